What follows belongs to an exercise in optimizing a design on an open flow for small area and a short achievable clock period; a production flow would make more cautious choices.
RTL that was checked went through simulation tests only; none was proved equivalent to the original.
Order is by start time. A run may have started before the one above it ended, and the first run may already hold edits.
Some runs may be left out. An edit can pass the tests and still lose a function that they never use.
The RTL of runs 2, 3, 5 to 7, 16 to 18, 21 and 22 was laid out without a check of its function.
No driver is modelled on the clock port, so clocking that relies on it looks cheaper here than on a real chip.
No activity file was given, so power comes from the tool's default toggle rates.

## flow/constraint.sdc

```tcl
create_clock -name core_clock -period 4.2 [get_ports {clk}]
set_input_delay 0.8400 -clock core_clock [delete_from_list [all_inputs] [get_ports {clk}]]
set_output_delay 0.8400 -clock core_clock [all_outputs]
set_load 0.01 [all_outputs]
```

## flow/config.mk

```make
export PLATFORM = sky130hd
export DESIGN_NAME = fpga_host
export DESIGN_NICKNAME = fpga_host
export VERILOG_FILES = /design/flow/design.v
export SDC_FILE = /design/flow/constraint.sdc
export NUM_CORES = 4
export LEC_CHECK = 0
export CAP_MARGIN = 20
export CORE_MARGIN = 2
export CORE_UTILIZATION = 40
export SLEW_MARGIN = 20
```

## flow/design.v

```verilog
`default_nettype none
package fpga_host_pkg;
  localparam int CSR_DATA_W = 32;
  localparam int CSR_ADDR_W = 4;
  localparam int NBF_ADDR_W   = 64;
  localparam int NBF_DATA_W   = 64;
  localparam int NBF_OPCODE_W = 8;
  localparam int NBF_FLITS    = 5;
  localparam logic [CSR_ADDR_W-1:0] CSR_NBF            = 4'h0;
  localparam logic [CSR_ADDR_W-1:0] CSR_HOST_TO_BP     = 4'h4;
  localparam logic [CSR_ADDR_W-1:0] CSR_BP_TO_HOST_CNT = 4'h8;
  localparam logic [CSR_ADDR_W-1:0] CSR_BP_TO_HOST     = 4'hC;
  localparam logic [NBF_OPCODE_W-1:0] OP_WRITE32 = 8'h02;
  localparam logic [NBF_OPCODE_W-1:0] OP_WRITE64 = 8'h03;
  localparam logic [NBF_OPCODE_W-1:0] OP_FENCE   = 8'hFE;
  localparam logic [NBF_OPCODE_W-1:0] OP_FINISH  = 8'hFF;
  localparam logic [1:0] SIZE_32 = 2'd2;
  localparam logic [1:0] SIZE_64 = 2'd3;
  typedef logic [CSR_DATA_W-1:0] word_t;
  typedef struct packed {
    logic [NBF_OPCODE_W-1:0] opcode;
    logic [NBF_ADDR_W-1:0]   addr;
    logic [NBF_DATA_W-1:0]   data;
  } nbf_pkt_t;
endpackage
`default_nettype wire
`timescale 1ns/1ps
`default_nettype none
module word_fifo #(
  parameter int  MMIO_ELS  = 16,
  parameter int  WIDTH     = 32
) (
  input  wire                              clk,
  input  wire                              reset,
  input  wire                              push_valid_i,
  input  wire [WIDTH-1:0]                  push_data_i,
  output logic                             push_ready_o,
  output logic                             pop_valid_o,
  output logic [WIDTH-1:0]                 pop_data_o,
  input  wire                              pop_yumi_i,
  output logic [$clog2(MMIO_ELS+1)-1:0]    count_o
);
  localparam int PTR_W = (MMIO_ELS > 1) ? $clog2(MMIO_ELS) : 1;
  localparam int CNT_W = $clog2(MMIO_ELS + 1);
  logic [WIDTH-1:0] mem [MMIO_ELS];
  logic [PTR_W-1:0] wr_ptr_q;
  logic [PTR_W-1:0] rd_ptr_q;
  logic [CNT_W-1:0] count_q;
  logic             push_fire;
  logic             pop_fire;
  function automatic logic [PTR_W-1:0] ptr_inc(input logic [PTR_W-1:0] ptr);
    ptr_inc = (ptr == PTR_W'(MMIO_ELS - 1)) ? '0 : ptr + 1'b1;
  endfunction
  assign push_ready_o = (count_q != CNT_W'(MMIO_ELS));
  assign pop_valid_o  = (count_q != '0);
  assign pop_data_o   = mem[rd_ptr_q];
  assign count_o      = count_q;
  assign push_fire = push_valid_i & push_ready_o;
  assign pop_fire  = pop_yumi_i & pop_valid_o;
  always_ff @(posedge clk) begin
    if (push_fire) begin
      mem[wr_ptr_q] <= push_data_i;
    end
  end
  always_ff @(posedge clk) begin
    if (reset) begin
      wr_ptr_q <= '0;
      rd_ptr_q <= '0;
      count_q  <= '0;
    end else begin
      if (push_fire) begin
        wr_ptr_q <= ptr_inc(wr_ptr_q);
      end
      if (pop_fire) begin
        rd_ptr_q <= ptr_inc(rd_ptr_q);
      end
      case ({push_fire, pop_fire})
        2'b10:   count_q <= count_q + 1'b1;
        2'b01:   count_q <= count_q - 1'b1;
        default: count_q <= count_q;
      endcase
    end
  end
endmodule
`default_nettype wire
`timescale 1ns/1ps
`default_nettype none
import fpga_host_pkg::*;
module csr_apb #(
  parameter int MMIO_ELS = 16
) (
  input  wire                                   clk,
  input  wire                                   reset,
  input  wire                                   psel_i,
  input  wire                                   penable_i,
  input  wire                                   pwrite_i,
  input  wire [fpga_host_pkg::CSR_ADDR_W-1:0]   paddr_i,
  input  wire fpga_host_pkg::word_t             pwdata_i,
  output fpga_host_pkg::word_t                  prdata_o,
  output logic                                  pready_o,
  output logic                                  pslverr_o,
  output logic                                  flit_valid_o,
  output fpga_host_pkg::word_t                  flit_data_o,
  input  wire                                   flit_ready_i,
  output logic                                  h2b_valid_o,
  output fpga_host_pkg::word_t                  h2b_data_o,
  input  wire                                   h2b_ready_i,
  input  wire                                   b2h_valid_i,
  input  wire fpga_host_pkg::word_t             b2h_data_i,
  output logic                                  b2h_yumi_o,
  input  wire [$clog2(MMIO_ELS+1)-1:0]          b2h_count_i
);
  logic  setup;
  logic  access;
  logic  hit_nbf;
  logic  hit_h2b;
  logic  hit_cnt;
  logic  hit_b2h;
  logic  mapped;
  logic  err_d;
  fpga_host_pkg::word_t rdata_d;
  assign setup  = psel_i & ~penable_i;
  assign access = psel_i & penable_i;
  assign hit_nbf = (paddr_i == CSR_NBF);
  assign hit_h2b = (paddr_i == CSR_HOST_TO_BP);
  assign hit_cnt = (paddr_i == CSR_BP_TO_HOST_CNT);
  assign hit_b2h = (paddr_i == CSR_BP_TO_HOST);
  assign mapped  = hit_nbf | hit_h2b | hit_cnt | hit_b2h;
  assign flit_valid_o = access & pwrite_i & hit_nbf;
  assign flit_data_o  = pwdata_i;
  assign h2b_valid_o  = access & pwrite_i & hit_h2b;
  assign h2b_data_o   = pwdata_i;
  always_comb begin
    pready_o = 1'b1;
    if (pwrite_i && hit_nbf) begin
      pready_o = flit_ready_i;
    end else if (pwrite_i && hit_h2b) begin
      pready_o = h2b_ready_i;
    end
  end
  assign err_d = ~mapped | (pwrite_i & (hit_cnt | hit_b2h));
  assign b2h_yumi_o = setup & ~pwrite_i & hit_b2h & b2h_valid_i;
  always_comb begin
    rdata_d = '0;
    if (!pwrite_i && hit_cnt) begin
      rdata_d = CSR_DATA_W'(b2h_count_i);
    end else if (!pwrite_i && hit_b2h && b2h_valid_i) begin
      rdata_d = b2h_data_i;
    end
  end
  always_ff @(posedge clk) begin
    if (reset) begin
      pslverr_o <= 1'b0;
    end else if (setup) begin
      pslverr_o <= err_d;
    end else if (access && pready_o) begin
      pslverr_o <= 1'b0;
    end
  end
  always_ff @(posedge clk) begin
    if (setup) begin
      prdata_o <= rdata_d;
    end
  end
endmodule
`default_nettype wire
`timescale 1ns/1ps
`default_nettype none
import fpga_host_pkg::*;
module nbf_deserializer (
  input  wire                      clk,
  input  wire                      reset,
  input  wire                      flit_valid_i,
  input  wire fpga_host_pkg::word_t flit_data_i,
  output logic                     flit_ready_o,
  output logic                     pkt_valid_o,
  output fpga_host_pkg::nbf_pkt_t  pkt_o,
  input  wire                      pkt_ready_i
);
  localparam int CNT_W = $clog2(NBF_FLITS + 1);
  logic [CNT_W-1:0]            cnt_q;
  fpga_host_pkg::word_t [NBF_FLITS-1:0]       flit_q;
  logic                        flit_fire;
  logic                        pkt_fire;
  assign flit_ready_o = (cnt_q != CNT_W'(NBF_FLITS));
  assign pkt_valid_o  = (cnt_q == CNT_W'(NBF_FLITS));
  assign flit_fire = flit_valid_i & flit_ready_o;
  assign pkt_fire  = pkt_valid_o & pkt_ready_i;
  always_ff @(posedge clk) begin
    if (flit_fire) begin
      flit_q <= {flit_data_i, flit_q[NBF_FLITS-1:1]};
    end
  end
  always_ff @(posedge clk) begin
    if (reset) begin
      cnt_q <= '0;
    end else if (pkt_fire) begin
      cnt_q <= '0;
    end else if (flit_fire) begin
      cnt_q <= cnt_q + 1'b1;
    end
  end
  assign pkt_o = fpga_host_pkg::nbf_pkt_t'({flit_q[NBF_FLITS-1][NBF_OPCODE_W-1:0],
                             flit_q[NBF_FLITS-2:0]});
endmodule
`default_nettype wire
`timescale 1ns/1ps
`default_nettype none
import fpga_host_pkg::*;
module nbf_issue #(
  parameter int NBF_MAX_WRITES = 4
) (
  input  wire                                   clk,
  input  wire                                   reset,
  input  wire                                   pkt_valid_i,
  input  wire fpga_host_pkg::nbf_pkt_t          pkt_i,
  output logic                                  pkt_yumi_o,
  output logic                                  wr_valid_o,
  input  wire                                   wr_ready_i,
  output logic [fpga_host_pkg::NBF_ADDR_W-1:0]  wr_addr_o,
  output logic [fpga_host_pkg::NBF_DATA_W-1:0]  wr_data_o,
  output logic [1:0]                            wr_size_o,
  input  wire                                   wr_done_i
);
  localparam int CRED_W = $clog2(NBF_MAX_WRITES + 1);
  logic [CRED_W-1:0] credits_q;
  logic              launch;
  logic              retire;
  logic              can_issue;
  logic              drained;
  logic              load_wr;
  logic              is_w32;
  assign launch = wr_valid_o & wr_ready_i;
  assign retire = wr_done_i & (credits_q != '0);
  assign can_issue = ~wr_valid_o & (credits_q < CRED_W'(NBF_MAX_WRITES));
  assign drained   = ~wr_valid_o & (credits_q == '0);
  assign is_w32    = (pkt_i.opcode == OP_WRITE32);
  always_comb begin
    load_wr    = 1'b0;
    pkt_yumi_o = 1'b0;
    case (pkt_i.opcode)
      OP_WRITE32, OP_WRITE64: begin
        load_wr    = pkt_valid_i & can_issue;
        pkt_yumi_o = load_wr;
      end
      OP_FENCE: begin
        pkt_yumi_o = pkt_valid_i & drained;
      end
      OP_FINISH: begin
        pkt_yumi_o = pkt_valid_i;
      end
      default: begin
        pkt_yumi_o = pkt_valid_i;
      end
    endcase
  end
  always_ff @(posedge clk) begin
    if (reset) begin
      wr_valid_o <= 1'b0;
    end else if (load_wr) begin
      wr_valid_o <= 1'b1;
    end else if (launch) begin
      wr_valid_o <= 1'b0;
    end
  end
  always_ff @(posedge clk) begin
    if (load_wr) begin
      wr_addr_o <= pkt_i.addr;
      wr_data_o <= is_w32 ? {2{pkt_i.data[31:0]}} : pkt_i.data;
      wr_size_o <= is_w32 ? SIZE_32 : SIZE_64;
    end
  end
  always_ff @(posedge clk) begin
    if (reset) begin
      credits_q <= '0;
    end else begin
      case ({launch, retire})
        2'b10:   credits_q <= credits_q + 1'b1;
        2'b01:   credits_q <= credits_q - 1'b1;
        default: credits_q <= credits_q;
      endcase
    end
  end
endmodule
`default_nettype wire
`timescale 1ns/1ps
`default_nettype none
import fpga_host_pkg::*;
module fpga_host #(
  parameter int MMIO_ELS       = 16,
  parameter int NBF_MAX_WRITES = 4
) (
  input  wire                                   clk,
  input  wire                                   reset,
  input  wire                                   psel_i,
  input  wire                                   penable_i,
  input  wire                                   pwrite_i,
  input  wire [fpga_host_pkg::CSR_ADDR_W-1:0]   paddr_i,
  input  wire fpga_host_pkg::word_t             pwdata_i,
  output fpga_host_pkg::word_t                  prdata_o,
  output logic                                  pready_o,
  output logic                                  pslverr_o,
  output logic                                  wr_valid_o,
  input  wire                                   wr_ready_i,
  output logic [fpga_host_pkg::NBF_ADDR_W-1:0]  wr_addr_o,
  output logic [fpga_host_pkg::NBF_DATA_W-1:0]  wr_data_o,
  output logic [1:0]                            wr_size_o,
  input  wire                                   wr_done_i,
  output logic                                  bp_in_valid_o,
  input  wire                                   bp_in_ready_i,
  output fpga_host_pkg::word_t                  bp_in_data_o,
  input  wire                                   bp_out_valid_i,
  output logic                                  bp_out_ready_o,
  input  wire fpga_host_pkg::word_t             bp_out_data_i
);
  localparam int CNT_W = $clog2(MMIO_ELS + 1);
  logic             flit_valid;
  fpga_host_pkg::word_t            flit_data;
  logic             flit_ready;
  logic             h2b_valid;
  fpga_host_pkg::word_t            h2b_data;
  logic             h2b_ready;
  logic             b2h_valid;
  fpga_host_pkg::word_t            b2h_data;
  logic             b2h_yumi;
  logic [CNT_W-1:0] b2h_count;
  logic             dsr_valid;
  fpga_host_pkg::nbf_pkt_t         dsr_pkt;
  logic             dsr_ready;
  logic             q_valid;
  fpga_host_pkg::nbf_pkt_t         q_pkt;
  logic             q_yumi;
  csr_apb #(
    .MMIO_ELS(MMIO_ELS)
  ) u_csr_apb (
    .clk          (clk),
    .reset        (reset),
    .psel_i       (psel_i),
    .penable_i    (penable_i),
    .pwrite_i     (pwrite_i),
    .paddr_i      (paddr_i),
    .pwdata_i     (pwdata_i),
    .prdata_o     (prdata_o),
    .pready_o     (pready_o),
    .pslverr_o    (pslverr_o),
    .flit_valid_o (flit_valid),
    .flit_data_o  (flit_data),
    .flit_ready_i (flit_ready),
    .h2b_valid_o  (h2b_valid),
    .h2b_data_o   (h2b_data),
    .h2b_ready_i  (h2b_ready),
    .b2h_valid_i  (b2h_valid),
    .b2h_data_i   (b2h_data),
    .b2h_yumi_o   (b2h_yumi),
    .b2h_count_i  (b2h_count)
  );
  nbf_deserializer u_nbf_deserializer (
    .clk          (clk),
    .reset        (reset),
    .flit_valid_i (flit_valid),
    .flit_data_i  (flit_data),
    .flit_ready_o (flit_ready),
    .pkt_valid_o  (dsr_valid),
    .pkt_o        (dsr_pkt),
    .pkt_ready_i  (dsr_ready)
  );
  word_fifo #(
    .MMIO_ELS  (MMIO_ELS),
    .WIDTH     (NBF_OPCODE_W + NBF_ADDR_W + NBF_DATA_W)
  ) pkt_queue (
    .clk          (clk),
    .reset        (reset),
    .push_valid_i (dsr_valid),
    .push_data_i  (dsr_pkt),
    .push_ready_o (dsr_ready),
    .pop_valid_o  (q_valid),
    .pop_data_o   (q_pkt),
    .pop_yumi_i   (q_yumi),
    .count_o      ()
  );
  nbf_issue #(
    .NBF_MAX_WRITES(NBF_MAX_WRITES)
  ) u_nbf_issue (
    .clk         (clk),
    .reset       (reset),
    .pkt_valid_i (q_valid),
    .pkt_i       (q_pkt),
    .pkt_yumi_o  (q_yumi),
    .wr_valid_o  (wr_valid_o),
    .wr_ready_i  (wr_ready_i),
    .wr_addr_o   (wr_addr_o),
    .wr_data_o   (wr_data_o),
    .wr_size_o   (wr_size_o),
    .wr_done_i   (wr_done_i)
  );
  word_fifo #(
    .MMIO_ELS  (MMIO_ELS),
    .WIDTH     (CSR_DATA_W)
  ) h2b_buffer (
    .clk          (clk),
    .reset        (reset),
    .push_valid_i (h2b_valid),
    .push_data_i  (h2b_data),
    .push_ready_o (h2b_ready),
    .pop_valid_o  (bp_in_valid_o),
    .pop_data_o   (bp_in_data_o),
    .pop_yumi_i   (bp_in_ready_i),
    .count_o      ()
  );
  word_fifo #(
    .MMIO_ELS  (MMIO_ELS),
    .WIDTH     (CSR_DATA_W)
  ) b2h_buffer (
    .clk          (clk),
    .reset        (reset),
    .push_valid_i (bp_out_valid_i),
    .push_data_i  (bp_out_data_i),
    .push_ready_o (bp_out_ready_o),
    .pop_valid_o  (b2h_valid),
    .pop_data_o   (b2h_data),
    .pop_yumi_i   (b2h_yumi),
    .count_o      (b2h_count)
  );
endmodule
`default_nettype wire
```

## flow/run.sh

```bash
#!/bin/bash
# synth_recipe.tcl (not shown) runs the flow's synth.tcl, then flattens the netlist and writes it again
# the make line also repeats each setting of config.mk as NAME=value (left out here)
make -C /OpenROAD-flow-scripts/flow DESIGN_CONFIG=/design/flow/config.mk WORK_HOME=/design/flow/orfs CLKGATE_MAP_FILE= SYNTH_SCRIPT=/design/flow/synth_recipe.tcl finish
```

==> reports/metrics.csv, run 1 <==
stage,metric,value,unit
sta,minimum clock period,4.08,ns
synth,YS warnings,5,
sta,RSZ-0062 raised after global routing,yes,
outcome,outcome,timing/DRC/antenna clean,
setup_path,Worst Reg-to-Reg Cells,18,
global_route,global-route wire length before repair,446000,microns
sta,clk_skew,0.0549,ns
worst_hold_path,Hold Path Cell Cnt,0,
global_route,GRT Resource Usage Total,18.2,%
sta,Final Hold Fails,0,
global_route,gr ovfl total,0,
setup_path,Critical Path Max Stage Delay,0.55,ns
pwr,Leak,0.0469,uW
floorplan,boundary pin count,276,
routing,met3 wire length,20800,microns
routing,number of routed nets with antenna violations,0,
synth,mapped cell area,0.133,sq mm
routing,M1 WL,127000,microns
sta,"Slew Viols, Final",0,
sta,Least-Margin Pin Slew,1.09,ns
clocking,clock latency (worst-skew pair),0.94,ns
setup_path,CP bufs+invs,3,
synth,number of synthesized register bits,3580,
pwr,Max VDD drop,0.699,mV
global_route,largest net degree at the start of global routing,151,
setup_path,"setup slack, reg-to-reg",0.20,ns
pwr,Final Power,82100,uW
finish,share of post-route cells with drive strength above 1,29.0,%
clocking,clock sink count,3580,
sta,fin crit share,97.1,%
sta,Hold WS,0.425,ns
synth,Netlist cell types,45,
routing,Avg WL per Cell,29.3,microns
clocking,Num CTS Buffers,369,
floorplan,Die Ht,581,microns
routing,DR iter-0 viols,6389,
sta,max frequency,245,MHz
clocking,Worst-path clk slew,0.06,ns
setup_path,"CP delay by family, top",multiplexers,
routing,highest routed layer,met5,
routing,met2 wire length,156000,microns
routing,Routed WL,310000,microns
routing,DRC,0,
setup_path,critical path arrival,3.24,ns
setup_path,worst reg2reg path endpoint,pkt_queue.count_q[4],
worst_hold_path,min-delay src,u_nbf_deserializer.flit_q[152],
routing,Vias per Instance,5.60,
setup_path,WS Path Type,flip-flop to output pin,
synth,post-synth net total,5442,
synth,ys async rst share,0,%
clocking,H-tree depth,5,
synth,largest cells by area after synthesis,"edfxtp_1 (79%), mux4_2 (16%), dfxtp_1 (0.89%)",
synth,Post-Syn Instances,5332,
sta,final setup vio count,0,
synth,area share of the largest cell type after synthesis,79.3,%
floorplan,Rows,211,
finish,most frequent cells in the layout,"edfxtp_1 (3521), mux4_2 (971), clkbuf_16 (372), clkdlybuf4s50_1 (249), buf_4 (105)",
finish,area growth from synthesis to layout,16.7,%
place,# port buffers,274,
setup_path,WP data required,3.36,ns
flow_run,max cap viols,0,
place,global placement routability congestion,0.737,
finish,nets,6035,
setup_path,CP startpoint kind,flip-flop,
synth,"Seq/Total Area, Yosys",80.2,%
clocking,root buf cell,clkbuf_16,
synth,Synth Flop Type,edfxtp_1,
setup_path,CP cell instances,buf_12 -> bufbuf_16 -> mux4_2 -> mux4_2 -> dlygate4sd2_1,
floorplan,core area,0.331,sq mm
floorplan,initial core utilization,40.3,%
routing,total number of vias,59400,
worst_hold_path,min-delay worst type,flip-flop to flip-flop,
worst_hold_path,worst hold endpoint,u_nbf_deserializer.flit_q[120],
sta,Slew HR,27.2,%
clocking,CTS tree,done,
place,Post-DP HPWL,160000,microns
pwr,PD cells,528,mW/mm^2
setup_path,Worst setup EP type,output pin,
global_route,vias in the first global route,62000,
floorplan,Die ar.,0.338,sq mm
floorplan,Die X,581,microns
setup_path,most frequent CP cell,mux4_2,
global_route,initial antenna violation count,41,
routing,drt pass-1 iters,7,
setup_path,CP Max Fanout,17,
synth,largest area contributor in the netlist,edfxtp_1,
synth,number of synthesized flops with an enable pin,3521,
clocking,CTS Buffer Depth,4,
setup_path,"Slowest-stage cell, CP",mux4_2,
synth,Mean Syn Cell Area,25.0,sq um
clocking,hold_buf cts,0,
finish,"commonest non-fill, non-tap cell in the layout",edfxtp_1,
==> per-layer routing <==
metal	track usage, %	up-vias
met5	0	-
met3	2.86	416
li1	-	24200
met1	25.1	32700
met2	30.5	2089
met4	4.27	26
==> kinds of logic after synthesis <==
family	synth area share [%]
fa+ha+maj	0.327
xor+xnor	0.184
compound gates	0.544
flops	80.2
buf+inv	0.894
other cells	0.00281
simple gates	0.943
mux	16.9
==> metrics by stage <==
step	area, sq um	TNS, ns	utilization (%)	setup WS, ns	instances
after floorplan	134000	-614.95	-	-2.18	5332
after global placement	143000	0	43.3	0.147	9903
after detailed placement	143000	0	43.3	0.170	9903
after CTS	155000	-0.186	46.9	-0.0615	10600
after global routing	155000	-0.0431	47.0	-0.0431	10600
final	155000	0	47.0	0.121	10600
==> sequential cells by signal, summed over array words and instances, names as in the netlist, 32 cells and up, named ones only <==
register and cells:
h2b_buffer.mem 512, u_nbf_deserializer.flit_q 160, u_csr_apb.prdata_o 32, u_nbf_issue.wr_addr_o 64, pkt_queue.mem 2176, u_nbf_issue.wr_data_o 64, b2h_buffer.mem 512
==> cell usage after synthesis, types with 3 or more instances <==
cell      instances
xor2_1           22
a22o_1            3
a22oi_1          12
nor2_1           82
dfxtp_1          59
nand3_1           7
buf_4             5
inv_1            29
and2_1            4
nor3_1           21
buf_2            67
clkbuf_1        140
a21oi_1          53
o21ai_0          16
nand4_1           4
fa_1              3
mux4_2          971
mux2i_1          29
or3_1             8
nor2b_1          54
ha_1             30
a211oi_1         22
nor4b_1           4
buf_1            43
nor4_1            3
mux2_2           32
xnor2_1           6
nand2_1          46
nand2b_1         14
edfxtp_1       3521
a21o_1            4
==> what timing repair did <==
item,4_1_cts,5_1_grt
setup buffers,4,9
gates cloned,1,1
setup endpoints to repair,30,8
hold endpoints to repair,0,0
gates resized for setup,28,15
==> cell type report <==
type                    instances  area, sq um
multi-input cells            1466        25700
inverters                      29          109
clock buffers                 438         9540
diodes                          9         22.5
repair buffers                479         5530
fillers                     26700       176000
well taps                    4366         5460
flip-flops and latches       3580       107000
clock inverters               229         2200
==> where the power goes <==
group | internal (uW) | switching (uW) | total [uW]
registers | 39200 | 184 | 39400
logic | 5950 | 4950 | 10900
clock network | 18200 | 13600 | 31800
total | 63400 | 18800 | 82100
==> how the worst max path moves through the flow <==
stage               from                  endpoint  depth (start not counted)
2_1_floorplan  flip-flop  u_nbf_issue.wr_addr_o[0]                          8
3_3_place_gp   flip-flop      pkt_queue.count_q[4]                         18
3_5_place_dp   flip-flop      pkt_queue.count_q[4]                         18
4_1_cts        flip-flop          bp_in_data_o[17]                          5
5_1_grt        flip-flop      pkt_queue.count_q[4]                         18
6_report       flip-flop          bp_in_data_o[31]                          5
==> run 2, diff against run 1 <==
==> flow/design.v (replaced) <==
`default_nettype none
package fpga_host_pkg;
  localparam int CSR_DATA_W = 32;
  localparam int CSR_ADDR_W = 4;
  localparam int NBF_ADDR_W   = 64;
  localparam int NBF_DATA_W   = 64;
  localparam int NBF_OPCODE_W = 8;
  localparam int NBF_FLITS    = 5;
  localparam logic [CSR_ADDR_W-1:0] CSR_NBF            = 4'h0;
  localparam logic [CSR_ADDR_W-1:0] CSR_HOST_TO_BP     = 4'h4;
  localparam logic [CSR_ADDR_W-1:0] CSR_BP_TO_HOST_CNT = 4'h8;
  localparam logic [CSR_ADDR_W-1:0] CSR_BP_TO_HOST     = 4'hC;
  localparam logic [NBF_OPCODE_W-1:0] OP_WRITE32 = 8'h02;
  localparam logic [NBF_OPCODE_W-1:0] OP_WRITE64 = 8'h03;
  localparam logic [NBF_OPCODE_W-1:0] OP_FENCE   = 8'hFE;
  localparam logic [NBF_OPCODE_W-1:0] OP_FINISH  = 8'hFF;
  localparam logic [1:0] SIZE_32 = 2'd2;
  localparam logic [1:0] SIZE_64 = 2'd3;
  typedef logic [CSR_DATA_W-1:0] word_t;
  typedef struct packed {
    logic [NBF_OPCODE_W-1:0] opcode;
    logic [NBF_ADDR_W-1:0]   addr;
    logic [NBF_DATA_W-1:0]   data;
  } nbf_pkt_t;
endpackage
`default_nettype wire
`timescale 1ns/1ps
`default_nettype none
import fpga_host_pkg::*;
module fpga_host #(
  parameter int MMIO_ELS       = 16,
  parameter int NBF_MAX_WRITES = 4
) (
  input  wire                                   clk,
  input  wire                                   reset,
  input  wire                                   psel_i,
  input  wire                                   penable_i,
  input  wire                                   pwrite_i,
  input  wire [fpga_host_pkg::CSR_ADDR_W-1:0]   paddr_i,
  input  wire fpga_host_pkg::word_t             pwdata_i,
  output fpga_host_pkg::word_t                  prdata_o,
  output logic                                  pready_o,
  output logic                                  pslverr_o,
  output logic                                  wr_valid_o,
  input  wire                                   wr_ready_i,
  output logic [fpga_host_pkg::NBF_ADDR_W-1:0]  wr_addr_o,
  output logic [fpga_host_pkg::NBF_DATA_W-1:0]  wr_data_o,
  output logic [1:0]                            wr_size_o,
  input  wire                                   wr_done_i,
  output logic                                  bp_in_valid_o,
  input  wire                                   bp_in_ready_i,
  output fpga_host_pkg::word_t                  bp_in_data_o,
  input  wire                                   bp_out_valid_i,
  output logic                                  bp_out_ready_o,
  input  wire fpga_host_pkg::word_t             bp_out_data_i
);
  localparam int PKT_W = 2 + 4 * CSR_DATA_W;
  logic setup, access;
  logic hit_nbf, hit_h2b, hit_cnt, hit_b2h;
  assign setup   = psel_i & ~penable_i;
  assign access  = psel_i &  penable_i;
  assign hit_nbf = (paddr_i == CSR_NBF);
  assign hit_h2b = (paddr_i == CSR_HOST_TO_BP);
  assign hit_cnt = (paddr_i == CSR_BP_TO_HOST_CNT);
  assign hit_b2h = (paddr_i == CSR_BP_TO_HOST);
  logic [4:0]      dsel_q;      
  logic            dfull_q;     
  logic [31:0]           dw_q [4];    
  logic [1:0]      dcls_q;
  logic            flit_fire;
  logic            pkt_fire;
  logic            dfull_n;
  logic            qfull_q;
  assign flit_fire = access & pwrite_i & hit_nbf & ~dfull_q;
  assign pkt_fire  = dfull_q & ~qfull_q;
  assign dfull_n   = ~reset & ((dfull_q & qfull_q) | (flit_fire & dsel_q[4]));
  always_ff @(posedge clk) begin
    if (reset) begin
      dsel_q  <= 5'b00001;
      dfull_q <= 1'b0;
    end else begin
      dfull_q <= dfull_n;
      if (flit_fire) dsel_q <= {dsel_q[3:0], dsel_q[4]};
    end
  end
  always_ff @(posedge clk) begin
    for (int k = 0; k < 4; k++) begin
      if (flit_fire && dsel_q[k]) dw_q[k] <= pwdata_i;
    end
    if (flit_fire && dsel_q[4]) begin
      dcls_q[1] <= (pwdata_i[7:0] == OP_WRITE32) | (pwdata_i[7:0] == OP_WRITE64);
      dcls_q[0] <= (pwdata_i[7:0] == OP_WRITE64) | (pwdata_i[7:0] == OP_FENCE);
    end
  end
  logic [PKT_W-1:0] qmem [16];
  logic [3:0]       qwr_q, qrd_q;
  logic [4:0]       qcnt_q;
  logic             qne_q;
  logic             q_pop;
  logic [PKT_W-1:0] qhead;
  always_ff @(posedge clk) begin
    for (int i = 0; i < 16; i++) begin
      if (pkt_fire && qwr_q == 4'(i)) qmem[i] <= {dcls_q, dw_q[3], dw_q[2], dw_q[1], dw_q[0]};
    end
  end
  always_comb begin
    qhead = '0;
    for (int i = 0; i < 16; i++) qhead = qhead | (qmem[i] & {PKT_W{qrd_q == 4'(i)}});
  end
  always_ff @(posedge clk) begin
    if (reset) begin
      qwr_q   <= '0;
      qrd_q   <= '0;
      qcnt_q  <= '0;
      qne_q   <= 1'b0;
      qfull_q <= 1'b0;
    end else begin
      if (pkt_fire) qwr_q <= qwr_q + 1'b1;
      if (q_pop)    qrd_q <= qrd_q + 1'b1;
      case ({pkt_fire, q_pop})
        2'b10: begin
          qcnt_q  <= qcnt_q + 1'b1;
          qne_q   <= 1'b1;
          qfull_q <= (qcnt_q == 5'd15);
        end
        2'b01: begin
          qcnt_q  <= qcnt_q - 1'b1;
          qne_q   <= (qcnt_q != 5'd1);
          qfull_q <= 1'b0;
        end
        default: ;
      endcase
    end
  end
  logic [2:0] cred_q;
  logic       w64_q;
  logic       launch, retire, can_issue, drained, load_wr;
  logic       h_wr, h_x;
  assign h_wr = qhead[PKT_W-1];
  assign h_x  = qhead[PKT_W-2];
  assign launch    = wr_valid_o & wr_ready_i;
  assign retire    = wr_done_i & (cred_q != 3'd0);
  assign can_issue = ~wr_valid_o & ~cred_q[2];
  assign drained   = ~wr_valid_o & (cred_q == 3'd0);
  assign load_wr   = qne_q & h_wr & can_issue;
  assign q_pop     = qne_q & (h_wr ? can_issue : (~h_x | drained));
  always_ff @(posedge clk) begin
    if (reset) begin
      wr_valid_o <= 1'b0;
    end else if (load_wr) begin
      wr_valid_o <= 1'b1;
    end else if (launch) begin
      wr_valid_o <= 1'b0;
    end
  end
  always_ff @(posedge clk) begin
    if (load_wr) begin
      wr_addr_o          <= qhead[4*CSR_DATA_W-1:2*CSR_DATA_W];
      wr_data_o[31:0]    <= qhead[CSR_DATA_W-1:0];
      wr_data_o[63:32]   <= h_x ? qhead[2*CSR_DATA_W-1:CSR_DATA_W] : qhead[CSR_DATA_W-1:0];
      w64_q              <= h_x;
    end
  end
  assign wr_size_o = {1'b1, w64_q};
  always_ff @(posedge clk) begin
    if (reset) begin
      cred_q <= '0;
    end else begin
      case ({launch, retire})
        2'b10:   cred_q <= cred_q + 1'b1;
        2'b01:   cred_q <= cred_q - 1'b1;
        default: ;
      endcase
    end
  end
  logic [31:0]      hmem [15];
  logic [3:0] hwr_q, hrd_q;
  logic [4:0] hcnt_q;
  logic       hfull_q;
  logic       hfull_n;
  logic       h_push, h_pop, h_one, h_from_in, h_from_ring, h_ring_push;
  logic [31:0]      hring_head;
  assign h_push      = access & pwrite_i & hit_h2b & ~hfull_q;
  assign h_pop       = bp_in_ready_i & bp_in_valid_o;
  assign h_one       = (hcnt_q == 5'd1);
  assign h_from_in   = h_push & (~bp_in_valid_o | (h_one & h_pop));
  assign h_from_ring = h_pop & ~h_one;
  assign h_ring_push = h_push & ~h_from_in;
  assign hfull_n     = ~reset & ((hfull_q & ~h_pop) | ((hcnt_q == 5'd15) & h_push & ~h_pop));
  always_comb begin
    hring_head = '0;
    for (int i = 0; i < 15; i++) hring_head = hring_head | (hmem[i] & {CSR_DATA_W{hrd_q == 4'(i)}});
  end
  always_ff @(posedge clk) begin
    for (int i = 0; i < 15; i++) begin
      if (h_ring_push && hwr_q == 4'(i)) hmem[i] <= pwdata_i;
    end
    if (h_from_in) begin
      bp_in_data_o <= pwdata_i;
    end else if (h_from_ring) begin
      bp_in_data_o <= hring_head;
    end
  end
  always_ff @(posedge clk) begin
    if (reset) begin
      hwr_q         <= '0;
      hrd_q         <= '0;
      hcnt_q        <= '0;
      bp_in_valid_o <= 1'b0;
      hfull_q       <= 1'b0;
    end else begin
      if (h_ring_push) hwr_q <= (hwr_q == 4'd14) ? 4'd0 : hwr_q + 1'b1;
      if (h_from_ring) hrd_q <= (hrd_q == 4'd14) ? 4'd0 : hrd_q + 1'b1;
      hfull_q <= hfull_n;
      case ({h_push, h_pop})
        2'b10: begin
          hcnt_q        <= hcnt_q + 1'b1;
          bp_in_valid_o <= 1'b1;
        end
        2'b01: begin
          hcnt_q        <= hcnt_q - 1'b1;
          bp_in_valid_o <= ~h_one;
        end
        default: ;
      endcase
    end
  end
  logic [31:0]      bmem [16];
  logic [3:0] bwr_q, brd_q;
  logic [4:0] bcnt_q;
  logic       bne_q;
  logic       b_push, b_pop;
  logic [31:0]      bhead;
  assign b_push = bp_out_valid_i & bp_out_ready_o;
  assign b_pop  = setup & ~pwrite_i & hit_b2h & bne_q;
  always_ff @(posedge clk) begin
    for (int i = 0; i < 16; i++) begin
      if (b_push && bwr_q == 4'(i)) bmem[i] <= bp_out_data_i;
    end
  end
  always_comb begin
    bhead = '0;
    for (int i = 0; i < 16; i++) bhead = bhead | (bmem[i] & {CSR_DATA_W{brd_q == 4'(i)}});
  end
  always_ff @(posedge clk) begin
    if (reset) begin
      bwr_q          <= '0;
      brd_q          <= '0;
      bcnt_q         <= '0;
      bne_q          <= 1'b0;
      bp_out_ready_o <= 1'b1;
    end else begin
      if (b_push) bwr_q <= bwr_q + 1'b1;
      if (b_pop)  brd_q <= brd_q + 1'b1;
      case ({b_push, b_pop})
        2'b10: begin
          bcnt_q         <= bcnt_q + 1'b1;
          bne_q          <= 1'b1;
          bp_out_ready_o <= (bcnt_q != 5'd15);
        end
        2'b01: begin
          bcnt_q         <= bcnt_q - 1'b1;
          bne_q          <= (bcnt_q != 5'd1);
          bp_out_ready_o <= 1'b1;
        end
        default: ;
      endcase
    end
  end
  always_ff @(posedge clk) begin
    pready_o  <= ~(pwrite_i & ((hit_nbf & dfull_n) | (hit_h2b & hfull_n)));
    pslverr_o <= ~(hit_nbf | hit_h2b | hit_cnt | hit_b2h) | (pwrite_i & (hit_cnt | hit_b2h));
    if (pwrite_i) begin
      prdata_o <= '0;
    end else if (hit_cnt) begin
      prdata_o <= CSR_DATA_W'(bcnt_q);
    end else if (hit_b2h && bne_q) begin
      prdata_o <= bhead;
    end else begin
      prdata_o <= '0;
    end
  end
endmodule
`default_nettype wire
--- a/flow/config.mk
+++ b/flow/config.mk
@@ -6,6 +6,8 @@
 export NUM_CORES = 4
 export LEC_CHECK = 0
+export ABC_CLOCK_PERIOD_IN_PS = 2600
 export CAP_MARGIN = 20
 export CORE_MARGIN = 2
 export CORE_UTILIZATION = 40
+export SETUP_SLACK_MARGIN = 1.6
 export SLEW_MARGIN = 20
==> reports/metrics.csv, run 2 <==
stage,metric,value,unit
outcome,outcome,timing/DRC/antenna clean,
clocking,root buf cell,clkbuf_16,
floorplan,core area,0.312,sq mm
floorplan,boundary pin count,276,
clocking,H-tree depth,5,
synth,largest area contributor in the netlist,edfxtp_1,
sta,Final Hold Fails,0,
synth,Post-Syn Instances,6822,
floorplan,Die Ht,565,microns
clocking,hold_buf cts,0,
place,Post-DP HPWL,225000,microns
finish,design area,0.154,sq mm
setup_path,CP Max Fanout,6,
floorplan,initial core utilization,40.3,%
sta,max frequency,314,MHz
routing,Avg WL per Cell,35.3,microns
pwr,Max VDD drop,0.359,mV
finish,Post-Layout Cell Count,12200,
worst_hold_path,min-delay worst type,input port to flip-flop,
floorplan,Die ar.,0.319,sq mm
sta,RSZ-0062 raised after global routing,yes,
floorplan,Die X,565,microns
sta,minimum clock period,3.18,ns
place,# port buffers,274,
finish,share of post-route cells with drive strength above 1,21.5,%
routing,DR iter-0 viols,12900,
synth,mapped cell area,0.126,sq mm
global_route,vias in the first global route,72100,
routing,Routed WL,430000,microns
finish,Largest regs,"qmem: 2080 flops, bmem: 512 flops, hmem: 480 flops",
routing,drt pass-1 iters,7,
finish,area growth from synthesis to layout,22.5,%
routing,number of routed nets with antenna violations,0,
sta,clk_skew,0.120,ns
sta,Slew HR,24.8,%
global_route,gr ovfl total,0,
synth,YS warnings,5,
synth,number of synthesized flops with an enable pin,3363,
global_route,global-route wire length before repair,576000,microns
routing,total number of vias,76800,
setup_path,CP bufs+invs,5,
flow_run,max cap viols,0,
sta,Least-Margin Pin Slew,1.12,ns
finish,Multi-input gate area,0.0234,sq mm
finish,max FFs per register,2080,
place,Placed Cells,11200,
sta,"Slew Viols, Final",0,
synth,Netlist cell types,87,
synth,ys async rst share,0,%
clocking,CTS Buffer Depth,4,
clocking,Num CTS Buffers,354,
finish,most flop-heavy register,qmem,
synth,Synth Flop Type,edfxtp_1,
synth,number of synthesized register bits,3452,
global_route,largest net degree at the start of global routing,86,
setup_path,WP data required,4.99,ns
finish,fillcell total,25300,
sta,fin crit share,75.8,%
synth,Post-synth top cells,"edfxtp_1 (3363), a22oi_1 (518), nand2_1 (265)",
synth,post-synth net total,6933,
clocking,Worst-path clk slew,0.06,ns
synth,most common cell in the netlist,edfxtp_1,
place,Placed Area,0.137,sq mm
global_route,initial antenna violation count,41,
global_route,GRT Resource Usage Total,25.8,%
routing,DRC,0,
synth,largest cells by area after synthesis,"edfxtp_1 (80%), a22oi_1 (3.1%), a221oi_1 (1.6%)",
synth,"Seq/Total Area, Yosys",81.7,%
setup_path,"Slowest-stage cell, CP",a222oi_1,
setup_path,CP startpoint kind,flip-flop,
setup_path,"CP delay by family, top",compound AO/OA/AOI/OAI gates,
clocking,CTS tree,done,
pwr,PD cells,470,mW/mm^2
finish,nets,7842,
setup_path,critical path arrival,3.98,ns
setup_path,CP cell instances,inv_6 -> ha_4 -> a222oi_1 -> a311oi_2 -> a2111oi_4 -> buf_6 -> nor2_4 -> a31oi_4 -> inv_2 -> buf_4 -> ha_4 -> buf_4 -> or3_1 -> a21oi_1,
clocking,clock sink count,3452,
pwr,Leak,0.0488,uW
place,global placement routability congestion,0.832,
floorplan,Rows,205,
sta,final setup vio count,0,
finish,"commonest non-fill, non-tap cell in the layout",edfxtp_1,
routing,Vias per Instance,6.30,
setup_path,Critical Path Max Stage Delay,0.49,ns
finish,Reg area,0.103,sq mm
clocking,clock latency (worst-skew pair),0.97,ns
finish,most frequent cells in the layout,"edfxtp_1 (3363), a22oi_1 (476), clkbuf_16 (375), buf_4 (375), nand2_1 (248)",
synth,Mean Syn Cell Area,18.4,sq um
setup_path,Worst setup EP type,flip-flop,
setup_path,WS Path Type,flip-flop to flip-flop,
synth,area share of the largest cell type after synthesis,80.3,%
-- run 2: cell count changes in the layout (fill, tap and decap cells not counted), sizes merged, moves of 115 or more --
cell	change
a22o	+205
edfxtp	-158
nor2	+164
a221oi	+235
nand2	+219
clkdlybuf4s50	-184
a222oi	+193
mux4	-960
o21ai	+144
a22oi	+507
dlygate4sd2	+124
mux2i	+115
buf	+509
-- run 2: layout make-up --
| type | count | area share, % |
|---|---|---|
| antenna | 27 | 0.0438 |
| clock buffer | 447 | 6.05 |
| clock inverter | 196 | 1.20 |
| inverter | 39 | 0.114 |
| multi-input combinational | 2906 | 15.2 |
| sequential | 3452 | 66.7 |
| tap | 4140 | 3.36 |
| timing repair buffer | 978 | 7.35 |
-- run 2: cell families after synthesis --
| group | share of synthesized area, % |
|---|---|
| AO/OA/AOI/OAI | 10.9 |
| other | 0.00298 |
| buffers and inverters | 1.69 |
| adder cells (fa/ha/maj) | 0.344 |
| XOR/XNOR | 0.132 |
| AND/OR/NAND/NOR | 3.26 |
| flip-flops | 81.7 |
| multiplexers | 1.99 |
-- run 2: power by group --
part,total (uW),switching (uW),internal [uW]
registers,37700,105,37600
clock network,30600,13400,17200
logic,4110,2460,1650
-- run 2: stage by stage --
stage	power (uW)	utilization, %	TNS (ns)	setup WS, ns	hold slack, ns
floorplan	39700	-	-49.14	-0.228	0.429
global placement	41300	43.7	0	0.438	0.440
detailed placement	41400	43.7	0	0.423	0.447
CTS	72200	48.5	0	1.21	0.416
global route	74100	49.3	0	0.961	0.254
finish	72500	49.3	0	1.02	0.270
-- run 2: worst paths after layout --
path	end	slack, ns	depth (start not counted)	startpoint
max reg2reg	qcnt_q[2]	1.02	14	qrd_q[1]
min	pslverr_o	0.27	2	paddr_i[0]
max	qcnt_q[2]	1.02	14	qrd_q[1]
min reg2reg	dsel_q[0]	0.46	2	dsel_q[0]
-- run 2: routing by layer --
metal,track usage [%],wire length (microns),up-vias
met5,0,94,-
met2,40.1,197000,5858
met4,9.15,16500,14
met1,35.2,158000,39700
met3,6.53,58400,859
li1,-,-,30300
-- run 2: repair_timing --
item	4_1_cts	5_1_grt
cloned	30	21
endpoints found under the setup margin	1052	761
endpoints found under the hold margin	0	0
pin swaps	133	216
setup buffers	189	94
resized for setup	671	292
==> run 3, diff against run 2 <==
--- a/flow/design.v
+++ b/flow/design.v
@@ -99,4 +99,7 @@
   logic             q_pop;
   logic [PKT_W-1:0] qhead;
+  logic [3:0]       qrd1_q;     
+  logic [1:0]       hcls_q;     
+  logic [1:0]       ncls;       
   always_ff @(posedge clk) begin
     for (int i = 0; i < 16; i++) begin
@@ -108,8 +111,20 @@
     for (int i = 0; i < 16; i++) qhead = qhead | (qmem[i] & {PKT_W{qrd_q == 4'(i)}});
   end
+  always_comb begin
+    ncls = '0;
+    for (int i = 0; i < 16; i++) ncls = ncls | (qmem[i][PKT_W-1:PKT_W-2] & {2{qrd1_q == 4'(i)}});
+  end
+  always_ff @(posedge clk) begin
+    if (q_pop) begin
+      hcls_q <= (qcnt_q != 5'd1) ? ncls : dcls_q;
+    end else if (!qne_q) begin
+      hcls_q <= dcls_q;
+    end
+  end
   always_ff @(posedge clk) begin
     if (reset) begin
       qwr_q   <= '0;
       qrd_q   <= '0;
+      qrd1_q  <= 4'd1;
       qcnt_q  <= '0;
       qne_q   <= 1'b0;
@@ -117,5 +132,8 @@
     end else begin
       if (pkt_fire) qwr_q <= qwr_q + 1'b1;
-      if (q_pop)    qrd_q <= qrd_q + 1'b1;
+      if (q_pop) begin
+        qrd_q  <= qrd1_q;
+        qrd1_q <= qrd1_q + 1'b1;
+      end
       case ({pkt_fire, q_pop})
         2'b10: begin
@@ -137,6 +155,6 @@
   logic       launch, retire, can_issue, drained, load_wr;
   logic       h_wr, h_x;
-  assign h_wr = qhead[PKT_W-1];
-  assign h_x  = qhead[PKT_W-2];
+  assign h_wr = hcls_q[1];
+  assign h_x  = hcls_q[0];
   assign launch    = wr_valid_o & wr_ready_i;
   assign retire    = wr_done_i & (cred_q != 3'd0);
--- a/flow/config.mk
+++ b/flow/config.mk
@@ -6,8 +6,8 @@
 export NUM_CORES = 4
 export LEC_CHECK = 0
-export ABC_CLOCK_PERIOD_IN_PS = 2600
+export ABC_CLOCK_PERIOD_IN_PS = 2300
 export CAP_MARGIN = 20
 export CORE_MARGIN = 2
 export CORE_UTILIZATION = 40
-export SETUP_SLACK_MARGIN = 1.6
+export SETUP_SLACK_MARGIN = 1.9
 export SLEW_MARGIN = 20
==> reports/metrics.csv, run 3 <==
stage,metric,value,unit
clocking,CTS Buffer Depth,4,
sta,Slew HR,20.1,%
global_route,met3 GRT Util,10.4,%
clocking,H-tree depth,5,
routing,number of routed nets with antenna violations,0,
finish,nets,8723,
finish,most flop-heavy register,qmem,
global_route,grt met2 use,43.7,%
floorplan,initial core utilization,40.2,%
pwr,Max VDD drop,0.347,mV
floorplan,Die ar.,0.327,sq mm
setup_path,Critical Path Max Stage Delay,0.43,ns
floorplan,boundary pin count,276,
sta,fin crit share,65.1,%
routing,drt pass-1 iters,10,
synth,most common cell in the netlist,edfxtp_1,
synth,mux contribution to synthesized area,3.23,%
clocking,Num CTS Buffers,357,
clocking,hold_buf cts,0,
routing,DRC,0,
place,Post-DP HPWL,262000,microns
setup_path,CP cell instances,buf_12 -> buf_12 -> buf_16 -> and4b_4 -> buf_12 -> buf_12 -> buf_12 -> buf_16 -> a22oi_2 -> nand2_1 -> a21oi_1 -> o211ai_1,
clocking,clock latency (worst-skew pair),0.99,ns
clocking,root buf cell,clkbuf_16,
global_route,gr busiest metal,met2,
global_route,gr ovfl total,0,
setup_path,"Slowest-stage cell, CP",dfxtp_4,
clocking,CTS tree,done,
finish,max FFs per register,2080,
finish,share of post-route cells with drive strength above 1,31.2,%
pwr,Sw Pwr,15300,uW
sta,final setup vio count,0,
setup_path,WP data required,4.73,ns
pwr,switching share of power,21.4,%
finish,design area,0.166,sq mm
routing,total number of vias,86000,
sta,"Slew Viols, Final",0,
setup_path,WS Path Type,flip-flop to flip-flop,
global_route,M1 GR Usage,38.4,%
setup_path,"CP delay by family, top",buffers and inverters,
synth,number of synthesized flops with an enable pin,3365,
pwr,combinational share of power,3.8,%
finish,Post-Layout Cell Count,13200,
global_route,initial antenna violation count,43,
place,# port buffers,274,
pwr,Leak,0.0541,uW
synth,YS warnings,5,
flow_run,max cap viols,0,
clocking,Worst-path clk slew,0.06,ns
synth,largest area contributor in the netlist,edfxtp_1,
finish,Largest regs,"qmem: 2080 flops, bmem: 512 flops, hmem: 480 flops",
setup_path,Worst setup EP type,flip-flop,
synth,Post-synth top cells,"edfxtp_1 (3365), a22oi_1 (497), nand2_1 (261)",
sta,clk_skew,0.125,ns
worst_hold_path,min-delay worst type,input port to flip-flop,
setup_path,CP bufs+invs,7,
setup_path,CP startpoint kind,flip-flop,
global_route,GRT Resource Usage Total,29.7,%
place,Placed Cells,11700,
clocking,clock sink count,3458,
pwr,PD cells,428,mW/mm^2
synth,post-synthesis xor/xnor area fraction,0.150,%
routing,Avg WL per Cell,38.4,microns
global_route,largest net degree at the start of global routing,81,
finish,fillcell total,25000,
synth,mapped cell area,0.129,sq mm
synth,largest family of logic cells by synthesized area,compound AO/OA/AOI/OAI gates,
floorplan,Die X,571,microns
routing,Routed WL,507000,microns
synth,adder-cell share of the synthesized area,0.326,%
outcome,outcome,timing/DRC/antenna clean,
pwr,Internal,55900,uW
routing,DR iter-0 viols,16400,
synth,"Seq/Total Area, Yosys",79.9,%
floorplan,core area,0.321,sq mm
floorplan,Rows,208,
synth,area share of the largest cell type after synthesis,78.5,%
setup_path,CP Max Fanout,8,
finish,area growth from synthesis to layout,29.1,%
finish,"commonest non-fill, non-tap cell in the layout",edfxtp_1,
pwr,clock power share,43.4,%
sta,Least-Margin Pin Slew,1.20,ns
sta,Setup TNS,0,ns
synth,post-synth net total,7263,
sta,Hold WS,0.302,ns
floorplan,Die Ht,571,microns
synth,Mean Syn Cell Area,18.0,sq um
setup_path,critical path arrival,3.27,ns
synth,Simple-Gate Fraction of Synth Area,3.47,%
global_route,vias in the first global route,79600,
global_route,global-route wire length before repair,668000,microns
sta,RSZ-0062 raised after global routing,yes,
synth,number of synthesized register bits,3458,
place,global placement routability congestion,0.863,
routing,Vias per Instance,6.50,
sta,minimum clock period,2.73,ns
place,Placed Area,0.140,sq mm
synth,post-synthesis compound-gate area fraction,11.1,%
setup_path,most frequent CP cell,buf_12,
pwr,sequential share of power,52.9,%
synth,largest cells by area after synthesis,"edfxtp_1 (78%), a22oi_1 (2.9%), mux2i_1 (1.7%)",
synth,ys async rst share,0,%
sta,max frequency,366,MHz
sta,Final Hold Fails,0,
finish,most frequent cells in the layout,"edfxtp_1 (3365), buf_4 (571), a22oi_1 (402), clkbuf_16 (383), buf_12 (292)",
synth,Netlist cell types,93,
synth,Synth Flop Type,edfxtp_1,
synth,Post-Syn Instances,7153,
-- run 3: cell types whose count changed in the layout (fill, tap and decap cells not counted), sizes merged, moves of 35 or more --
cell         before   now
dlygate4sd2     145     4
buf             713  1469
nand4            72    18
mux2i           144   219
a221oi          236   199
o22ai            18   103
a32oi            13    48
a222oi          193   111
mux2             71   133
-- run 3: path summary, 6_finish.rpt --
check	startpoint	endpoint	slack, ns	cells past startpoint
hold reg to reg	qmem[14][117]	wr_addr_o[53]	0.47	2
setup reg to reg	qrd_q[1]	wr_addr_o[50]	1.47	12
hold / removal	paddr_i[3]	pslverr_o	0.30	3
setup / recovery	qrd_q[1]	wr_addr_o[50]	1.47	12
-- run 3: per-stage QoR --
step | power [uW] | worst slack, ns | utilization [%]
after floorplan | 39100 | -0.140 | -
after global placement | 40300 | 0.144 | 43.7
after detailed placement | 40300 | 0.156 | 43.7
after CTS | 70900 | 1.46 | 50.8
after global routing | 72600 | 1.46 | 51.9
final | 71200 | 1.47 | 51.9
-- run 3: cell families after synthesis --
family,count (synthesis)
other,1
adders and majority gates,33
buffers and inverters,516
muxes,373
DFF,3458
xor gates and xnor gates,22
AOI/OAI and AO/OA,1860
and+or+nand+nor,890
-- run 3: power groups by stage --
stage | combinational, uW | clock, uW | sequential (uW)
floorplan | 776 | 0 | 38400
global placement | 1870 | 0 | 38400
detailed placement | 1900 | 0 | 38400
CTS | 2440 | 30900 | 37600
global route | 2690 | 32300 | 37600
finish | 2680 | 30900 | 37600
-- run 3: layer usage --
metal	share of wire (%)	vias to the layer above
li1	-	32700
met4	6.9	32
met5	0.11	-
met1	34	43500
met2	43	8050
met3	16	1698
-- run 3: repair_timing --
item / 4_1_cts / 5_1_grt
endpoints found under the setup margin: 2532 / 1720
cloned: 85 / 22
resized for setup: 1844 / 327
pin swaps: 304 / 232
setup buffers: 596 / 166
-- run 3: layout make-up --
type | instances | area [sq um] | share of cell area [%]
Sequential cell | 3458 | 103000 | 61.9
Multi-Input combinational cell | 3184 | 27400 | 16.4
Timing Repair Buffer | 1570 | 19200 | 11.5
Clock buffer | 446 | 9460 | 5.69
Tap cell | 4305 | 5390 | 3.24
Clock inverter | 183 | 1710 | 1.03
Inverter | 42 | 193 | 0.116
Antenna cell | 28 | 70.1 | 0.0421
-- run 3: worst min-delay path, delay by kind of cell --
family	cells	cell delay, ns
simple gates	2	0.13
buf+inv	1	0.25
==> run 4, diff against run 3 <==
--- a/flow/design.v
+++ b/flow/design.v
@@ -86,7 +86,7 @@
   always_ff @(posedge clk) begin
     for (int k = 0; k < 4; k++) begin
-      if (flit_fire && dsel_q[k]) dw_q[k] <= pwdata_i;
+      if (!dfull_q && dsel_q[k]) dw_q[k] <= pwdata_i;
     end
-    if (flit_fire && dsel_q[4]) begin
+    if (!dfull_q && dsel_q[4]) begin
       dcls_q[1] <= (pwdata_i[7:0] == OP_WRITE32) | (pwdata_i[7:0] == OP_WRITE64);
       dcls_q[0] <= (pwdata_i[7:0] == OP_WRITE64) | (pwdata_i[7:0] == OP_FENCE);
@@ -94,24 +94,24 @@
   end
   logic [PKT_W-1:0] qmem [16];
-  logic [3:0]       qwr_q, qrd_q;
+  logic [3:0]       qwr_q;
   logic [4:0]       qcnt_q;
   logic             qne_q;
   logic             q_pop;
   logic [PKT_W-1:0] qhead;
-  logic [3:0]       qrd1_q;     
+  logic [15:0]      qrd_oh_q;   
   logic [1:0]       hcls_q;     
   logic [1:0]       ncls;       
   always_ff @(posedge clk) begin
     for (int i = 0; i < 16; i++) begin
-      if (pkt_fire && qwr_q == 4'(i)) qmem[i] <= {dcls_q, dw_q[3], dw_q[2], dw_q[1], dw_q[0]};
+      if (!qfull_q && qwr_q == 4'(i)) qmem[i] <= {dcls_q, dw_q[3], dw_q[2], dw_q[1], dw_q[0]};
     end
   end
   always_comb begin
     qhead = '0;
-    for (int i = 0; i < 16; i++) qhead = qhead | (qmem[i] & {PKT_W{qrd_q == 4'(i)}});
+    for (int i = 0; i < 16; i++) qhead = qhead | (qmem[i] & {PKT_W{qrd_oh_q[i]}});
   end
   always_comb begin
     ncls = '0;
-    for (int i = 0; i < 16; i++) ncls = ncls | (qmem[i][PKT_W-1:PKT_W-2] & {2{qrd1_q == 4'(i)}});
+    for (int i = 0; i < 16; i++) ncls = ncls | (qmem[i][PKT_W-1:PKT_W-2] & {2{qrd_oh_q[(i+15)%16]}});
   end
   always_ff @(posedge clk) begin
@@ -125,6 +125,5 @@
     if (reset) begin
       qwr_q   <= '0;
-      qrd_q   <= '0;
-      qrd1_q  <= 4'd1;
+      qrd_oh_q <= 16'd1;
       qcnt_q  <= '0;
       qne_q   <= 1'b0;
@@ -132,8 +131,5 @@
     end else begin
       if (pkt_fire) qwr_q <= qwr_q + 1'b1;
-      if (q_pop) begin
-        qrd_q  <= qrd1_q;
-        qrd1_q <= qrd1_q + 1'b1;
-      end
+      if (q_pop) qrd_oh_q <= {qrd_oh_q[14:0], qrd_oh_q[15]};
       case ({pkt_fire, q_pop})
         2'b10: begin
@@ -173,5 +169,5 @@
   end
   always_ff @(posedge clk) begin
-    if (load_wr) begin
+    if (!wr_valid_o) begin
       wr_addr_o          <= qhead[4*CSR_DATA_W-1:2*CSR_DATA_W];
       wr_data_o[31:0]    <= qhead[CSR_DATA_W-1:0];
@@ -193,5 +189,6 @@
   end
   logic [31:0]      hmem [15];
-  logic [3:0] hwr_q, hrd_q;
+  logic [3:0] hwr_q;
+  logic [14:0] hrd_oh_q;   
   logic [4:0] hcnt_q;
   logic       hfull_q;
@@ -208,9 +205,9 @@
   always_comb begin
     hring_head = '0;
-    for (int i = 0; i < 15; i++) hring_head = hring_head | (hmem[i] & {CSR_DATA_W{hrd_q == 4'(i)}});
+    for (int i = 0; i < 15; i++) hring_head = hring_head | (hmem[i] & {CSR_DATA_W{hrd_oh_q[i]}});
   end
   always_ff @(posedge clk) begin
     for (int i = 0; i < 15; i++) begin
-      if (h_ring_push && hwr_q == 4'(i)) hmem[i] <= pwdata_i;
+      if (!hfull_q && hwr_q == 4'(i)) hmem[i] <= pwdata_i;
     end
     if (h_from_in) begin
@@ -223,5 +220,5 @@
     if (reset) begin
       hwr_q         <= '0;
-      hrd_q         <= '0;
+      hrd_oh_q      <= 15'd1;
       hcnt_q        <= '0;
       bp_in_valid_o <= 1'b0;
@@ -229,5 +226,5 @@
     end else begin
       if (h_ring_push) hwr_q <= (hwr_q == 4'd14) ? 4'd0 : hwr_q + 1'b1;
-      if (h_from_ring) hrd_q <= (hrd_q == 4'd14) ? 4'd0 : hrd_q + 1'b1;
+      if (h_from_ring) hrd_oh_q <= {hrd_oh_q[13:0], hrd_oh_q[14]};
       hfull_q <= hfull_n;
       case ({h_push, h_pop})
@@ -245,5 +242,6 @@
   end
   logic [31:0]      bmem [16];
-  logic [3:0] bwr_q, brd_q;
+  logic [3:0] bwr_q;
+  logic [15:0] brd_oh_q;   
   logic [4:0] bcnt_q;
   logic       bne_q;
@@ -254,15 +252,15 @@
   always_ff @(posedge clk) begin
     for (int i = 0; i < 16; i++) begin
-      if (b_push && bwr_q == 4'(i)) bmem[i] <= bp_out_data_i;
+      if (bp_out_ready_o && bwr_q == 4'(i)) bmem[i] <= bp_out_data_i;
     end
   end
   always_comb begin
     bhead = '0;
-    for (int i = 0; i < 16; i++) bhead = bhead | (bmem[i] & {CSR_DATA_W{brd_q == 4'(i)}});
+    for (int i = 0; i < 16; i++) bhead = bhead | (bmem[i] & {CSR_DATA_W{brd_oh_q[i]}});
   end
   always_ff @(posedge clk) begin
     if (reset) begin
       bwr_q          <= '0;
-      brd_q          <= '0;
+      brd_oh_q       <= 16'd1;
       bcnt_q         <= '0;
       bne_q          <= 1'b0;
@@ -270,5 +268,5 @@
     end else begin
       if (b_push) bwr_q <= bwr_q + 1'b1;
-      if (b_pop)  brd_q <= brd_q + 1'b1;
+      if (b_pop)  brd_oh_q <= {brd_oh_q[14:0], brd_oh_q[15]};
       case ({b_push, b_pop})
         2'b10: begin
--- a/flow/config.mk
+++ b/flow/config.mk
@@ -9,5 +9,7 @@
 export CAP_MARGIN = 20
 export CORE_MARGIN = 2
-export CORE_UTILIZATION = 40
-export SETUP_SLACK_MARGIN = 1.9
+export CORE_UTILIZATION = 55
+export CTS_CLUSTER_DIAMETER = 80
+export CTS_CLUSTER_SIZE = 24
+export SETUP_SLACK_MARGIN = 1.8
 export SLEW_MARGIN = 20
==> reports/metrics.csv, run 4 <==
stage,metric,value,unit
pwr,Leak,0.0428,uW
finish,max FFs per register,2080,
setup_path,CP Max Fanout,1,
synth,Netlist cell types,65,
synth,post-synth net total,6282,
pwr,switching share of power,23.0,%
setup_path,"setup slack, reg-to-reg",1.79,ns
place,# port buffers,274,
sta,Setup TNS,0,ns
routing,Avg WL per Cell,38.4,microns
routing,M1 WL,147000,microns
finish,area growth from synthesis to layout,11.0,%
routing,total number of vias,67500,
synth,most common cell in the netlist,edfxtp_1,
synth,largest cells by area after synthesis,"edfxtp_1 (82%), a221oi_1 (4.6%), a22o_1 (4.6%)",
setup_path,CP startpoint kind,flip-flop,
setup_path,"Slowest-stage cell, CP",edfxtp_1,
clocking,CTS Buffer Depth,3,
pwr,clock power share,28.5,%
finish,"commonest non-fill, non-tap cell in the layout",edfxtp_1,
synth,number of synthesized flops with an enable pin,3365,
worst_hold_path,min-delay worst type,input port to flip-flop,
synth,area share of the largest cell type after synthesis,81.8,%
clocking,Num CTS Buffers,167,
sta,Slew HR,21.7,%
clocking,hold_buf cts,0,
setup_path,"CP delay by family, top",flip-flops,
sta,"Slew Viols, Final",0,
clocking,Worst-path clk slew,0.09,ns
routing,highest routed layer,met5,
global_route,GRT Resource Usage Total,31.3,%
setup_path,critical path arrival,1.65,ns
pwr,combinational share of power,8.7,%
global_route,initial antenna violation count,27,
clocking,clock latency (worst-skew pair),0.88,ns
synth,"Seq/Total Area, Yosys",83.9,%
setup_path,CP endpoint,wr_data_o[29],
global_route,global-route wire length before repair,503000,microns
synth,Mean Syn Cell Area,20.0,sq um
setup_path,Worst setup EP type,output pin,
floorplan,initial core utilization,55.4,%
setup_path,worst r2r src,hcnt_q[1],
routing,drt pass-1 iters,6,
pwr,Max VDD drop,0.493,mV
setup_path,Critical Path Max Stage Delay,0.58,ns
synth,YS warnings,5,
outcome,outcome,timing/DRC/antenna clean,
setup_path,CP bufs+invs,1,
routing,DR iter-0 viols,9654,
setup_path,Levels on crit path,1,
finish,Largest regs,"qmem: 2080 flops, bmem: 512 flops, hmem: 480 flops",
setup_path,worst reg2reg path endpoint,bp_in_data_o[15],
finish,most frequent cells in the layout,"edfxtp_1 (3365), a221oi_1 (654), a22o_1 (653), buf_4 (243), a22oi_1 (183)",
global_route,gr ovfl total,0,
synth,largest area contributor in the netlist,edfxtp_1,
global_route,vias in the first global route,64500,
flow_run,max cap viols,0,
floorplan,Die X,478,microns
finish,most flop-heavy register,qmem,
finish,utilization of the core after routing,61.5,%
synth,number of synthesized register bits,3489,
synth,mapped cell area,0.123,sq mm
pwr,Internal,48800,uW
sta,RSZ-0062 raised after global routing,yes,
sta,max frequency,401,MHz
place,global placement routability congestion,0.778,
clocking,clock sink count,3489,
place,Post-DP HPWL,182000,microns
routing,met2 wire length,177000,microns
sta,clk_skew,0.0271,ns
setup_path,Worst Reg-to-Reg Cells,8,
synth,ys async rst share,0,%
synth,Synth Flop Type,edfxtp_1,
pwr,Final Power,63400,uW
place,Placed Cells,9255,
clocking,root buf cell,clkbuf_16,
pwr,PD cells,463,mW/mm^2
pwr,sequential share of power,62.8,%
place,Setup WS pre-CTS,0.650,ns
finish,nets,6670,
synth,Post-synth top cells,"edfxtp_1 (3365), a221oi_1 (654), a22o_1 (653)",
sta,Least-Margin Pin Slew,1.17,ns
setup_path,crit path launch,wr_data_o[29],
floorplan,Die Ht,478,microns
sta,Final Hold Fails,0,
synth,Post-Syn Instances,6180,
floorplan,boundary pin count,276,
floorplan,core area,0.223,sq mm
finish,fillcell total,15600,
routing,Vias per Instance,7.01,
clocking,CTS tree,done,
pwr,Sw Pwr,14600,uW
global_route,largest net degree at the start of global routing,93,
routing,met3 wire length,34900,microns
floorplan,Rows,173,
floorplan,Die ar.,0.228,sq mm
routing,DRC,0,
routing,Routed WL,369000,microns
setup_path,WP data required,3.36,ns
clocking,H-tree depth,4,
sta,post-route setup slack,1.71,ns
setup_path,CP cell instances,buf_6,
finish,share of post-route cells with drive strength above 1,13.2,%
sta,final setup vio count,0,
sta,fin crit share,59.3,%
setup_path,WS Path Type,flip-flop to output pin,
finish,Post-Layout Cell Count,9632,
sta,minimum clock period,2.49,ns
routing,number of routed nets with antenna violations,0,
run 4: cell types whose count changed after synthesis, moves of 79 or more:
cell	previous run	this run
buf_2	161	17
mux2_2	131	36
nor2_1	226	87
a221oi_1	198	654
o22ai_1	103	2
o21ai_0	153	15
a22oi_1	497	183
nand4_1	18	167
a22o_1	215	653
nand2_1	261	59
clkbuf_1	225	327
a21oi_1	161	38
a222oi_1	111	32
mux2i_1	219	38
run 4: layer usage:
| metal | track usage [%] | vias to the layer above |
|---|---|---|
| met1 | 45.2 | 36300 |
| met2 | 50.7 | 3770 |
| met3 | 4.44 | 427 |
| met5 | 0 | - |
| li1 | - | 27100 |
| met4 | 7.68 | 14 |
run 4: what timing repair did:
item	in CTS	in global routing
endpoints found under the setup margin	1008	1166
gates resized for setup	644	61
pin swaps	14	21
gates cloned	5	15
setup buffers	36	63
run 4: area by class of cell:
| cell class | instances | area (sq um) | area share [%] |
|---|---|---|---|
| flip-flops and latches | 3489 | 104000 | 75.6 |
| multi-input cells | 2267 | 18800 | 13.7 |
| repair buffers | 611 | 6030 | 4.40 |
| clock buffers | 216 | 4410 | 3.22 |
| well taps | 2975 | 3720 | 2.72 |
| clock inverters | 28 | 295 | 0.216 |
| inverters | 32 | 131 | 0.0959 |
| diodes | 14 | 35.0 | 0.0256 |
run 4: through the flow:
step                      hold slack (ns)  area, sq um
final                               0.285       137000
after global routing                0.273       137000
after CTS                           0.476       136000
after detailed placement            0.463       131000
after global placement              0.456       131000
after floorplan                     0.424       124000
run 4: power by group through the flow:
stage	Combinational (uW)	Clock, uW	Sequential, uW
finish	5500	18100	39800
global route	5770	19400	39900
CTS	5340	18300	39800
detailed placement	5580	0	40700
global placement	5550	0	40600
floorplan	2490	0	40200
run 4: worst register-to-register path, cell delays in order (launching register included):
cell       delay, ns
dfxtp_4         0.37
inv_4           0.06
ha_4            0.12
or4b_4          0.49
o21ai_4         0.20
and4_4          0.25
buf_12          0.16
clkbuf_16       0.21
mux2_4          0.30
run 4: worst min path at each step:
stage / start / depth (start not counted) / to
CTS: hrd_oh_q[10] / 2 / hrd_oh_q[11]
detailed placement: hrd_oh_q[10] / 2 / hrd_oh_q[11]
global route: pwrite_i / 2 / pready_o
finish: paddr_i[3] / 3 / pslverr_o
global placement: hrd_oh_q[10] / 2 / hrd_oh_q[11]
floorplan: hcls_q[0] / 0 / w64_q
run 4: cells by family (layout without fill, tap and decap cells):
group / after synthesis / count (layout) / synth area share, %
AND/OR/NAND/NOR: 480 / 495 / 2.19
buffers and inverters: 439 / 887 / 1.42
adder cells (fa/ha/maj): 25 / 25 / 0.259
other: 1 / 15 / 0.00304
XOR/XNOR: 16 / 16 / 0.114
flip-flops: 3489 / 3489 / 83.9
AO/OA/AOI/OAI: 1626 / 1626 / 11.2
multiplexers: 104 / 104 / 1.00
==> run 5, diff against run 4 <==
--- a/flow/design.v
+++ b/flow/design.v
@@ -95,4 +95,5 @@
   logic [PKT_W-1:0] qmem [16];
   logic [3:0]       qwr_q;
+  logic [15:0]      qwe_q;      
   logic [4:0]       qcnt_q;
   logic             qne_q;
@@ -104,5 +105,5 @@
   always_ff @(posedge clk) begin
     for (int i = 0; i < 16; i++) begin
-      if (!qfull_q && qwr_q == 4'(i)) qmem[i] <= {dcls_q, dw_q[3], dw_q[2], dw_q[1], dw_q[0]};
+      if (qwe_q[i]) qmem[i] <= {dcls_q, dw_q[3], dw_q[2], dw_q[1], dw_q[0]};
     end
   end
@@ -125,4 +126,5 @@
     if (reset) begin
       qwr_q   <= '0;
+      qwe_q   <= 16'd1;
       qrd_oh_q <= 16'd1;
       qcnt_q  <= '0;
@@ -131,4 +133,8 @@
     end else begin
       if (pkt_fire) qwr_q <= qwr_q + 1'b1;
+      for (int i = 0; i < 16; i++) begin
+        qwe_q[i] <= ((pkt_fire ? qwr_q + 1'b1 : qwr_q) == 4'(i)) &
+                    ~(pkt_fire & ~q_pop & (qcnt_q == 5'd15)) & ~(qfull_q & ~q_pop);
+      end
       if (q_pop) qrd_oh_q <= {qrd_oh_q[14:0], qrd_oh_q[15]};
       case ({pkt_fire, q_pop})
@@ -190,13 +196,15 @@
   logic [31:0]      hmem [15];
   logic [3:0] hwr_q;
+  logic [14:0] hwe_q;      
   logic [14:0] hrd_oh_q;   
   logic [4:0] hcnt_q;
   logic       hfull_q;
   logic       hfull_n;
+  logic       h_one_q;     
   logic       h_push, h_pop, h_one, h_from_in, h_from_ring, h_ring_push;
   logic [31:0]      hring_head;
   assign h_push      = access & pwrite_i & hit_h2b & ~hfull_q;
   assign h_pop       = bp_in_ready_i & bp_in_valid_o;
-  assign h_one       = (hcnt_q == 5'd1);
+  assign h_one       = h_one_q;
   assign h_from_in   = h_push & (~bp_in_valid_o | (h_one & h_pop));
   assign h_from_ring = h_pop & ~h_one;
@@ -209,10 +217,8 @@
   always_ff @(posedge clk) begin
     for (int i = 0; i < 15; i++) begin
-      if (!hfull_q && hwr_q == 4'(i)) hmem[i] <= pwdata_i;
+      if (hwe_q[i]) hmem[i] <= pwdata_i;
     end
-    if (h_from_in) begin
-      bp_in_data_o <= pwdata_i;
-    end else if (h_from_ring) begin
-      bp_in_data_o <= hring_head;
+    if (h_from_in || h_from_ring) begin
+      bp_in_data_o <= (!bp_in_valid_o || h_one_q) ? pwdata_i : hring_head;
     end
   end
@@ -220,10 +226,15 @@
     if (reset) begin
       hwr_q         <= '0;
+      hwe_q         <= 15'd1;
       hrd_oh_q      <= 15'd1;
       hcnt_q        <= '0;
+      h_one_q       <= 1'b0;
       bp_in_valid_o <= 1'b0;
       hfull_q       <= 1'b0;
     end else begin
       if (h_ring_push) hwr_q <= (hwr_q == 4'd14) ? 4'd0 : hwr_q + 1'b1;
+      for (int i = 0; i < 15; i++) begin
+        hwe_q[i] <= ((h_ring_push ? ((hwr_q == 4'd14) ? 4'd0 : hwr_q + 1'b1) : hwr_q) == 4'(i)) & ~hfull_n;
+      end
       if (h_from_ring) hrd_oh_q <= {hrd_oh_q[13:0], hrd_oh_q[14]};
       hfull_q <= hfull_n;
@@ -231,8 +242,10 @@
         2'b10: begin
           hcnt_q        <= hcnt_q + 1'b1;
+          h_one_q       <= ~bp_in_valid_o;
           bp_in_valid_o <= 1'b1;
         end
         2'b01: begin
           hcnt_q        <= hcnt_q - 1'b1;
+          h_one_q       <= (hcnt_q == 5'd2);
           bp_in_valid_o <= ~h_one;
         end
@@ -243,4 +256,5 @@
   logic [31:0]      bmem [16];
   logic [3:0] bwr_q;
+  logic [15:0] bwe_q;      
   logic [15:0] brd_oh_q;   
   logic [4:0] bcnt_q;
@@ -252,5 +266,5 @@
   always_ff @(posedge clk) begin
     for (int i = 0; i < 16; i++) begin
-      if (bp_out_ready_o && bwr_q == 4'(i)) bmem[i] <= bp_out_data_i;
+      if (bwe_q[i]) bmem[i] <= bp_out_data_i;
     end
   end
@@ -262,4 +276,5 @@
     if (reset) begin
       bwr_q          <= '0;
+      bwe_q          <= 16'd1;
       brd_oh_q       <= 16'd1;
       bcnt_q         <= '0;
@@ -268,4 +283,8 @@
     end else begin
       if (b_push) bwr_q <= bwr_q + 1'b1;
+      for (int i = 0; i < 16; i++) begin
+        bwe_q[i] <= ((b_push ? bwr_q + 1'b1 : bwr_q) == 4'(i)) &
+                    ~(b_push & ~b_pop & (bcnt_q == 5'd15)) & ~(~bp_out_ready_o & ~b_pop);
+      end
       if (b_pop)  brd_oh_q <= {brd_oh_q[14:0], brd_oh_q[15]};
       case ({b_push, b_pop})
==> flow/flow/run.sh (new file) <==
#!/bin/bash
# Standard layout, with the resizer free to pick any cell size (not only same-footprint ones).
set -euo pipefail
bash standard.sh MATCH_CELL_FOOTPRINT=0 finish > standard_flow.log 2>&1
==> flow/standard.sh (new file) <==
#!/bin/bash
# synth_recipe.tcl (not shown) runs the flow's synth.tcl, then flattens the netlist and writes it again
# the make line also repeats each setting of config.mk as NAME=value (left out here)
make -C /OpenROAD-flow-scripts/flow DESIGN_CONFIG=/design/flow/config.mk WORK_HOME=/design/flow/orfs CLKGATE_MAP_FILE= SYNTH_SCRIPT=/design/flow/synth_recipe.tcl "${@:-finish}"
removed: flow/run.sh
==> reports/metrics.csv, run 5 <==
stage,metric,value,unit
finish,Largest regs,"qmem: 2080 flops, bmem: 512 flops, hmem: 480 flops",
finish,area growth from synthesis to layout,10.4,%
pwr,Sw Pwr,14400,uW
finish,most flop-heavy register,qmem,
finish,max FFs per register,2080,
place,Placed Cells,9425,
floorplan,Rows,174,
place,Post-DP HPWL,182000,microns
routing,Routed WL,364000,microns
pwr,Internal,49200,uW
finish,"commonest non-fill, non-tap cell in the layout",edfxtp_1,
clocking,clock sink count,3537,
sta,max frequency,387,MHz
synth,largest cells by area after synthesis,"edfxtp_1 (81%), a221oi_1 (4.3%), a22o_1 (4.3%)",
clocking,root buf cell,clkbuf_16,
floorplan,initial core utilization,55.3,%
global_route,largest net degree at the start of global routing,96,
synth,mapped cell area,0.124,sq mm
place,Placed Area,0.132,sq mm
clocking,CTS tree,done,
synth,Synth Flop Type,edfxtp_1,
setup_path,CP Max Fanout,4,
global_route,gr ovfl total,0,
pwr,sequential share of power,63.1,%
global_route,initial antenna violation count,28,
pwr,Leak,0.0436,uW
setup_path,CP startpoint kind,input port,
synth,"Seq/Total Area, Yosys",84.1,%
synth,ys async rst share,0,%
sta,Hold WS,0.258,ns
synth,Netlist cell types,63,
routing,drt pass-1 iters,6,
synth,number of synthesized flops with an enable pin,3365,
setup_path,Worst setup EP type,flip-flop,
setup_path,WS Path Type,input port to flip-flop,
finish,Post-Layout Cell Count,9716,
synth,Mean Syn Cell Area,19.6,sq um
clocking,Num CTS Buffers,168,
clocking,H-tree depth,4,
routing,DRC,0,
clocking,Worst-path clk slew,0.09,ns
synth,YS warnings,5,
synth,number of synthesized register bits,3537,
flow_run,max cap viols,0,
pwr,Final Power,63600,uW
setup_path,WP data required,4.95,ns
sta,Slew HR,20.1,%
pwr,switching share of power,22.6,%
global_route,vias in the first global route,65400,
floorplan,core area,0.225,sq mm
pwr,combinational share of power,7.9,%
finish,most frequent cells in the layout,"edfxtp_1 (3365), a221oi_1 (611), a22o_1 (609), a22oi_1 (304), buf_4 (178)",
sta,RSZ-0062 raised after global routing,yes,
floorplan,Die ar.,0.230,sq mm
sta,Setup TNS,0,ns
sta,final setup vio count,0,
finish,fillcell total,16000,
synth,area share of the largest cell type after synthesis,81.3,%
finish,design area,0.137,sq mm
routing,number of routed nets with antenna violations,0,
floorplan,Die X,479,microns
worst_hold_path,min-delay worst type,input port to flip-flop,
routing,Avg WL per Cell,37.4,microns
place,# port buffers,274,
synth,largest area contributor in the netlist,edfxtp_1,
routing,Vias per Instance,6.97,
global_route,global-route wire length before repair,503000,microns
synth,Post-synth top cells,"edfxtp_1 (3365), a221oi_1 (611), a22o_1 (609)",
sta,clk_skew,0.0284,ns
pwr,Max VDD drop,0.469,mV
sta,Final Hold Fails,0,
routing,DR iter-0 viols,9128,
routing,total number of vias,67700,
sta,fin crit share,61.5,%
sta,"Slew Viols, Final",0,
synth,Post-Syn Instances,6345,
floorplan,Die Ht,479,microns
sta,minimum clock period,2.58,ns
synth,most common cell in the netlist,edfxtp_1,
sta,Least-Margin Pin Slew,1.19,ns
finish,nets,6719,
clocking,clock latency (worst-skew pair),0.87,ns
pwr,PD cells,463,mW/mm^2
finish,share of post-route cells with drive strength above 1,9.32,%
setup_path,critical path arrival,3.33,ns
place,global placement routability congestion,0.764,
floorplan,boundary pin count,276,
outcome,outcome,timing/DRC/antenna clean,
pwr,clock power share,29.0,%
clocking,CTS Buffer Depth,3,
synth,post-synth net total,6443,
global_route,GRT Resource Usage Total,31.1,%
[run 5: worst paths after layout]
check	from	end	slack [ns]	cells after the start
hold / removal	pwrite_i	pready_o	0.26	2
setup / recovery	paddr_i[1]	hcnt_q[4]	1.62	10
hold reg to reg	dsel_q[4]	dfull_q	0.47	2
setup reg to reg	qrd_oh_q[15]	wr_addr_o[61]	1.81	5
[run 5: area by class of cell]
cell class | instances | area (sq um) | share of cell area, %
tap | 2992 | 3740 | 2.73
clock inverter | 22 | 256 | 0.187
antenna | 27 | 67.6 | 0.0492
inverter | 24 | 96.3 | 0.0702
sequential | 3537 | 105000 | 76.3
clock buffer | 224 | 4590 | 3.35
multi-input combinational | 2369 | 18300 | 13.3
timing repair buffer | 521 | 5520 | 4.02
[run 5: power groups by stage]
stage | clock network [uW] | logic, uW | registers, uW
6_report | 18400 | 5030 | 40100
5_1_grt | 19800 | 5320 | 40200
4_1_cts | 18700 | 5010 | 40200
3_5_place_dp | 0 | 5130 | 41100
3_3_place_gp | 0 | 5110 | 41000
2_1_floorplan | 0 | 2080 | 40700
[run 5: routing by layer]
metal  vias to the layer above  track usage (%)  part of all wire [%]
met5                         -                0                 0.037
met4                        20             7.92                   2.8
met3                       478             4.66                   9.2
met2                      3706             51.1                    49
met1                     36200             44.3                    39
li1                      27300                -                     -
[run 5: critical path: stages]
cell and delay (ns):
dlymetal6s2s_1 0.13, or4b_4 0.53, or3_4 0.37, ha_4 0.20, ha_4 0.21, nor2b_2 0.16, o21ai_2 0.15, a21oi_1 0.09
or3b_4 0.37, mux2_2 0.27
[run 5: kinds of logic after synthesis]
group,share of synthesized area (%)
DFF,84.1
AOI/OAI and AO/OA,11.6
and+or+nand+nor,2.29
buffers and inverters,1.34
muxes,0.323
adders and majority gates,0.224
xor gates and xnor gates,0.113
other,0.00302
[run 5: stage by stage]
step | utilization (%) | setup slack [ns]
finish | 61.1 | 1.62
detailed placement | 58.6 | 0.0665
floorplan | - | 0.422
CTS | 61.0 | 1.53
global route | 61.1 | 1.58
global placement | 58.6 | 0.0643
[run 5: what timing repair did]
item                                    CTS  global route
hold buffers                              0             0
setup buffers                            12             6
gates resized for setup                 289            23
endpoints found under the setup margin  264            56
pin swaps                                 5             5
==> run 6, diff against run 5 <==
==> flow/run.sh (new file) <==
#!/bin/bash
# synth_recipe.tcl (not shown) runs the flow's synth.tcl, then flattens the netlist and writes it again
# the make line also repeats each setting of config.mk as NAME=value (left out here)
make -C /OpenROAD-flow-scripts/flow DESIGN_CONFIG=/design/flow/config.mk WORK_HOME=/design/flow/orfs CLKGATE_MAP_FILE= SYNTH_SCRIPT=/design/flow/synth_recipe.tcl finish
removed: flow/flow/run.sh
removed: flow/standard.sh
==> reports/metrics.csv, run 6 <==
stage,metric,value,unit
outcome,outcome,timing/DRC/antenna clean,
setup_path,Worst setup EP type,flip-flop,
routing,Routed WL,359000,microns
synth,post-synth net total,6443,
routing,DR iter-0 viols,9601,
global_route,initial antenna violation count,26,
synth,largest area contributor in the netlist,edfxtp_1,
sta,clk_skew,0.0362,ns
clocking,H-tree depth,4,
floorplan,boundary pin count,276,
finish,max FFs per register,2080,
routing,number of routed nets with antenna violations,0,
sta,Setup TNS,0,ns
sta,minimum clock period,2.58,ns
sta,post-route setup slack,1.62,ns
synth,number of synthesized flops with an enable pin,3365,
clocking,hold_buf cts,0,
sta,Least-Margin Pin Slew,1.17,ns
synth,ys async rst share,0,%
synth,most common cell in the netlist,edfxtp_1,
global_route,largest net degree at the start of global routing,75,
finish,Largest regs,"qmem: 2080 flops, bmem: 512 flops, hmem: 480 flops",
pwr,Max VDD drop,0.362,mV
floorplan,Die ar.,0.230,sq mm
setup_path,CP startpoint kind,input port,
finish,area growth from synthesis to layout,10.0,%
synth,Mean Syn Cell Area,19.6,sq um
synth,largest cells by area after synthesis,"edfxtp_1 (81%), a221oi_1 (4.3%), a22o_1 (4.3%)",
setup_path,"Slowest-stage cell, CP",or4b_4,
routing,Vias per Instance,6.96,
place,Post-DP HPWL,177000,microns
clocking,Num CTS Buffers,167,
setup_path,CP Max Fanout,4,
setup_path,worst reg2reg path endpoint,wr_data_o[49],
global_route,vias in the first global route,65200,
sta,"Slew Viols, Final",0,
setup_path,Critical Path Max Stage Delay,0.53,ns
routing,DRC,0,
place,Setup WS pre-CTS,0.108,ns
floorplan,Rows,174,
worst_hold_path,min-delay src,paddr_i[3],
synth,Post-Syn Instances,6345,
setup_path,CP cell instances,buf_6 -> or4b_4 -> or3_4 -> ha_4 -> ha_4 -> nor2b_4 -> o21ai_4 -> nand3_1 -> or3b_4 -> mux2_4,
floorplan,initial core utilization,55.3,%
sta,max frequency,387,MHz
synth,Netlist cell types,63,
setup_path,worst r2r src,qrd_oh_q[6],
pwr,Leak,0.0422,uW
finish,"commonest non-fill, non-tap cell in the layout",edfxtp_1,
place,global placement routability congestion,0.769,
routing,total number of vias,67600,
synth,Synth Flop Type,edfxtp_1,
routing,drt pass-1 iters,5,
setup_path,"setup slack, reg-to-reg",1.75,ns
global_route,GRT Resource Usage Total,30.8,%
place,# port buffers,274,
setup_path,most frequent CP cell,ha_4,
finish,nets,6731,
clocking,CTS Buffer Depth,3,
pwr,PD cells,462,mW/mm^2
finish,most flop-heavy register,qmem,
floorplan,core area,0.225,sq mm
clocking,clock latency (worst-skew pair),0.87,ns
sta,fin crit share,61.5,%
floorplan,Die Ht,479,microns
sta,Final Hold Fails,0,
sta,final setup vio count,0,
clocking,Worst-path clk slew,0.09,ns
worst_hold_path,worst hold endpoint,pslverr_o,
synth,area share of the largest cell type after synthesis,81.3,%
synth,"Seq/Total Area, Yosys",84.1,%
clocking,root buf cell,clkbuf_16,
routing,Avg WL per Cell,37.0,microns
clocking,clock sink count,3537,
synth,YS warnings,5,
synth,Post-synth top cells,"edfxtp_1 (3365), a221oi_1 (611), a22o_1 (609)",
floorplan,Die X,479,microns
synth,number of synthesized register bits,3537,
setup_path,critical path arrival,3.34,ns
global_route,global-route wire length before repair,498000,microns
flow_run,max cap viols,0,
setup_path,WS Path Type,input port to flip-flop,
sta,Slew HR,22.3,%
setup_path,Worst Reg-to-Reg Cells,4,
global_route,gr ovfl total,0,
pwr,Final Power,63100,uW
finish,most frequent cells in the layout,"edfxtp_1 (3365), a221oi_1 (611), a22o_1 (609), a22oi_1 (304), buf_4 (187)",
sta,RSZ-0062 raised after global routing,yes,
finish,share of post-route cells with drive strength above 1,9.96,%
worst_hold_path,Hold Path Cell Cnt,3,
clocking,CTS tree,done,
setup_path,WP data required,4.95,ns
synth,mapped cell area,0.124,sq mm
worst_hold_path,min-delay worst type,input port to flip-flop,
[run 6: per-layer routing]
| layer | share of wire [%] | vias up | GRT usage [%] |
|---|---|---|---|
| met5 | 0.025 | - | 0 |
| met4 | 2.4 | 14 | 7.28 |
| met3 | 9.7 | 451 | 4.44 |
| met2 | 48 | 3761 | 50.2 |
| met1 | 40 | 36100 | 44.5 |
| li1 | - | 27300 | - |
[run 6: where the power goes]
group          internal (uW)  switching (uW)
logic                   1950            3150
clock network           7620           10400
registers              39300             671
[run 6: kinds of logic after synthesis]
kind of cell	Yosys count	share of synthesized area [%]
flip-flops	3537	84.1
other	1	0.00302
AO/OA/AOI/OAI	1745	11.6
AND/OR/NAND/NOR	546	2.29
adder cells (fa/ha/maj)	21	0.224
XOR/XNOR	16	0.113
multiplexers	40	0.323
buffers and inverters	439	1.34
[run 6: how the worst max path moves through the flow]
stage	startpoint	end	slack, ns	cells past startpoint
floorplan	wr_valid_o	qcnt_q[3]	0.38	10
global placement	paddr_i[1]	hcnt_q[4]	0.06	10
detailed placement	paddr_i[1]	hcnt_q[4]	0.11	10
CTS	paddr_i[0]	hcnt_q[4]	1.57	10
global route	paddr_i[1]	hcnt_q[4]	1.59	10
finish	paddr_i[1]	hcnt_q[4]	1.62	10
[run 6: repair_timing]
action                     in CTS  in global routing
setup buffers                  21                  4
setup endpoints to repair     297                 83
pin swaps                       6                 10
resized for setup             540                 41
[run 6: stage by stage]
stage          utilization [%]  hold slack [ns]  std cells  cell area [sq um]
6_report                  60.8            0.239       9710             137000
5_1_grt                   60.8            0.222       9696             137000
4_1_cts                   60.8            0.337       9688             137000
3_5_place_dp              58.6            0.452       9431             132000
3_3_place_gp              58.6            0.456       9431             132000
2_1_floorplan                -            0.450       6345             124000
[run 6: critical path: cells and delay by family]
kind            cells  cell delay (ns)
mux                 1             0.30
compound gates      1             0.07
fa+ha+maj           2             0.47
buf+inv             1             0.09
simple gates        5             1.56
[run 6: layout make-up]
cell class,instances,area (sq um)
clock buffer,222,4540
timing repair buffer,534,5180
multi-input combinational,2369,18300
sequential,3537,105000
inverter,24,96.3
fill,16200,88000
clock inverter,14,101
tap,2992,3740
antenna,18,45.0
==> run 7, diff against run 6 <==
--- a/flow/design.v
+++ b/flow/design.v
@@ -194,21 +194,24 @@
     end
   end
-  logic [31:0]      hmem [15];
-  logic [3:0] hwr_q;
+  logic [31:0] hmem [15];
+  logic [3:0]  hwr_q;
   logic [14:0] hwe_q;      
   logic [14:0] hrd_oh_q;   
-  logic [4:0] hcnt_q;
-  logic       hfull_q;
-  logic       hfull_n;
-  logic       h_one_q;     
-  logic       h_push, h_pop, h_one, h_from_in, h_from_ring, h_ring_push;
-  logic [31:0]      hring_head;
+  logic [15:0] hth_q;      
+  logic [15:0] hth_n;
+  logic        hfull_q, hfull_n;
+  logic        h_push, h_pop, h_up, h_dn, h_one, h_from_in, h_from_ring, h_ring_push;
+  logic [31:0] hring_head;
+  assign hfull_q     = hth_q[15];
   assign h_push      = access & pwrite_i & hit_h2b & ~hfull_q;
   assign h_pop       = bp_in_ready_i & bp_in_valid_o;
-  assign h_one       = h_one_q;
+  assign h_up        = h_push & ~h_pop;
+  assign h_dn        = h_pop & ~h_push;
+  assign h_one       = hth_q[0] & ~hth_q[1];
   assign h_from_in   = h_push & (~bp_in_valid_o | (h_one & h_pop));
   assign h_from_ring = h_pop & ~h_one;
   assign h_ring_push = h_push & ~h_from_in;
-  assign hfull_n     = ~reset & ((hfull_q & ~h_pop) | ((hcnt_q == 5'd15) & h_push & ~h_pop));
+  assign hth_n       = reset ? '0 : h_up ? {hth_q[14:0], 1'b1} : h_dn ? {1'b0, hth_q[15:1]} : hth_q;
+  assign hfull_n     = hth_n[15];
   always_comb begin
     hring_head = '0;
@@ -220,48 +223,44 @@
     end
     if (h_from_in || h_from_ring) begin
-      bp_in_data_o <= (!bp_in_valid_o || h_one_q) ? pwdata_i : hring_head;
+      bp_in_data_o <= (!bp_in_valid_o || h_one) ? pwdata_i : hring_head;
     end
   end
   always_ff @(posedge clk) begin
+    hth_q         <= hth_n;
+    bp_in_valid_o <= hth_n[0];
     if (reset) begin
       hwr_q         <= '0;
       hwe_q         <= 15'd1;
       hrd_oh_q      <= 15'd1;
-      hcnt_q        <= '0;
-      h_one_q       <= 1'b0;
-      bp_in_valid_o <= 1'b0;
-      hfull_q       <= 1'b0;
     end else begin
       if (h_ring_push) hwr_q <= (hwr_q == 4'd14) ? 4'd0 : hwr_q + 1'b1;
       for (int i = 0; i < 15; i++) begin
-        hwe_q[i] <= ((h_ring_push ? ((hwr_q == 4'd14) ? 4'd0 : hwr_q + 1'b1) : hwr_q) == 4'(i)) & ~hfull_n;
+        hwe_q[i] <= (h_ring_push ? (hwr_q == 4'((i + 14) % 15)) : (hwr_q == 4'(i))) & ~hfull_n;
       end
       if (h_from_ring) hrd_oh_q <= {hrd_oh_q[13:0], hrd_oh_q[14]};
-      hfull_q <= hfull_n;
-      case ({h_push, h_pop})
-        2'b10: begin
-          hcnt_q        <= hcnt_q + 1'b1;
-          h_one_q       <= ~bp_in_valid_o;
-          bp_in_valid_o <= 1'b1;
-        end
-        2'b01: begin
-          hcnt_q        <= hcnt_q - 1'b1;
-          h_one_q       <= (hcnt_q == 5'd2);
-          bp_in_valid_o <= ~h_one;
-        end
-        default: ;
-      endcase
     end
   end
-  logic [31:0]      bmem [16];
-  logic [3:0] bwr_q;
+  logic [31:0] bmem [16];
+  logic [3:0]  bwr_q;
   logic [15:0] bwe_q;      
   logic [15:0] brd_oh_q;   
-  logic [4:0] bcnt_q;
-  logic       bne_q;
-  logic       b_push, b_pop;
-  logic [31:0]      bhead;
+  logic [15:0] bth_q;      
+  logic [15:0] bth_n;
+  logic [4:0]  bcnt;
+  logic        bne_q;
+  logic        b_push, b_pop, b_up, b_dn;
+  logic [31:0] bhead;
+  assign bne_q  = bth_q[0];
   assign b_push = bp_out_valid_i & bp_out_ready_o;
   assign b_pop  = setup & ~pwrite_i & hit_b2h & bne_q;
+  assign b_up   = b_push & ~b_pop;
+  assign b_dn   = b_pop & ~b_push;
+  assign bth_n  = reset ? '0 : b_up ? {bth_q[14:0], 1'b1} : b_dn ? {1'b0, bth_q[15:1]} : bth_q;
+  always_comb begin
+    bcnt = '0;
+    for (int k = 0; k < 16; k++) begin
+      if (bth_q[k]) bcnt = 5'(k + 1);
+    end
+  end
   always_ff @(posedge clk) begin
     for (int i = 0; i < 16; i++) begin
@@ -274,31 +273,16 @@
   end
   always_ff @(posedge clk) begin
+    bth_q          <= bth_n;
+    bp_out_ready_o <= ~bth_n[15];
     if (reset) begin
       bwr_q          <= '0;
       bwe_q          <= 16'd1;
       brd_oh_q       <= 16'd1;
-      bcnt_q         <= '0;
-      bne_q          <= 1'b0;
-      bp_out_ready_o <= 1'b1;
     end else begin
       if (b_push) bwr_q <= bwr_q + 1'b1;
       for (int i = 0; i < 16; i++) begin
-        bwe_q[i] <= ((b_push ? bwr_q + 1'b1 : bwr_q) == 4'(i)) &
-                    ~(b_push & ~b_pop & (bcnt_q == 5'd15)) & ~(~bp_out_ready_o & ~b_pop);
+        bwe_q[i] <= (b_push ? (bwr_q == 4'((i + 15) % 16)) : (bwr_q == 4'(i))) & ~bth_n[15];
       end
       if (b_pop)  brd_oh_q <= {brd_oh_q[14:0], brd_oh_q[15]};
-      case ({b_push, b_pop})
-        2'b10: begin
-          bcnt_q         <= bcnt_q + 1'b1;
-          bne_q          <= 1'b1;
-          bp_out_ready_o <= (bcnt_q != 5'd15);
-        end
-        2'b01: begin
-          bcnt_q         <= bcnt_q - 1'b1;
-          bne_q          <= (bcnt_q != 5'd1);
-          bp_out_ready_o <= 1'b1;
-        end
-        default: ;
-      endcase
     end
   end
@@ -309,5 +293,5 @@
       prdata_o <= '0;
     end else if (hit_cnt) begin
-      prdata_o <= CSR_DATA_W'(bcnt_q);
+      prdata_o <= CSR_DATA_W'(bcnt);
     end else if (hit_b2h && bne_q) begin
       prdata_o <= bhead;
==> reports/metrics.csv, run 7 <==
stage,metric,value,unit
outcome,outcome,timing/DRC/antenna clean,
setup_path,"CP delay by family, top",flip-flops,
synth,YS warnings,5,
global_route,vias in the first global route,65900,
floorplan,boundary pin count,276,
sta,clk_skew,0.0274,ns
sta,Setup TNS,0,ns
finish,share of post-route cells with drive strength above 1,10.7,%
pwr,PD cells,468,mW/mm^2
setup_path,CP bufs+invs,1,
setup_path,"Slowest-stage cell, CP",edfxtp_1,
synth,Post-synth top cells,"edfxtp_1 (3365), a221oi_1 (683), a22o_1 (680)",
sta,"Slew Viols, Final",0,
pwr,Final Power,64600,uW
synth,Post-Syn Instances,6453,
clocking,H-tree depth,4,
sta,Least-Margin Pin Slew,1.23,ns
floorplan,Die ar.,0.232,sq mm
routing,total number of vias,68500,
finish,"commonest non-fill, non-tap cell in the layout",edfxtp_1,
global_route,initial antenna violation count,31,
setup_path,CP startpoint kind,flip-flop,
finish,max FFs per register,2080,
routing,number of routed nets with antenna violations,0,
floorplan,Die X,482,microns
setup_path,Worst setup EP type,output pin,
routing,Avg WL per Cell,37.0,microns
synth,"Seq/Total Area, Yosys",83.6,%
routing,Vias per Instance,6.95,
synth,post-synth net total,6547,
finish,utilization of the core after routing,60.8,%
global_route,largest net degree at the start of global routing,85,
floorplan,initial core utilization,55.3,%
place,global placement routability congestion,0.766,
clocking,root buf cell,clkbuf_16,
clocking,Worst-path clk slew,0.10,ns
synth,Synth Flop Type,edfxtp_1,
setup_path,CP Max Fanout,1,
finish,most flop-heavy register,qmem,
place,# port buffers,274,
floorplan,Rows,175,
setup_path,WP data required,3.36,ns
synth,mapped cell area,0.125,sq mm
sta,minimum clock period,2.47,ns
global_route,global-route wire length before repair,502000,microns
setup_path,worst r2r src,qrd_oh_q[13],
clocking,CTS tree,done,
finish,fillcell total,16300,
setup_path,Critical Path Max Stage Delay,0.55,ns
sta,Slew HR,17.7,%
synth,Mean Syn Cell Area,19.4,sq um
clocking,CTS Buffer Depth,3,
clocking,clock latency (worst-skew pair),0.88,ns
synth,most common cell in the netlist,edfxtp_1,
clocking,Num CTS Buffers,169,
flow_run,max cap viols,0,
clocking,hold_buf cts,0,
global_route,gr ovfl total,0,
floorplan,Die Ht,482,microns
synth,area share of the largest cell type after synthesis,80.5,%
pwr,Max VDD drop,0.429,mV
synth,number of synthesized register bits,3555,
setup_path,WS Path Type,flip-flop to output pin,
sta,final setup vio count,0,
floorplan,core area,0.227,sq mm
finish,most frequent cells in the layout,"edfxtp_1 (3365), a221oi_1 (681), a22o_1 (680), buf_4 (188), clkbuf_16 (179)",
setup_path,critical path arrival,1.63,ns
worst_hold_path,min-delay src,paddr_i[3],
clocking,clock sink count,3555,
routing,drt pass-1 iters,5,
finish,nets,6814,
synth,Netlist cell types,76,
pwr,Leak,0.0428,uW
routing,Routed WL,364000,microns
synth,number of synthesized flops with an enable pin,3365,
worst_hold_path,min-delay worst type,input port to flip-flop,
setup_path,crit path launch,bp_in_data_o[4],
synth,largest area contributor in the netlist,edfxtp_1,
setup_path,CP cell instances,buf_2,
finish,Largest regs,"qmem: 2080 flops, bmem: 512 flops, hmem: 480 flops",
sta,Final Hold Fails,0,
sta,RSZ-0062 raised after global routing,yes,
synth,ys async rst share,0,%
finish,area growth from synthesis to layout,9.95,%
place,Post-DP HPWL,182000,microns
global_route,GRT Resource Usage Total,30.8,%
sta,max frequency,404,MHz
routing,DRC,0,
sta,fin crit share,58.9,%
synth,largest cells by area after synthesis,"edfxtp_1 (81%), a221oi_1 (4.8%), a22o_1 (4.7%)",
routing,DR iter-0 viols,9037,
-- run 7: cell types whose count changed after synthesis, moves of 27 or more --
cell / previous run / this run
a221oi_1: 611 / 683
a21oi_1: 77 / 125
nand2_1: 65 / 92
and4_1: 1 / 33
mux2_2: 1 / 37
a41oi_1: 35 / 0
a22oi_1: 304 / 160
nand4_1: 132 / 164
buf_1: 71 / 35
a31oi_1: 31 / 4
buf_2: 3 / 31
and3_1: 63 / 3
a22o_1: 609 / 680
-- run 7: logic make-up after synthesis --
logic type / Yosys count / synth area share, %
compound gates: 1742 / 11.6
other cells: 1 / 0.00299
simple gates: 593 / 2.58
fa+ha+maj: 17 / 0.175
flops: 3555 / 83.6
mux: 73 / 0.619
buf+inv: 461 / 1.44
xor+xnor: 11 / 0.0768
-- run 7: power breakdown --
| group | internal (uW) | switching, uW |
|---|---|---|
| Clock | 8020 | 10700 |
| Combinational | 2370 | 3310 |
| Sequential | 39400 | 745 |
| Total | 49800 | 14800 |
-- run 7: layer usage --
layer	GRT usage (%)	part of all wire, %	up-vias
met2	50.7	49	3496
li1	-	-	27800
met3	4.09	8.6	440
met5	0	0.035	-
met1	43.8	40	36800
met4	8.02	2.7	20
-- run 7: worst paths after layout --
check	depth (start not counted)	slack, ns	end
max	1	1.73	bp_in_data_o[4]
min	3	0.44	pslverr_o
max reg2reg	4	1.75	wr_addr_o[42]
min reg2reg	2	0.47	hrd_oh_q[1]
-- run 7: what timing repair did --
item / CTS / global route
endpoints found under the setup margin: 251 / 71
setup buffers: 13 / 14
pin swaps: 4 / 7
gates cloned: 1 / 2
resized for setup: 623 / 11
-- run 7: worst reg2reg max path, stage by stage, from the launching register on --
cell and delay [ns]:
dfxtp_4 0.85, buf_4 0.71, a22o_1 0.25, a221oi_1 0.05, nand4_1 0.36
-- run 7: cell type report --
class                           instances  area (sq um)  share of cell area, %
Sequential cell                      3555        105000                   76.1
Timing Repair Buffer                  527          5050                   3.66
Clock inverter                         22           234                  0.170
Inverter                               30           119                 0.0861
Multi-Input combinational cell       2437         19000                   13.8
Clock buffer                          253          4730                   3.43
Antenna cell                           18          45.0                 0.0326
Tap cell                             3009          3760                   2.73
-- run 7: through the flow --
stage               hold slack, ns  cells  area, sq um  worst slack, ns
finish                       0.445   9851       138000             1.73
global route                 0.432   9839       138000             1.68
CTS                          0.378   9817       138000             1.63
detailed placement           0.465   9528       133000            0.678
global placement             0.461   9528       133000            0.718
floorplan                    0.425   6453       126000             1.35
==> run 8, diff against run 7 <==
--- a/flow/design.v
+++ b/flow/design.v
@@ -56,4 +56,10 @@
 );
   localparam int PKT_W = 2 + 4 * CSR_DATA_W;
+  function automatic logic [4:0] inc5(input logic [4:0] c);
+    inc5 = c ^ {&c[3:0], &c[2:0], &c[1:0], c[0], 1'b1};
+  endfunction
+  function automatic logic [4:0] dec5(input logic [4:0] c);
+    dec5 = c ^ {~|c[3:0], ~|c[2:0], ~|c[1:0], ~c[0], 1'b1};
+  endfunction
   logic setup, access;
   logic hit_nbf, hit_h2b, hit_cnt, hit_b2h;
@@ -134,5 +140,5 @@
       if (pkt_fire) qwr_q <= qwr_q + 1'b1;
       for (int i = 0; i < 16; i++) begin
-        qwe_q[i] <= ((pkt_fire ? qwr_q + 1'b1 : qwr_q) == 4'(i)) &
+        qwe_q[i] <= (pkt_fire ? (qwr_q == 4'((i + 15) % 16)) : (qwr_q == 4'(i))) &
                     ~(pkt_fire & ~q_pop & (qcnt_q == 5'd15)) & ~(qfull_q & ~q_pop);
       end
@@ -140,10 +146,10 @@
       case ({pkt_fire, q_pop})
         2'b10: begin
-          qcnt_q  <= qcnt_q + 1'b1;
+          qcnt_q  <= inc5(qcnt_q);
           qne_q   <= 1'b1;
           qfull_q <= (qcnt_q == 5'd15);
         end
         2'b01: begin
-          qcnt_q  <= qcnt_q - 1'b1;
+          qcnt_q  <= dec5(qcnt_q);
           qne_q   <= (qcnt_q != 5'd1);
           qfull_q <= 1'b0;
@@ -194,24 +200,21 @@
     end
   end
-  logic [31:0] hmem [15];
-  logic [3:0]  hwr_q;
+  logic [31:0]      hmem [15];
+  logic [3:0] hwr_q;
   logic [14:0] hwe_q;      
   logic [14:0] hrd_oh_q;   
-  logic [15:0] hth_q;      
-  logic [15:0] hth_n;
-  logic        hfull_q, hfull_n;
-  logic        h_push, h_pop, h_up, h_dn, h_one, h_from_in, h_from_ring, h_ring_push;
-  logic [31:0] hring_head;
-  assign hfull_q     = hth_q[15];
+  logic [4:0] hcnt_q;
+  logic       hfull_q;
+  logic       hfull_n;
+  logic       h_one_q;     
+  logic       h_push, h_pop, h_one, h_from_in, h_from_ring, h_ring_push;
+  logic [31:0]      hring_head;
   assign h_push      = access & pwrite_i & hit_h2b & ~hfull_q;
   assign h_pop       = bp_in_ready_i & bp_in_valid_o;
-  assign h_up        = h_push & ~h_pop;
-  assign h_dn        = h_pop & ~h_push;
-  assign h_one       = hth_q[0] & ~hth_q[1];
+  assign h_one       = h_one_q;
   assign h_from_in   = h_push & (~bp_in_valid_o | (h_one & h_pop));
   assign h_from_ring = h_pop & ~h_one;
   assign h_ring_push = h_push & ~h_from_in;
-  assign hth_n       = reset ? '0 : h_up ? {hth_q[14:0], 1'b1} : h_dn ? {1'b0, hth_q[15:1]} : hth_q;
-  assign hfull_n     = hth_n[15];
+  assign hfull_n     = ~reset & ((hfull_q & ~h_pop) | ((hcnt_q == 5'd15) & h_push & ~h_pop));
   always_comb begin
     hring_head = '0;
@@ -223,14 +226,16 @@
     end
     if (h_from_in || h_from_ring) begin
-      bp_in_data_o <= (!bp_in_valid_o || h_one) ? pwdata_i : hring_head;
+      bp_in_data_o <= (!bp_in_valid_o || h_one_q) ? pwdata_i : hring_head;
     end
   end
   always_ff @(posedge clk) begin
-    hth_q         <= hth_n;
-    bp_in_valid_o <= hth_n[0];
     if (reset) begin
       hwr_q         <= '0;
       hwe_q         <= 15'd1;
       hrd_oh_q      <= 15'd1;
+      hcnt_q        <= '0;
+      h_one_q       <= 1'b0;
+      bp_in_valid_o <= 1'b0;
+      hfull_q       <= 1'b0;
     end else begin
       if (h_ring_push) hwr_q <= (hwr_q == 4'd14) ? 4'd0 : hwr_q + 1'b1;
@@ -239,28 +244,30 @@
       end
       if (h_from_ring) hrd_oh_q <= {hrd_oh_q[13:0], hrd_oh_q[14]};
+      hfull_q <= hfull_n;
+      case ({h_push, h_pop})
+        2'b10: begin
+          hcnt_q        <= inc5(hcnt_q);
+          h_one_q       <= ~bp_in_valid_o;
+          bp_in_valid_o <= 1'b1;
+        end
+        2'b01: begin
+          hcnt_q        <= dec5(hcnt_q);
+          h_one_q       <= (hcnt_q == 5'd2);
+          bp_in_valid_o <= ~h_one;
+        end
+        default: ;
+      endcase
     end
   end
-  logic [31:0] bmem [16];
-  logic [3:0]  bwr_q;
+  logic [31:0]      bmem [16];
+  logic [3:0] bwr_q;
   logic [15:0] bwe_q;      
   logic [15:0] brd_oh_q;   
-  logic [15:0] bth_q;      
-  logic [15:0] bth_n;
-  logic [4:0]  bcnt;
-  logic        bne_q;
-  logic        b_push, b_pop, b_up, b_dn;
-  logic [31:0] bhead;
-  assign bne_q  = bth_q[0];
+  logic [4:0] bcnt_q;
+  logic       bne_q;
+  logic       b_push, b_pop;
+  logic [31:0]      bhead;
   assign b_push = bp_out_valid_i & bp_out_ready_o;
   assign b_pop  = setup & ~pwrite_i & hit_b2h & bne_q;
-  assign b_up   = b_push & ~b_pop;
-  assign b_dn   = b_pop & ~b_push;
-  assign bth_n  = reset ? '0 : b_up ? {bth_q[14:0], 1'b1} : b_dn ? {1'b0, bth_q[15:1]} : bth_q;
-  always_comb begin
-    bcnt = '0;
-    for (int k = 0; k < 16; k++) begin
-      if (bth_q[k]) bcnt = 5'(k + 1);
-    end
-  end
   always_ff @(posedge clk) begin
     for (int i = 0; i < 16; i++) begin
@@ -273,16 +280,31 @@
   end
   always_ff @(posedge clk) begin
-    bth_q          <= bth_n;
-    bp_out_ready_o <= ~bth_n[15];
     if (reset) begin
       bwr_q          <= '0;
       bwe_q          <= 16'd1;
       brd_oh_q       <= 16'd1;
+      bcnt_q         <= '0;
+      bne_q          <= 1'b0;
+      bp_out_ready_o <= 1'b1;
     end else begin
       if (b_push) bwr_q <= bwr_q + 1'b1;
       for (int i = 0; i < 16; i++) begin
-        bwe_q[i] <= (b_push ? (bwr_q == 4'((i + 15) % 16)) : (bwr_q == 4'(i))) & ~bth_n[15];
+        bwe_q[i] <= (b_push ? (bwr_q == 4'((i + 15) % 16)) : (bwr_q == 4'(i))) &
+                    ~(b_push & ~b_pop & (bcnt_q == 5'd15)) & ~(~bp_out_ready_o & ~b_pop);
       end
       if (b_pop)  brd_oh_q <= {brd_oh_q[14:0], brd_oh_q[15]};
+      case ({b_push, b_pop})
+        2'b10: begin
+          bcnt_q         <= inc5(bcnt_q);
+          bne_q          <= 1'b1;
+          bp_out_ready_o <= (bcnt_q != 5'd15);
+        end
+        2'b01: begin
+          bcnt_q         <= dec5(bcnt_q);
+          bne_q          <= (bcnt_q != 5'd1);
+          bp_out_ready_o <= 1'b1;
+        end
+        default: ;
+      endcase
     end
   end
@@ -293,5 +315,5 @@
       prdata_o <= '0;
     end else if (hit_cnt) begin
-      prdata_o <= CSR_DATA_W'(bcnt);
+      prdata_o <= CSR_DATA_W'(bcnt_q);
     end else if (hit_b2h && bne_q) begin
       prdata_o <= bhead;
==> reports/metrics.csv, run 8 <==
stage,metric,value,unit
finish,max FFs per register,2080,
sta,Least-Margin Pin Slew,1.18,ns
synth,area share of the largest cell type after synthesis,81.2,%
setup_path,WP data required,3.36,ns
clocking,CTS tree,done,
sta,fin crit share,59.4,%
global_route,met3 GRT Util,4.59,%
floorplan,core area,0.225,sq mm
synth,YS warnings,5,
finish,nets,6650,
setup_path,"CP delay by family, top",flip-flops,
setup_path,Worst setup EP type,output pin,
setup_path,Worst Reg-to-Reg Cells,4,
synth,Netlist cell types,59,
floorplan,Rows,174,
sta,post-route setup slack,1.71,ns
worst_hold_path,min-delay src,paddr_i[1],
pwr,Sw Pwr,14700,uW
routing,drt pass-1 iters,5,
routing,Vias per Instance,7.05,
synth,Synth Flop Type,edfxtp_1,
pwr,sequential share of power,62.6,%
clocking,H-tree depth,4,
floorplan,Die ar.,0.230,sq mm
global_route,gr ovfl total,0,
pwr,PD cells,468,mW/mm^2
place,# port buffers,274,
floorplan,Die Ht,480,microns
sta,clk_skew,0.0345,ns
routing,total number of vias,67900,
place,Setup WS pre-CTS,0.598,ns
finish,share of post-route cells with drive strength above 1,10.8,%
finish,most frequent cells in the layout,"edfxtp_1 (3365), a22o_1 (685), a221oi_1 (680), buf_4 (178), clkbuf_16 (175)",
floorplan,boundary pin count,276,
global_route,initial antenna violation count,32,
synth,largest cells by area after synthesis,"edfxtp_1 (81%), a22o_1 (4.8%), a221oi_1 (4.8%)",
clocking,clock sink count,3537,
global_route,M1 GR Usage,45.5,%
place,Placed Area,0.132,sq mm
sta,Final Hold Fails,0,
global_route,grt met2 use,50.6,%
sta,RSZ-0062 raised after global routing,yes,
synth,mapped cell area,0.124,sq mm
sta,Slew HR,21.1,%
clocking,Num CTS Buffers,168,
global_route,gr busiest metal,met2,
clocking,Worst-path clk slew,0.09,ns
outcome,outcome,timing/DRC/antenna clean,
setup_path,Levels on crit path,1,
finish,design area,0.137,sq mm
setup_path,critical path arrival,1.65,ns
synth,Post-synth top cells,"edfxtp_1 (3365), a22o_1 (685), a221oi_1 (680)",
global_route,global-route wire length before repair,506000,microns
synth,most common cell in the netlist,edfxtp_1,
pwr,Internal,49400,uW
clocking,CTS Buffer Depth,3,
routing,Avg WL per Cell,38.0,microns
routing,Routed WL,366000,microns
setup_path,worst r2r src,qrd_oh_q[8],
synth,number of synthesized flops with an enable pin,3365,
setup_path,CP startpoint kind,flip-flop,
sta,Setup TNS,0,ns
pwr,Max VDD drop,0.478,mV
sta,minimum clock period,2.49,ns
routing,DR iter-0 viols,9682,
synth,"Seq/Total Area, Yosys",84.0,%
setup_path,"setup slack, reg-to-reg",1.81,ns
setup_path,WS Path Type,flip-flop to output pin,
setup_path,worst reg2reg path endpoint,wr_data_o[34],
synth,ys async rst share,0,%
floorplan,initial core utilization,55.3,%
global_route,largest net degree at the start of global routing,97,
synth,number of synthesized register bits,3537,
finish,most flop-heavy register,qmem,
setup_path,CP Max Fanout,1,
synth,post-synth net total,6379,
pwr,clock power share,28.6,%
setup_path,CP cell instances,clkbuf_2,
synth,Mean Syn Cell Area,19.8,sq um
sta,"Slew Viols, Final",0,
setup_path,Critical Path Max Stage Delay,0.59,ns
finish,Largest regs,"qmem: 2080 flops, bmem: 512 flops, hmem: 480 flops",
sta,Hold WS,0.252,ns
floorplan,Die X,480,microns
global_route,vias in the first global route,65400,
pwr,Leak,0.0423,uW
place,Post-DP HPWL,180000,microns
worst_hold_path,min-delay worst type,input port to flip-flop,
worst_hold_path,worst hold endpoint,pslverr_o,
setup_path,"Slowest-stage cell, CP",edfxtp_1,
global_route,GRT Resource Usage Total,31.3,%
worst_hold_path,Hold Path Cell Cnt,2,
routing,DRC,0,
synth,Post-Syn Instances,6287,
clocking,root buf cell,clkbuf_16,
clocking,clock latency (worst-skew pair),0.85,ns
sta,max frequency,401,MHz
pwr,combinational share of power,8.8,%
flow_run,max cap viols,0,
sta,final setup vio count,0,
pwr,switching share of power,23.0,%
finish,area growth from synthesis to layout,9.99,%
place,global placement routability congestion,0.763,
finish,"commonest non-fill, non-tap cell in the layout",edfxtp_1,
setup_path,CP bufs+invs,1,
synth,largest area contributor in the netlist,edfxtp_1,
routing,number of routed nets with antenna violations,0,
run 8: cell type report:
class | instances | area [sq um]
flip-flops and latches | 3537 | 105000
fillers | 16000 | 88100
multi-input cells | 2309 | 18500
repair buffers | 520 | 5030
clock buffers | 218 | 4540
well taps | 2992 | 3740
clock inverters | 19 | 218
inverters | 22 | 92.6
diodes | 15 | 37.5
run 8: how the worst max path moves through the flow:
stage | start | to | slack (ns)
after floorplan | paddr_i[0] | bcnt_q[3] | 1.09
after global placement | paddr_i[0] | bcnt_q[3] | 0.69
after detailed placement | paddr_i[0] | bwe_q[3] | 0.60
after CTS | wr_data_o[62] | wr_data_o[62] | 1.53
after global routing | wr_data_o[62] | wr_data_o[62] | 1.69
final | wr_data_o[62] | wr_data_o[62] | 1.71
run 8: kinds of logic (layout without fill, tap and decap cells):
kind of cell	count (synthesis)	count (layout)	share of synthesized area (%)
buffers and inverters	441	779	1.35
adders and majority gates	15	15	0.157
xor gates and xnor gates	21	21	0.148
muxes	76	76	0.646
other	1	16	0.00301
AOI/OAI and AO/OA	1680	1680	11.4
DFF	3537	3537	84.0
and+or+nand+nor	516	516	2.32
run 8: stage by stage:
step                cells  total power [uW]  utilization [%]
floorplan            6287             43200                -
global placement     9349             46600             58.6
detailed placement   9350             46600             58.6
CTS                  9606             64100             60.7
global route         9619             65700             60.8
finish               9632             64100             60.8
run 8: power groups by stage:
stage	Clock (uW)	Combinational (uW)	Sequential (uW)
finish	18300	5660	40100
global route	19600	5950	40200
CTS	18500	5380	40200
detailed placement	0	5600	41100
global placement	0	5590	41000
floorplan	0	2540	40700
run 8: metal layers:
metal | wire length, microns | part of all wire [%] | vias up
met5 | 156 | 0.043 | -
li1 | - | - | 27200
met3 | 36200 | 9.9 | 483
met1 | 145000 | 40 | 36300
met2 | 175000 | 48 | 3890
met4 | 9430 | 2.6 | 22
run 8: what timing repair did:
action,4_1_cts,5_1_grt
pin swaps,3,9
setup buffers,17,10
hold buffers,0,0
endpoints found under the setup margin,286,73
gates resized for setup,545,36
cloned,2,1
==> run 9, diff against run 8 <==
==> flow/flow/run.sh (new file) <==
#!/bin/bash
# The standard layout (standard.sh, standard synthesis unchanged) with two changes:
# - the resizer may pick any cell size, not only same-footprint ones;
# - before detailed placement, each output port's buffer is put next to its pin and the
#   register feeding it right behind the buffer (flow/pull_out_regs.tcl).
set -euo pipefail
export PRE_DETAIL_PLACE_TCL="$PWD/flow/pull_out_regs.tcl"
bash standard.sh MATCH_CELL_FOOTPRINT=0 PRE_DETAIL_PLACE_TCL="$PWD/flow/pull_out_regs.tcl" finish > standard_flow.log 2>&1
==> flow/flow/pull_out_regs.tcl (new file) <==
# Before detailed placement: put each output port's buffer next to its pin, and the
# flip-flop that feeds that buffer right behind it, so the register-to-port wire is short.
# Detailed placement then legalizes the moved cells.
set block [ord::get_db_block]
set core [$block getCoreArea]
set cx0 [$core xMin]; set cy0 [$core yMin]; set cx1 [$core xMax]; set cy1 [$core yMax]
set step 4000
set moved 0
proc clampv {v lo hi} { expr {$v < $lo ? $lo : ($v > $hi ? $hi : $v)} }
foreach bt [$block getBTerms] {
  if {[$bt getIoType] ne "OUTPUT"} continue
  set net [$bt getNet]
  if {$net eq "NULL"} continue
  set buf ""
  foreach it [$net getITerms] { if {[$it isOutputSignal]} { set buf [$it getInst] } }
  if {$buf eq ""} continue
  set flop ""
  foreach it [$buf getITerms] {
    if {![$it isInputSignal]} continue
    set n2 [$it getNet]
    if {$n2 eq "NULL"} continue
    foreach it2 [$n2 getITerms] {
      if {[$it2 isOutputSignal]} {
        set c [$it2 getInst]
        if {[string match "*__*df*" [[$c getMaster] getName]]} { set flop $c }
      }
    }
  }
  set bb [$bt getBBox]
  set px [expr {([$bb xMin] + [$bb xMax]) / 2}]
  set py [expr {([$bb yMin] + [$bb yMax]) / 2}]
  # inward direction from the nearest die edge
  set dx 0; set dy 0
  set dl [expr {$px - $cx0}]; set dr [expr {$cx1 - $px}]
  set db [expr {$py - $cy0}]; set dt [expr {$cy1 - $py}]
  set m [expr {min($dl, $dr, $db, $dt)}]
  if {$m == $dl} { set dx 1 } elseif {$m == $dr} { set dx -1 } elseif {$m == $db} { set dy 1 } else { set dy -1 }
  set bx [clampv $px $cx0 [expr {$cx1 - 10000}]]
  set by [clampv $py $cy0 [expr {$cy1 - 3000}]]
  $buf setLocation [expr {$bx + $dx * $step}] [expr {$by + $dy * $step}]
  if {$flop ne ""} {
    $flop setLocation [expr {$bx + $dx * 3 * $step}] [expr {$by + $dy * 3 * $step}]
    incr moved
  }
}
puts "pull_out_regs: moved $moved output registers next to their port buffers"
==> flow/standard.sh (new file) <==
#!/bin/bash
# synth_recipe.tcl (not shown) runs the flow's synth.tcl, then flattens the netlist and writes it again
# the make line also repeats each setting of config.mk as NAME=value (left out here)
make -C /OpenROAD-flow-scripts/flow DESIGN_CONFIG=/design/flow/config.mk WORK_HOME=/design/flow/orfs CLKGATE_MAP_FILE= SYNTH_SCRIPT=/design/flow/synth_recipe.tcl "${@:-finish}"
--- a/flow/config.mk
+++ b/flow/config.mk
@@ -6,10 +6,10 @@
 export NUM_CORES = 4
 export LEC_CHECK = 0
-export ABC_CLOCK_PERIOD_IN_PS = 2300
+export ABC_CLOCK_PERIOD_IN_PS = 2100
 export CAP_MARGIN = 20
 export CORE_MARGIN = 2
-export CORE_UTILIZATION = 55
+export CORE_UTILIZATION = 65
 export CTS_CLUSTER_DIAMETER = 80
 export CTS_CLUSTER_SIZE = 24
-export SETUP_SLACK_MARGIN = 1.8
+export SETUP_SLACK_MARGIN = 2.05
 export SLEW_MARGIN = 20
removed: flow/run.sh
==> reports/metrics.csv, run 9 <==
stage,metric,value,unit
global_route,vias in the first global route,66300,
clocking,Num CTS Buffers,166,
sta,Slew HR,15.9,%
finish,most frequent cells in the layout,"edfxtp_1 (3365), a22o_1 (685), a221oi_1 (668), buf_4 (233), clkbuf_16 (182)",
routing,DR iter-0 viols,10000,
floorplan,initial core utilization,65.4,%
synth,area share of the largest cell type after synthesis,81.2,%
global_route,gr ovfl total,0,
clocking,root buf cell,clkbuf_16,
synth,Mean Syn Cell Area,19.8,sq um
synth,number of synthesized flops with an enable pin,3365,
setup_path,Worst setup EP type,output pin,
routing,DRC,0,
floorplan,Die ar.,0.195,sq mm
setup_path,Critical Path Max Stage Delay,0.44,ns
floorplan,Die Ht,441,microns
synth,mapped cell area,0.124,sq mm
global_route,global-route wire length before repair,503000,microns
setup_path,CP startpoint kind,flip-flop,
pwr,Max VDD drop,0.501,mV
sta,clk_skew,0.0337,ns
setup_path,WS Path Type,flip-flop to output pin,
global_route,initial antenna violation count,36,
pwr,Leak,0.0430,uW
global_route,largest net degree at the start of global routing,91,
setup_path,"Slowest-stage cell, CP",edfxtp_1,
finish,Largest regs,"qmem: 2080 flops, bmem: 512 flops, hmem: 480 flops",
setup_path,CP Max Fanout,1,
synth,Post-Syn Instances,6287,
routing,drt pass-1 iters,7,
setup_path,CP cell instances,buf_6,
synth,YS warnings,5,
routing,number of routed nets with antenna violations,0,
synth,number of synthesized register bits,3537,
clocking,hold_buf cts,0,
setup_path,CP bufs+invs,1,
clocking,clock sink count,3537,
sta,Least-Margin Pin Slew,1.26,ns
finish,share of post-route cells with drive strength above 1,14.5,%
routing,Avg WL per Cell,39.1,microns
finish,max FFs per register,2080,
synth,"Seq/Total Area, Yosys",84.0,%
global_route,GRT Resource Usage Total,37.1,%
sta,Setup TNS,0,ns
routing,total number of vias,69300,
setup_path,"CP delay by family, top",flip-flops,
clocking,H-tree depth,4,
sta,final setup vio count,0,
flow_run,max cap viols,0,
setup_path,WP data required,3.36,ns
floorplan,core area,0.190,sq mm
place,global placement routability congestion,0.782,
sta,max frequency,435,MHz
synth,largest area contributor in the netlist,edfxtp_1,
finish,area growth from synthesis to layout,10.4,%
floorplan,Rows,160,
place,Placed Cells,8859,
synth,most common cell in the netlist,edfxtp_1,
clocking,CTS tree,done,
place,# port buffers,274,
sta,Final Hold Fails,0,
sta,RSZ-0062 raised after global routing,yes,
place,Post-DP HPWL,175000,microns
routing,Routed WL,363000,microns
clocking,clock latency (worst-skew pair),0.87,ns
synth,ys async rst share,0,%
sta,Hold WS,0.189,ns
setup_path,critical path arrival,1.46,ns
sta,minimum clock period,2.30,ns
pwr,PD cells,469,mW/mm^2
finish,Post-Layout Cell Count,9265,
sta,"Slew Viols, Final",0,
pwr,Final Power,64400,uW
sta,fin crit share,54.8,%
finish,nets,6752,
synth,Netlist cell types,59,
synth,Synth Flop Type,edfxtp_1,
outcome,outcome,timing/DRC/antenna clean,
finish,"commonest non-fill, non-tap cell in the layout",edfxtp_1,
worst_hold_path,min-delay worst type,input port to flip-flop,
synth,post-synth net total,6379,
routing,Vias per Instance,7.48,
synth,largest cells by area after synthesis,"edfxtp_1 (81%), a22o_1 (4.8%), a221oi_1 (4.8%)",
finish,most flop-heavy register,qmem,
floorplan,Die X,441,microns
clocking,CTS Buffer Depth,3,
floorplan,boundary pin count,276,
synth,Post-synth top cells,"edfxtp_1 (3365), a22o_1 (685), a221oi_1 (680)",
clocking,Worst-path clk slew,0.09,ns
==> run 9: through the flow <==
stage / instance area, sq um / worst slack, ns / util [%]
2_1_floorplan: 125000 / 1.10 / -
3_3_place_gp: 131000 / 0.605 / 69.0
3_5_place_dp: 131000 / 0.523 / 69.0
4_1_cts: 137000 / 1.85 / 71.8
5_1_grt: 137000 / 1.88 / 72.2
6_report: 137000 / 1.90 / 72.2
==> run 9: kinds of logic (layout without fill, tap and decap cells) <==
group | count (synthesis) | after routing | share of synthesized area, %
and+or+nand+nor | 516 | 516 | 2.32
muxes | 76 | 76 | 0.646
buffers and inverters | 441 | 889 | 1.35
adders and majority gates | 15 | 15 | 0.157
AOI/OAI and AO/OA | 1680 | 1681 | 11.4
other | 1 | 19 | 0.00301
DFF | 3537 | 3537 | 84.0
xor gates and xnor gates | 21 | 21 | 0.148
==> run 9: where the power goes <==
group | switching [uW] | internal [uW] | total, uW
Clock | 10300 | 7680 | 18000
Combinational | 4090 | 2590 | 6680
Sequential | 441 | 39300 | 39700
==> run 9: repair_timing <==
action	CTS	global route
pin swaps	29	34
setup buffers	101	32
gates resized for setup	526	99
gates cloned	7	3
endpoints found under the setup margin	461	283
==> run 9: final cells by class <==
type                            count  area, sq um
Sequential cell                  3537       105000
Fill cell                       11400        52800
Multi-Input combinational cell   2310        18800
Timing Repair Buffer              623         5910
Clock buffer                      234         4570
Tap cell                         2511         3140
Inverter                           22          103
Clock inverter                     10         91.3
Antenna cell                       18         45.0
==> run 9: path summary, 6_finish.rpt <==
path                                     from       endpoint  slack, ns  depth (start not counted)
worst max register to register      hcls_q[1]      qcnt_q[4]       1.99                         10
worst min register to register      dsel_q[4]      dsel_q[4]       0.49                          2
worst max-delay path            wr_data_o[42]  wr_data_o[42]       1.90                          1
worst min-delay path               paddr_i[0]      pslverr_o       0.19                          2
==> run 9: routing by layer <==
metal / track usage (%) / vias up / wire length [microns]
met5: 0 / - / 106
met4: 11.9 / 16 / 13700
met3: 6.15 / 658 / 42400
met1: 53.3 / 36400 / 133000
li1: - / 27400 / -
met2: 59.4 / 4820 / 174000
==> run 10, diff against run 9 <==
--- a/flow/config.mk
+++ b/flow/config.mk
@@ -6,5 +6,5 @@
 export NUM_CORES = 4
 export LEC_CHECK = 0
-export ABC_CLOCK_PERIOD_IN_PS = 2100
+export ABC_CLOCK_PERIOD_IN_PS = 2000
 export CAP_MARGIN = 20
 export CORE_MARGIN = 2
@@ -12,4 +12,4 @@
 export CTS_CLUSTER_DIAMETER = 80
 export CTS_CLUSTER_SIZE = 24
-export SETUP_SLACK_MARGIN = 2.05
+export SETUP_SLACK_MARGIN = 2.2
 export SLEW_MARGIN = 20
==> reports/metrics.csv, run 10 <==
stage,metric,value,unit
synth,Mean Syn Cell Area,19.8,sq um
routing,Vias per Instance,7.52,
synth,number of synthesized flops with an enable pin,3365,
routing,M1 WL,135000,microns
global_route,largest net degree at the start of global routing,68,
routing,Routed WL,379000,microns
floorplan,Die Ht,441,microns
synth,post-synth net total,6379,
setup_path,CP bufs+invs,1,
synth,number of synthesized register bits,3537,
global_route,GRT Resource Usage Total,38.1,%
clocking,Num CTS Buffers,165,
finish,Largest regs,"qmem: 2080 flops, bmem: 512 flops, hmem: 480 flops",
global_route,gr ovfl total,0,
clocking,CTS Buffer Depth,3,
finish,most frequent cells in the layout,"edfxtp_1 (3365), a22o_1 (685), a221oi_1 (474), buf_4 (253), clkbuf_16 (210)",
setup_path,"setup slack, reg-to-reg",2.03,ns
sta,Hold WS,0.177,ns
routing,DR iter-0 viols,11100,
finish,area growth from synthesis to layout,13.6,%
setup_path,CP startpoint kind,flip-flop,
flow_run,max cap viols,0,
floorplan,core area,0.190,sq mm
sta,Final Hold Fails,0,
synth,YS warnings,5,
clocking,CTS tree,done,
sta,Slew HR,14.7,%
synth,"Seq/Total Area, Yosys",84.0,%
sta,RSZ-0062 raised after global routing,yes,
synth,Netlist cell types,59,
synth,Post-synth top cells,"edfxtp_1 (3365), a22o_1 (685), a221oi_1 (680)",
routing,total number of vias,70700,
setup_path,Critical Path Max Stage Delay,0.42,ns
finish,max FFs per register,2080,
routing,DRC,0,
setup_path,Worst setup EP type,output pin,
global_route,vias in the first global route,66800,
pwr,PD cells,464,mW/mm^2
clocking,hold_buf cts,0,
place,# port buffers,274,
setup_path,CP Max Fanout,1,
routing,number of routed nets with antenna violations,0,
setup_path,CP cell instances,clkbuf_2,
setup_path,Worst Reg-to-Reg Cells,11,
clocking,clock latency (worst-skew pair),0.87,ns
setup_path,Levels on crit path,1,
pwr,Max VDD drop,0.471,mV
global_route,initial antenna violation count,26,
routing,highest routed layer,met5,
place,global placement routability congestion,0.786,
setup_path,"CP delay by family, top",flip-flops,
worst_hold_path,min-delay worst type,input port to flip-flop,
finish,fillcell total,10800,
setup_path,WP data required,3.36,ns
synth,largest area contributor in the netlist,edfxtp_1,
floorplan,Die X,441,microns
synth,mapped cell area,0.124,sq mm
clocking,H-tree depth,4,
clocking,root buf cell,clkbuf_16,
pwr,Leak,0.0449,uW
sta,fin crit share,54.5,%
setup_path,WS Path Type,flip-flop to output pin,
worst_hold_path,Hold Path Cell Cnt,2,
routing,met3 wire length,49400,microns
outcome,outcome,timing/DRC/antenna clean,
sta,minimum clock period,2.29,ns
worst_hold_path,min-delay src,paddr_i[1],
sta,Setup TNS,0,ns
routing,drt pass-1 iters,6,
floorplan,Rows,160,
setup_path,worst r2r src,hcls_q[1],
clocking,Worst-path clk slew,0.09,ns
sta,"Slew Viols, Final",0,
synth,Synth Flop Type,edfxtp_1,
global_route,global-route wire length before repair,513000,microns
sta,Least-Margin Pin Slew,1.28,ns
finish,utilization of the core after routing,74.3,%
floorplan,Die ar.,0.195,sq mm
floorplan,boundary pin count,276,
sta,clk_skew,0.0204,ns
sta,final setup vio count,0,
synth,ys async rst share,0,%
finish,nets,6897,
setup_path,critical path arrival,1.45,ns
setup_path,"Slowest-stage cell, CP",edfxtp_1,
worst_hold_path,worst hold endpoint,pslverr_o,
clocking,clock sink count,3537,
sta,max frequency,437,MHz
finish,share of post-route cells with drive strength above 1,19.6,%
floorplan,initial core utilization,65.4,%
synth,Post-Syn Instances,6287,
synth,largest cells by area after synthesis,"edfxtp_1 (81%), a22o_1 (4.8%), a221oi_1 (4.8%)",
finish,most flop-heavy register,qmem,
finish,"commonest non-fill, non-tap cell in the layout",edfxtp_1,
place,Post-DP HPWL,177000,microns
setup_path,worst reg2reg path endpoint,qcnt_q[2],
routing,Avg WL per Cell,40.3,microns
synth,area share of the largest cell type after synthesis,81.2,%
routing,met2 wire length,177000,microns
synth,most common cell in the netlist,edfxtp_1,
==> run 10: cell counts after synthesis <==
Identical to the previous run, type by type.
==> run 10: what timing repair did <==
| action | 4_1_cts | 5_1_grt |
|---|---|---|
| setup endpoints to repair | 632 | 322 |
| pin swaps | 88 | 106 |
| endpoints found under the hold margin | 0 | 0 |
| gates resized for setup | 769 | 223 |
| setup buffers | 184 | 51 |
| gates cloned | 35 | 16 |
==> run 10: worst max-delay path by stage <==
stage                    startpoint               to  slack [ns]
floorplan                paddr_i[0]        bcnt_q[3]        1.10
global placement         paddr_i[0]         bwe_q[3]        0.54
detailed placement       paddr_i[0]        bwe_q[13]        0.44
CTS                   wr_data_o[42]    wr_data_o[42]        1.87
global route        bp_in_data_o[0]  bp_in_data_o[0]        1.88
finish                wr_data_o[39]    wr_data_o[39]        1.91
==> run 10: final cells by class <==
cell class	count	area, sq um	share of cell area [%]
sequential	3537	105000	74.1
clock inverter	4	48.8	0.0345
tap	2511	3140	2.22
inverter	22	103	0.0726
clock buffer	232	4600	3.26
multi-input combinational	2310	20300	14.3
timing repair buffer	769	8430	5.96
antenna	12	30.0	0.0212
==> run 10: per-stage QoR <==
step / cells / area [sq um] / setup WS [ns] / power, uW
floorplan: 6287 / 125000 / 1.10 / 43300
global placement: 8861 / 131000 / 0.544 / 46500
detailed placement: 8862 / 131000 / 0.443 / 46700
CTS: 9317 / 139000 / 1.87 / 64800
global route: 9389 / 141000 / 1.88 / 66900
finish: 9397 / 141000 / 1.91 / 65600
==> run 10: cell families (layout without fill, tap and decap cells) <==
family	Yosys count	count (layout)	synth area share, %
multiplexers	76	76	0.646
XOR/XNOR	21	21	0.148
adder cells (fa/ha/maj)	15	15	0.157
buffers and inverters	441	1027	1.35
other	1	13	0.00301
AND/OR/NAND/NOR	516	516	2.32
AO/OA/AOI/OAI	1680	1681	11.4
flip-flops	3537	3537	84.0
==> run 10: where the power goes <==
part | switching (uW) | internal, uW
clock | 10300 | 7720
combinational | 4600 | 3290
sequential | 430 | 39300
==> run 10: routing by layer <==
layer	track usage [%]	up-vias
met3	7.45	815
met1	54.1	36700
met4	15.4	16
met2	59.4	5450
li1	-	27700
met5	0	-
==> run 11, diff against run 10 <==
==> flow/config.mk (replaced) <==
export PLATFORM = sky130hd
export DESIGN_NAME = fpga_host
export DESIGN_NICKNAME = fpga_host
export VERILOG_FILES = /design/flow/design.v
export SDC_FILE = /design/flow/constraint.sdc
export NUM_CORES = 4
export LEC_CHECK = 0
export ABC_CLOCK_PERIOD_IN_PS = 2100
export CAP_MARGIN = 20
export CORE_MARGIN = 2
export CORE_UTILIZATION = 65
export CTS_CLUSTER_DIAMETER = 70
export CTS_CLUSTER_SIZE = 32
export SETUP_SLACK_MARGIN = 2.05
export SLEW_MARGIN = 20
==> reports/metrics.csv, run 11 <==
stage,metric,value,unit
routing,DR iter-0 viols,10200,
finish,most frequent cells in the layout,"edfxtp_1 (3365), a22o_1 (685), a221oi_1 (671), buf_4 (235), clkbuf_16 (173)",
setup_path,CP cell instances,buf_6,
flow_run,max cap viols,0,
clocking,clock sink count,3537,
setup_path,"Slowest-stage cell, CP",edfxtp_1,
sta,Final Hold Fails,0,
sta,"Slew Viols, Final",0,
sta,minimum clock period,2.32,ns
finish,share of post-route cells with drive strength above 1,15.3,%
clocking,clock latency (worst-skew pair),0.88,ns
setup_path,CP startpoint kind,flip-flop,
synth,Mean Syn Cell Area,19.8,sq um
setup_path,Levels on crit path,1,
sta,Least-Margin Pin Slew,1.25,ns
setup_path,Worst setup EP type,output pin,
outcome,outcome,timing/DRC/antenna clean,
synth,largest cells by area after synthesis,"edfxtp_1 (81%), a22o_1 (4.8%), a221oi_1 (4.8%)",
clocking,root buf cell,clkbuf_16,
floorplan,Rows,160,
routing,number of routed nets with antenna violations,0,
finish,Largest regs,"qmem: 2080 flops, bmem: 512 flops, hmem: 480 flops",
sta,Setup TNS,0,ns
setup_path,WS Path Type,flip-flop to output pin,
finish,Post-Layout Cell Count,9284,
sta,max frequency,430,MHz
finish,max FFs per register,2080,
synth,YS warnings,5,
global_route,initial antenna violation count,33,
global_route,vias in the first global route,65800,
place,Setup WS pre-CTS,0.523,ns
setup_path,CP bufs+invs,1,
finish,Reg area,0.105,sq mm
routing,Routed WL,363000,microns
sta,RSZ-0062 raised after global routing,yes,
pwr,Leak,0.0432,uW
synth,"Seq/Total Area, Yosys",84.0,%
sta,fin crit share,55.3,%
clocking,Worst-path clk slew,0.11,ns
place,Placed Cells,8859,
clocking,CTS tree,done,
floorplan,Die Ht,441,microns
clocking,Num CTS Buffers,147,
synth,post-synth net total,6379,
routing,Avg WL per Cell,39.1,microns
sta,clk_skew,0.0327,ns
synth,number of synthesized register bits,3537,
global_route,gr ovfl total,0,
setup_path,CP Max Fanout,1,
setup_path,"CP delay by family, top",flip-flops,
pwr,Max VDD drop,0.520,mV
synth,ys async rst share,0,%
clocking,H-tree depth,4,
routing,DRC,0,
synth,mapped cell area,0.124,sq mm
finish,"commonest non-fill, non-tap cell in the layout",edfxtp_1,
place,Post-DP HPWL,175000,microns
clocking,CTS Buffer Depth,3,
synth,largest area contributor in the netlist,edfxtp_1,
synth,Post-synth top cells,"edfxtp_1 (3365), a22o_1 (685), a221oi_1 (680)",
sta,final setup vio count,0,
finish,Multi-input gate area,0.0188,sq mm
floorplan,core area,0.190,sq mm
setup_path,Critical Path Max Stage Delay,0.46,ns
pwr,PD cells,472,mW/mm^2
synth,Synth Flop Type,edfxtp_1,
synth,Post-Syn Instances,6287,
synth,most common cell in the netlist,edfxtp_1,
floorplan,Die ar.,0.195,sq mm
place,# port buffers,274,
synth,Netlist cell types,59,
global_route,global-route wire length before repair,500000,microns
floorplan,initial core utilization,65.4,%
finish,area growth from synthesis to layout,10.8,%
place,global placement routability congestion,0.782,
worst_hold_path,Hold Path Cell Cnt,2,
floorplan,Die X,441,microns
global_route,GRT Resource Usage Total,36.9,%
sta,Slew HR,16.5,%
setup_path,Worst Reg-to-Reg Cells,9,
setup_path,critical path arrival,1.48,ns
worst_hold_path,min-delay worst type,input port to flip-flop,
finish,nets,6736,
global_route,largest net degree at the start of global routing,91,
sta,post-route setup slack,1.88,ns
routing,drt pass-1 iters,6,
synth,area share of the largest cell type after synthesis,81.2,%
finish,fillcell total,11200,
floorplan,boundary pin count,276,
routing,total number of vias,69500,
setup_path,WP data required,3.36,ns
synth,number of synthesized flops with an enable pin,3365,
routing,Vias per Instance,7.49,
clocking,hold_buf cts,0,
finish,most flop-heavy register,qmem,
-- run 11: cell counts after synthesis --
Identical to the previous run, type by type.
-- run 11: cell type report --
cell class                 count  area share [%]
antenna                       21          0.0381
timing repair buffer         626            4.34
multi-input combinational   2310            13.6
clock buffer                 180            3.01
sequential                  3537            76.0
clock inverter                77           0.636
inverter                      22          0.0745
tap                         2511            2.28
-- run 11: final timing paths --
kind	to	start	slack [ns]
max	wr_data_o[42]	wr_data_o[42]	1.88
min	pslverr_o	paddr_i[0]	0.17
max reg2reg	qfull_q	hcls_q[1]	1.93
min reg2reg	dsel_q[4]	dsel_q[4]	0.48
-- run 11: per-stage QoR --
| step | power (uW) | util (%) | hold slack (ns) | area (sq um) |
|---|---|---|---|---|
| floorplan | 43200 | - | 0.445 | 125000 |
| global placement | 46500 | 69.0 | 0.460 | 131000 |
| detailed placement | 46700 | 69.0 | 0.476 | 131000 |
| CTS | 64700 | 72.0 | 0.250 | 137000 |
| global route | 66400 | 72.4 | 0.178 | 138000 |
| finish | 65000 | 72.4 | 0.173 | 138000 |
-- run 11: power by group --
group	internal, uW	total, uW	leakage (uW)	switching [uW]
Clock	7790	18600	0.00244	10800
Sequential	39300	39700	0.0323	441
Combinational	2580	6660	0.00848	4090
-- run 11: metal layers --
layer,global-route usage (%),routed length (microns),up-vias
li1,-,-,27400
met1,52.8,133000,36400
met2,58.6,174000,5032
met3,6.49,42800,608
met4,12.5,13400,20
met5,0.220,195,-
-- run 11: logic make-up (layout without fill, tap and decap cells) --
logic type,count (synthesis),after routing,share of synthesized area (%)
multiplexers,76,76,0.646
AO/OA/AOI/OAI,1680,1681,11.4
other,1,22,0.00301
adder cells (fa/ha/maj),15,15,0.157
buffers and inverters,441,905,1.35
AND/OR/NAND/NOR,516,516,2.32
flip-flops,3537,3537,84.0
XOR/XNOR,21,21,0.148
-- run 11: repair_timing --
action / 4_1_cts / 5_1_grt
gates cloned: 6 / 7
setup buffers: 94 / 40
gates resized for setup: 529 / 91
pin swaps: 28 / 34
setup endpoints to repair: 462 / 284
==> run 12, diff against run 11 <==
==> flow/config.mk (replaced) <==
export PLATFORM = sky130hd
export DESIGN_NAME = fpga_host
export DESIGN_NICKNAME = fpga_host
export VERILOG_FILES = /design/flow/design.v
export SDC_FILE = /design/flow/constraint.sdc
export NUM_CORES = 4
export LEC_CHECK = 0
export ABC_CLOCK_PERIOD_IN_PS = 2200
export CAP_MARGIN = 20
export CORE_MARGIN = 2
export CORE_UTILIZATION = 65
export CTS_CLUSTER_DIAMETER = 80
export CTS_CLUSTER_SIZE = 24
export SETUP_SLACK_MARGIN = 1.95
export SLEW_MARGIN = 20
==> reports/metrics.csv, run 12 <==
stage,metric,value,unit
outcome,outcome,timing/DRC/antenna clean,
routing,DR iter-0 viols,10200,
place,Setup WS pre-CTS,0.543,ns
clocking,H-tree depth,4,
place,# port buffers,274,
sta,final setup vio count,0,
floorplan,core area,0.190,sq mm
synth,"Seq/Total Area, Yosys",84.0,%
sta,Slew HR,16.9,%
floorplan,Die Ht,441,microns
sta,max frequency,435,MHz
finish,Largest regs,"qmem: 2080 flops, bmem: 512 flops, hmem: 480 flops",
routing,Avg WL per Cell,39.2,microns
sta,minimum clock period,2.30,ns
pwr,PD cells,469,mW/mm^2
synth,Synth Flop Type,edfxtp_1,
synth,largest cells by area after synthesis,"edfxtp_1 (81%), a22o_1 (4.8%), a221oi_1 (4.8%)",
synth,Post-synth top cells,"edfxtp_1 (3365), a22o_1 (685), a221oi_1 (680)",
pwr,Final Power,64100,uW
clocking,CTS Buffer Depth,3,
place,Post-DP HPWL,176000,microns
setup_path,Worst setup EP type,flip-flop,
finish,area growth from synthesis to layout,10.1,%
sta,fin crit share,54.7,%
flow_run,max cap viols,0,
setup_path,WP data required,4.95,ns
sta,post-route setup slack,1.90,ns
finish,share of post-route cells with drive strength above 1,12.8,%
setup_path,CP Max Fanout,7,
global_route,gr ovfl total,0,
synth,number of synthesized register bits,3537,
synth,Mean Syn Cell Area,19.8,sq um
sta,RSZ-0062 raised after global routing,yes,
routing,DRC,0,
finish,most flop-heavy register,qmem,
sta,Setup TNS,0,ns
global_route,vias in the first global route,65700,
synth,ys async rst share,0,%
place,global placement routability congestion,0.784,
worst_hold_path,min-delay worst type,input port to flip-flop,
routing,drt pass-1 iters,6,
routing,Vias per Instance,7.51,
routing,number of routed nets with antenna violations,0,
synth,mapped cell area,0.124,sq mm
clocking,root buf cell,clkbuf_16,
floorplan,boundary pin count,276,
finish,most frequent cells in the layout,"edfxtp_1 (3365), a22o_1 (685), a221oi_1 (677), buf_4 (215), clkbuf_16 (180)",
floorplan,initial core utilization,65.4,%
floorplan,Die X,441,microns
floorplan,Rows,160,
finish,nets,6723,
synth,YS warnings,5,
global_route,initial antenna violation count,30,
synth,largest area contributor in the netlist,edfxtp_1,
global_route,global-route wire length before repair,499000,microns
routing,Routed WL,362000,microns
synth,most common cell in the netlist,edfxtp_1,
setup_path,Worst Reg-to-Reg Cells,5,
global_route,GRT Resource Usage Total,36.9,%
sta,Hold WS,0.176,ns
finish,"commonest non-fill, non-tap cell in the layout",edfxtp_1,
pwr,Leak,0.0432,uW
floorplan,Die ar.,0.195,sq mm
clocking,clock sink count,3537,
synth,area share of the largest cell type after synthesis,81.2,%
clocking,Num CTS Buffers,165,
synth,post-synth net total,6379,
worst_hold_path,Hold Path Cell Cnt,2,
setup_path,WS Path Type,input port to flip-flop,
routing,total number of vias,69400,
global_route,largest net degree at the start of global routing,81,
synth,Post-Syn Instances,6287,
clocking,clock latency (worst-skew pair),0.86,ns
sta,Final Hold Fails,0,
pwr,Max VDD drop,0.383,mV
sta,clk_skew,0.0215,ns
clocking,CTS tree,done,
synth,Netlist cell types,59,
setup_path,critical path arrival,3.04,ns
sta,"Slew Viols, Final",0,
clocking,Worst-path clk slew,0.09,ns
sta,Least-Margin Pin Slew,1.25,ns
synth,number of synthesized flops with an enable pin,3365,
setup_path,CP startpoint kind,input port,
finish,max FFs per register,2080,
run 12: cell counts after synthesis:
No cell type changed its count.
run 12: critical path: stages:
cell    delay, ns
buf_8        0.10
or4b_4       0.55
nor4_4       0.40
ha_4         0.23
or3b_4       0.42
nor4_4       0.28
o21a_1       0.19
nor3_2       0.04
run 12: layout make-up:
cell class / count / area [sq um]
Antenna cell: 18 / 45.0
Fill cell: 11500 / 53300
Timing Repair Buffer: 595 / 5670
Multi-Input combinational cell: 2309 / 18600
Clock inverter: 2 / 13.8
Clock buffer: 243 / 4690
Tap cell: 2511 / 3140
Sequential cell: 3537 / 105000
Timing Repair inverter: 1 / 5.00
Inverter: 22 / 97.6
run 12: path summary, 6_finish.rpt:
path / endpoint / slack (ns) / start
max: bcnt_q[4] / 1.90 / paddr_i[0]
min: pslverr_o / 0.18 / paddr_i[0]
max reg2reg: wr_addr_o[51] / 1.92 / qrd_oh_q[1]
min reg2reg: dsel_q[4] / 0.48 / dsel_q[4]
run 12: metrics by stage:
step	std cells	util (%)	area [sq um]
after floorplan	6287	-	125000
after global placement	8866	69.0	131000
after detailed placement	8866	69.0	131000
after CTS	9181	71.7	136000
after global routing	9226	72.0	137000
final	9238	72.0	137000
run 12: cell families (layout without fill, tap and decap cells):
group,Yosys count,after routing,share of synthesized area (%)
AOI/OAI and AO/OA,1680,1680,11.4
muxes,76,76,0.646
and+or+nand+nor,516,516,2.32
other,1,19,0.00301
xor gates and xnor gates,21,21,0.148
buffers and inverters,441,863,1.35
adders and majority gates,15,15,0.157
DFF,3537,3537,84.0
run 12: power by group:
part	leakage, uW	internal (uW)	total [uW]	switching, uW
combinational	0.00869	2430	6410	3980
clock	0.00227	7760	18000	10200
sequential	0.0323	39300	39700	481
total	0.0432	49500	64100	14700
run 12: per-layer routing:
metal | vias up | GRT usage, % | share of wire (%)
li1 | 27300 | - | -
met1 | 36400 | 53.5 | 37
met2 | 4975 | 58.9 | 48
met3 | 621 | 5.62 | 12
met4 | 14 | 11.4 | 3.4
met5 | - | 0 | 0.033
run 12: repair_timing:
action	CTS	global route
cloned	3	1
gates resized for setup	410	34
hold buffers	0	0
pin swaps	27	16
endpoints found under the setup margin	407	202
endpoints found under the hold margin	0	0
setup buffers	67	38
==> run 13, diff against run 12 <==
==> flow/flow/run.sh (replaced) <==
#!/bin/bash
set -euo pipefail
export PRE_DETAIL_PLACE_TCL="$PWD/flow/pull_out_regs.tcl"
bash standard.sh MATCH_CELL_FOOTPRINT=0 PRE_DETAIL_PLACE_TCL="$PWD/flow/pull_out_regs.tcl" "CTS_ARGS=-sink_clustering_enable -repair_clock_nets -sink_clustering_size 24 -sink_clustering_max_diameter 80 -apply_ndr full" finish > standard_flow.log 2>&1
--- a/flow/config.mk
+++ b/flow/config.mk
@@ -6,5 +6,5 @@
 export NUM_CORES = 4
 export LEC_CHECK = 0
-export ABC_CLOCK_PERIOD_IN_PS = 2200
+export ABC_CLOCK_PERIOD_IN_PS = 2100
 export CAP_MARGIN = 20
 export CORE_MARGIN = 2
@@ -12,4 +12,4 @@
 export CTS_CLUSTER_DIAMETER = 80
 export CTS_CLUSTER_SIZE = 24
-export SETUP_SLACK_MARGIN = 1.95
+export SETUP_SLACK_MARGIN = 2.05
 export SLEW_MARGIN = 20
==> reports/metrics.csv, run 13 <==
stage,metric,value,unit
setup_path,WP data required,3.36,ns
routing,DR iter-0 viols,10000,
setup_path,CP startpoint kind,flip-flop,
clocking,root buf cell,clkbuf_16,
worst_hold_path,min-delay worst type,input port to flip-flop,
synth,Synth Flop Type,edfxtp_1,
synth,largest area contributor in the netlist,edfxtp_1,
finish,Multi-input gate area,0.0188,sq mm
routing,total number of vias,69300,
floorplan,Die Ht,441,microns
clocking,CTS tree,done,
finish,Largest regs,"qmem: 2080 flops, bmem: 512 flops, hmem: 480 flops",
place,# port buffers,274,
global_route,initial antenna violation count,36,
sta,final setup vio count,0,
synth,mapped cell area,0.124,sq mm
synth,ys async rst share,0,%
finish,fillcell total,11400,
pwr,Max VDD drop,0.501,mV
finish,nets,6752,
floorplan,Die X,441,microns
setup_path,"Slowest-stage cell, CP",edfxtp_1,
synth,Mean Syn Cell Area,19.8,sq um
sta,Final Hold Fails,0,
clocking,CTS Buffer Depth,3,
flow_run,max cap viols,0,
finish,share of post-route cells with drive strength above 1,14.5,%
setup_path,"CP delay by family, top",flip-flops,
pwr,Internal,49500,uW
finish,Reg area,0.105,sq mm
sta,Slew HR,15.9,%
sta,RSZ-0062 raised after global routing,yes,
pwr,switching share of power,23.0,%
global_route,gr ovfl total,0,
global_route,largest net degree at the start of global routing,91,
synth,largest cells by area after synthesis,"edfxtp_1 (81%), a22o_1 (4.8%), a221oi_1 (4.8%)",
pwr,Final Power,64400,uW
synth,"Seq/Total Area, Yosys",84.0,%
floorplan,Die ar.,0.195,sq mm
floorplan,Rows,160,
clocking,Num CTS Buffers,166,
setup_path,Critical Path Max Stage Delay,0.44,ns
synth,number of synthesized flops with an enable pin,3365,
routing,drt pass-1 iters,7,
sta,Least-Margin Pin Slew,1.26,ns
pwr,Sw Pwr,14800,uW
routing,DRC,0,
setup_path,CP bufs+invs,1,
finish,most frequent cells in the layout,"edfxtp_1 (3365), a22o_1 (685), a221oi_1 (668), buf_4 (233), clkbuf_16 (182)",
global_route,vias in the first global route,66300,
synth,Post-synth top cells,"edfxtp_1 (3365), a22o_1 (685), a221oi_1 (680)",
synth,area share of the largest cell type after synthesis,81.2,%
finish,"commonest non-fill, non-tap cell in the layout",edfxtp_1,
floorplan,boundary pin count,276,
floorplan,initial core utilization,65.4,%
pwr,sequential share of power,61.7,%
setup_path,WS Path Type,flip-flop to output pin,
synth,most common cell in the netlist,edfxtp_1,
synth,post-synth net total,6379,
setup_path,critical path arrival,1.46,ns
sta,clk_skew,0.0337,ns
clocking,Worst-path clk slew,0.09,ns
finish,max FFs per register,2080,
sta,fin crit share,54.8,%
global_route,GRT Resource Usage Total,37.1,%
pwr,combinational share of power,10.4,%
synth,Netlist cell types,59,
finish,most flop-heavy register,qmem,
setup_path,CP cell instances,buf_6,
clocking,clock sink count,3537,
setup_path,CP Max Fanout,1,
sta,minimum clock period,2.30,ns
clocking,H-tree depth,4,
sta,"Slew Viols, Final",0,
pwr,clock power share,27.9,%
finish,area growth from synthesis to layout,10.4,%
routing,Avg WL per Cell,39.1,microns
synth,YS warnings,5,
pwr,PD cells,469,mW/mm^2
global_route,global-route wire length before repair,503000,microns
sta,max frequency,435,MHz
place,global placement routability congestion,0.782,
synth,Post-Syn Instances,6287,
floorplan,core area,0.190,sq mm
routing,Routed WL,363000,microns
sta,Setup TNS,0,ns
synth,number of synthesized register bits,3537,
pwr,Leak,0.0430,uW
place,Post-DP HPWL,175000,microns
clocking,clock latency (worst-skew pair),0.87,ns
setup_path,Worst setup EP type,output pin,
routing,Vias per Instance,7.48,
routing,number of routed nets with antenna violations,0,
finish,utilization of the core after routing,72.2,%
outcome,outcome,timing/DRC/antenna clean,
run 13: cell counts after synthesis:
No cell type changed its count.
run 13: area by class of cell:
class                      instances  area share (%)
sequential                      3537            76.2
multi-input combinational       2310            13.7
inverter                          22          0.0747
timing repair buffer             623            4.30
clock inverter                    10          0.0665
tap                             2511            2.29
antenna                           18          0.0328
clock buffer                     234            3.33
run 13: cells by family (layout without fill, tap and decap cells):
| kind of cell | Yosys count | in the layout | share of synthesized area [%] |
|---|---|---|---|
| AOI/OAI and AO/OA | 1680 | 1681 | 11.4 |
| xor gates and xnor gates | 21 | 21 | 0.148 |
| adders and majority gates | 15 | 15 | 0.157 |
| buffers and inverters | 441 | 889 | 1.35 |
| DFF | 3537 | 3537 | 84.0 |
| muxes | 76 | 76 | 0.646 |
| other | 1 | 19 | 0.00301 |
| and+or+nand+nor | 516 | 516 | 2.32 |
run 13: metrics by stage:
stage | hold WS, ns | instances | setup slack (ns) | instance area (sq um)
after floorplan | 0.445 | 6287 | 1.10 | 125000
after global placement | 0.460 | 8859 | 0.605 | 131000
after detailed placement | 0.476 | 8859 | 0.523 | 131000
after CTS | 0.255 | 9211 | 1.85 | 137000
after global routing | 0.174 | 9251 | 1.88 | 137000
final | 0.189 | 9265 | 1.90 | 137000
run 13: final timing paths:
check | cells past startpoint | slack (ns) | start | end
max | 1 | 1.90 | wr_data_o[42] | wr_data_o[42]
max reg2reg | 10 | 1.99 | hcls_q[1] | qcnt_q[4]
min | 2 | 0.19 | paddr_i[0] | pslverr_o
min reg2reg | 2 | 0.49 | dsel_q[4] | dsel_q[4]
run 13: repair_timing:
action,CTS,global route
pin swaps,29,34
setup endpoints to repair,461,283
cloned,7,3
hold buffers,0,0
gates resized for setup,526,99
setup buffers,101,32
run 13: routing by layer:
metal	vias up	routed length (microns)	global-route usage, %
li1	27400	-	-
met1	36400	133000	53.3
met2	4820	174000	59.4
met3	658	42400	6.15
met4	16	13700	11.9
met5	-	106	0
run 13: power by group through the flow:
stage,clock network (uW),logic [uW],registers (uW)
after global routing,19200,6880,39800
final,18000,6680,39700
after floorplan,0,2560,40700
after detailed placement,0,5960,40800
after global placement,0,5440,41100
after CTS,18100,6370,39700
==> run 14, diff against run 13 <==
==> flow/flow/run.sh (replaced) <==
#!/bin/bash
# The standard layout (standard.sh, standard synthesis unchanged) with two changes:
# - the resizer may pick any cell size, not only same-footprint ones;
# - before detailed placement, each output port's buffer is put next to its pin and the
#   register feeding it right behind the buffer (flow/pull_out_regs.tcl).
set -euo pipefail
export PRE_DETAIL_PLACE_TCL="$PWD/flow/pull_out_regs.tcl"
bash standard.sh MATCH_CELL_FOOTPRINT=0 PRE_DETAIL_PLACE_TCL="$PWD/flow/pull_out_regs.tcl" finish > standard_flow.log 2>&1
--- a/flow/config.mk
+++ b/flow/config.mk
@@ -9,5 +9,5 @@
 export CAP_MARGIN = 20
 export CORE_MARGIN = 2
-export CORE_UTILIZATION = 65
+export CORE_UTILIZATION = 72
 export CTS_CLUSTER_DIAMETER = 80
 export CTS_CLUSTER_SIZE = 24
==> reports/metrics.csv, run 14 <==
stage,metric,value,unit
outcome,outcome,timing/DRC/antenna clean,
finish,Largest regs,"qmem: 2080 flops, bmem: 512 flops, hmem: 480 flops",
setup_path,critical path arrival,1.46,ns
setup_path,WP data required,3.36,ns
clocking,Num CTS Buffers,165,
routing,DR iter-0 viols,11500,
sta,clk_skew,0.0266,ns
routing,Vias per Instance,7.74,
pwr,Leak,0.0429,uW
sta,fin crit share,54.8,%
global_route,gr ovfl total,0,
finish,utilization of the core after routing,79.8,%
synth,number of synthesized register bits,3537,
clocking,Worst-path clk slew,0.10,ns
sta,max frequency,434,MHz
synth,mapped cell area,0.124,sq mm
sta,Slew HR,18.7,%
synth,largest cells by area after synthesis,"edfxtp_1 (81%), a22o_1 (4.8%), a221oi_1 (4.8%)",
clocking,root buf cell,clkbuf_16,
pwr,PD cells,469,mW/mm^2
synth,Post-Syn Instances,6287,
global_route,global-route wire length before repair,490000,microns
finish,fillcell total,8681,
global_route,GRT Resource Usage Total,40.2,%
sta,Hold WS,0.165,ns
floorplan,Die Ht,420,microns
clocking,CTS Buffer Depth,3,
sta,minimum clock period,2.30,ns
setup_path,Critical Path Max Stage Delay,0.43,ns
setup_path,CP Max Fanout,1,
routing,total number of vias,70000,
finish,area growth from synthesis to layout,10.1,%
setup_path,WS Path Type,flip-flop to output pin,
sta,"Slew Viols, Final",0,
synth,post-synth net total,6379,
synth,most common cell in the netlist,edfxtp_1,
synth,"Seq/Total Area, Yosys",84.0,%
floorplan,Die X,420,microns
sta,Final Hold Fails,0,
pwr,Final Power,64200,uW
sta,Setup TNS,0,ns
clocking,clock sink count,3537,
clocking,CTS tree,done,
setup_path,"CP delay by family, top",flip-flops,
setup_path,CP startpoint kind,flip-flop,
clocking,clock latency (worst-skew pair),0.87,ns
synth,number of synthesized flops with an enable pin,3365,
finish,most flop-heavy register,qmem,
synth,YS warnings,5,
floorplan,initial core utilization,72.5,%
setup_path,CP cell instances,clkbuf_2,
sta,Least-Margin Pin Slew,1.22,ns
sta,RSZ-0062 raised after global routing,yes,
synth,Post-synth top cells,"edfxtp_1 (3365), a22o_1 (685), a221oi_1 (680)",
finish,max FFs per register,2080,
routing,Avg WL per Cell,39.2,microns
place,global placement routability congestion,0.805,
setup_path,Worst setup EP type,output pin,
synth,Synth Flop Type,edfxtp_1,
floorplan,Die ar.,0.176,sq mm
setup_path,CP bufs+invs,1,
synth,Mean Syn Cell Area,19.8,sq um
routing,number of routed nets with antenna violations,0,
routing,DRC,0,
finish,Reg area,0.105,sq mm
finish,nets,6742,
floorplan,boundary pin count,276,
synth,largest area contributor in the netlist,edfxtp_1,
place,# port buffers,274,
global_route,largest net degree at the start of global routing,86,
routing,Routed WL,355000,microns
finish,share of post-route cells with drive strength above 1,14.4,%
pwr,Max VDD drop,0.566,mV
synth,area share of the largest cell type after synthesis,81.2,%
finish,Multi-input gate area,0.0187,sq mm
synth,ys async rst share,0,%
setup_path,"Slowest-stage cell, CP",edfxtp_1,
clocking,H-tree depth,4,
finish,"commonest non-fill, non-tap cell in the layout",edfxtp_1,
floorplan,core area,0.172,sq mm
routing,drt pass-1 iters,6,
global_route,vias in the first global route,67100,
sta,final setup vio count,0,
place,Post-DP HPWL,173000,microns
clocking,hold_buf cts,0,
finish,most frequent cells in the layout,"edfxtp_1 (3365), a22o_1 (685), a221oi_1 (668), buf_4 (231), clkbuf_16 (185)",
floorplan,Rows,152,
flow_run,max cap viols,0,
synth,Netlist cell types,59,
worst_hold_path,min-delay worst type,input port to flip-flop,
global_route,initial antenna violation count,26,
## run 14: changes by cell type in the layout (fill, tap and decap cells not counted), sizes merged
cell,before,now
clkbuf,403,405
clkinv,7,4
a211o,4,3
bufinv,1,0
inv,22,20
diode,18,13
clkdlybuf4s50,63,60
buf,389,384
## run 14: repair_timing
item	in CTS	in global routing
setup endpoints to repair	484	307
pin swaps	38	32
cloned	8	2
gates resized for setup	542	85
setup buffers	95	42
## run 14: per-layer routing
metal	routed length, microns	global-route usage (%)	share of wire [%]
met5	110	0	0.031
met4	17600	18.0	5.0
met3	48900	7.74	14
met2	169000	63.7	48
met1	119000	55.4	34
## run 14: where the power goes
group	switching [uW]	internal, uW
Sequential	450	39300
Combinational	4100	2540
Clock	10200	7650
Total	14700	49500
## run 14: cells by family (layout without fill, tap and decap cells)
family | count (synthesis) | count (layout) | share of synthesized area (%)
XOR/XNOR | 21 | 21 | 0.148
buffers and inverters | 441 | 877 | 1.35
flip-flops | 3537 | 3537 | 84.0
other | 1 | 14 | 0.00301
AO/OA/AOI/OAI | 1680 | 1680 | 11.4
multiplexers | 76 | 76 | 0.646
adder cells (fa/ha/maj) | 15 | 15 | 0.157
AND/OR/NAND/NOR | 516 | 516 | 2.32
## run 14: layout make-up
type / instances / share of cell area [%]
multi-input cells: 2309 / 13.7
well taps: 2310 / 2.11
clock buffers: 236 / 3.37
inverters: 22 / 0.0749
repair buffers: 615 / 4.22
diodes: 13 / 0.0238
clock inverters: 4 / 0.0210
flip-flops and latches: 3537 / 76.5
## run 14: final timing paths
path	end	depth (start not counted)	from	slack, ns
min	pslverr_o	2	paddr_i[1]	0.17
max	wr_data_o[43]	1	wr_data_o[43]	1.90
max reg2reg	wr_addr_o[3]	6	qrd_oh_q[14]	2.00
min reg2reg	dsel_q[4]	2	dsel_q[4]	0.49
## run 14: per-stage QoR
stage	cell area, sq um	instances	setup WS, ns
detailed placement	131000	8646	0.510
finish	137000	9046	1.90
floorplan	125000	6287	1.10
CTS	136000	8989	1.87
global route	137000	9037	1.87
global placement	131000	8644	0.616
==> run 15, diff against run 14 <==
==> flow/flow/run.sh (replaced) <==
#!/bin/bash
# The standard layout (standard.sh, with the standard synthesis unchanged) with:
# - port buffers of a plain buffer cell (buf_4) instead of the one buffer_ports picks;
# - the resizer free to pick any cell size, not only same-footprint ones;
# - before detailed placement, each output port's buffer next to its pin and the register
#   feeding it right behind the buffer (flow/pull_out_regs.tcl);
# - after clock tree synthesis, the clock root buffer split into four, each driving one
#   quadrant of the tree, then legalization and another timing repair (flow/post_cts.tcl).
set -euo pipefail
F="$PWD/flow"
export PRE_DETAIL_PLACE_TCL="$F/pull_out_regs.tcl"
export POST_CTS_TCL="$F/post_cts.tcl"
bash standard.sh MATCH_CELL_FOOTPRINT=0 "BUFFER_PORTS_ARGS=-buffer_cell sky130_fd_sc_hd__buf_4" \
  PRE_DETAIL_PLACE_TCL="$F/pull_out_regs.tcl" POST_CTS_TCL="$F/post_cts.tcl" finish > standard_flow.log 2>&1
==> flow/flow/post_cts.tcl (new file) <==
# After clock tree synthesis: split the clock root buffer (flow/split_root.tcl), legalize the
# new buffers, and repair timing again on the faster clock tree.
source [file join [file dirname [info script]] split_root.tcl]
global_connect
detailed_placement
estimate_parasitics -placement
repair_timing_helper
detailed_placement
check_placement -verbose
estimate_parasitics -placement
report_clock_latency
report_worst_slack
==> flow/flow/split_root.tcl (new file) <==
# Split the clock root buffer into four, one per quadrant of its loads, all driven by the
# clock port, so the first clock stage drives a quarter of the load each.
set block [ord::get_db_block]
set root [$block findInst clkbuf_0_clk]
if {$root ne "NULL"} {
  set clknet [[$root findITerm A] getNet]
  set rnet [[$root findITerm X] getNet]
  set master [$root getMaster]
  set loads {}
  foreach it [$rnet getITerms] { if {[$it isInputSignal]} { lappend loads $it } }
  set rx 0; set ry 0
  foreach it $loads { set l [[$it getInst] getLocation]; set rx [expr {$rx + [lindex $l 0]}]; set ry [expr {$ry + [lindex $l 1]}] }
  set n [llength $loads]
  set cx [expr {$rx / $n}]; set cy [expr {$ry / $n}]
  array set grp {}
  foreach it $loads {
    set l [[$it getInst] getLocation]
    set q [expr {([lindex $l 0] >= $cx ? 1 : 0) + ([lindex $l 1] >= $cy ? 2 : 0)}]
    lappend grp($q) $it
  }
  set k 0
  foreach q [lsort [array names grp]] {
    if {$k == 0} {
      set b $root; set net $rnet
    } else {
      set b [odb::dbInst_create $block $master "clkbuf_0_clk_split$k"]
      set net [odb::dbNet_create $block "clknet_0_clk_split$k"]
      $net setSigType CLOCK
      [$b findITerm A] connect $clknet
      [$b findITerm X] connect $net
    }
    set sx 0; set sy 0
    foreach it $grp($q) {
      if {$k != 0} { $it disconnect; $it connect $net }
      set l [[$it getInst] getLocation]; set sx [expr {$sx + [lindex $l 0]}]; set sy [expr {$sy + [lindex $l 1]}]
    }
    set m [llength $grp($q)]
    $b setLocation [expr {$sx / $m}] [expr {$sy / $m}]
    $b setPlacementStatus PLACED
    incr k
  }
  puts "split_root: clock root split into $k buffers"
}
--- a/flow/config.mk
+++ b/flow/config.mk
@@ -9,5 +9,5 @@
 export CAP_MARGIN = 20
 export CORE_MARGIN = 2
-export CORE_UTILIZATION = 72
+export CORE_UTILIZATION = 65
 export CTS_CLUSTER_DIAMETER = 80
 export CTS_CLUSTER_SIZE = 24
==> reports/metrics.csv, run 15 <==
stage,metric,value,unit
floorplan,initial core utilization,65.4,%
sta,max frequency,425,MHz
sta,Least-Margin Pin Slew,1.21,ns
routing,DRC,0,
sta,final setup vio count,0,
sta,fin crit share,56.0,%
global_route,largest net degree at the start of global routing,80,
routing,number of routed nets with antenna violations,0,
place,global placement routability congestion,0.793,
sta,minimum clock period,2.35,ns
floorplan,core area,0.190,sq mm
setup_path,CP cell instances,buf_8 -> or4b_4 -> nor4_4 -> buf_4 -> clkinv_4 -> ha_4 -> nand3b_1 -> o211ai_1 -> buf_4 -> buf_4 -> nor3_4,
synth,Post-synth top cells,"edfxtp_1 (3365), a22o_1 (685), a221oi_1 (680)",
setup_path,most frequent CP cell,buf_4,
clocking,CTS tree,done,
place,Post-DP HPWL,173000,microns
synth,Mean Syn Cell Area,19.8,sq um
floorplan,Die ar.,0.195,sq mm
finish,area growth from synthesis to layout,10.9,%
pwr,combinational share of power,10.9,%
routing,total number of vias,69200,
clocking,clock latency (worst-skew pair),0.62,ns
setup_path,"CP delay by family, top",simple AND/OR/NAND/NOR gates,
synth,Netlist cell types,59,
global_route,vias in the first global route,65600,
pwr,Leak,0.0432,uW
sta,Setup TNS,0,ns
synth,Post-Syn Instances,6287,
setup_path,"Slowest-stage cell, CP",or4b_4,
sta,RSZ-0062 raised after global routing,yes,
pwr,clock power share,27.8,%
setup_path,CP Max Fanout,7,
synth,post-synth net total,6379,
pwr,Sw Pwr,14900,uW
floorplan,Die Ht,441,microns
routing,Avg WL per Cell,39.3,microns
routing,Routed WL,363000,microns
setup_path,CP bufs+invs,5,
global_route,GRT Resource Usage Total,36.9,%
synth,number of synthesized flops with an enable pin,3365,
synth,area share of the largest cell type after synthesis,81.2,%
finish,Largest regs,"qmem: 2080 flops, bmem: 512 flops, hmem: 480 flops",
worst_hold_path,min-delay worst type,input port to flip-flop,
routing,Vias per Instance,7.49,
synth,mapped cell area,0.124,sq mm
routing,drt pass-1 iters,6,
synth,most common cell in the netlist,edfxtp_1,
pwr,Internal,50100,uW
setup_path,WS Path Type,input port to flip-flop,
synth,Synth Flop Type,edfxtp_1,
sta,"Slew Viols, Final",0,
finish,most flop-heavy register,qmem,
synth,largest cells by area after synthesis,"edfxtp_1 (81%), a22o_1 (4.8%), a221oi_1 (4.8%)",
floorplan,Rows,160,
setup_path,Critical Path Max Stage Delay,0.55,ns
global_route,initial antenna violation count,24,
global_route,gr ovfl total,0,
floorplan,boundary pin count,276,
outcome,outcome,timing/DRC/antenna clean,
place,Setup WS pre-CTS,0.875,ns
finish,"commonest non-fill, non-tap cell in the layout",edfxtp_1,
finish,max FFs per register,2080,
floorplan,Die X,441,microns
place,Placed Cells,8830,
finish,most frequent cells in the layout,"edfxtp_1 (3365), a22o_1 (685), a221oi_1 (661), buf_4 (310), buf_6 (196)",
synth,largest area contributor in the netlist,edfxtp_1,
sta,Slew HR,19.4,%
global_route,global-route wire length before repair,500000,microns
sta,Hold WS,0.451,ns
pwr,switching share of power,23.0,%
sta,Final Hold Fails,0,
synth,YS warnings,5,
finish,nets,6725,
setup_path,critical path arrival,2.88,ns
flow_run,max cap viols,0,
finish,Post-Layout Cell Count,9242,
place,# port buffers,274,
routing,DR iter-0 viols,9937,
pwr,sequential share of power,61.3,%
pwr,Max VDD drop,0.397,mV
sta,clk_skew,0.0357,ns
pwr,PD cells,471,mW/mm^2
synth,ys async rst share,0,%
synth,"Seq/Total Area, Yosys",84.0,%
setup_path,Worst setup EP type,flip-flop,
clocking,clock sink count,3537,
finish,share of post-route cells with drive strength above 1,15.3,%
clocking,Worst-path clk slew,0.09,ns
setup_path,CP startpoint kind,input port,
setup_path,WP data required,4.73,ns
sta,post-route setup slack,1.85,ns
synth,number of synthesized register bits,3537,
## run 15: cell counts after synthesis
No cell type changed its count.
## run 15: cells by family after synthesis
group,share of synthesized area [%]
adder cells (fa/ha/maj),0.157
AO/OA/AOI/OAI,11.4
flip-flops,84.0
multiplexers,0.646
other,0.00301
buffers and inverters,1.35
XOR/XNOR,0.148
AND/OR/NAND/NOR,2.32
## run 15: stage by stage
stage / utilization, % / power (uW) / area, sq um
detailed placement: 68.5 / 46500 / 130000
global placement: 68.5 / 46300 / 130000
finish: 72.5 / 65000 / 138000
global route: 72.5 / 66500 / 138000
floorplan: - / 43200 / 125000
## run 15: path summary, 6_finish.rpt
path	startpoint	end	slack, ns	cells past startpoint
worst max-delay path	paddr_i[0]	bwe_q[15]	1.85	11
worst max register to register	bp_out_ready_o	bwe_q[15]	1.99	9
worst min-delay path	paddr_i[1]	pslverr_o	0.45	2
worst min register to register	hrd_oh_q[14]	hrd_oh_q[14]	0.49	2
## run 15: layout make-up, clock buffers not listed
class / instances / area [sq um]
sequential: 3537 / 105000
fill: 11200 / 52300
multi-input combinational: 2309 / 18800
timing repair buffer: 593 / 6390
tap: 2511 / 3140
clock inverter: 16 / 179
inverter: 22 / 98.8
buffer: 3 / 75.1
antenna: 18 / 45.0
timing repair inverter: 1 / 5.00
## run 15: power by group through the flow
| stage | registers, uW | clock network, uW | logic, uW |
|---|---|---|---|
| global route | 39900 | 19300 | 7290 |
| global placement | 41100 | 0 | 5220 |
| finish | 39900 | 18100 | 7100 |
| floorplan | 40700 | 0 | 2560 |
| detailed placement | 40700 | 0 | 5770 |
## run 15: layer usage
metal | vias to the layer above | global-route usage (%) | routed length, microns
li1 | 27300 | - | -
met1 | 36500 | 53.5 | 134000
met2 | 4794 | 59.1 | 174000
met3 | 606 | 6.24 | 43100
met4 | 14 | 10.1 | 12100
met5 | - | 0 | 96
==> run 16, diff against run 15 <==
==> flow/design.v: back to that of run 7 <==
==> reports/metrics.csv, run 16 <==
stage,metric,value,unit
outcome,outcome,timing/DRC/antenna clean,
finish,most frequent cells in the layout,"edfxtp_1 (3365), a22o_1 (680), a221oi_1 (678), buf_4 (294), buf_6 (189)",
floorplan,Rows,161,
sta,minimum clock period,2.23,ns
synth,YS warnings,5,
synth,area share of the largest cell type after synthesis,80.5,%
global_route,gr ovfl total,0,
pwr,Leak,0.0434,uW
finish,nets,6861,
sta,max frequency,449,MHz
sta,clk_skew,0.0373,ns
sta,fin crit share,53.0,%
finish,fillcell total,11500,
global_route,global-route wire length before repair,503000,microns
setup_path,WS Path Type,input port to flip-flop,
floorplan,initial core utilization,65.3,%
floorplan,Die ar.,0.197,sq mm
synth,largest area contributor in the netlist,edfxtp_1,
routing,Avg WL per Cell,38.6,microns
routing,DRC,0,
synth,post-synth net total,6547,
synth,ys async rst share,0,%
global_route,largest net degree at the start of global routing,75,
sta,Least-Margin Pin Slew,1.18,ns
routing,Vias per Instance,7.43,
place,global placement routability congestion,0.779,
sta,Final Hold Fails,0,
finish,area growth from synthesis to layout,10.4,%
setup_path,CP startpoint kind,input port,
synth,Netlist cell types,76,
synth,Post-synth top cells,"edfxtp_1 (3365), a221oi_1 (683), a22o_1 (680)",
setup_path,"setup slack, reg-to-reg",2.02,ns
global_route,initial antenna violation count,32,
synth,"Seq/Total Area, Yosys",83.6,%
place,# port buffers,274,
finish,design area,0.139,sq mm
setup_path,critical path arrival,2.66,ns
finish,share of post-route cells with drive strength above 1,14.1,%
setup_path,CP Max Fanout,32,
sta,Setup TNS,0,ns
routing,DR iter-0 viols,10600,
global_route,GRT Resource Usage Total,36.4,%
routing,Routed WL,363000,microns
routing,number of routed nets with antenna violations,0,
pwr,PD cells,470,mW/mm^2
floorplan,core area,0.192,sq mm
synth,mapped cell area,0.125,sq mm
clocking,CTS tree,done,
floorplan,Die X,443,microns
floorplan,Die Ht,443,microns
synth,Post-Syn Instances,6453,
finish,Largest regs,"qmem: 2080 flops, bmem: 512 flops, hmem: 480 flops",
finish,max FFs per register,2080,
clocking,clock latency (worst-skew pair),0.61,ns
place,Post-DP HPWL,173000,microns
synth,number of synthesized register bits,3555,
routing,drt pass-1 iters,8,
place,Placed Area,0.131,sq mm
synth,largest cells by area after synthesis,"edfxtp_1 (81%), a221oi_1 (4.8%), a22o_1 (4.7%)",
clocking,Worst-path clk slew,0.10,ns
synth,Mean Syn Cell Area,19.4,sq um
setup_path,WP data required,4.64,ns
synth,number of synthesized flops with an enable pin,3365,
sta,"Slew Viols, Final",0,
synth,most common cell in the netlist,edfxtp_1,
synth,Synth Flop Type,edfxtp_1,
finish,"commonest non-fill, non-tap cell in the layout",edfxtp_1,
setup_path,Worst setup EP type,flip-flop,
pwr,Max VDD drop,0.373,mV
routing,total number of vias,69800,
sta,final setup vio count,0,
sta,Slew HR,21.6,%
floorplan,boundary pin count,276,
finish,most flop-heavy register,qmem,
worst_hold_path,min-delay worst type,input port to flip-flop,
sta,RSZ-0062 raised after global routing,yes,
flow_run,max cap viols,0,
global_route,vias in the first global route,66700,
clocking,clock sink count,3555,
run 16: changes by cell type in the layout (fill, tap and decap cells not counted), sizes merged, moves of 6 or more:
cell,delta
nand3b,+24
buf,-19
xnor2,-6
nand2,+27
nor2,+58
a211oi,+9
nor3,-22
a21oi,+48
clkbuf,+22
dfxtp,+18
nand4,-7
mux2i,-6
nor4,-9
run 16: metal layers:
metal | GRT usage, % | share of wire, %
met1 | 51.8 | 36
met5 | 0 | 0.036
met2 | 59.3 | 49
met3 | 5.62 | 11
met4 | 10.7 | 3.6
run 16: final timing paths:
| path | start | cells past startpoint | end |
|---|---|---|---|
| setup / recovery | paddr_i[0] | 6 | prdata_o[19] |
| hold / removal | paddr_i[0] | 3 | pslverr_o |
| setup reg to reg | qrd_oh_q[8] | 3 | wr_addr_o[16] |
| hold reg to reg | qwe_q[13] | 0 | qmem[13][23] |
run 16: critical path: stages:
cell	delay, ns
buf_8	0.10
or4b_4	0.56
buf_4	0.15
or2_1	0.20
buf_4	0.28
nor2_1	0.46
run 16: area by class of cell, clock buffers not listed:
class                   instances  area (sq um)  share of cell area [%]
multi-input cells            2437         19100                    13.8
repair buffers                574          6270                    4.52
inverters                      30           124                  0.0894
plain buffers                   3          75.1                  0.0542
diodes                         22          55.1                  0.0397
well taps                    2526          3160                    2.28
clock inverters                 5          61.3                  0.0442
flip-flops and latches       3555        105000                    75.8
run 16: where the power goes:
part | switching [uW] | total (uW) | leakage [uW] | internal, uW
clock network | 10300 | 18200 | 0.00230 | 7890
registers | 561 | 40000 | 0.0324 | 39400
logic | 3930 | 6930 | 0.00863 | 3000
run 16: through the flow:
step | power, uW | setup slack, ns | hold slack [ns] | instances | utilization, %
floorplan | 43400 | 1.41 | 0.451 | 6453 | -
global placement | 46300 | 1.04 | 0.480 | 8999 | 68.3
detailed placement | 46500 | 0.995 | 0.496 | 9000 | 68.3
global route | 66600 | 1.88 | 0.469 | 9390 | 72.1
finish | 65100 | 1.97 | 0.467 | 9406 | 72.1
run 16: logic make-up (layout without fill, tap and decap cells):
family,count (synthesis),count (layout),synth area share (%)
other,1,23,0.00299
AND/OR/NAND/NOR,593,593,2.58
AO/OA/AOI/OAI,1742,1742,11.6
XOR/XNOR,11,11,0.0768
adder cells (fa/ha/maj),17,17,0.175
flip-flops,3555,3555,83.6
multiplexers,73,73,0.619
buffers and inverters,461,866,1.44
==> run 17, diff against run 16 <==
--- a/flow/design.v
+++ b/flow/design.v
@@ -195,6 +195,5 @@
   end
   logic [31:0] hmem [15];
-  logic [3:0]  hwr_q;
-  logic [14:0] hwe_q;      
+  logic [14:0] hwr_oh_q;   
   logic [14:0] hrd_oh_q;   
   logic [15:0] hth_q;      
@@ -220,5 +219,5 @@
   always_ff @(posedge clk) begin
     for (int i = 0; i < 15; i++) begin
-      if (hwe_q[i]) hmem[i] <= pwdata_i;
+      if (hwr_oh_q[i] && !hfull_q) hmem[i] <= pwdata_i;
     end
     if (h_from_in || h_from_ring) begin
@@ -230,18 +229,13 @@
     bp_in_valid_o <= hth_n[0];
     if (reset) begin
-      hwr_q         <= '0;
-      hwe_q         <= 15'd1;
+      hwr_oh_q      <= 15'd1;
       hrd_oh_q      <= 15'd1;
     end else begin
-      if (h_ring_push) hwr_q <= (hwr_q == 4'd14) ? 4'd0 : hwr_q + 1'b1;
-      for (int i = 0; i < 15; i++) begin
-        hwe_q[i] <= (h_ring_push ? (hwr_q == 4'((i + 14) % 15)) : (hwr_q == 4'(i))) & ~hfull_n;
-      end
+      if (h_ring_push) hwr_oh_q <= {hwr_oh_q[13:0], hwr_oh_q[14]};
       if (h_from_ring) hrd_oh_q <= {hrd_oh_q[13:0], hrd_oh_q[14]};
     end
   end
   logic [31:0] bmem [16];
-  logic [3:0]  bwr_q;
-  logic [15:0] bwe_q;      
+  logic [15:0] bwr_oh_q;   
   logic [15:0] brd_oh_q;   
   logic [15:0] bth_q;      
@@ -265,5 +259,5 @@
   always_ff @(posedge clk) begin
     for (int i = 0; i < 16; i++) begin
-      if (bwe_q[i]) bmem[i] <= bp_out_data_i;
+      if (bwr_oh_q[i] && bp_out_ready_o) bmem[i] <= bp_out_data_i;
     end
   end
@@ -276,12 +270,8 @@
     bp_out_ready_o <= ~bth_n[15];
     if (reset) begin
-      bwr_q          <= '0;
-      bwe_q          <= 16'd1;
+      bwr_oh_q       <= 16'd1;
       brd_oh_q       <= 16'd1;
     end else begin
-      if (b_push) bwr_q <= bwr_q + 1'b1;
-      for (int i = 0; i < 16; i++) begin
-        bwe_q[i] <= (b_push ? (bwr_q == 4'((i + 15) % 16)) : (bwr_q == 4'(i))) & ~bth_n[15];
-      end
+      if (b_push) bwr_oh_q <= {bwr_oh_q[14:0], bwr_oh_q[15]};
       if (b_pop)  brd_oh_q <= {brd_oh_q[14:0], brd_oh_q[15]};
     end
--- a/flow/config.mk
+++ b/flow/config.mk
@@ -6,5 +6,5 @@
 export NUM_CORES = 4
 export LEC_CHECK = 0
-export ABC_CLOCK_PERIOD_IN_PS = 2100
+export ABC_CLOCK_PERIOD_IN_PS = 1800
 export CAP_MARGIN = 20
 export CORE_MARGIN = 2
@@ -12,4 +12,4 @@
 export CTS_CLUSTER_DIAMETER = 80
 export CTS_CLUSTER_SIZE = 24
-export SETUP_SLACK_MARGIN = 2.05
+export SETUP_SLACK_MARGIN = 2.2
 export SLEW_MARGIN = 20
==> reports/metrics.csv, run 17 <==
stage,metric,value,unit
synth,area share of the largest cell type after synthesis,80.5,%
global_route,GRT Resource Usage Total,38.2,%
pwr,Sw Pwr,15400,uW
sta,final setup vio count,0,
routing,DRC,0,
sta,Least-Margin Pin Slew,1.19,ns
synth,Post-Syn Instances,6451,
finish,most flop-heavy register,qmem,
flow_run,max cap viols,0,
floorplan,core area,0.192,sq mm
sta,post-route setup slack,1.96,ns
global_route,vias in the first global route,67900,
synth,most common cell in the netlist,edfxtp_1,
finish,Largest regs,"qmem: 2080 flops, bmem: 512 flops, hmem: 480 flops",
global_route,largest net degree at the start of global routing,93,
synth,post-synth net total,6541,
setup_path,Worst setup EP type,flip-flop,
setup_path,WP data required,4.67,ns
synth,largest area contributor in the netlist,edfxtp_1,
clocking,Worst-path clk slew,0.10,ns
setup_path,Critical Path Max Stage Delay,0.46,ns
floorplan,Die X,443,microns
routing,drt pass-1 iters,6,
synth,Mean Syn Cell Area,19.5,sq um
synth,ys async rst share,0,%
floorplan,Die ar.,0.197,sq mm
synth,largest cells by area after synthesis,"edfxtp_1 (81%), a221oi_1 (4.6%), a22o_1 (4.6%)",
outcome,outcome,timing/DRC/antenna clean,
pwr,switching share of power,23.2,%
setup_path,"Slowest-stage cell, CP",or4b_4,
routing,Avg WL per Cell,40.3,microns
finish,max FFs per register,2080,
sta,"Slew Viols, Final",0,
floorplan,Rows,161,
place,global placement routability congestion,0.783,
sta,fin crit share,53.3,%
place,Placed Cells,9009,
synth,"Seq/Total Area, Yosys",83.4,%
floorplan,boundary pin count,276,
sta,minimum clock period,2.24,ns
pwr,Max VDD drop,0.458,mV
setup_path,Levels on crit path,9,
synth,mapped cell area,0.125,sq mm
pwr,sequential share of power,60.2,%
finish,most frequent cells in the layout,"edfxtp_1 (3365), a22o_1 (653), a221oi_1 (458), buf_4 (340), buf_6 (241)",
global_route,global-route wire length before repair,522000,microns
routing,Vias per Instance,7.48,
setup_path,CP endpoint,qcnt_q[3],
finish,share of post-route cells with drive strength above 1,19.4,%
place,Post-DP HPWL,177000,microns
clocking,CTS tree,done,
pwr,clock power share,27.5,%
global_route,gr ovfl total,0,
routing,DR iter-0 viols,11500,
setup_path,Worst Reg-to-Reg Cells,9,
synth,Netlist cell types,70,
pwr,PD cells,465,mW/mm^2
finish,area growth from synthesis to layout,13.6,%
finish,Post-Layout Cell Count,9586,
routing,total number of vias,71700,
sta,Hold WS,0.438,ns
routing,number of routed nets with antenna violations,0,
pwr,combinational share of power,12.2,%
setup_path,"CP delay by family, top",simple AND/OR/NAND/NOR gates,
sta,max frequency,447,MHz
setup_path,crit path launch,hcls_q[1],
pwr,Final Power,66200,uW
setup_path,CP startpoint kind,flip-flop,
clocking,clock sink count,3547,
synth,Synth Flop Type,edfxtp_1,
synth,number of synthesized flops with an enable pin,3365,
setup_path,"setup slack, reg-to-reg",1.96,ns
sta,Slew HR,20.7,%
place,# port buffers,274,
floorplan,Die Ht,443,microns
setup_path,CP bufs+invs,2,
setup_path,critical path arrival,2.70,ns
setup_path,CP Max Fanout,3,
setup_path,worst r2r src,hcls_q[1],
global_route,initial antenna violation count,33,
setup_path,WS Path Type,flip-flop to flip-flop,
pwr,Internal,50800,uW
finish,nets,7035,
finish,"commonest non-fill, non-tap cell in the layout",edfxtp_1,
synth,number of synthesized register bits,3547,
worst_hold_path,min-delay worst type,input port to flip-flop,
sta,Final Hold Fails,0,
clocking,clock latency (worst-skew pair),0.62,ns
place,Setup WS pre-CTS,0.845,ns
floorplan,initial core utilization,65.3,%
pwr,Leak,0.0453,uW
setup_path,worst reg2reg path endpoint,qcnt_q[3],
sta,RSZ-0062 raised after global routing,yes,
routing,Routed WL,386000,microns
sta,Setup TNS,0,ns
sta,clk_skew,0.0323,ns
synth,YS warnings,5,
synth,Post-synth top cells,"edfxtp_1 (3365), a221oi_1 (655), a22o_1 (654)",
setup_path,CP cell instances,or3b_4 -> o31a_1 -> buf_12 -> clkinv_4 -> ha_4 -> or4b_4 -> a21oi_2 -> xnor2_1 -> nor2_1,
run 17: cell count changes after synthesis, moves of 28 or more:
cell,change
clkbuf_1,-103
a221oi_1,-28
buf_2,+69
nor2_1,-38
a22oi_1,+55
run 17: area by class of cell, clock buffers not listed:
cell class	count	area [sq um]
repair inverters	1	5.00
fillers	11000	49700
multi-input cells	2459	20700
plain buffers	3	75.1
clock inverters	15	158
well taps	2526	3160
diodes	25	62.6
repair buffers	747	8810
inverters	20	90.1
flip-flops and latches	3547	105000
run 17: how the worst min path moves through the flow:
stage	startpoint	end	cells after the start	slack, ns
after floorplan	dsel_q[1]	dsel_q[1]	2	0.44
after global placement	bwr_oh_q[12]	bwr_oh_q[13]	2	0.45
after detailed placement	bwr_oh_q[15]	bwr_oh_q[15]	2	0.46
after global routing	paddr_i[1]	pslverr_o	2	0.43
final	paddr_i[1]	pslverr_o	2	0.44
run 17: cells by family (layout without fill, tap and decap cells):
| family | count (synthesis) | count (layout) | synth area share, % |
|---|---|---|---|
| AOI/OAI and AO/OA | 1766 | 1766 | 11.6 |
| xor gates and xnor gates | 9 | 9 | 0.0628 |
| adders and majority gates | 13 | 13 | 0.136 |
| buffers and inverters | 453 | 1029 | 1.59 |
| DFF | 3547 | 3547 | 83.4 |
| muxes | 79 | 79 | 0.664 |
| other | 1 | 26 | 0.00299 |
| and+or+nand+nor | 583 | 591 | 2.50 |
run 17: layer usage:
metal	wire, microns	track usage (%)	up-vias
met5	104	0	-
met1	137000	53.4	37100
li1	-	-	28200
met3	50500	8.30	816
met4	17200	13.4	16
met2	181000	60.4	5600
run 17: worst register-to-register path, cell delays in order (launching register included):
cell and delay, ns:
edfxtp_1 0.45, or3b_4 0.40, o31a_1 0.15, buf_12 0.15, clkinv_4 0.04, ha_4 0.13, or4b_4 0.46, a21oi_2 0.14
xnor2_1 0.12, nor2_1 0.05
run 17: power by group through the flow:
stage / Combinational, uW / Clock [uW] / Sequential, uW
floorplan: 2580 / 0 / 40700
global placement: 5010 / 0 / 41100
detailed placement: 5490 / 0 / 40800
global route: 8220 / 19400 / 39900
finish: 8110 / 18200 / 39900
run 17: metrics by stage:
stage	utilization, %	area [sq um]
2_1_floorplan	-	126000
3_3_place_gp	68.2	131000
3_5_place_dp	68.2	131000
5_1_grt	74.1	142000
6_report	74.2	143000
==> run 18, diff against run 17 <==
--- a/flow/config.mk
+++ b/flow/config.mk
@@ -6,5 +6,5 @@
 export NUM_CORES = 4
 export LEC_CHECK = 0
-export ABC_CLOCK_PERIOD_IN_PS = 1800
+export ABC_CLOCK_PERIOD_IN_PS = 2100
 export CAP_MARGIN = 20
 export CORE_MARGIN = 2
@@ -12,4 +12,4 @@
 export CTS_CLUSTER_DIAMETER = 80
 export CTS_CLUSTER_SIZE = 24
-export SETUP_SLACK_MARGIN = 2.2
+export SETUP_SLACK_MARGIN = 2.05
 export SLEW_MARGIN = 20
==> reports/metrics.csv, run 18 <==
stage,metric,value,unit
setup_path,Worst setup EP type,flip-flop,
setup_path,WP data required,4.40,ns
finish,utilization of the core after routing,72.4,%
routing,Vias per Instance,7.44,
sta,Final Hold Fails,0,
floorplan,Rows,161,
floorplan,Die X,443,microns
floorplan,core area,0.192,sq mm
pwr,PD cells,466,mW/mm^2
synth,Synth Flop Type,edfxtp_1,
pwr,sequential share of power,61.3,%
flow_run,max cap viols,0,
synth,"Seq/Total Area, Yosys",83.4,%
routing,total number of vias,70300,
pwr,Sw Pwr,14700,uW
synth,ys async rst share,0,%
setup_path,CP startpoint kind,flip-flop,
place,# port buffers,274,
sta,Slew HR,21.0,%
synth,Mean Syn Cell Area,19.5,sq um
pwr,Internal,50200,uW
routing,number of routed nets with antenna violations,0,
finish,Multi-input gate area,0.0194,sq mm
sta,max frequency,446,MHz
finish,fillcell total,11500,
global_route,vias in the first global route,66400,
global_route,GRT Resource Usage Total,37.3,%
clocking,CTS tree,done,
floorplan,Die Ht,443,microns
global_route,global-route wire length before repair,512000,microns
sta,Least-Margin Pin Slew,1.18,ns
synth,Netlist cell types,70,
pwr,combinational share of power,10.6,%
global_route,initial antenna violation count,33,
sta,minimum clock period,2.24,ns
pwr,switching share of power,22.6,%
floorplan,Die ar.,0.197,sq mm
clocking,clock latency (worst-skew pair),0.60,ns
place,global placement routability congestion,0.787,
floorplan,boundary pin count,276,
finish,max FFs per register,2080,
setup_path,CP Max Fanout,51,
sta,RSZ-0062 raised after global routing,yes,
setup_path,WS Path Type,flip-flop to flip-flop,
finish,Largest regs,"qmem: 2080 flops, bmem: 512 flops, hmem: 480 flops",
pwr,Leak,0.0437,uW
place,Post-DP HPWL,180000,microns
global_route,gr ovfl total,0,
floorplan,initial core utilization,65.3,%
synth,post-synth net total,6541,
synth,most common cell in the netlist,edfxtp_1,
worst_hold_path,min-delay worst type,input port to flip-flop,
synth,number of synthesized flops with an enable pin,3365,
finish,nets,6915,
synth,area share of the largest cell type after synthesis,80.5,%
synth,YS warnings,5,
finish,"commonest non-fill, non-tap cell in the layout",edfxtp_1,
sta,"Slew Viols, Final",0,
setup_path,critical path arrival,2.44,ns
routing,drt pass-1 iters,6,
outcome,outcome,timing/DRC/antenna clean,
sta,final setup vio count,0,
finish,area growth from synthesis to layout,10.9,%
finish,share of post-route cells with drive strength above 1,15.2,%
finish,most frequent cells in the layout,"edfxtp_1 (3365), a22o_1 (654), a221oi_1 (635), buf_4 (341), a22oi_1 (214)",
pwr,clock power share,28.1,%
sta,fin crit share,53.4,%
synth,number of synthesized register bits,3547,
routing,Routed WL,371000,microns
routing,DR iter-0 viols,10700,
global_route,largest net degree at the start of global routing,85,
clocking,clock sink count,3547,
sta,Setup TNS,0,ns
routing,Avg WL per Cell,39.3,microns
synth,largest area contributor in the netlist,edfxtp_1,
synth,mapped cell area,0.125,sq mm
pwr,Max VDD drop,0.488,mV
clocking,Worst-path clk slew,0.10,ns
routing,DRC,0,
synth,largest cells by area after synthesis,"edfxtp_1 (81%), a221oi_1 (4.6%), a22o_1 (4.6%)",
synth,Post-synth top cells,"edfxtp_1 (3365), a221oi_1 (655), a22o_1 (654)",
finish,most flop-heavy register,qmem,
finish,Reg area,0.105,sq mm
sta,clk_skew,0.0288,ns
synth,Post-Syn Instances,6451,
-- run 18: cell counts after synthesis --
Identical to the previous run, type by type.
-- run 18: cells by family after synthesis --
group | Yosys count | share of synthesized area [%]
muxes | 79 | 0.664
buffers and inverters | 453 | 1.59
other | 1 | 0.00299
xor gates and xnor gates | 9 | 0.0628
DFF | 3547 | 83.4
adders and majority gates | 13 | 0.136
and+or+nand+nor | 583 | 2.50
AOI/OAI and AO/OA | 1766 | 11.6
-- run 18: power groups by stage --
stage / Combinational [uW] / Clock, uW / Sequential (uW)
floorplan: 2550 / 0 / 40700
global placement: 5040 / 0 / 41100
detailed placement: 5540 / 0 / 40700
global route: 7060 / 19400 / 39900
finish: 6870 / 18200 / 39800
-- run 18: worst paths after layout --
path                            cells past startpoint             to   startpoint  slack [ns]
worst min register to register                      2    bwr_oh_q[8]  bwr_oh_q[7]        0.47
worst max-delay path                                5  wr_addr_o[45]  qrd_oh_q[4]        1.96
worst min-delay path                                2      pslverr_o   paddr_i[0]        0.43
worst max register to register                      5  wr_addr_o[45]  qrd_oh_q[4]        1.96
-- run 18: critical path, stage by stage (launching register included) --
cell and delay, ns:
dfxtp_4 0.49, buf_6 0.22, buf_12 0.24, a22o_1 0.25, a221oi_1 0.21, nand4_1 0.39
-- run 18: cell type report, clock buffers not listed --
class	instances	area share [%]
Inverter	20	0.0647
Multi-Input combinational cell	2455	13.9
Timing Repair Buffer	632	4.91
Tap cell	2526	2.27
Antenna cell	15	0.0270
Sequential cell	3547	75.4
Buffer	3	0.0539
Clock inverter	5	0.0270
-- run 18: routing by layer --
metal	part of all wire, %	GRT usage (%)
met2	48	60.2
met3	12	6.04
met5	0.037	0
met1	36	53.1
met4	3.8	11.8
-- run 18: through the flow --
step / worst slack, ns / hold slack [ns] / cell area [sq um] / power [uW] / std cells
finish: 1.96 / 0.431 / 139000 / 64900 / 9449
global route: 1.88 / 0.430 / 139000 / 66400 / 9438
detailed placement: 1.02 / 0.456 / 131000 / 46300 / 9023
global placement: 1.10 / 0.450 / 131000 / 46100 / 9021
floorplan: 1.51 / 0.440 / 126000 / 43300 / 6451
==> run 19, diff against run 18 <==
--- a/flow/design.v
+++ b/flow/design.v
@@ -94,16 +94,19 @@
   end
   logic [PKT_W-1:0] qmem [16];
-  logic [3:0]       qwr_q;
-  logic [15:0]      qwe_q;      
-  logic [4:0]       qcnt_q;
+  logic [15:0]      qwr_oh_q;   
+  logic [15:0]      qrd_oh_q;   
+  logic [15:0]      qth_q;      
   logic             qne_q;
-  logic             q_pop;
+  logic             q_pop, q_up, q_dn;
   logic [PKT_W-1:0] qhead;
-  logic [15:0]      qrd_oh_q;   
   logic [1:0]       hcls_q;     
   logic [1:0]       ncls;       
+  assign qne_q   = qth_q[0];
+  assign qfull_q = qth_q[15];
+  assign q_up    = pkt_fire & ~q_pop;
+  assign q_dn    = q_pop & ~pkt_fire;
   always_ff @(posedge clk) begin
     for (int i = 0; i < 16; i++) begin
-      if (qwe_q[i]) qmem[i] <= {dcls_q, dw_q[3], dw_q[2], dw_q[1], dw_q[0]};
+      if (qwr_oh_q[i] && !qfull_q) qmem[i] <= {dcls_q, dw_q[3], dw_q[2], dw_q[1], dw_q[0]};
     end
   end
@@ -118,5 +121,5 @@
   always_ff @(posedge clk) begin
     if (q_pop) begin
-      hcls_q <= (qcnt_q != 5'd1) ? ncls : dcls_q;
+      hcls_q <= qth_q[1] ? ncls : dcls_q;
     end else if (!qne_q) begin
       hcls_q <= dcls_q;
@@ -125,30 +128,12 @@
   always_ff @(posedge clk) begin
     if (reset) begin
-      qwr_q   <= '0;
-      qwe_q   <= 16'd1;
+      qwr_oh_q <= 16'd1;
       qrd_oh_q <= 16'd1;
-      qcnt_q  <= '0;
-      qne_q   <= 1'b0;
-      qfull_q <= 1'b0;
-    end else begin
-      if (pkt_fire) qwr_q <= qwr_q + 1'b1;
-      for (int i = 0; i < 16; i++) begin
-        qwe_q[i] <= ((pkt_fire ? qwr_q + 1'b1 : qwr_q) == 4'(i)) &
-                    ~(pkt_fire & ~q_pop & (qcnt_q == 5'd15)) & ~(qfull_q & ~q_pop);
-      end
-      if (q_pop) qrd_oh_q <= {qrd_oh_q[14:0], qrd_oh_q[15]};
-      case ({pkt_fire, q_pop})
-        2'b10: begin
-          qcnt_q  <= qcnt_q + 1'b1;
-          qne_q   <= 1'b1;
-          qfull_q <= (qcnt_q == 5'd15);
-        end
-        2'b01: begin
-          qcnt_q  <= qcnt_q - 1'b1;
-          qne_q   <= (qcnt_q != 5'd1);
-          qfull_q <= 1'b0;
-        end
-        default: ;
-      endcase
+      qth_q    <= '0;
+    end else begin
+      if (pkt_fire) qwr_oh_q <= {qwr_oh_q[14:0], qwr_oh_q[15]};
+      if (q_pop)    qrd_oh_q <= {qrd_oh_q[14:0], qrd_oh_q[15]};
+      if (q_up)     qth_q    <= {qth_q[14:0], 1'b1};
+      if (q_dn)     qth_q    <= {1'b0, qth_q[15:1]};
     end
   end
--- a/flow/flow/pull_out_regs.tcl
+++ b/flow/flow/pull_out_regs.tcl
@@ -1,4 +1,5 @@
 # Before detailed placement: put each output port's buffer next to its pin, and the
-# flip-flop that feeds that buffer right behind it, so the register-to-port wire is short.
+# flip-flop that feeds that buffer a third of the way from there back to where global
+# placement put it, so both its input and its output wire are short; then repair long wires.
 # Detailed placement then legalizes the moved cells.
 set block [ord::get_db_block]
@@ -6,4 +7,5 @@
 set cx0 [$core xMin]; set cy0 [$core yMin]; set cx1 [$core xMax]; set cy1 [$core yMax]
 set step 4000
+set frac 0.35
 set moved 0
 proc clampv {v lo hi} { expr {$v < $lo ? $lo : ($v > $hi ? $hi : $v)} }
@@ -40,7 +42,11 @@
   $buf setLocation [expr {$bx + $dx * $step}] [expr {$by + $dy * $step}]
   if {$flop ne ""} {
-    $flop setLocation [expr {$bx + $dx * 3 * $step}] [expr {$by + $dy * 3 * $step}]
+    set fl [$flop getLocation]
+    set fx [expr {$bx + $dx * 3 * $step}]; set fy [expr {$by + $dy * 3 * $step}]
+    $flop setLocation [expr {int($fx + $frac * ([lindex $fl 0] - $fx))}] [expr {int($fy + $frac * ([lindex $fl 1] - $fy))}]
     incr moved
   }
 }
 puts "pull_out_regs: moved $moved output registers next to their port buffers"
+estimate_parasitics -placement
+repair_design_helper
==> reports/metrics.csv, run 19 <==
stage,metric,value,unit
outcome,outcome,timing/DRC/antenna clean,
finish,utilization of the core after routing,72.1,%
synth,most common cell in the netlist,edfxtp_1,
finish,Multi-input gate area,0.0194,sq mm
finish,max FFs per register,2080,
synth,ys async rst share,0,%
finish,"commonest non-fill, non-tap cell in the layout",edfxtp_1,
place,Setup WS pre-CTS,1.07,ns
synth,"Seq/Total Area, Yosys",83.5,%
worst_hold_path,min-delay worst type,flip-flop to flip-flop,
synth,area share of the largest cell type after synthesis,80.5,%
routing,Avg WL per Cell,38.2,microns
setup_path,worst r2r src,qrd_oh_q[7],
global_route,global-route wire length before repair,502000,microns
sta,fin crit share,52.5,%
setup_path,WS Path Type,flip-flop to flip-flop,
floorplan,Die X,444,microns
synth,largest area contributor in the netlist,edfxtp_1,
floorplan,Die Ht,444,microns
routing,number of routed nets with antenna violations,0,
global_route,initial antenna violation count,25,
clocking,Worst-path clk slew,0.09,ns
synth,YS warnings,5,
routing,Routed WL,360000,microns
finish,share of post-route cells with drive strength above 1,13.4,%
place,# port buffers,274,
floorplan,boundary pin count,276,
finish,fillcell total,11600,
floorplan,Rows,161,
sta,post-route setup slack,1.99,ns
setup_path,critical path arrival,2.43,ns
setup_path,Worst setup EP type,flip-flop,
finish,most frequent cells in the layout,"edfxtp_1 (3365), a22o_1 (680), a221oi_1 (680), buf_4 (291), clkbuf_16 (179)",
setup_path,CP startpoint kind,flip-flop,
synth,Post-synth top cells,"edfxtp_1 (3365), a221oi_1 (683), a22o_1 (680)",
synth,post-synth net total,6569,
sta,final setup vio count,0,
floorplan,Die ar.,0.197,sq mm
routing,drt pass-1 iters,6,
pwr,PD cells,463,mW/mm^2
setup_path,crit path launch,qrd_oh_q[7],
synth,Post-Syn Instances,6484,
global_route,largest net degree at the start of global routing,110,
synth,Synth Flop Type,edfxtp_1,
routing,DRC,0,
finish,area growth from synthesis to layout,10.3,%
sta,clk_skew,0.0295,ns
routing,total number of vias,69700,
synth,mapped cell area,0.126,sq mm
sta,Slew HR,23.3,%
clocking,clock latency (worst-skew pair),0.61,ns
finish,Post-Layout Cell Count,9427,
synth,number of synthesized register bits,3552,
sta,Final Hold Fails,0,
sta,minimum clock period,2.21,ns
synth,number of synthesized flops with an enable pin,3365,
finish,nets,6875,
sta,RSZ-0062 raised after global routing,yes,
place,global placement routability congestion,0.773,
finish,most flop-heavy register,qmem,
setup_path,CP Max Fanout,41,
pwr,Max VDD drop,0.450,mV
clocking,clock sink count,3552,
place,Post-DP HPWL,172000,microns
sta,"Slew Viols, Final",0,
worst_hold_path,min-delay src,bwr_oh_q[9],
global_route,vias in the first global route,66400,
synth,Netlist cell types,57,
routing,Vias per Instance,7.39,
global_route,gr ovfl total,0,
clocking,CTS tree,done,
floorplan,core area,0.192,sq mm
setup_path,WP data required,4.42,ns
synth,largest cells by area after synthesis,"edfxtp_1 (80%), a221oi_1 (4.8%), a22o_1 (4.7%)",
global_route,GRT Resource Usage Total,36.2,%
sta,max frequency,454,MHz
sta,Setup TNS,0,ns
finish,Largest regs,"qmem: 2080 flops, bmem: 512 flops, hmem: 480 flops",
finish,Reg area,0.105,sq mm
sta,Least-Margin Pin Slew,1.15,ns
place,Placed Cells,9038,
floorplan,initial core utilization,65.3,%
synth,Mean Syn Cell Area,19.4,sq um
flow_run,max cap viols,0,
routing,DR iter-0 viols,10300,
pwr,Leak,0.0433,uW
## run 19: worst paths after layout
path	endpoint	slack (ns)	depth (start not counted)
setup / recovery	wr_addr_o[50]	1.99	4
hold / removal	bwr_oh_q[10]	0.46	2
setup reg to reg	wr_addr_o[50]	1.99	4
hold reg to reg	bwr_oh_q[10]	0.46	2
## run 19: power by group
group          internal, uW  switching [uW]
clock                  7820           10400
sequential            39400             634
combinational          2620            3270
## run 19: metrics by stage
step                      area (sq um)  hold slack, ns  power [uW]
after floorplan                 126000           0.421       42900
after global placement          131000           0.446       45800
after detailed placement        131000           0.455       45800
after global routing            138000           0.464       65600
final                           138000           0.457       64100
## run 19: area by class of cell, clock buffers not listed
cell class	instances	share of cell area, %
diodes	21	0.0379
plain buffers	3	0.0542
clock inverters	9	0.0560
inverters	17	0.0515
multi-input cells	2487	14.0
flip-flops and latches	3552	75.8
well taps	2526	2.28
repair buffers	562	4.41
## run 19: layer usage
layer	wire length (microns)	vias up	GRT usage, %
li1	-	27900	-
met1	132000	36600	52.1
met2	174000	4664	58.5
met3	41400	595	5.53
met4	11800	12	10.9
met5	81	-	0
## run 19: kinds of logic (layout without fill, tap and decap cells)
| family | Yosys count | after routing | synth area share, % |
|---|---|---|---|
| AOI/OAI and AO/OA | 1735 | 1735 | 11.5 |
| xor gates and xnor gates | 2 | 2 | 0.0140 |
| adders and majority gates | 8 | 8 | 0.0857 |
| buffers and inverters | 454 | 841 | 1.47 |
| DFF | 3552 | 3552 | 83.5 |
| muxes | 97 | 97 | 0.807 |
| other | 1 | 22 | 0.00299 |
| and+or+nand+nor | 635 | 644 | 2.70 |
## run 19: critical path, stage by stage (launching register included)
cell,delay [ns]
dfxtp_4,0.58
buf_12,0.31
a22o_1,0.25
a221oi_1,0.25
nand4_1,0.38
==> run 20, diff against run 19 <==
--- a/flow/flow/pull_out_regs.tcl
+++ b/flow/flow/pull_out_regs.tcl
@@ -1,5 +1,4 @@
 # Before detailed placement: put each output port's buffer next to its pin, and the
-# flip-flop that feeds that buffer a third of the way from there back to where global
-# placement put it, so both its input and its output wire are short; then repair long wires.
+# flip-flop that feeds that buffer right behind it, so the register-to-port wire is short.
 # Detailed placement then legalizes the moved cells.
 set block [ord::get_db_block]
@@ -7,5 +6,4 @@
 set cx0 [$core xMin]; set cy0 [$core yMin]; set cx1 [$core xMax]; set cy1 [$core yMax]
 set step 4000
-set frac 0.35
 set moved 0
 proc clampv {v lo hi} { expr {$v < $lo ? $lo : ($v > $hi ? $hi : $v)} }
@@ -42,11 +40,7 @@
   $buf setLocation [expr {$bx + $dx * $step}] [expr {$by + $dy * $step}]
   if {$flop ne ""} {
-    set fl [$flop getLocation]
-    set fx [expr {$bx + $dx * 3 * $step}]; set fy [expr {$by + $dy * 3 * $step}]
-    $flop setLocation [expr {int($fx + $frac * ([lindex $fl 0] - $fx))}] [expr {int($fy + $frac * ([lindex $fl 1] - $fy))}]
+    $flop setLocation [expr {$bx + $dx * 3 * $step}] [expr {$by + $dy * 3 * $step}]
     incr moved
   }
 }
 puts "pull_out_regs: moved $moved output registers next to their port buffers"
-estimate_parasitics -placement
-repair_design_helper
==> reports/metrics.csv, run 20 <==
stage,metric,value,unit
sta,Setup TNS,0,ns
finish,nets,6895,
pwr,PD cells,463,mW/mm^2
synth,mapped cell area,0.126,sq mm
synth,ys async rst share,0,%
pwr,clock power share,28.3,%
worst_hold_path,min-delay src,pwrite_i,
global_route,vias in the first global route,66700,
setup_path,WP data required,4.38,ns
finish,max FFs per register,2080,
finish,"commonest non-fill, non-tap cell in the layout",edfxtp_1,
synth,number of synthesized register bits,3552,
finish,most frequent cells in the layout,"edfxtp_1 (3365), a221oi_1 (681), a22o_1 (680), buf_4 (310)",
sta,max frequency,462,MHz
synth,largest family of logic cells by synthesized area,compound AO/OA/AOI/OAI gates,
worst_hold_path,worst hold endpoint,pslverr_o,
synth,adder-cell share of the synthesized area,0.0857,%
global_route,GRT Resource Usage Total,36.5,%
finish,most flop-heavy register,qmem,
flow_run,max cap viols,0,
place,global placement routability congestion,0.773,
synth,YS warnings,5,
synth,post-synth net total,6569,
sta,final setup vio count,0,
setup_path,worst r2r src,qrd_oh_q[7],
pwr,Sw Pwr,14300,uW
sta,Slew HR,20.6,%
sta,"Slew Viols, Final",0,
synth,"Seq/Total Area, Yosys",83.5,%
pwr,sequential share of power,62.2,%
sta,fin crit share,51.5,%
finish,share of post-route cells with drive strength above 1,13.6,%
sta,Least-Margin Pin Slew,1.19,ns
sta,minimum clock period,2.16,ns
sta,clk_skew,0.0231,ns
setup_path,Worst Reg-to-Reg Cells,4,
setup_path,CP startpoint kind,flip-flop,
clocking,clock latency (worst-skew pair),0.60,ns
place,Post-DP HPWL,174000,microns
setup_path,"setup slack, reg-to-reg",2.04,ns
finish,Post-Layout Cell Count,9427,
global_route,gr ovfl total,0,
sta,Final Hold Fails,0,
synth,Synth Flop Type,edfxtp_1,
floorplan,Rows,161,
synth,Post-Syn Instances,6484,
setup_path,Critical Path Max Stage Delay,0.51,ns
synth,mux contribution to synthesized area,0.807,%
global_route,global-route wire length before repair,505000,microns
floorplan,initial core utilization,65.3,%
setup_path,CP Max Fanout,41,
floorplan,core area,0.192,sq mm
global_route,largest net degree at the start of global routing,110,
synth,largest cells by area after synthesis,"edfxtp_1 (80%), a221oi_1 (4.8%), a22o_1 (4.7%)",
synth,Netlist cell types,57,
setup_path,"CP delay by family, top",flip-flops,
routing,Avg WL per Cell,38.6,microns
outcome,outcome,timing/DRC/antenna clean,
synth,post-synthesis xor/xnor area fraction,0.0140,%
floorplan,boundary pin count,276,
clocking,clock sink count,3552,
setup_path,critical path arrival,2.35,ns
floorplan,Die ar.,0.197,sq mm
worst_hold_path,min-delay worst type,input port to flip-flop,
routing,total number of vias,70000,
clocking,CTS tree,done,
routing,Vias per Instance,7.43,
sta,RSZ-0062 raised after global routing,yes,
routing,number of routed nets with antenna violations,0,
setup_path,WS Path Type,flip-flop to flip-flop,
setup_path,CP cell instances,buf_12 -> a22o_1 -> a221oi_1 -> nand4_1,
setup_path,Worst setup EP type,flip-flop,
pwr,combinational share of power,9.5,%
synth,number of synthesized flops with an enable pin,3365,
pwr,Final Power,64100,uW
setup_path,worst reg2reg path endpoint,wr_addr_o[50],
place,Placed Cells,9038,
place,# port buffers,274,
synth,Simple-Gate Fraction of Synth Area,2.70,%
setup_path,"Slowest-stage cell, CP",dfxtp_4,
floorplan,Die X,444,microns
synth,Post-synth top cells,"edfxtp_1 (3365), a221oi_1 (683), a22o_1 (680)",
pwr,Max VDD drop,0.526,mV
routing,drt pass-1 iters,6,
routing,DRC,0,
pwr,switching share of power,22.3,%
synth,Mean Syn Cell Area,19.4,sq um
global_route,initial antenna violation count,34,
routing,Routed WL,364000,microns
routing,DR iter-0 viols,10800,
finish,area growth from synthesis to layout,10.4,%
worst_hold_path,Hold Path Cell Cnt,3,
setup_path,CP bufs+invs,1,
clocking,Worst-path clk slew,0.09,ns
finish,Largest regs,"qmem: 2080 flops, bmem: 512 flops, hmem: 480 flops",
synth,most common cell in the netlist,edfxtp_1,
floorplan,Die Ht,444,microns
pwr,Leak,0.0434,uW
pwr,Internal,49800,uW
synth,area share of the largest cell type after synthesis,80.5,%
synth,post-synthesis compound-gate area fraction,11.5,%
synth,largest area contributor in the netlist,edfxtp_1,
-- run 20: cell types whose count changed in the layout (fill, tap and decap cells not counted), moves of 2 or more --
cell	previous run	this run
buf_12	75	69
buf_8	6	8
buf_6	177	179
diode_2	21	17
buf_4	291	310
buf_16	8	11
bufinv_16	0	2
clkbuf_1	76	61
-- run 20: layer usage --
metal,track usage (%),routed length [microns]
met1,51.8,133000
met2,59.0,176000
met3,6.53,42600
met4,11.0,12300
met5,0,253
-- run 20: tightest hold or removal path, delay by kind of cell --
kind,cells,cell delay (ns)
simple gates,2,0.11
buf+inv,1,0.09
-- run 20: cell families after synthesis --
family          Yosys count
compound gates         1735
xor+xnor                  2
fa+ha+maj                 8
buf+inv                 454
flops                  3552
mux                      97
other cells               1
simple gates            635
-- run 20: power by group through the flow --
| stage | logic, uW | registers, uW | clock network [uW] |
|---|---|---|---|
| floorplan | 2210 | 40700 | 0 |
| global placement | 4690 | 41100 | 0 |
| detailed placement | 5080 | 40700 | 0 |
| global route | 6300 | 39900 | 19300 |
| finish | 6120 | 39900 | 18100 |
-- run 20: worst max-delay path by stage --
stage                     start             end  slack (ns)  cells past startpoint
finish              qrd_oh_q[7]   wr_addr_o[50]        2.04                      4
global route           bth_q[0]  bp_out_ready_o        2.02                      6
floorplan             qth_q[15]      qmem[0][0]        1.23                      3
global placement     paddr_i[1]        bth_q[0]        1.08                      8
detailed placement   paddr_i[1]        bth_q[5]        1.03                      7
-- run 20: through the flow --
step | setup slack (ns) | area (sq um) | util (%) | hold WS (ns)
floorplan | 1.23 | 126000 | - | 0.421
global placement | 1.08 | 131000 | 68.4 | 0.446
detailed placement | 1.03 | 131000 | 68.4 | 0.455
global route | 2.02 | 139000 | 72.1 | 0.465
finish | 2.04 | 139000 | 72.1 | 0.462
-- run 20: area by class of cell, clock buffers not listed --
| class | instances | area (sq um) |
|---|---|---|
| Sequential cell | 3552 | 105000 |
| Fill cell | 11500 | 53600 |
| Multi-Input combinational cell | 2487 | 19400 |
| Timing Repair Buffer | 583 | 6290 |
| Tap cell | 2526 | 3160 |
| Clock inverter | 8 | 105 |
| Buffer | 3 | 75.1 |
| Inverter | 17 | 71.3 |
| Antenna cell | 17 | 42.5 |
==> run 21, diff against run 20 <==
--- a/flow/design.v
+++ b/flow/design.v
@@ -88,4 +88,5 @@
       if (!dfull_q && dsel_q[k]) dw_q[k] <= pwdata_i;
     end
+    if (flit_fire && dsel_q[4] && pwdata_i[7:0] == OP_WRITE32) dw_q[1] <= dw_q[0];
     if (!dfull_q && dsel_q[4]) begin
       dcls_q[1] <= (pwdata_i[7:0] == OP_WRITE32) | (pwdata_i[7:0] == OP_WRITE64);
@@ -163,5 +164,5 @@
       wr_addr_o          <= qhead[4*CSR_DATA_W-1:2*CSR_DATA_W];
       wr_data_o[31:0]    <= qhead[CSR_DATA_W-1:0];
-      wr_data_o[63:32]   <= h_x ? qhead[2*CSR_DATA_W-1:CSR_DATA_W] : qhead[CSR_DATA_W-1:0];
+      wr_data_o[63:32]   <= qhead[2*CSR_DATA_W-1:CSR_DATA_W];
       w64_q              <= h_x;
     end
==> reports/metrics.csv, run 21 <==
stage,metric,value,unit
global_route,met3 GRT Util,5.22,%
floorplan,core area,0.192,sq mm
pwr,sequential share of power,62.8,%
routing,drt pass-1 iters,6,
synth,Netlist cell types,57,
setup_path,WP data required,4.57,ns
finish,max FFs per register,2080,
place,Placed Cells,9053,
global_route,global-route wire length before repair,506000,microns
synth,number of synthesized flops with an enable pin,3365,
setup_path,CP Max Fanout,4,
clocking,clock sink count,3552,
sta,Least-Margin Pin Slew,1.19,ns
routing,DR iter-0 viols,10200,
global_route,initial antenna violation count,20,
synth,ys async rst share,0,%
finish,Post-Layout Cell Count,9466,
global_route,vias in the first global route,66600,
setup_path,Critical Path Max Stage Delay,0.51,ns
finish,area growth from synthesis to layout,11.1,%
routing,total number of vias,70200,
setup_path,WS Path Type,input port to flip-flop,
pwr,combinational share of power,8.6,%
global_route,grt met2 use,59.8,%
worst_hold_path,Hold Path Cell Cnt,2,
sta,RSZ-0062 raised after global routing,yes,
sta,final setup vio count,0,
pwr,switching share of power,22.2,%
floorplan,initial core utilization,65.3,%
pwr,Internal,49400,uW
synth,Mean Syn Cell Area,19.3,sq um
global_route,gr busiest metal,met2,
pwr,Leak,0.0435,uW
routing,DRC,0,
finish,Largest regs,"qmem: 2080 flops, bmem: 512 flops, hmem: 480 flops",
pwr,Final Power,63600,uW
routing,Avg WL per Cell,38.5,microns
synth,Post-synth top cells,"edfxtp_1 (3365), a22o_1 (657), a221oi_1 (656)",
setup_path,CP startpoint kind,input port,
sta,clk_skew,0.0280,ns
flow_run,max cap viols,0,
synth,YS warnings,5,
synth,largest area contributor in the netlist,edfxtp_1,
sta,minimum clock period,2.67,ns
sta,max frequency,374,MHz
finish,most frequent cells in the layout,"edfxtp_1 (3365), a22o_1 (657), a221oi_1 (653), buf_4 (282), a22oi_1 (214)",
synth,Post-Syn Instances,6486,
sta,fin crit share,63.6,%
synth,most common cell in the netlist,edfxtp_1,
sta,"Slew Viols, Final",0,
synth,"Seq/Total Area, Yosys",83.6,%
outcome,outcome,timing/DRC/antenna clean,
floorplan,Die Ht,443,microns
global_route,gr ovfl total,0,
setup_path,most frequent CP cell,buf_12,
floorplan,Rows,161,
synth,number of synthesized register bits,3552,
pwr,PD cells,456,mW/mm^2
sta,Slew HR,20.4,%
global_route,M1 GR Usage,52.8,%
finish,most flop-heavy register,qmem,
setup_path,CP cell instances,buf_12 -> or4_4 -> or4_4 -> buf_6 -> nor4_4 -> buf_6 -> buf_12 -> buf_12 -> mux2_2,
place,Post-DP HPWL,179000,microns
worst_hold_path,min-delay worst type,input port to flip-flop,
finish,Reg area,0.105,sq mm
routing,Vias per Instance,7.42,
floorplan,Die X,443,microns
place,global placement routability congestion,0.791,
finish,"commonest non-fill, non-tap cell in the layout",edfxtp_1,
clocking,clock latency (worst-skew pair),0.62,ns
setup_path,"setup slack, reg-to-reg",1.97,ns
routing,Routed WL,364000,microns
pwr,Sw Pwr,14100,uW
floorplan,boundary pin count,276,
synth,area share of the largest cell type after synthesis,80.6,%
synth,Synth Flop Type,edfxtp_1,
pwr,clock power share,28.5,%
finish,Multi-input gate area,0.0196,sq mm
finish,fillcell total,11400,
setup_path,critical path arrival,3.04,ns
setup_path,"Slowest-stage cell, CP",or4_4,
worst_hold_path,min-delay src,paddr_i[0],
place,# port buffers,274,
clocking,Worst-path clk slew,0.09,ns
pwr,Max VDD drop,0.335,mV
setup_path,Worst Reg-to-Reg Cells,8,
finish,nets,6914,
sta,Final Hold Fails,0,
worst_hold_path,worst hold endpoint,pslverr_o,
setup_path,worst reg2reg path endpoint,dw_q[1][4],
routing,number of routed nets with antenna violations,0,
global_route,GRT Resource Usage Total,36.6,%
floorplan,Die ar.,0.196,sq mm
sta,Setup TNS,0,ns
clocking,CTS tree,done,
setup_path,Worst setup EP type,flip-flop,
setup_path,worst r2r src,dfull_q,
synth,post-synth net total,6571,
finish,share of post-route cells with drive strength above 1,14.5,%
global_route,largest net degree at the start of global routing,156,
synth,mapped cell area,0.125,sq mm
synth,largest cells by area after synthesis,"edfxtp_1 (81%), a22o_1 (4.6%), a221oi_1 (4.6%)",
==> run 21: layer usage <==
metal  up-vias  part of all wire (%)
met3       577                    11
met1     37000                    37
met2      4637                    49
met4        12                   3.3
met5         -                 0.023
li1      28000                     -
==> run 21: power groups by stage <==
stage	combinational [uW]	sequential, uW	clock, uW
floorplan	2000	40700	0
global placement	4350	41000	0
detailed placement	4620	40800	0
global route	5670	40000	19300
finish	5490	39900	18100
==> run 21: how the worst max path moves through the flow <==
stage,start,endpoint,depth (start not counted)
global route,pwdata_i[3],dw_q[1][12],8
finish,pwdata_i[3],dw_q[1][31],9
global placement,pwdata_i[3],dw_q[1][14],6
floorplan,pwdata_i[2],dw_q[1][0],4
detailed placement,pwdata_i[3],dw_q[1][20],6
==> run 21: final cells by class, clock buffers not listed <==
class                   instances  share of cell area, %
plain buffers                   3                 0.0539
diodes                         18                 0.0323
clock inverters                13                 0.0970
flip-flops and latches       3552                   75.3
inverters                      19                 0.0629
multi-input cells            2489                   14.1
repair buffers                598                   4.85
well taps                    2526                   2.27
==> run 21: logic make-up after synthesis <==
logic type / after synthesis / synth area share (%)
multiplexers: 89 / 0.736
other: 1 / 0.00299
adder cells (fa/ha/maj): 8 / 0.0858
flip-flops: 3552 / 83.6
XOR/XNOR: 2 / 0.0140
AND/OR/NAND/NOR: 607 / 2.59
buffers and inverters: 454 / 1.40
AO/OA/AOI/OAI: 1773 / 11.6
==> run 21: worst max-delay path: cells and delay by family <==
kind | cells | cell delay (ns)
multiplexers | 1 | 0.33
buffers and inverters | 5 | 0.69
AND/OR/NAND/NOR | 3 | 1.15
==> run 21: per-stage QoR <==
stage	cell area, sq um	hold WS [ns]	util, %	setup slack, ns
floorplan	126000	0.440	-	1.20
global placement	131000	0.449	68.4	0.591
detailed placement	132000	0.453	68.4	0.545
global route	139000	0.445	72.5	1.49
finish	139000	0.434	72.5	1.53
==> run 22, diff against run 21 <==
--- a/flow/config.mk
+++ b/flow/config.mk
@@ -6,5 +6,5 @@
 export NUM_CORES = 4
 export LEC_CHECK = 0
-export ABC_CLOCK_PERIOD_IN_PS = 2100
+export ABC_CLOCK_PERIOD_IN_PS = 2000
 export CAP_MARGIN = 20
 export CORE_MARGIN = 2
@@ -12,4 +12,4 @@
 export CTS_CLUSTER_DIAMETER = 80
 export CTS_CLUSTER_SIZE = 24
-export SETUP_SLACK_MARGIN = 2.05
+export SETUP_SLACK_MARGIN = 2.15
 export SLEW_MARGIN = 20
==> reports/metrics.csv, run 22 <==
stage,metric,value,unit
finish,most flop-heavy register,qmem,
setup_path,WP data required,4.56,ns
setup_path,CP startpoint kind,input port,
routing,total number of vias,70800,
synth,YS warnings,5,
global_route,global-route wire length before repair,514000,microns
flow_run,max cap viols,0,
pwr,combinational share of power,9.1,%
finish,share of post-route cells with drive strength above 1,15.9,%
place,Setup WS pre-CTS,0.545,ns
synth,ys async rst share,0,%
place,Post-DP HPWL,179000,microns
synth,Post-Syn Instances,6486,
synth,"Seq/Total Area, Yosys",83.6,%
clocking,clock sink count,3552,
global_route,vias in the first global route,67500,
sta,minimum clock period,2.60,ns
finish,Largest regs,"qmem: 2080 flops, bmem: 512 flops, hmem: 480 flops",
synth,number of synthesized register bits,3552,
finish,max FFs per register,2080,
synth,post-synth net total,6571,
synth,Post-synth top cells,"edfxtp_1 (3365), a22o_1 (657), a221oi_1 (656)",
routing,drt pass-1 iters,6,
floorplan,initial core utilization,65.3,%
setup_path,Worst setup EP type,flip-flop,
synth,mapped cell area,0.125,sq mm
synth,Synth Flop Type,edfxtp_1,
synth,largest cells by area after synthesis,"edfxtp_1 (81%), a22o_1 (4.6%), a221oi_1 (4.6%)",
routing,number of routed nets with antenna violations,0,
setup_path,WS Path Type,input port to flip-flop,
finish,"commonest non-fill, non-tap cell in the layout",edfxtp_1,
place,Placed Cells,9053,
sta,final setup vio count,0,
pwr,sequential share of power,62.4,%
sta,fin crit share,61.8,%
synth,Netlist cell types,57,
global_route,GRT Resource Usage Total,37.3,%
routing,M1 WL,136000,microns
sta,clk_skew,0.0293,ns
sta,"Slew Viols, Final",0,
pwr,clock power share,28.5,%
pwr,switching share of power,22.4,%
place,global placement routability congestion,0.791,
pwr,Final Power,63800,uW
finish,most frequent cells in the layout,"edfxtp_1 (3365), a22o_1 (657), a221oi_1 (652), buf_4 (304), a22oi_1 (214)",
finish,area growth from synthesis to layout,12.0,%
sta,RSZ-0062 raised after global routing,yes,
sta,Least-Margin Pin Slew,1.22,ns
synth,largest area contributor in the netlist,edfxtp_1,
sta,Hold WS,0.439,ns
clocking,CTS tree,done,
sta,post-route setup slack,1.60,ns
setup_path,CP Max Fanout,31,
sta,Final Hold Fails,0,
routing,DRC,0,
setup_path,critical path arrival,2.96,ns
synth,Mean Syn Cell Area,19.3,sq um
floorplan,Die X,443,microns
place,# port buffers,274,
outcome,outcome,timing/DRC/antenna clean,
finish,nets,6967,
routing,Avg WL per Cell,39.0,microns
clocking,clock latency (worst-skew pair),0.61,ns
synth,area share of the largest cell type after synthesis,80.6,%
pwr,Sw Pwr,14300,uW
routing,highest routed layer,met5,
routing,met2 wire length,180000,microns
sta,Setup TNS,0,ns
floorplan,Die Ht,443,microns
routing,met3 wire length,41700,microns
finish,Post-Layout Cell Count,9529,
worst_hold_path,min-delay worst type,input port to flip-flop,
routing,Vias per Instance,7.43,
clocking,Worst-path clk slew,0.10,ns
floorplan,core area,0.192,sq mm
floorplan,Rows,161,
routing,DR iter-0 viols,10400,
global_route,initial antenna violation count,24,
floorplan,boundary pin count,276,
synth,most common cell in the netlist,edfxtp_1,
pwr,Max VDD drop,0.339,mV
synth,number of synthesized flops with an enable pin,3365,
pwr,Leak,0.0441,uW
sta,max frequency,385,MHz
floorplan,Die ar.,0.196,sq mm
routing,Routed WL,371000,microns
global_route,gr ovfl total,0,
pwr,PD cells,454,mW/mm^2
global_route,largest net degree at the start of global routing,156,
pwr,Internal,49500,uW
sta,Slew HR,18.6,%
## run 22: final cells by class, clock buffers not listed
type / instances / area, sq um
fill: 11300 / 51700
tap: 2526 / 3160
timing repair buffer: 651 / 7560
antenna: 28 / 70.1
multi-input combinational: 2489 / 19900
sequential: 3552 / 105000
inverter: 19 / 85.1
buffer: 3 / 75.1
clock inverter: 13 / 135
## run 22: metal layers
metal  up-vias  global-route usage (%)
met2      5002                    60.4
li1      28100                       -
met1     37100                    53.5
met4        10                    11.2
met5         -                       0
met3       599                    5.54
## run 22: cells by family after synthesis
family	after synthesis	share of synthesized area, %
AO/OA/AOI/OAI	1773	11.6
XOR/XNOR	2	0.0140
adder cells (fa/ha/maj)	8	0.0858
buffers and inverters	454	1.40
flip-flops	3552	83.6
multiplexers	89	0.736
other	1	0.00299
AND/OR/NAND/NOR	607	2.59
## run 22: power by group through the flow
stage | Sequential [uW] | Clock (uW) | Combinational, uW
5_1_grt | 39900 | 19300 | 5970
3_5_place_dp | 40800 | 0 | 4620
2_1_floorplan | 40700 | 0 | 2000
3_3_place_gp | 41000 | 0 | 4350
6_report | 39800 | 18200 | 5810
## run 22: path summary, 6_finish.rpt
| path | start | end | slack [ns] | cells past startpoint |
|---|---|---|---|---|
| min | paddr_i[0] | pslverr_o | 0.44 | 2 |
| min reg2reg | bwr_oh_q[6] | bwr_oh_q[7] | 0.47 | 2 |
| max | pwdata_i[3] | dw_q[1][25] | 1.60 | 7 |
| max reg2reg | dfull_q | dw_q[1][14] | 2.06 | 4 |
## run 22: worst max-delay path: stages
cell and delay, ns:
buf_12 0.12, or4_4 0.51, or4_4 0.45, buf_4 0.16, nor4_4 0.18, buf_12 0.24
mux2_2 0.37
## run 22: through the flow
stage,util (%),instance area [sq um]
floorplan,-,126000
global placement,68.4,131000
detailed placement,68.4,132000
global route,73.1,140000
finish,73.1,140000
==> run 23, diff against run 22 <==
--- a/flow/design.v
+++ b/flow/design.v
@@ -88,5 +88,4 @@
       if (!dfull_q && dsel_q[k]) dw_q[k] <= pwdata_i;
     end
-    if (flit_fire && dsel_q[4] && pwdata_i[7:0] == OP_WRITE32) dw_q[1] <= dw_q[0];
     if (!dfull_q && dsel_q[4]) begin
       dcls_q[1] <= (pwdata_i[7:0] == OP_WRITE32) | (pwdata_i[7:0] == OP_WRITE64);
@@ -164,5 +163,5 @@
       wr_addr_o          <= qhead[4*CSR_DATA_W-1:2*CSR_DATA_W];
       wr_data_o[31:0]    <= qhead[CSR_DATA_W-1:0];
-      wr_data_o[63:32]   <= qhead[2*CSR_DATA_W-1:CSR_DATA_W];
+      wr_data_o[63:32]   <= h_x ? qhead[2*CSR_DATA_W-1:CSR_DATA_W] : qhead[CSR_DATA_W-1:0];
       w64_q              <= h_x;
     end
==> flow/config.mk (replaced) <==
export PLATFORM = sky130hd
export DESIGN_NAME = fpga_host
export DESIGN_NICKNAME = fpga_host
export VERILOG_FILES = /design/flow/design.v
export SDC_FILE = /design/flow/constraint.sdc
export NUM_CORES = 4
export LEC_CHECK = 0
export ABC_CLOCK_PERIOD_IN_PS = 2100
export CAP_MARGIN = 20
export CORE_MARGIN = 2
export CORE_UTILIZATION = 70
export CTS_CLUSTER_DIAMETER = 80
export CTS_CLUSTER_SIZE = 30
export SETUP_SLACK_MARGIN = 2.05
export SLEW_MARGIN = 20
==> reports/metrics.csv, run 23 <==
stage,metric,value,unit
setup_path,CP startpoint kind,flip-flop,
routing,Routed WL,360000,microns
synth,Netlist cell types,57,
clocking,clock sink count,3552,
finish,design area,0.138,sq mm
setup_path,WS Path Type,flip-flop to flip-flop,
floorplan,Die Ht,428,microns
global_route,largest net degree at the start of global routing,114,
sta,"Slew Viols, Final",0,
global_route,initial antenna violation count,33,
sta,minimum clock period,2.22,ns
finish,Largest regs,"qmem: 2080 flops, bmem: 512 flops, hmem: 480 flops",
sta,Hold WS,0.469,ns
synth,largest area contributor in the netlist,edfxtp_1,
place,Placed Area,0.131,sq mm
finish,Post-Layout Cell Count,9269,
global_route,vias in the first global route,67000,
routing,drt pass-1 iters,6,
routing,DRC,0,
global_route,gr ovfl total,0,
global_route,global-route wire length before repair,496000,microns
flow_run,max cap viols,0,
floorplan,initial core utilization,70.4,%
global_route,grt met2 use,62.2,%
synth,most common cell in the netlist,edfxtp_1,
finish,share of post-route cells with drive strength above 1,14.2,%
setup_path,critical path arrival,2.42,ns
pwr,Leak,0.0433,uW
sta,final setup vio count,0,
pwr,Max VDD drop,0.504,mV
sta,Setup TNS,0,ns
synth,post-synth net total,6569,
synth,area share of the largest cell type after synthesis,80.5,%
routing,Avg WL per Cell,38.8,microns
setup_path,Critical Path Max Stage Delay,0.46,ns
finish,most frequent cells in the layout,"edfxtp_1 (3365), a22o_1 (680), a221oi_1 (677), buf_4 (318), buf_6 (189)",
place,global placement routability congestion,0.782,
place,Placed Cells,8865,
finish,area growth from synthesis to layout,10.1,%
routing,total number of vias,70700,
floorplan,core area,0.178,sq mm
global_route,M1 GR Usage,54.5,%
routing,DR iter-0 viols,10900,
global_route,met3 GRT Util,7.40,%
finish,nets,6885,
setup_path,"Slowest-stage cell, CP",dfxtp_4,
finish,max FFs per register,2080,
synth,Synth Flop Type,edfxtp_1,
sta,Slew HR,23.7,%
synth,Post-Syn Instances,6484,
routing,Vias per Instance,7.63,
synth,YS warnings,5,
place,Post-DP HPWL,172000,microns
outcome,outcome,timing/DRC/antenna clean,
floorplan,boundary pin count,276,
worst_hold_path,min-delay worst type,input port to flip-flop,
sta,Final Hold Fails,0,
pwr,PD cells,459,mW/mm^2
sta,Least-Margin Pin Slew,1.14,ns
sta,max frequency,451,MHz
sta,fin crit share,52.7,%
setup_path,CP cell instances,buf_4 -> a22o_1 -> a221oi_1 -> nand4_1,
finish,most flop-heavy register,qmem,
synth,Post-synth top cells,"edfxtp_1 (3365), a221oi_1 (683), a22o_1 (680)",
synth,"Seq/Total Area, Yosys",83.5,%
floorplan,Die ar.,0.183,sq mm
synth,Mean Syn Cell Area,19.4,sq um
routing,number of routed nets with antenna violations,0,
place,# port buffers,274,
sta,RSZ-0062 raised after global routing,yes,
synth,mapped cell area,0.126,sq mm
floorplan,Die X,428,microns
global_route,gr busiest metal,met2,
synth,number of synthesized flops with an enable pin,3365,
synth,number of synthesized register bits,3552,
global_route,GRT Resource Usage Total,39.0,%
clocking,Worst-path clk slew,0.11,ns
clocking,CTS tree,done,
floorplan,Rows,155,
synth,largest cells by area after synthesis,"edfxtp_1 (80%), a221oi_1 (4.8%), a22o_1 (4.7%)",
sta,clk_skew,0.0360,ns
setup_path,CP Max Fanout,32,
setup_path,WP data required,4.40,ns
synth,ys async rst share,0,%
finish,"commonest non-fill, non-tap cell in the layout",edfxtp_1,
setup_path,Worst setup EP type,flip-flop,
clocking,clock latency (worst-skew pair),0.60,ns
==> run 23: changes by cell type after synthesis, sizes merged, moves of 31 or more <==
| cell | delta |
|---|---|
| a22oi | -52 |
| and4 | +33 |
| buf | +101 |
| nor2 | +31 |
| clkbuf | -99 |
==> run 23: power breakdown <==
| group | switching (uW) | internal [uW] | leakage (uW) |
|---|---|---|---|
| clock | 10200 | 6950 | 0.00208 |
| sequential | 518 | 39400 | 0.0324 |
| combinational | 3620 | 2820 | 0.00883 |
==> run 23: metrics by stage <==
step / util [%] / total power [uW] / worst slack (ns)
6_report: 77.5 / 63500 / 1.98
3_3_place_gp: 73.5 / 45700 / 1.09
5_1_grt: 77.4 / 64800 / 2.01
3_5_place_dp: 73.5 / 45800 / 1.03
2_1_floorplan: - / 42900 / 1.23
==> run 23: kinds of logic (layout without fill, tap and decap cells) <==
family / after synthesis / after routing / synth area share, %
flip-flops: 3552 / 3552 / 83.5
AO/OA/AOI/OAI: 1735 / 1735 / 11.5
multiplexers: 97 / 97 / 0.807
adder cells (fa/ha/maj): 8 / 8 / 0.0857
AND/OR/NAND/NOR: 635 / 641 / 2.70
other: 1 / 31 / 0.00299
XOR/XNOR: 2 / 2 / 0.0140
buffers and inverters: 454 / 848 / 1.47
==> run 23: layer usage <==
metal / routed length [microns] / vias to the layer above
li1: - / 27900
met1: 125000 / 36400
met2: 172000 / 5578
met3: 46000 / 821
met4: 16300 / 20
met5: 132 / -
==> run 23: area by class of cell, clock buffers not listed <==
type / instances / area (sq um)
antenna: 30 / 75.1
buffer: 3 / 75.1
clock inverter: 45 / 413
fill: 9579 / 40200
inverter: 17 / 71.3
multi-input combinational: 2484 / 19400
sequential: 3552 / 105000
tap: 2355 / 2950
timing repair buffer: 598 / 6450
==> run 23: critical path, delay by kind of cell (launching register included) <==
| family | cells | cell delay (ns) |
|---|---|---|
| AO/OA/AOI/OAI | 2 | 0.57 |
| flip-flops | 1 | 0.46 |
| AND/OR/NAND/NOR | 1 | 0.40 |
| buffers and inverters | 1 | 0.38 |
==> run 23: final timing paths <==
kind                     from  depth (start not counted)  slack (ns)       endpoint
setup / recovery  qrd_oh_q[1]                          4        1.98  wr_addr_o[50]
hold / removal       pwrite_i                          3        0.47      pslverr_o
setup reg to reg  qrd_oh_q[1]                          4        1.98  wr_addr_o[50]
hold reg to reg   bwr_oh_q[4]                          2        0.47    bwr_oh_q[5]
==> run 24, diff against run 23 <==
==> flow/flow/run.sh (replaced) <==
#!/bin/bash
# The standard layout (standard.sh, with the standard synthesis unchanged) with:
# - port buffers of a plain buffer cell (buf_2) instead of the one buffer_ports picks;
# - the resizer free to pick any cell size, not only same-footprint ones;
# - before detailed placement, each output port's buffer next to its pin and the register
#   feeding it right behind the buffer (flow/pull_out_regs.tcl);
# - after clock tree synthesis, the clock root buffer split into four, each driving one
#   quadrant of the tree, then legalization and another timing repair (flow/post_cts.tcl).
set -euo pipefail
F="$PWD/flow"
export PRE_DETAIL_PLACE_TCL="$F/pull_out_regs.tcl"
export POST_CTS_TCL="$F/post_cts.tcl"
bash standard.sh MATCH_CELL_FOOTPRINT=0 "BUFFER_PORTS_ARGS=-buffer_cell sky130_fd_sc_hd__buf_2" \
  PRE_DETAIL_PLACE_TCL="$F/pull_out_regs.tcl" POST_CTS_TCL="$F/post_cts.tcl" finish > standard_flow.log 2>&1
--- a/flow/config.mk
+++ b/flow/config.mk
@@ -9,7 +9,7 @@
 export CAP_MARGIN = 20
 export CORE_MARGIN = 2
-export CORE_UTILIZATION = 70
+export CORE_UTILIZATION = 65
 export CTS_CLUSTER_DIAMETER = 80
-export CTS_CLUSTER_SIZE = 30
+export CTS_CLUSTER_SIZE = 24
 export SETUP_SLACK_MARGIN = 2.05
 export SLEW_MARGIN = 20
==> reports/metrics.csv, run 24 <==
stage,metric,value,unit
outcome,outcome,timing/DRC/antenna clean,
synth,number of synthesized register bits,3552,
finish,Largest regs,"qmem: 2080 flops, bmem: 512 flops, hmem: 480 flops",
place,# port buffers,274,
place,Setup WS pre-CTS,0.987,ns
place,Post-DP HPWL,176000,microns
synth,Mean Syn Cell Area,19.4,sq um
sta,final setup vio count,0,
pwr,PD cells,461,mW/mm^2
finish,max FFs per register,2080,
finish,most frequent cells in the layout,"edfxtp_1 (3365), a22o_1 (680), a221oi_1 (678), buf_2 (255), buf_4 (204)",
global_route,vias in the first global route,66500,
sta,Setup TNS,0,ns
sta,post-route setup slack,2.01,ns
finish,Multi-input gate area,0.0194,sq mm
floorplan,Die Ht,444,microns
setup_path,CP cell instances,buf_12 -> a221oi_1 -> nand4_1 -> mux2_4,
finish,area growth from synthesis to layout,9.68,%
clocking,clock latency (worst-skew pair),0.61,ns
routing,Avg WL per Cell,38.4,microns
global_route,largest net degree at the start of global routing,126,
floorplan,boundary pin count,276,
setup_path,Worst Reg-to-Reg Cells,4,
synth,largest cells by area after synthesis,"edfxtp_1 (80%), a221oi_1 (4.8%), a22o_1 (4.7%)",
finish,Reg area,0.105,sq mm
synth,mapped cell area,0.126,sq mm
clocking,clock sink count,3552,
routing,drt pass-1 iters,6,
setup_path,"CP delay by family, top",flip-flops,
setup_path,"Slowest-stage cell, CP",dfxtp_4,
floorplan,Rows,161,
sta,Least-Margin Pin Slew,1.20,ns
routing,DRC,0,
setup_path,WP data required,4.54,ns
setup_path,WS Path Type,flip-flop to flip-flop,
pwr,Leak,0.0431,uW
sta,Slew HR,20.0,%
sta,fin crit share,52.2,%
setup_path,CP startpoint kind,flip-flop,
sta,"Slew Viols, Final",0,
synth,post-synth net total,6569,
floorplan,core area,0.192,sq mm
finish,nets,6900,
synth,ys async rst share,0,%
routing,number of routed nets with antenna violations,0,
synth,Post-synth top cells,"edfxtp_1 (3365), a221oi_1 (683), a22o_1 (680)",
clocking,Worst-path clk slew,0.09,ns
global_route,global-route wire length before repair,504000,microns
floorplan,Die ar.,0.197,sq mm
sta,Final Hold Fails,0,
finish,utilization of the core after routing,71.7,%
setup_path,CP Max Fanout,48,
flow_run,max cap viols,0,
sta,Hold WS,0.468,ns
synth,largest area contributor in the netlist,edfxtp_1,
finish,share of post-route cells with drive strength above 1,13.6,%
floorplan,initial core utilization,65.3,%
sta,max frequency,456,MHz
setup_path,Critical Path Max Stage Delay,0.52,ns
routing,Routed WL,363000,microns
setup_path,Levels on crit path,4,
place,Placed Cells,9046,
synth,Netlist cell types,57,
synth,number of synthesized flops with an enable pin,3365,
synth,most common cell in the netlist,edfxtp_1,
routing,DR iter-0 viols,10300,
synth,YS warnings,5,
sta,RSZ-0062 raised after global routing,yes,
finish,"commonest non-fill, non-tap cell in the layout",edfxtp_1,
global_route,gr ovfl total,0,
floorplan,Die X,444,microns
synth,Synth Flop Type,edfxtp_1,
finish,most flop-heavy register,qmem,
pwr,Max VDD drop,0.500,mV
synth,area share of the largest cell type after synthesis,80.5,%
routing,Vias per Instance,7.44,
finish,fillcell total,11600,
setup_path,CP bufs+invs,1,
finish,Post-Layout Cell Count,9459,
worst_hold_path,Hold Path Cell Cnt,2,
global_route,GRT Resource Usage Total,36.5,%
routing,total number of vias,70300,
sta,minimum clock period,2.19,ns
synth,Post-Syn Instances,6484,
setup_path,Worst setup EP type,flip-flop,
sta,clk_skew,0.0350,ns
synth,"Seq/Total Area, Yosys",83.5,%
place,global placement routability congestion,0.782,
global_route,initial antenna violation count,32,
setup_path,critical path arrival,2.53,ns
worst_hold_path,min-delay worst type,flip-flop to flip-flop,
clocking,CTS tree,done,
[run 24: final timing paths]
kind                from             to  slack (ns)
max          qrd_oh_q[7]  wr_data_o[39]        2.01
min          qwr_oh_q[3]    qwr_oh_q[4]        0.47
max reg2reg  qrd_oh_q[7]  wr_data_o[39]        2.01
min reg2reg  qwr_oh_q[3]    qwr_oh_q[4]        0.47
[run 24: layout make-up, clock buffers not listed]
class / instances / area share (%)
plain buffers: 3 / 0.0545
flip-flops and latches: 3552 / 76.2
diodes: 24 / 0.0436
multi-input cells: 2483 / 14.1
repair buffers: 592 / 3.86
well taps: 2526 / 2.29
inverters: 17 / 0.0518
clock inverters: 4 / 0.0218
[run 24: cells by family (layout without fill, tap and decap cells)]
group,after synthesis,count (layout),synth area share [%]
flip-flops,3552,3552,83.5
AO/OA/AOI/OAI,1735,1735,11.5
AND/OR/NAND/NOR,635,640,2.70
buffers and inverters,454,874,1.47
multiplexers,97,97,0.807
adder cells (fa/ha/maj),8,8,0.0857
XOR/XNOR,2,2,0.0140
other,1,25,0.00299
[run 24: power by group]
group / internal (uW) / switching, uW / total (uW)
Sequential: 39300 / 396 / 39700
Clock: 7920 / 10300 / 18300
Combinational: 2050 / 3490 / 5540
Total: 49300 / 14200 / 63500
[run 24: through the flow]
stage	cell area (sq um)	power, uW
3_3_place_gp	131000	45400
3_5_place_dp	131000	45500
6_report	138000	63500
5_1_grt	138000	64900
2_1_floorplan	126000	42900
[run 24: per-layer routing]
metal	GRT usage [%]	up-vias	part of all wire [%]
met1	53.1	36700	37
met4	10.0	20	3.3
met2	58.7	5057	48
met3	5.48	617	12
met5	0	-	0.031
li1	-	27900	-
[run 24: tightest hold or removal path, stage by stage, from the launching register on]
cell and delay [ns]:
dfxtp_1 0.33, nand2_1 0.06, a21oi_1 0.05
==> run 25, diff against run 24 <==
==> flow/flow/run.sh (replaced) <==
#!/bin/bash
# The standard layout (standard.sh, with the standard synthesis unchanged) with:
# - port buffers of a plain buffer cell (buf_4) instead of the one buffer_ports picks;
# - the resizer free to pick any cell size, not only same-footprint ones;
# - before detailed placement, each output port's buffer next to its pin and the register
#   feeding it right behind the buffer (flow/pull_out_regs.tcl);
# - after clock tree synthesis, the clock root buffer split into four, each driving one
#   quadrant of the tree, then legalization and another timing repair (flow/post_cts.tcl).
set -euo pipefail
F="$PWD/flow"
export PRE_DETAIL_PLACE_TCL="$F/pull_out_regs.tcl"
export POST_CTS_TCL="$F/post_cts.tcl"
bash standard.sh MATCH_CELL_FOOTPRINT=0 "BUFFER_PORTS_ARGS=-buffer_cell sky130_fd_sc_hd__buf_4" \
  PRE_DETAIL_PLACE_TCL="$F/pull_out_regs.tcl" POST_CTS_TCL="$F/post_cts.tcl" finish > standard_flow.log 2>&1
--- a/flow/config.mk
+++ b/flow/config.mk
@@ -12,4 +12,4 @@
 export CTS_CLUSTER_DIAMETER = 80
 export CTS_CLUSTER_SIZE = 24
-export SETUP_SLACK_MARGIN = 2.05
+export SETUP_SLACK_MARGIN = 2.0
 export SLEW_MARGIN = 20
==> reports/metrics.csv, run 25 <==
stage,metric,value,unit
pwr,Max VDD drop,0.508,mV
sta,RSZ-0062 raised after global routing,yes,
routing,Vias per Instance,7.42,
setup_path,worst reg2reg path endpoint,hmem[13][17],
setup_path,worst r2r src,hth_q[15],
place,# port buffers,274,
synth,largest cells by area after synthesis,"edfxtp_1 (80%), a221oi_1 (4.8%), a22o_1 (4.7%)",
global_route,initial antenna violation count,34,
routing,drt pass-1 iters,7,
setup_path,crit path launch,hth_q[15],
sta,Setup TNS,0,ns
synth,Post-synth top cells,"edfxtp_1 (3365), a221oi_1 (683), a22o_1 (680)",
routing,number of routed nets with antenna violations,0,
floorplan,Rows,161,
floorplan,boundary pin count,276,
synth,largest area contributor in the netlist,edfxtp_1,
finish,Largest regs,"qmem: 2080 flops, bmem: 512 flops, hmem: 480 flops",
finish,max FFs per register,2080,
routing,DRC,0,
clocking,Worst-path clk slew,0.09,ns
pwr,PD cells,463,mW/mm^2
synth,Mean Syn Cell Area,19.4,sq um
setup_path,CP startpoint kind,flip-flop,
synth,post-synth net total,6569,
sta,"Slew Viols, Final",0,
worst_hold_path,min-delay worst type,flip-flop to flip-flop,
finish,share of post-route cells with drive strength above 1,13.0,%
routing,Routed WL,361000,microns
floorplan,core area,0.192,sq mm
clocking,CTS tree,done,
finish,area growth from synthesis to layout,10.1,%
outcome,outcome,timing/DRC/antenna clean,
place,Post-DP HPWL,174000,microns
finish,most flop-heavy register,qmem,
floorplan,Die Ht,444,microns
flow_run,max cap viols,0,
worst_hold_path,Hold Path Cell Cnt,2,
finish,"commonest non-fill, non-tap cell in the layout",edfxtp_1,
sta,Final Hold Fails,0,
sta,fin crit share,54.1,%
sta,post-route setup slack,1.93,ns
setup_path,critical path arrival,2.56,ns
global_route,GRT Resource Usage Total,36.1,%
global_route,vias in the first global route,66400,
place,global placement routability congestion,0.773,
worst_hold_path,min-delay src,bwr_oh_q[13],
finish,most frequent cells in the layout,"edfxtp_1 (3365), a221oi_1 (682), a22o_1 (680), buf_4 (309), clkbuf_16 (178)",
global_route,gr ovfl total,0,
global_route,global-route wire length before repair,500000,microns
place,Setup WS pre-CTS,1.03,ns
synth,YS warnings,5,
setup_path,WS Path Type,flip-flop to flip-flop,
setup_path,WP data required,4.49,ns
sta,max frequency,440,MHz
setup_path,CP Max Fanout,24,
routing,Avg WL per Cell,38.4,microns
synth,ys async rst share,0,%
global_route,largest net degree at the start of global routing,110,
setup_path,"setup slack, reg-to-reg",1.93,ns
routing,DR iter-0 viols,10500,
synth,"Seq/Total Area, Yosys",83.5,%
sta,clk_skew,0.0218,ns
synth,number of synthesized register bits,3552,
sta,minimum clock period,2.27,ns
sta,final setup vio count,0,
synth,Synth Flop Type,edfxtp_1,
clocking,clock sink count,3552,
worst_hold_path,worst hold endpoint,bwr_oh_q[13],
synth,most common cell in the netlist,edfxtp_1,
clocking,clock latency (worst-skew pair),0.60,ns
sta,Least-Margin Pin Slew,1.15,ns
floorplan,Die ar.,0.197,sq mm
setup_path,Worst Reg-to-Reg Cells,3,
floorplan,Die X,444,microns
synth,Post-Syn Instances,6484,
synth,area share of the largest cell type after synthesis,80.5,%
synth,number of synthesized flops with an enable pin,3365,
sta,Slew HR,22.9,%
setup_path,Worst setup EP type,flip-flop,
floorplan,initial core utilization,65.3,%
finish,nets,6863,
synth,Netlist cell types,57,
pwr,Leak,0.0432,uW
routing,total number of vias,69800,
synth,mapped cell area,0.126,sq mm
run 25: cell counts after synthesis:
No cell type changed its count.
run 25: cell families (layout without fill, tap and decap cells):
logic type	after synthesis	in the layout	synth area share, %
muxes	97	97	0.807
and+or+nand+nor	635	640	2.70
adders and majority gates	8	8	0.0857
DFF	3552	3552	83.5
AOI/OAI and AO/OA	1735	1735	11.5
xor gates and xnor gates	2	2	0.0140
buffers and inverters	454	817	1.47
other	1	31	0.00299
run 25: where the power goes:
group          internal [uW]  switching (uW)
Sequential             39300             552
Combinational           2590            3410
Clock                   7810           10300
run 25: per-layer routing:
layer  GRT usage [%]  wire [microns]
met1            51.0          131000
met2            58.7          175000
met3            6.83           43300
met4            10.1           11500
met5               0              76
run 25: how the worst max path moves through the flow:
stage                    to  slack (ns)  cells past startpoint
3_5_place_dp       bth_q[5]        1.03                      7
5_1_grt        hmem[13][18]        1.91                      3
3_3_place_gp       bth_q[0]        1.08                      8
2_1_floorplan    qmem[0][0]        1.23                      3
6_report       hmem[13][17]        1.93                      3
run 25: stage by stage:
stage / hold slack (ns) / total power [uW] / instance area [sq um] / utilization (%) / std cells
after global placement: 0.446 / 45800 / 131000 / 68.4 / 9036
after detailed placement: 0.455 / 45800 / 131000 / 68.4 / 9038
final: 0.469 / 64000 / 138000 / 71.9 / 9408
after floorplan: 0.421 / 42900 / 126000 / - / 6484
after global routing: 0.465 / 65500 / 138000 / 71.9 / 9383
run 25: layout make-up, clock buffers not listed:
type	count	area [sq um]
Clock inverter	8	105
Multi-Input combinational cell	2483	19400
Tap cell	2526	3160
Buffer	3	75.1
Fill cell	11500	54000
Inverter	17	71.3
Antenna cell	30	75.1
Sequential cell	3552	105000
Timing Repair Buffer	555	5910
run 25: worst max-delay path: stages (launching register included):
cell,delay [ns]
dfxtp_1,0.33
buf_4,0.30
nor2b_4,0.90
buf_4,0.39
==> run 26, diff against run 25 <==
--- a/flow/config.mk
+++ b/flow/config.mk
@@ -6,5 +6,5 @@
 export NUM_CORES = 4
 export LEC_CHECK = 0
-export ABC_CLOCK_PERIOD_IN_PS = 2100
+export ABC_CLOCK_PERIOD_IN_PS = 2000
 export CAP_MARGIN = 20
 export CORE_MARGIN = 2
@@ -12,4 +12,4 @@
 export CTS_CLUSTER_DIAMETER = 80
 export CTS_CLUSTER_SIZE = 24
-export SETUP_SLACK_MARGIN = 2.0
+export SETUP_SLACK_MARGIN = 2.12
 export SLEW_MARGIN = 20
==> reports/metrics.csv, run 26 <==
stage,metric,value,unit
outcome,outcome,timing/DRC/antenna clean,
routing,DRC,0,
setup_path,worst r2r src,qrd_oh_q[0],
finish,Largest regs,"qmem: 2080 flops, bmem: 512 flops, hmem: 480 flops",
setup_path,CP endpoint,wr_addr_o[50],
finish,most frequent cells in the layout,"edfxtp_1 (3365), a22o_1 (680), a221oi_1 (662), buf_4 (313), buf_6 (184)",
clocking,clock latency (worst-skew pair),0.60,ns
setup_path,Critical Path Max Stage Delay,0.47,ns
floorplan,Rows,161,
routing,Vias per Instance,7.45,
synth,post-synthesis compound-gate area fraction,11.5,%
synth,number of synthesized register bits,3552,
sta,Slew HR,20.0,%
finish,most flop-heavy register,qmem,
setup_path,WS Path Type,flip-flop to flip-flop,
sta,Setup TNS,0,ns
place,global placement routability congestion,0.773,
synth,Netlist cell types,57,
place,# port buffers,274,
sta,max frequency,465,MHz
finish,design area,0.139,sq mm
synth,largest area contributor in the netlist,edfxtp_1,
setup_path,"setup slack, reg-to-reg",2.05,ns
flow_run,max cap viols,0,
sta,fin crit share,51.2,%
sta,Final Hold Fails,0,
pwr,PD cells,462,mW/mm^2
setup_path,critical path arrival,2.33,ns
setup_path,Worst Reg-to-Reg Cells,5,
finish,area growth from synthesis to layout,10.8,%
setup_path,crit path launch,qrd_oh_q[0],
synth,Simple-Gate Fraction of Synth Area,2.70,%
finish,nets,6914,
global_route,vias in the first global route,66800,
synth,YS warnings,5,
global_route,global-route wire length before repair,508000,microns
synth,post-synthesis xor/xnor area fraction,0.0140,%
floorplan,Die ar.,0.197,sq mm
floorplan,boundary pin count,276,
global_route,gr ovfl total,0,
routing,DR iter-0 viols,10700,
worst_hold_path,Hold Path Cell Cnt,3,
worst_hold_path,min-delay worst type,input port to flip-flop,
routing,Routed WL,366000,microns
synth,most common cell in the netlist,edfxtp_1,
setup_path,worst reg2reg path endpoint,wr_addr_o[50],
sta,clk_skew,0.0211,ns
pwr,Max VDD drop,0.522,mV
finish,Post-Layout Cell Count,9458,
clocking,Worst-path clk slew,0.09,ns
finish,fillcell total,11500,
floorplan,core area,0.192,sq mm
global_route,initial antenna violation count,32,
floorplan,Die X,444,microns
place,Placed Cells,9038,
routing,drt pass-1 iters,6,
routing,Avg WL per Cell,38.7,microns
synth,mux contribution to synthesized area,0.807,%
synth,area share of the largest cell type after synthesis,80.5,%
finish,share of post-route cells with drive strength above 1,14.3,%
sta,minimum clock period,2.15,ns
finish,"commonest non-fill, non-tap cell in the layout",edfxtp_1,
routing,total number of vias,70400,
finish,max FFs per register,2080,
floorplan,Die Ht,444,microns
setup_path,CP Max Fanout,7,
place,Post-DP HPWL,174000,microns
floorplan,initial core utilization,65.3,%
setup_path,CP startpoint kind,flip-flop,
synth,largest cells by area after synthesis,"edfxtp_1 (80%), a221oi_1 (4.8%), a22o_1 (4.7%)",
synth,"Seq/Total Area, Yosys",83.5,%
global_route,largest net degree at the start of global routing,110,
setup_path,most frequent CP cell,buf_4,
global_route,GRT Resource Usage Total,36.7,%
synth,adder-cell share of the synthesized area,0.0857,%
setup_path,"Slowest-stage cell, CP",nand4_1,
synth,Post-synth top cells,"edfxtp_1 (3365), a221oi_1 (683), a22o_1 (680)",
synth,number of synthesized flops with an enable pin,3365,
setup_path,CP cell instances,buf_4 -> buf_4 -> a22o_1 -> a221oi_1 -> nand4_1,
clocking,CTS tree,done,
sta,Least-Margin Pin Slew,1.19,ns
synth,Synth Flop Type,edfxtp_1,
clocking,clock sink count,3552,
pwr,Final Power,64300,uW
pwr,Leak,0.0436,uW
sta,RSZ-0062 raised after global routing,yes,
synth,Post-Syn Instances,6484,
synth,mapped cell area,0.126,sq mm
synth,largest family of logic cells by synthesized area,compound AO/OA/AOI/OAI gates,
setup_path,WP data required,4.37,ns
synth,Mean Syn Cell Area,19.4,sq um
place,Placed Area,0.131,sq mm
setup_path,Worst setup EP type,flip-flop,
sta,final setup vio count,0,
synth,post-synth net total,6569,
synth,ys async rst share,0,%
routing,number of routed nets with antenna violations,0,
sta,"Slew Viols, Final",0,
run 26: changes by cell type in the layout (fill, tap and decap cells not counted), sizes merged:
cell	before	now
buf	550	593
clkbuf	242	246
diode	30	29
nor2b	47	51
run 26: through the flow:
stage               hold slack (ns)  util (%)  setup WS (ns)
floorplan                     0.421         -           1.23
global placement              0.446      68.4           1.08
detailed placement            0.455      68.4           1.03
global route                  0.465      72.4           2.06
finish                        0.461      72.4           2.05
run 26: worst min path at each step:
stage / startpoint / end / slack [ns]
final: pwrite_i / pslverr_o / 0.46
after global placement: bwr_oh_q[2] / bwr_oh_q[3] / 0.45
after global routing: pwrite_i / pslverr_o / 0.47
after floorplan: hcls_q[0] / w64_q / 0.42
after detailed placement: bwr_oh_q[7] / bwr_oh_q[8] / 0.45
run 26: power breakdown:
group	internal, uW	total (uW)	switching, uW
clock	7810	18100	10300
sequential	39300	39900	501
combinational	2720	6280	3560
total	49900	64300	14400
run 26: kinds of logic after synthesis:
family | after synthesis
and+or+nand+nor | 635
adders and majority gates | 8
DFF | 3552
AOI/OAI and AO/OA | 1735
buffers and inverters | 454
other | 1
muxes | 97
xor gates and xnor gates | 2
run 26: worst max-delay path, delay by kind of cell, from the launching register on:
| family | cells | cell delay (ns) |
|---|---|---|
| buffers and inverters | 2 | 0.36 |
| flip-flops | 1 | 0.41 |
| AND/OR/NAND/NOR | 1 | 0.47 |
| AO/OA/AOI/OAI | 2 | 0.48 |
run 26: routing by layer:
metal	vias up	share of wire (%)	GRT usage, %
met5	-	0.014	0
met4	8	3.4	10.7
met3	660	12	6.64
met2	5089	48	59.3
met1	36700	36	52.2
li1	27900	-	-
run 26: area by class of cell, clock buffers not listed:
type / count / area (sq um) / area share (%)
multi-input combinational: 2487 / 19600 / 14.1
buffer: 3 / 75.1 / 0.0540
antenna: 29 / 72.6 / 0.0522
clock inverter: 8 / 105 / 0.0755
inverter: 17 / 71.3 / 0.0513
timing repair buffer: 602 / 6620 / 4.76
sequential: 3552 / 105000 / 75.4
tap: 2526 / 3160 / 2.27
==> run 27, diff against run 26 <==
--- a/flow/config.mk
+++ b/flow/config.mk
@@ -12,4 +12,4 @@
 export CTS_CLUSTER_DIAMETER = 80
 export CTS_CLUSTER_SIZE = 24
-export SETUP_SLACK_MARGIN = 2.12
+export SETUP_SLACK_MARGIN = 2.18
 export SLEW_MARGIN = 20
==> reports/metrics.csv, run 27 <==
stage,metric,value,unit
finish,"commonest non-fill, non-tap cell in the layout",edfxtp_1,
sta,"Slew Viols, Final",0,
synth,post-synthesis xor/xnor area fraction,0.0140,%
worst_hold_path,min-delay src,pwrite_i,
sta,minimum clock period,2.07,ns
synth,Post-Syn Instances,6484,
clocking,Worst-path clk slew,0.09,ns
global_route,global-route wire length before repair,514000,microns
routing,Routed WL,374000,microns
finish,Largest regs,"qmem: 2080 flops, bmem: 512 flops, hmem: 480 flops",
finish,most flop-heavy register,qmem,
floorplan,Die ar.,0.197,sq mm
synth,post-synth net total,6569,
routing,total number of vias,70900,
sta,final setup vio count,0,
clocking,clock sink count,3552,
global_route,initial antenna violation count,29,
floorplan,Die Ht,444,microns
global_route,M1 GR Usage,52.7,%
setup_path,CP startpoint kind,flip-flop,
pwr,Leak,0.0445,uW
synth,number of synthesized register bits,3552,
synth,adder-cell share of the synthesized area,0.0857,%
synth,mux contribution to synthesized area,0.807,%
pwr,PD cells,459,mW/mm^2
pwr,Internal,50100,uW
sta,clk_skew,0.0297,ns
sta,Setup TNS,0,ns
synth,ys async rst share,0,%
finish,max FFs per register,2080,
setup_path,critical path arrival,2.25,ns
sta,Final Hold Fails,0,
synth,Post-synth top cells,"edfxtp_1 (3365), a221oi_1 (683), a22o_1 (680)",
synth,Mean Syn Cell Area,19.4,sq um
routing,Vias per Instance,7.45,
setup_path,worst r2r src,qrd_oh_q[3],
pwr,switching share of power,22.5,%
routing,Avg WL per Cell,39.2,microns
synth,"Seq/Total Area, Yosys",83.5,%
synth,Synth Flop Type,edfxtp_1,
setup_path,crit path launch,qrd_oh_q[3],
routing,number of routed nets with antenna violations,0,
finish,Multi-input gate area,0.0203,sq mm
global_route,gr busiest metal,met2,
finish,Reg area,0.105,sq mm
global_route,gr ovfl total,0,
global_route,met3 GRT Util,6.92,%
sta,max frequency,483,MHz
pwr,sequential share of power,61.6,%
floorplan,initial core utilization,65.3,%
sta,RSZ-0062 raised after global routing,yes,
flow_run,max cap viols,0,
synth,number of synthesized flops with an enable pin,3365,
worst_hold_path,worst hold endpoint,pslverr_o,
pwr,combinational share of power,10.4,%
setup_path,WP data required,4.38,ns
floorplan,boundary pin count,276,
floorplan,Rows,161,
sta,Hold WS,0.463,ns
worst_hold_path,min-delay worst type,input port to flip-flop,
synth,largest cells by area after synthesis,"edfxtp_1 (80%), a221oi_1 (4.8%), a22o_1 (4.7%)",
pwr,Sw Pwr,14500,uW
pwr,clock power share,28.0,%
floorplan,Die X,444,microns
synth,Netlist cell types,57,
finish,most frequent cells in the layout,"edfxtp_1 (3365), a22o_1 (679), a221oi_1 (560), buf_4 (341), buf_6 (198)",
global_route,largest net degree at the start of global routing,110,
synth,area share of the largest cell type after synthesis,80.5,%
global_route,grt met2 use,59.8,%
floorplan,core area,0.192,sq mm
routing,drt pass-1 iters,5,
synth,most common cell in the netlist,edfxtp_1,
place,# port buffers,274,
setup_path,worst reg2reg path endpoint,wr_addr_o[50],
setup_path,WS Path Type,flip-flop to flip-flop,
global_route,vias in the first global route,67100,
synth,post-synthesis compound-gate area fraction,11.5,%
outcome,outcome,timing/DRC/antenna clean,
pwr,Max VDD drop,0.522,mV
synth,largest family of logic cells by synthesized area,compound AO/OA/AOI/OAI gates,
clocking,CTS tree,done,
routing,DRC,0,
finish,fillcell total,11300,
setup_path,Worst setup EP type,flip-flop,
global_route,GRT Resource Usage Total,37.3,%
finish,share of post-route cells with drive strength above 1,16.7,%
sta,Slew HR,15.1,%
place,Post-DP HPWL,174000,microns
synth,Simple-Gate Fraction of Synth Area,2.70,%
finish,nets,6986,
sta,fin crit share,49.3,%
setup_path,"setup slack, reg-to-reg",2.13,ns
routing,DR iter-0 viols,11000,
setup_path,CP Max Fanout,8,
synth,largest area contributor in the netlist,edfxtp_1,
place,global placement routability congestion,0.773,
sta,Least-Margin Pin Slew,1.27,ns
synth,YS warnings,5,
worst_hold_path,Hold Path Cell Cnt,3,
setup_path,Worst Reg-to-Reg Cells,5,
finish,area growth from synthesis to layout,12.2,%
clocking,clock latency (worst-skew pair),0.61,ns
synth,mapped cell area,0.126,sq mm
[run 27: cell counts after synthesis]
No cell type changed its count.
[run 27: through the flow]
step	setup slack, ns	utilization (%)	total power (uW)	area, sq um	cells
finish	2.13	73.3	64700	141000	9527
floorplan	1.23	-	42900	126000	6484
global placement	1.08	68.4	45800	131000	9036
global route	2.10	73.3	66100	141000	9504
detailed placement	1.03	68.4	45800	131000	9038
[run 27: worst max-delay path by stage]
| stage | to | slack [ns] |
|---|---|---|
| 2_1_floorplan | qmem[0][0] | 1.23 |
| 3_3_place_gp | bth_q[0] | 1.08 |
| 3_5_place_dp | bth_q[5] | 1.03 |
| 5_1_grt | bth_q[4] | 2.10 |
| 6_report | wr_addr_o[50] | 2.13 |
[run 27: cells by family after synthesis]
| group | Yosys count |
|---|---|
| mux | 97 |
| buf+inv | 454 |
| compound gates | 1735 |
| simple gates | 635 |
| xor+xnor | 2 |
| other cells | 1 |
| flops | 3552 |
| fa+ha+maj | 8 |
[run 27: layer usage]
layer  wire length, microns  vias to the layer above
met4                  14200                        6
met3                  45900                      702
li1                       -                    28100
met2                 179000                     5229
met5                     47                        -
met1                 135000                    36900
[run 27: cell type report, clock buffers not listed]
type	count	share of cell area, %
Buffer	3	0.0533
Antenna cell	26	0.0462
Timing Repair Buffer	674	5.45
Tap cell	2526	2.24
Multi-Input combinational cell	2487	14.4
Clock inverter	8	0.0746
Inverter	17	0.0506
Sequential cell	3552	74.5
[run 27: worst max-delay path, cell delays in order, from the launching register on]
cell	delay, ns
dfxtp_4	0.46
buf_12	0.21
buf_16	0.17
a22o_1	0.22
a221oi_2	0.16
nand4_1	0.43
[run 27: power groups by stage]
stage / logic (uW) / registers [uW] / clock network [uW]
6_report: 6740 / 39800 / 18100
2_1_floorplan: 2210 / 40700 / 0
3_3_place_gp: 4690 / 41100 / 0
3_5_place_dp: 5080 / 40700 / 0
5_1_grt: 6890 / 39900 / 19300

afterwards: timing with drivers on the ports:
No port has a modelled driver above. Below, the same layouts with a new extraction and two added sets of constraints. Step 1: set_driving_cell puts a clkbuf_16 on clk and a buf_2 on each other input, an assumption about the parent block. Step 2, shift: input delay + t, output delay - t, t = (earliest + latest rising clock arrival at the registers) / 2. This alone moves slack from input paths to output paths. Slacks: no drivers / after step 1 / after step 2; pairs: no drivers / after step 1.
run | shift t [ns] | setup WS [ns] | hold WS [ns] | worst slew at a driven data input, ns | cell pins on the clock port's net
run 1 | 1.008 | 0.121 / 0.023 / 0.196 | 0.425 / 0.398 / 0.425 | 0.15 | 1
run 2 | 1.008 | 1.017 / 1.017 / 0.728 | 0.270 / 0.201 / 0.459 | 0.14 | 1
run 3 | 1.026 | 1.466 / 1.434 / 0.634 | 0.302 / 0.224 / 0.475 | 0.18 | 1
run 4 | 0.962 | 1.708 / 1.605 / 1.112 | 0.285 / 0.202 / 0.473 | 0.16 | 1
run 5 | 0.952 | 1.616 / 1.622 / 0.742 | 0.258 / 0.178 / 0.471 | 0.13 | 1
run 6 | 0.943 | 1.617 / 1.628 / 0.734 | 0.239 / 0.171 / 0.477 | 0.13 | 1
run 7 | 0.946 | 1.727 / 1.638 / 0.983 | 0.445 / 0.372 / 0.474 | 0.22 | 1
run 8 | 0.934 | 1.707 / 1.615 / 1.050 | 0.252 / 0.185 / 0.486 | 0.14 | 1
run 9 | 0.946 | 1.899 / 1.805 / 1.156 | 0.189 / 0.146 / 0.486 | 0.16 | 1
run 10 | 0.954 | 1.911 / 1.814 / 1.185 | 0.177 / 0.121 / 0.483 | 0.23 | 1
run 11 | 0.956 | 1.877 / 1.785 / 1.152 | 0.173 / 0.132 / 0.484 | 0.18 | 1
run 12 | 0.950 | 1.903 / 1.820 / 1.010 | 0.176 / 0.132 / 0.480 | 0.17 | 1
run 13 | 0.946 | 1.899 / 1.805 / 1.156 | 0.189 / 0.146 / 0.486 | 0.16 | 1
run 14 | 0.945 | 1.897 / 1.812 / 1.124 | 0.165 / 0.132 / 0.486 | 0.16 | 1
run 15 | 0.794 | 1.849 / 1.962 / 1.214 | 0.451 / 0.291 / 0.486 | 0.18 | 4
run 16 | 0.789 | 1.973 / 1.952 / 1.342 | 0.467 / 0.321 / 0.518 | 0.16 | 4
run 17 | 0.803 | 1.963 / 1.897 / 1.341 | 0.438 / 0.284 / 0.465 | 0.14 | 4
run 18 | 0.786 | 1.957 / 1.957 / 1.388 | 0.431 / 0.272 / 0.465 | 0.14 | 4
run 19 | 0.792 | 1.995 / 1.910 / 1.494 | 0.457 / 0.290 / 0.457 | 0.15 | 4
run 20 | 0.784 | 2.037 / 1.992 / 1.442 | 0.462 / 0.297 / 0.469 | 0.13 | 4
run 21 | 0.802 | 1.530 / 1.610 / 0.808 | 0.434 / 0.283 / 0.471 | 0.19 | 4
run 22 | 0.797 | 1.605 / 1.688 / 0.890 | 0.439 / 0.290 / 0.468 | 0.18 | 4
run 23 | 0.776 | 1.985 / 1.958 / 1.477 | 0.469 / 0.303 / 0.472 | 0.15 | 4
run 24 | 0.789 | 2.009 / 1.959 / 1.425 | 0.468 / 0.310 / 0.468 | 0.13 | 4
run 25 | 0.789 | 1.929 / 1.929 / 1.404 | 0.469 / 0.303 / 0.469 | 0.13 | 4
run 26 | 0.790 | 2.048 / 1.973 / 1.540 | 0.461 / 0.292 / 0.474 | 0.13 | 4
run 27 | 0.789 | 2.131 / 1.983 / 1.569 | 0.463 / 0.294 / 0.474 | 0.12 | 4
After both steps setup and hold are still met in every run listed. The setup slack of run 12, which loses most, moves by -0.083 ns with the drivers and by -0.893 ns with both steps.
